Background: an optimization exercise with open tools, aiming at small area and a short achievable clock period. Do not read the settings as production practice.
At most, simulation tests tie the RTL to the original design; equivalence was not proved.
Order is by start time. A run may have started before the one above it ended, and the first run may already hold edits.
Some runs may be left out. An edit can pass the tests and still lose a function that they never use.
Only the layout flow was run in runs 2 to 11, 13, 14, 16, 17, 20 and 21; the RTL was not checked for function there.

==> flow/design.v <==
package trace_pkg;
    localparam int TRACE_W   = 102;
    localparam int WDATA_LSB = 0;
    localparam int WADDR_LSB = 32;
    localparam int WENA_BIT  = 37;
    localparam int INST_LSB  = 38;
    localparam int PC_LSB    = 70;
    localparam logic [1:0] WORD_PC    = 2'd0;
    localparam logic [1:0] WORD_INST  = 2'd1;
    localparam logic [1:0] WORD_RF    = 2'd2;
    localparam logic [1:0] WORD_WDATA = 2'd3;
    localparam logic [2:0] ST_IDLE = 3'd0;
    localparam logic [2:0] ST_W0   = 3'd1;
    localparam logic [2:0] ST_W1   = 3'd2;
    localparam logic [2:0] ST_W2   = 3'd3;
    localparam logic [2:0] ST_W3   = 3'd4;
endpackage
import trace_pkg::*;
module trace_fifo
#(
    parameter int WIDTH  = TRACE_W,
    parameter int DEPTH  = 16,
    parameter int ADDR_W = 4
) (
    input  logic              clk,
    input  logic              rst,
    input  logic              push,
    input  logic              pop,
    input  logic [WIDTH-1:0]  wdata,
    output logic [WIDTH-1:0]  rdata,
    output logic              full,
    output logic              empty,
    output logic [ADDR_W:0]   count
);
    localparam logic [ADDR_W:0] FULL_COUNT = (ADDR_W + 1)'(DEPTH);
    logic [WIDTH-1:0]  mem [DEPTH];
    logic [ADDR_W-1:0] wptr;
    logic [ADDR_W-1:0] rptr;
    always_ff @(posedge clk) begin
        if (push) begin
            mem[wptr] <= wdata;
        end
    end
    always_ff @(posedge clk or posedge rst) begin
        if (rst) begin
            wptr  <= '0;
            rptr  <= '0;
            count <= '0;
        end else begin
            if (push) begin
                wptr <= wptr + 1'b1;
            end
            if (pop) begin
                rptr <= rptr + 1'b1;
            end
            case ({push, pop})
                2'b10:   count <= count + 1'b1;
                2'b01:   count <= count - 1'b1;
                default: count <= count;
            endcase
        end
    end
    assign rdata = mem[rptr];
    assign full  = (count == FULL_COUNT);
    assign empty = (count == '0);
endmodule
import trace_pkg::*;
module cpu_trace_buffer
#(
    parameter int          DEPTH       = 16,
    parameter int          ADDR_W      = 4,
    parameter logic [31:0] MAX_RECORDS = 32'h0000_0230
) (
    input  logic        clk,
    input  logic        rst,
    input  logic        trace_en,
    input  logic [31:0] pc,
    input  logic [31:0] inst,
    input  logic        rf_wena,
    input  logic [4:0]  rf_waddr,
    input  logic [31:0] rf_wdata,
    output logic        out_valid,
    input  logic        out_ready,
    output logic [31:0] out_data,
    output logic        out_last,
    output logic        full,
    output logic        empty,
    output logic        overflow,
    output logic [15:0] drop_count,
    output logic [31:0] rec_count,
    output logic        done
);
    localparam logic [ADDR_W:0] DEPTH_COUNT = (ADDR_W + 1)'(DEPTH);
    function automatic logic [TRACE_W-1:0] pack_entry(
        input logic [31:0] pc,
        input logic [31:0] inst,
        input logic        wena,
        input logic [4:0]  waddr,
        input logic [31:0] wdata
    );
        pack_entry = {pc, inst, wena, waddr, wdata};
    endfunction
    function automatic logic [31:0] entry_word(
        input logic [TRACE_W-1:0] entry,
        input logic [1:0]         idx
    );
        logic [31:0] word;
        case (idx)
            WORD_PC:   word = entry[PC_LSB +: 32];
            WORD_INST: word = entry[INST_LSB +: 32];
            WORD_RF:   word = {entry[WENA_BIT], 26'b0, entry[WADDR_LSB +: 5]};
            default:   word = entry[WDATA_LSB +: 32];
        endcase
        entry_word = word;
    endfunction
    logic [2:0]         state;
    logic [2:0]         state_next;
    logic [TRACE_W-1:0] entry_q;
    logic [TRACE_W-1:0] head;
    logic [ADDR_W:0]    occupancy;
    logic               cap;
    logic               push_ok;
    logic               pop;
    logic [1:0]         word_idx;
    logic [TRACE_W-1:0] entry_in;
    assign entry_in = pack_entry(pc, inst, rf_wena, rf_waddr, rf_wdata);
    assign done    = (rec_count == MAX_RECORDS);
    assign cap     = trace_en && !done;
    assign push_ok = cap && ((occupancy < DEPTH_COUNT) || pop);
    trace_fifo #(
        .WIDTH  (TRACE_W),
        .DEPTH  (DEPTH),
        .ADDR_W (ADDR_W)
    ) u_fifo (
        .clk   (clk),
        .rst   (rst),
        .push  (push_ok),
        .pop   (pop),
        .wdata (entry_in),
        .rdata (head),
        .full  (full),
        .empty (empty),
        .count (occupancy)
    );
    always_ff @(posedge clk or posedge rst) begin
        if (rst) begin
            rec_count  <= '0;
            overflow   <= 1'b0;
            drop_count <= '0;
        end else begin
            if (push_ok) begin
                rec_count <= rec_count + 32'd1;
            end
            if (cap && !push_ok) begin
                overflow <= 1'b1;
                if (drop_count != 16'hFFFF) begin
                    drop_count <= drop_count + 16'd1;
                end
            end
        end
    end
    always_ff @(posedge clk or posedge rst) begin
        if (rst) begin
            state   <= ST_IDLE;
            entry_q <= '0;
        end else begin
            state <= state_next;
            if (pop) begin
                entry_q <= head;
            end
        end
    end
    always_comb begin
        state_next = state;
        pop        = 1'b0;
        case (state)
            ST_IDLE: begin
                if (!empty) begin
                    pop        = 1'b1;
                    state_next = ST_W0;
                end
            end
            ST_W0: if (out_ready) state_next = ST_W1;
            ST_W1: if (out_ready) state_next = ST_W2;
            ST_W2: if (out_ready) state_next = ST_W3;
            ST_W3: begin
                if (out_ready) begin
                    if (!empty) begin
                        pop        = 1'b1;
                        state_next = ST_W0;
                    end else begin
                        state_next = ST_IDLE;
                    end
                end
            end
            default: state_next = ST_IDLE;
        endcase
    end
    always_comb begin
        word_idx  = WORD_PC;
        out_valid = 1'b0;
        out_last  = 1'b0;
        out_data  = '0;
        case (state)
            ST_W0: word_idx = WORD_PC;
            ST_W1: word_idx = WORD_INST;
            ST_W2: word_idx = WORD_RF;
            ST_W3: word_idx = WORD_WDATA;
            default: word_idx = WORD_PC;
        endcase
        if (state != ST_IDLE) begin
            out_valid = 1'b1;
            out_data  = entry_word(entry_q, word_idx);
            out_last  = (state == ST_W3);
        end
    end
endmodule
==> flow/run.sh <==
#!/bin/bash
# synth_recipe.tcl (not shown) runs the flow's synth.tcl, then flattens the netlist and writes it again
# the make line also repeats each setting of config.mk as NAME=value (left out here)
make -C /OpenROAD-flow-scripts/flow DESIGN_CONFIG=/design/flow/config.mk WORK_HOME=/design/flow/orfs CLKGATE_MAP_FILE= SYNTH_SCRIPT=/design/flow/synth_recipe.tcl finish
==> flow/config.mk <==
export PLATFORM = sky130hd
export DESIGN_NAME = cpu_trace_buffer
export DESIGN_NICKNAME = cpu_trace_buffer
export VERILOG_FILES = /design/flow/design.v
export SDC_FILE = /design/flow/constraint.sdc
export NUM_CORES = 4
export LEC_CHECK = 0
export CAP_MARGIN = 20
export CORE_MARGIN = 2
export CORE_UTILIZATION = 45
export PLACE_DENSITY = 0.6
export SLEW_MARGIN = 20
==> flow/constraint.sdc <==
create_clock -name core_clock -period 5.5 [get_ports {clk}]
set_input_delay 1.1000 -clock core_clock [delete_from_list [all_inputs] [get_ports {clk}]]
set_output_delay 1.1000 -clock core_clock [all_outputs]
set_load 0.01 [all_outputs]
==> results of run 1 <==
[kinds of logic after synthesis]
| group | Yosys count |
|---|---|
| xor gates and xnor gates | 57 |
| DFF | 1799 |
| adders and majority gates | 13 |
| and+or+nand+nor | 225 |
| AOI/OAI and AO/OA | 296 |
| buffers and inverters | 212 |
| muxes | 620 |
[sequential cells by signal, summed over array words and instances (netlist names)]
register,cells
entry_q,102
u_fifo.wptr,4
u_fifo.mem,1632
rec_count,32
u_fifo.rptr,4
overflow,1
drop_count,16
u_fifo.count,5
state,3
[worst min path at each step]
stage / end / from / depth (start not counted)
CTS: overflow / overflow / 1
global placement: overflow / overflow / 1
detailed placement: overflow / overflow / 1
global route: entry_q[80] / entry_q[80] / 1
finish: overflow / overflow / 1
floorplan: entry_q[49] / entry_q[49] / 1
[stage by stage]
stage / std cells / util (%) / setup slack [ns] / hold WS [ns]
2_1_floorplan: 3222 / - / 0.724 / 0.448
3_3_place_gp: 5364 / 48.7 / 1.27 / 0.448
3_5_place_dp: 5364 / 48.7 / 1.27 / 0.457
4_1_cts: 5703 / 52.6 / 0.578 / 0.472
5_1_grt: 5703 / 52.6 / 0.361 / 0.504
6_report: 5706 / 52.6 / 0.510 / 0.471
[cell usage after synthesis, drive strengths merged]
| cell | count | area (um2) |
|---|---|---|
| edfxtp | 1632 | 49000 |
| nand2b | 5 | 38.8 |
| a21o | 87 | 653 |
| or2 | 2 | 12.5 |
| clkbuf | 67 | 251 |
| a222oi | 20 | 200 |
| nor4bb | 2 | 20.0 |
| nor2 | 28 | 113 |
| dfrtp | 167 | 4180 |
| xor2 | 29 | 254 |
| or4 | 3 | 26.3 |
| nor3b | 2 | 15.0 |
| a21oi | 3 | 15.0 |
| nand4 | 14 | 87.6 |
| a221o | 6 | 60.1 |
| ha | 12 | 150 |
| mux2i | 228 | 2280 |
| fa | 1 | 20.0 |
| and2 | 2 | 12.5 |
| nor2b | 23 | 144 |
| mux2 | 1 | 11.3 |
| a22oi | 6 | 45.0 |
| a22o | 21 | 184 |
| nor3 | 15 | 75.1 |
| o21ai | 29 | 149 |
| and3 | 20 | 125 |
| mux4 | 391 | 8810 |
| buf | 109 | 591 |
| inv | 36 | 138 |
| o211ai | 2 | 15.0 |
| o31ai | 18 | 135 |
| or3 | 4 | 25.0 |
| nand3 | 15 | 75.1 |
| nand2 | 73 | 282 |
| nor4 | 14 | 93.8 |
| o211a | 1 | 17.5 |
| o22ai | 103 | 644 |
| xnor2 | 28 | 245 |
| and4 | 3 | 26.3 |
[critical path, delay by kind of cell (launching register included)]
kind | cells | cell delay [ns]
AO/OA/AOI/OAI | 1 | 0.14
buffers and inverters | 4 | 1.35
flip-flops | 1 | 0.65
AND/OR/NAND/NOR | 2 | 0.92
[routing by layer]
layer	global-route usage (%)	wire length, um	vias to the layer above
met5	0	56	-
met4	5.27	3050	10
met3	5.15	13600	213
met2	33.9	80800	1199
met1	32.2	74200	18200
li1	-	-	14000
[final cells by class]
class,count,area share (%)
clock inverter,95,1.01
multi-input combinational,1211,18.9
sequential,1799,66.5
timing repair buffer,288,3.89
clock buffer,244,6.34
inverter,36,0.177
tap,2030,3.17
antenna,3,0.00938
==> flow_metrics.env, run 1 <==
export IMPL_htree_levels=4
export IMPL_drt_iter0_drc=3131
export IMPL_final_cell_mix="edfxtp_1, mux4_2, mux2i_1"
export IMPL_fillCellCount=11800
export IMPL_synth_avg_cell_area_um2=21.5
export IMPL_grt_overflow=0
export IMPL_dieArea_mm2=0.157
export IMPL_crit_end="out_data[28]"
export IMPL_row_count=143
export IMPL_worst_ep_arrival_time_ns=3.89
export IMPL_start_util_pct=45.5
export IMPL_wl_um=172000
export IMPL_cts_tree="built"
export IMPL_r2r_cells=13
export IMPL_period_needed_ns=4.99
export IMPL_drive_gt1_share_pct=21.5
export IMPL_grt_max_degree=103
export IMPL_slew_headroom_pct=20.9
export IMPL_clk_path_buf_depth=3
export IMPL_dpl_instance_area_mm2=0.0742
export IMPL_min_period_over_period_pct=90.7
export IMPL_fin_worst_skew_ns=0.0339
export IMPL_r2r_end="u_fifo.count[4]"
export IMPL_drv_slew=0
export IMPL_final_nets=3638
export IMPL_vias=33600
export IMPL_clock_latency_ns=0.83
export IMPL_ctsRootBufferMaster="clkbuf_16"
export IMPL_ff2ff_setup_slack_ns=1.67
export IMPL_cp_start_kind="flop"
export IMPL_grt_usage_pct=22.1
export IMPL_synth_comb_area_leader="multiplexers"
export IMPL_muxShareOfSynthArea_pct=16.0
export IMPL_gp_congestion=0.815
export IMPL_cts_inserted_buffers=183
export IMPL_end_kind="primary output"
export IMPL_grt_pass1_vias=34100
export IMPL_status="finished clean"
export IMPL_synth_compound_area_share_pct=3.06
export IMPL_postCtsSetupBuffers=0
export IMPL_fin_tns_setup_ns=0
export IMPL_die_y_um=396
export IMPL_grt_setup_unrepaired="no"
export IMPL_hold_class="reg -> reg"
export IMPL_hpwl_um=102000
export IMPL_cpPeakStageDelay_ns=0.65
export IMPL_first_pass_iters=7
export IMPL_fin_area_mm2=0.0800
export IMPL_yosysWarnings=2
export IMPL_ys_seq_elements=1799
export IMPL_netlist_area_mm2=0.0692
export IMPL_pin_count=192
export IMPL_required_ns=4.40
export IMPL_regArea_mm2=0.0532
export IMPL_antenna_left=0
export IMPL_syn_inst=3222
export IMPL_ys_seq_area_share_pct=76.8
export IMPL_clock_sinks=1799
export IMPL_setup_violations=0
export IMPL_cp_slowest_cell="dfrtp_1"
export IMPL_crit_chain="buf_4 > nand2b_1 > nor2_2 > buf_4 > a222oi_1 > inv_1 > clkdlybuf4s50_1"
export IMPL_areaGrowthSynthToFinish_pct=15.6
export IMPL_core_mm2=0.152
export IMPL_fmax_ghz=0.200
export IMPL_synth_distinct_cells=50
export IMPL_crit_top_cell="buf_4"
export IMPL_final_common_cell="edfxtp_1"
export IMPL_crit_path_max_fanout=17
export IMPL_die_w_um=396
export IMPL_clk_pin_slew_ns=0.06
export IMPL_synth_adder_area_share_pct=0.246
export IMPL_synth_simple_gate_area_share_pct=1.69
export IMPL_finalHoldViolCount=0
export IMPL_crit_path_start="state[2]"
export IMPL_wl_per_cell_um=30.1
export IMPL_grt_first_pass_wirelength_um=249000
export IMPL_multi_input_area_mm2=0.0152
export IMPL_drc=0
export IMPL_worst_slew_pin_slew_ns=1.17
export IMPL_portBuffers=191
export IMPL_synth_xor_area_share_pct=0.721
export IMPL_via_per_inst=5.89
export IMPL_cap_violations=0
export IMPL_cts_hold_buffers=0
export IMPL_r2r_start="state[2]"
export IMPL_antenna_found_initial=10
export IMPL_criticalPathCategory="reg -> out"
export IMPL_cts_resized=0
Power of run 1 is not shown: the default activity estimate is doubtful for this run.
==> run 2, diff against run 1 <==
==> flow/design.v (replaced) <==
package trace_pkg;
    localparam int TRACE_W   = 102;
    localparam int WDATA_LSB = 0;
    localparam int WADDR_LSB = 32;
    localparam int WENA_BIT  = 37;
    localparam int INST_LSB  = 38;
    localparam int PC_LSB    = 70;
endpackage
import trace_pkg::*;
module trace_fifo
#(
    parameter int WIDTH = TRACE_W,
    parameter int DEPTH = 16
) (
    input  logic              clk,
    input  logic [DEPTH-1:0]  we,
    input  logic [WIDTH-1:0]  wdata,
    input  logic [DEPTH-1:0]  rsel,
    output logic [WIDTH-1:0]  rdata
);
    logic [WIDTH-1:0] mem [DEPTH];
    always_ff @(posedge clk) begin
        for (int i = 0; i < DEPTH; i++) begin
            if (we[i]) begin
                mem[i] <= wdata;
            end
        end
    end
    always_comb begin
        rdata = '0;
        for (int i = 0; i < DEPTH; i++) begin
            rdata = rdata | (mem[i] & {WIDTH{rsel[i]}});
        end
    end
endmodule
import trace_pkg::*;
module cpu_trace_buffer
#(
    parameter int DEPTH       = 16,
    parameter int MAX_RECORDS = 560
) (
    input  logic        clk,
    input  logic        rst,
    input  logic        trace_en,
    input  logic [31:0] pc,
    input  logic [31:0] inst,
    input  logic        rf_wena,
    input  logic [4:0]  rf_waddr,
    input  logic [31:0] rf_wdata,
    output logic        out_valid,
    input  logic        out_ready,
    output logic [31:0] out_data,
    output logic        out_last,
    output logic        full,
    output logic        empty,
    output logic        overflow,
    output logic [15:0] drop_count,
    output logic [31:0] rec_count,
    output logic        done
);
    localparam int RW = $clog2(MAX_RECORDS + 1);
    logic               w0, w1, w2, w3;
    logic [DEPTH-1:0]   wsel;        
    logic [DEPTH-1:0]   rsel;        
    logic [DEPTH-1:0]   we;
    logic [4:0]         occ;         
    logic [RW-1:0]      rec;
    logic [TRACE_W-1:0] entry_in;
    logic [TRACE_W-1:0] head;
    logic [69:0]        ent;         
    logic               pop, push, drop, accept;
    assign entry_in = {pc, inst, rf_wena, rf_waddr, rf_wdata};
    assign pop    = !empty && (!out_valid || (w3 && out_ready));
    assign accept = trace_en && !done;
    assign push   = accept && (!full || pop);
    assign drop   = accept && full && !pop;
    assign we = wsel & {DEPTH{!full || (w3 && out_ready)}};
    trace_fifo #(
        .WIDTH (TRACE_W),
        .DEPTH (DEPTH)
    ) u_fifo (
        .clk   (clk),
        .we    (we),
        .wdata (entry_in),
        .rsel  (rsel),
        .rdata (head)
    );
    always_ff @(posedge clk or posedge rst) begin
        if (rst) begin
            wsel <= DEPTH'(1);
            rsel <= DEPTH'(1);
            occ  <= '0;
            full  <= 1'b0;
            empty <= 1'b1;
        end else begin
            if (push) wsel <= {wsel[DEPTH-2:0], wsel[DEPTH-1]};
            if (pop)  rsel <= {rsel[DEPTH-2:0], rsel[DEPTH-1]};
            if (push && !pop) begin
                occ   <= occ + 5'd1;
                empty <= 1'b0;
                full  <= (occ == 5'(DEPTH - 1));
            end else if (pop && !push) begin
                occ   <= occ - 5'd1;
                full  <= 1'b0;
                empty <= (occ == 5'd1);
            end
        end
    end
    always_ff @(posedge clk or posedge rst) begin
        if (rst) begin
            rec        <= '0;
            done       <= 1'b0;
            overflow   <= 1'b0;
            drop_count <= '0;
        end else begin
            if (push) begin
                rec  <= rec + 1'b1;
                done <= (rec == RW'(MAX_RECORDS - 1));
            end
            if (drop) begin
                overflow <= 1'b1;
                if (drop_count != 16'hFFFF) begin
                    drop_count <= drop_count + 16'd1;
                end
            end
        end
    end
    assign rec_count = 32'(rec);
    always_ff @(posedge clk or posedge rst) begin
        if (rst) begin
            out_valid <= 1'b0;
            w0 <= 1'b0;
            w1 <= 1'b0;
            w2 <= 1'b0;
            w3 <= 1'b0;
        end else begin
            if (!out_valid || (w3 && out_ready)) begin
                out_valid <= !empty;
                w0 <= !empty;
                w3 <= 1'b0;
            end else if (out_ready) begin
                w0 <= 1'b0;
                w1 <= w0;
                w2 <= w1;
                w3 <= w2;
            end
        end
    end
    assign out_last = w3;
    always_ff @(posedge clk) begin
        if (!out_valid || w3) begin
            ent <= head[69:0];
        end
    end
    always_ff @(posedge clk) begin
        if (!out_valid || out_ready) begin
            if (!out_valid || w3) out_data <= head[PC_LSB +: 32];
            else if (w0)          out_data <= ent[INST_LSB +: 32];
            else if (w1)          out_data <= {ent[WENA_BIT], 26'b0, ent[WADDR_LSB +: 5]};
            else                  out_data <= ent[WDATA_LSB +: 32];
        end
    end
endmodule
==> run 2 against run 1 <==
  * Via count up 2.8%
  * Synthesized area down 6.7%
  * Count of clock-buffer cells in the layout down 5
  * Critical path depth down 2
  * Fmax up 49%
  * Clock skew down 0.015 ns
  * Cell count down 3.9%
  * Non-clock buffer count down 47
  * Still clean
  * Sequential cell count up 7
  * Critical path type is now in -> reg
==> flow_metrics.env, run 2 <==
export IMPL_status="finished clean"
export IMPL_grt_first_pass_wirelength_um=251000
export IMPL_hpwl_um=84600
export IMPL_preCtsSetupSlack_ns=1.37
export IMPL_netlist_area_mm2=0.0646
export IMPL_worst_ep_arrival_time_ns=3.79
export IMPL_grt_usage_pct=24.0
export IMPL_wl_um=178000
export IMPL_htree_levels=4
export IMPL_yosysTopAreaCellShare_pct=80.6
export IMPL_clock_latency_ns=0.82
export IMPL_largest_registers="u_fifo.mem (1632), ent (70), out_data (32)"
export IMPL_synth_distinct_cells=45
export IMPL_synth_top_area_cell="edfxtp_1"
export IMPL_cts_tree="built"
export IMPL_yosys_top_cells_count="edfxtp_1, a221oi_1, a22o_1"
export IMPL_final_common_cell="edfxtp_1"
export IMPL_die_w_um=383
export IMPL_finalHoldViolCount=0
export IMPL_grt_setup_unrepaired="no"
export IMPL_fmax_ghz=0.299
export IMPL_ys_flop_type="edfxtp_1"
export IMPL_hold_class="reg -> reg"
export IMPL_grt_max_degree=103
export IMPL_criticalPathCategory="in -> reg"
export IMPL_drc=0
export IMPL_antenna_found_initial=14
export IMPL_slew_headroom_pct=20.6
export IMPL_cts_inserted_buffers=180
export IMPL_min_period_over_period_pct=60.9
export IMPL_place_inst=5148
export IMPL_row_count=139
export IMPL_ctsRootBufferMaster="clkbuf_16"
export IMPL_die_y_um=383
export IMPL_drt_iter0_drc=4090
export IMPL_via_per_inst=6.30
export IMPL_synth_most_common_cell="edfxtp_1"
export IMPL_grt_pass1_vias=33600
export IMPL_end_kind="flop"
export IMPL_fin_worst_skew_ns=0.0192
export IMPL_final_cells=5485
export IMPL_first_pass_iters=5
export IMPL_worst_slew_pin_slew_ns=1.19
export IMPL_clk_path_buf_depth=3
export IMPL_required_ns=5.94
export IMPL_cp_start_kind="input pin"
export IMPL_cts_resized=0
export IMPL_clock_sinks=1806
export IMPL_grt_overflow=0
export IMPL_ys_seq_elements=1806
export IMPL_gp_congestion=0.738
export IMPL_drv_slew=0
export IMPL_antenna_left=0
export IMPL_vias=34600
export IMPL_areaGrowthSynthToFinish_pct=15.3
export IMPL_final_cell_mix="edfxtp_1, a221oi_1, a22o_1"
export IMPL_synth_avg_cell_area_um2=20.1
export IMPL_postSynth_asyncResetShare_pct=3.99
export IMPL_wl_per_cell_um=32.4
export IMPL_portBuffers=169
export IMPL_fillCellCount=11100
export IMPL_syn_inst=3216
export IMPL_ys_seq_area_share_pct=83.4
export IMPL_finalWorstSetupSlack_ns=2.15
export IMPL_cap_violations=0
export IMPL_synth_area_leaders="edfxtp_1, a221oi_1, a22o_1"
export IMPL_core_mm2=0.143
export IMPL_clk_pin_slew_ns=0.06
export IMPL_largest_register_ffs=1632
export IMPL_period_needed_ns=3.35
export IMPL_final_nets=3542
export IMPL_top_register="u_fifo.mem"
export IMPL_setup_violations=0
export IMPL_start_util_pct=45.2
export IMPL_drive_gt1_share_pct=10.7
export IMPL_dieArea_mm2=0.147
export IMPL_pin_count=192
export IMPL_cts_hold_buffers=0
export IMPL_postCtsSetupBuffers=0
export IMPL_yosysWarnings=3
export IMPL_crit_path_max_fanout=80
export IMPL_synth_edf_count=1734
run 2: changes by cell type after synthesis, sizes merged, moves of 58 or more:
cell,change
mux4,-391
dfrtp,-98
nand4,+61
a21o,-87
o22ai,-103
a221oi,+402
edfxtp,+102
a22o,+355
mux2i,-220
a22oi,+58
clkbuf,+91
run 2: final timing paths:
kind	start	to	slack (ns)	cells past startpoint
min reg2reg	occ[3]	occ[3]	0.49	1
min	occ[3]	occ[3]	0.49	1
max	out_ready	u_fifo.mem[4][56]	2.15	5
max reg2reg	w3	u_fifo.mem[4][56]	2.59	4
min in group asynchronous	rst	drop_count[6]	0.75	2
max in group asynchronous	rst	rsel[11]	3.68	3
run 2: routing by layer:
layer | GRT usage [%] | part of all wire, % | wire [um]
met3 | 4.04 | 7.5 | 13400
met2 | 38.5 | 48 | 85100
met1 | 34.3 | 43 | 75900
met5 | 0 | 0.057 | 102
met4 | 5.73 | 1.9 | 3320
run 2: area by class of cell:
cell class                 count  area (um2)  area share (%)
inverter                       8        30.0          0.0403
tap                         1903        2380            3.20
clock inverter                93         850            1.14
multi-input combinational   1192        9930            13.3
sequential                  1806       53900            72.4
antenna                        3        7.51          0.0101
timing repair buffer         241        2560            3.44
clock buffer                 239        4770            6.40
run 2: cell families (layout without fill, tap and decap cells):
group / after synthesis / after routing / synth area share [%]
other cells: 1 / 25 / 0.00581
simple gates: 198 / 198 / 1.82
flops: 1806 / 1806 / 83.4
compound gates: 895 / 895 / 12.0
fa+ha+maj: 7 / 7 / 0.136
xor+xnor: 28 / 28 / 0.380
mux: 42 / 42 / 0.717
buf+inv: 239 / 581 / 1.56
run 2: critical path: stages:
cell and delay, ns:
clkdlybuf4s50_1 0.63, a21boi_4 0.19, buf_4 0.29, nor2b_4 0.81, buf_12 0.60
run 2: stage by stage:
| step | util [%] | area [um2] | TNS [ns] | hold slack, ns |
|---|---|---|---|---|
| after global routing | 52.1 | 74500 | 0 | 0.525 |
| final | 52.1 | 74500 | 0 | 0.493 |
| after CTS | 52.1 | 74400 | 0 | 0.492 |
| after detailed placement | 48.1 | 68800 | 0 | 0.481 |
| after floorplan | - | 64700 | -1480.80 | 0.456 |
| after global placement | 48.1 | 68800 | 0 | 0.482 |
Power of run 2 is not shown: the default activity estimate is doubtful for this run.
==> run 3, diff against run 2 <==
--- a/flow/config.mk
+++ b/flow/config.mk
@@ -9,4 +9,5 @@
 export CORE_MARGIN = 2
 export CORE_UTILIZATION = 45
 export PLACE_DENSITY = 0.6
+export SETUP_SLACK_MARGIN = 3.0
 export SLEW_MARGIN = 20
==> run 3 against run 2 <==
  * Via count is 2.2% higher
  * Hold slack better by 0.0026 ns
  * Die area stayed put
  * Worst setup slack better by 0.74 ns
  * Cell area is 0.50% higher
  * Register-to-register slack better by 0.30 ns
  * Global-route usage is 0.74 points higher
  * First-iteration DRC count is 20% higher
  * Cell count is 1.0% higher
  * Critical path type is now reg -> reg
==> flow_metrics.env, run 3 <==
export IMPL_crit_buf_inv=2
export IMPL_gp_congestion=0.750
export IMPL_portBuffers=169
export IMPL_yosysWarnings=3
export IMPL_hold_class="reg -> reg"
export IMPL_largest_register_ffs=1632
export IMPL_ys_seq_elements=1806
export IMPL_grt_max_degree=105
export IMPL_yosysTopAreaCellShare_pct=80.6
export IMPL_min_period_over_period_pct=47.4
export IMPL_antenna_found_initial=23
export IMPL_via_per_inst=6.38
export IMPL_fillCellCount=11200
export IMPL_fmax_ghz=0.384
export IMPL_ys_seq_area_share_pct=83.4
export IMPL_start_util_pct=45.2
export IMPL_slew_headroom_pct=27.3
export IMPL_end_kind="flop"
export IMPL_row_count=139
export IMPL_crit_path_max_fanout=64
export IMPL_wl_per_cell_um=33.1
export IMPL_postSynth_asyncResetShare_pct=3.99
export IMPL_worst_slew_pin_slew_ns=1.09
export IMPL_worst_ep_arrival_time_ns=3.09
export IMPL_cts_inserted_buffers=178
export IMPL_cp_slowest_cell="a221oi_1"
export IMPL_cp_start_kind="flop"
export IMPL_drt_iter0_drc=4898
export IMPL_synth_most_common_cell="edfxtp_1"
export IMPL_final_common_cell="edfxtp_1"
export IMPL_ys_flop_type="edfxtp_1"
export IMPL_drive_gt1_share_pct=14.8
export IMPL_final_nets=3605
export IMPL_first_pass_iters=5
export IMPL_grt_setup_unrepaired="yes"
export IMPL_fin_worst_skew_ns=0.0234
export IMPL_grt_pass1_vias=34600
export IMPL_path_delay_family="compound AO/OA/AOI/OAI gates"
export IMPL_netlist_area_mm2=0.0646
export IMPL_grt_usage_pct=24.7
export IMPL_die_w_um=383
export IMPL_areaGrowthSynthToFinish_pct=15.9
export IMPL_clock_sinks=1806
export IMPL_crit_chain="buf_4 > nand2b_4 > buf_12 > a221oi_1 > a41oi_1"
export IMPL_grt_first_pass_wirelength_um=257000
export IMPL_synth_area_leaders="edfxtp_1, a221oi_1, a22o_1"
export IMPL_cts_tree="built"
export IMPL_clk_path_buf_depth=3
export IMPL_drc=0
export IMPL_cpPeakStageDelay_ns=0.60
export IMPL_core_mm2=0.143
export IMPL_criticalPathCategory="reg -> reg"
export IMPL_htree_levels=4
export IMPL_clock_latency_ns=0.82
export IMPL_status="finished clean"
export IMPL_largest_registers="u_fifo.mem (1632), ent (70), out_data (32)"
export IMPL_synth_top_area_cell="edfxtp_1"
export IMPL_grt_overflow=0
export IMPL_synth_distinct_cells=45
export IMPL_fin_tns_setup_ns=0
export IMPL_utilization_pct=52.3
export IMPL_wl_um=183000
export IMPL_final_cell_mix="edfxtp_1, a221oi_1, a22o_1"
export IMPL_pin_count=192
export IMPL_finalHoldViolCount=0
export IMPL_setup_violations=0
export IMPL_required_ns=5.98
export IMPL_drv_slew=0
export IMPL_top_register="u_fifo.mem"
export IMPL_antenna_left=0
export IMPL_cap_violations=0
export IMPL_dieArea_mm2=0.147
export IMPL_yosys_top_cells_count="edfxtp_1, a221oi_1, a22o_1"
export IMPL_vias=35300
export IMPL_synth_edf_count=1734
export IMPL_clk_pin_slew_ns=0.06
export IMPL_hpwl_um=86000
export IMPL_die_y_um=383
export IMPL_synth_avg_cell_area_um2=20.1
export IMPL_period_needed_ns=2.61
export IMPL_ctsRootBufferMaster="clkbuf_16"
export IMPL_syn_inst=3216
## run 3: cell counts after synthesis
No cell type changed its count.
## run 3: worst paths after layout
path                                 end  startpoint  cells after the start  slack [ns]
max                         out_data[13]   out_valid                      5        2.89
min                               occ[3]      occ[3]                      1        0.50
max reg2reg                 out_data[13]   out_valid                      5        2.89
min reg2reg                       occ[3]      occ[3]                      1        0.50
max in group asynchronous       rsel[12]         rst                      3        3.69
min in group asynchronous  drop_count[7]         rst                      2        0.77
## run 3: area by class of cell
| cell class | instances | area (um2) | area share [%] |
|---|---|---|---|
| Tap cell | 1903 | 2380 | 3.18 |
| Timing Repair Buffer | 300 | 3010 | 4.02 |
| Sequential cell | 1806 | 53900 | 72.1 |
| Inverter | 8 | 30.0 | 0.0401 |
| Clock inverter | 87 | 584 | 0.781 |
| Antenna cell | 6 | 15.0 | 0.0201 |
| Multi-Input combinational cell | 1198 | 10100 | 13.5 |
| Clock buffer | 232 | 4790 | 6.40 |
## run 3: cells by family (layout without fill, tap and decap cells)
kind of cell    Yosys count  in the layout  share of synthesized area, %
simple gates            198            204                          1.82
other cells               1             28                       0.00581
mux                      42             42                         0.717
xor+xnor                 28             28                         0.380
buf+inv                 239            627                          1.56
fa+ha+maj                 7              7                         0.136
compound gates          895            895                          12.0
flops                  1806           1806                          83.4
## run 3: timing repair
| action | 4_1_cts | 5_1_grt |
|---|---|---|
| cloned | 8 | 0 |
| setup buffers | 48 | 8 |
| pin swaps | 1 | 1 |
| gates resized for setup | 303 | 10 |
| endpoints found under the setup margin | 1088 | 105 |
| hold buffers | 0 | 0 |
## run 3: stage by stage
stage	worst slack [ns]	std cells	hold slack, ns	instance area [um2]
global route	2.83	5537	0.530	74800
CTS	2.88	5526	0.499	74700
global placement	1.22	5151	0.482	68800
floorplan	2.10	3237	0.456	64800
finish	2.89	5540	0.495	74800
detailed placement	1.17	5151	0.485	68800
## run 3: routing by layer
metal / vias to the layer above / wire length, um / track usage [%]
met4: 22 / 4770 / 7.72
met2: 1831 / 84300 / 37.6
li1: 14400 / - / -
met3: 298 / 17700 / 5.69
met1: 18800 / 76200 / 35.5
met5: - / 133 / 0
Power of run 3 is not shown: the default activity estimate is doubtful for this run.
==> run 4, diff against run 3 <==
--- a/flow/config.mk
+++ b/flow/config.mk
@@ -9,5 +9,5 @@
 export CORE_MARGIN = 2
 export CORE_UTILIZATION = 45
 export PLACE_DENSITY = 0.6
-export SETUP_SLACK_MARGIN = 3.0
+export SETUP_SLACK_MARGIN = 3.6
 export SLEW_MARGIN = 20
==> run 4 against run 3 <==
  * Worst setup slack got worse by 0.0036 ns
  * Fmax down 0.14%
  * Hold slack improved by 0.014 ns
  * Synthesized area is the same
  * Critical path type is now reg -> out
==> flow_metrics.env, run 4 <==
export IMPL_status="finished clean"
export IMPL_dpl_instance_area_mm2=0.0688
export IMPL_synth_adder_area_share_pct=0.136
export IMPL_ctsRootBufferMaster="clkbuf_16"
export IMPL_required_ns=4.40
export IMPL_netlist_area_mm2=0.0646
export IMPL_syn_inst=3216
export IMPL_setup_violations=0
export IMPL_drive_gt1_share_pct=37.6
export IMPL_synth_xor_area_share_pct=0.380
export IMPL_wl_um=319000
export IMPL_r2r_cells=13
export IMPL_fin_tns_setup_ns=0
export IMPL_synth_avg_cell_area_um2=20.1
export IMPL_htree_levels=4
export IMPL_clk_path_buf_depth=3
export IMPL_grt_setup_unrepaired="yes"
export IMPL_synth_distinct_cells=45
export IMPL_start_util_pct=45.2
export IMPL_synth_comb_area_leader="compound AO/OA/AOI/OAI gates"
export IMPL_cts_tree="built"
export IMPL_largest_registers="u_fifo.mem (1632), ent (70), out_data (32)"
export IMPL_via_per_inst=7.51
export IMPL_r2r_start="full"
export IMPL_period_needed_ns=2.61
export IMPL_row_count=139
export IMPL_hold_class="reg -> reg"
export IMPL_grt_first_pass_wirelength_um=364000
export IMPL_core_mm2=0.143
export IMPL_yosysTopAreaCellShare_pct=80.6
export IMPL_synth_area_leaders="edfxtp_1, a221oi_1, a22o_1"
export IMPL_grt_usage_pct=37.1
export IMPL_ys_seq_elements=1806
export IMPL_ys_flop_type="edfxtp_1"
export IMPL_preCtsSetupSlack_ns=1.17
export IMPL_cp_start_kind="flop"
export IMPL_grt_overflow=0
export IMPL_finalWorstSetupSlack_ns=2.89
export IMPL_vias=47500
export IMPL_clk_pin_slew_ns=0.06
export IMPL_criticalPathCategory="reg -> out"
export IMPL_muxShareOfSynthArea_pct=0.717
export IMPL_ys_seq_area_share_pct=83.4
export IMPL_die_w_um=383
export IMPL_cts_inserted_buffers=178
export IMPL_gp_congestion=0.750
export IMPL_synth_simple_gate_area_share_pct=1.82
export IMPL_utilization_pct=65.4
export IMPL_first_pass_iters=9
export IMPL_grt_max_degree=47
export IMPL_crit_chain="buf_6"
export IMPL_largest_register_ffs=1632
export IMPL_drc=0
export IMPL_cp_slowest_cell="edfxtp_1"
export IMPL_fmax_ghz=0.383
export IMPL_hpwl_um=86000
export IMPL_crit_path_max_fanout=1
export IMPL_top_register="u_fifo.mem"
export IMPL_antenna_found_initial=34
export IMPL_finalHoldViolCount=0
export IMPL_cpPeakStageDelay_ns=0.51
export IMPL_areaGrowthSynthToFinish_pct=44.7
export IMPL_postSynth_asyncResetShare_pct=3.99
export IMPL_crit_path_start="out_data[16]"
export IMPL_final_cell_mix="edfxtp_1, a22o_1, buf_16"
export IMPL_final_common_cell="edfxtp_1"
export IMPL_path_delay_family="flip-flops"
export IMPL_yosys_top_cells_count="edfxtp_1, a221oi_1, a22o_1"
export IMPL_worst_slew_pin_slew_ns=0.951
export IMPL_synth_edf_count=1734
export IMPL_r2r_end="u_fifo.mem[11][55]"
export IMPL_slew_headroom_pct=36.4
export IMPL_crit_buf_inv=1
export IMPL_drt_iter0_drc=10800
export IMPL_ff2ff_setup_slack_ns=2.96
export IMPL_antenna_left=0
export IMPL_synth_most_common_cell="edfxtp_1"
export IMPL_clock_latency_ns=0.86
export IMPL_drv_slew=0
export IMPL_yosysWarnings=3
export IMPL_fin_worst_skew_ns=0.0462
export IMPL_fin_area_mm2=0.0935
export IMPL_crit_end="out_data[16]"
export IMPL_end_kind="primary output"
export IMPL_synth_compound_area_share_pct=12.0
export IMPL_clock_sinks=1806
export IMPL_synth_top_area_cell="edfxtp_1"
export IMPL_cts_hold_buffers=0
export IMPL_min_period_over_period_pct=47.5
export IMPL_grt_pass1_vias=41000
export IMPL_pin_count=192
export IMPL_wl_per_cell_um=50.5
export IMPL_final_nets=4372
export IMPL_die_y_um=383
export IMPL_worst_path_stages=1
export IMPL_dieArea_mm2=0.147
export IMPL_portBuffers=169
export IMPL_worst_ep_arrival_time_ns=1.51
export IMPL_cap_violations=0
==> run 4: cell counts after synthesis <==
No cell type changed its count.
==> run 4: layout make-up <==
cell class	instances	area, um2
Sequential cell	1806	53900
Fill cell	8498	49500
Timing Repair Buffer	1064	18500
Multi-Input combinational cell	1201	13100
Clock buffer	232	4790
Tap cell	1903	2380
Clock inverter	87	584
Antenna cell	27	67.6
Inverter	8	31.3
==> run 4: per-layer routing <==
layer  routed length (um)  vias to the layer above  global-route usage [%]
li1                     -                    16200                       -
met1                95600                    23200                    46.8
met2               125000                     6111                    51.5
met3                61400                     1959                    15.2
met4                36300                       42                    26.6
met5                  821                        -                       0
==> run 4: repair_timing <==
item	in CTS	in global routing
cloned	236	71
setup buffers	393	131
pin swaps	108	169
setup endpoints to repair	1918	1883
resized for setup	1161	395
==> run 4: per-stage QoR <==
stage / hold WS, ns / instances
after global routing: 0.531 / 6312
after CTS: 0.498 / 6099
after floorplan: 0.456 / 3237
after detailed placement: 0.485 / 5151
final: 0.509 / 6328
after global placement: 0.482 / 5151
==> run 4: cell families (layout without fill, tap and decap cells) <==
kind of cell / Yosys count / count (layout)
AND/OR/NAND/NOR: 198 / 206
AO/OA/AOI/OAI: 895 / 896
buffers and inverters: 239 / 1391
multiplexers: 42 / 42
other: 1 / 49
XOR/XNOR: 28 / 28
adder cells (fa/ha/maj): 7 / 7
flip-flops: 1806 / 1806
==> run 4: worst min path at each step <==
| stage | start | endpoint | slack, ns | cells past startpoint |
|---|---|---|---|---|
| 2_1_floorplan | occ[3] | occ[3] | 0.46 | 1 |
| 3_3_place_gp | rec[3] | rec[3] | 0.48 | 1 |
| 3_5_place_dp | occ[3] | occ[3] | 0.48 | 1 |
| 4_1_cts | occ[3] | occ[3] | 0.50 | 1 |
| 5_1_grt | occ[3] | occ[3] | 0.53 | 1 |
| 6_report | occ[3] | occ[3] | 0.51 | 1 |
Power of run 4 is not shown: the default activity estimate is doubtful for this run.
==> run 5, diff against run 4 <==
--- a/flow/design.v
+++ b/flow/design.v
@@ -60,9 +60,11 @@
 );
     localparam int RW = $clog2(MAX_RECORDS + 1);
     logic               w0, w1, w2, w3;
-    logic [DEPTH-1:0]   wsel;        
-    logic [DEPTH-1:0]   rsel;        
-    logic [DEPTH-1:0]   we;
+    logic               hsel, nhold;
+    localparam int SLOTS = DEPTH + 1;
+    logic [SLOTS-1:0]   wsel;        
+    logic [SLOTS-1:0]   rsel;        
+    logic [SLOTS-1:0]   we;
     logic [4:0]         occ;         
     logic [RW-1:0]      rec;
     logic [TRACE_W-1:0] entry_in;
@@ -74,10 +76,10 @@
     assign accept = trace_en && !done;
     assign push   = accept && (!full || pop);
     assign drop   = accept && full && !pop;
-    assign we = wsel & {DEPTH{!full || (w3 && out_ready)}};
+    assign we = wsel;
     trace_fifo #(
         .WIDTH (TRACE_W),
-        .DEPTH (DEPTH)
+        .DEPTH (SLOTS)
     ) u_fifo (
         .clk   (clk),
         .we    (we),
@@ -87,14 +89,14 @@
     );
     always_ff @(posedge clk or posedge rst) begin
         if (rst) begin
-            wsel <= DEPTH'(1);
-            rsel <= DEPTH'(1);
+            wsel <= SLOTS'(1);
+            rsel <= SLOTS'(1);
             occ  <= '0;
             full  <= 1'b0;
             empty <= 1'b1;
         end else begin
-            if (push) wsel <= {wsel[DEPTH-2:0], wsel[DEPTH-1]};
-            if (pop)  rsel <= {rsel[DEPTH-2:0], rsel[DEPTH-1]};
+            if (push) wsel <= {wsel[SLOTS-2:0], wsel[SLOTS-1]};
+            if (pop)  rsel <= {rsel[SLOTS-2:0], rsel[SLOTS-1]};
             if (push && !pop) begin
                 occ   <= occ + 5'd1;
                 empty <= 1'b0;
@@ -129,32 +131,38 @@
     always_ff @(posedge clk or posedge rst) begin
         if (rst) begin
             out_valid <= 1'b0;
-            w0 <= 1'b0;
-            w1 <= 1'b0;
-            w2 <= 1'b0;
-            w3 <= 1'b0;
+            w0    <= 1'b0;
+            w1    <= 1'b0;
+            w2    <= 1'b0;
+            w3    <= 1'b0;
+            hsel  <= 1'b1;
+            nhold <= 1'b0;
         end else begin
             if (!out_valid || (w3 && out_ready)) begin
                 out_valid <= !empty;
-                w0 <= !empty;
-                w3 <= 1'b0;
+                w0    <= !empty;
+                w3    <= 1'b0;
+                hsel  <= empty;
+                nhold <= !empty;
             end else if (out_ready) begin
-                w0 <= 1'b0;
-                w1 <= w0;
-                w2 <= w1;
-                w3 <= w2;
+                w0    <= 1'b0;
+                w1    <= w0;
+                w2    <= w1;
+                w3    <= w2;
+                hsel  <= w2;
+                nhold <= !w2;
             end
         end
     end
     assign out_last = w3;
     always_ff @(posedge clk) begin
-        if (!out_valid || w3) begin
+        if (!nhold) begin
             ent <= head[69:0];
         end
     end
     always_ff @(posedge clk) begin
         if (!out_valid || out_ready) begin
-            if (!out_valid || w3) out_data <= head[PC_LSB +: 32];
+            if (hsel)             out_data <= head[PC_LSB +: 32];
             else if (w0)          out_data <= ent[INST_LSB +: 32];
             else if (w1)          out_data <= {ent[WENA_BIT], 26'b0, ent[WADDR_LSB +: 5]};
             else                  out_data <= ent[WDATA_LSB +: 32];
--- a/flow/config.mk
+++ b/flow/config.mk
@@ -9,5 +9,5 @@
 export CORE_MARGIN = 2
 export CORE_UTILIZATION = 45
 export PLACE_DENSITY = 0.6
-export SETUP_SLACK_MARGIN = 3.6
+export SETUP_SLACK_MARGIN = 3.0
 export SLEW_MARGIN = 20
==> run 5 against run 4 <==
  * Critical path type unchanged
  * Critical endpoint is now out_data[1]
  * Highest routed layer unchanged
  * Synthesized cell count rose by 9.7%
  * Worst setup slack gained 0.031 ns
  * Sequential cell count grew 106
==> flow_metrics.env, run 5 <==
export IMPL_dieArea_mm2=0.155
export IMPL_hold_ws_ns=0.473
export IMPL_drc=0
export IMPL_path_delay_family="flip-flops"
export IMPL_criticalPathCategory="reg -> out"
export IMPL_areaGrowthSynthToFinish_pct=15.1
export IMPL_drive_gt1_share_pct=13.2
export IMPL_fmax_ghz=0.388
export IMPL_grt_setup_unrepaired="yes"
export IMPL_largest_registers="u_fifo.mem (1734), ent (70), out_data (32)"
export IMPL_final_cell_mix="edfxtp_1, a22oi_1, a221oi_1"
export IMPL_largest_register_ffs=1734
export IMPL_final_common_cell="edfxtp_1"
export IMPL_cap_violations=0
export IMPL_hold_class="reg -> reg"
export IMPL_clk_pin_slew_ns=0.06
export IMPL_wl_um=203000
export IMPL_status="finished clean"
export IMPL_preCtsSetupSlack_ns=2.02
export IMPL_cts_inserted_buffers=186
export IMPL_cp_slowest_cell="edfxtp_1"
export IMPL_clock_sinks=1912
export IMPL_crit_path_start="out_data[1]"
export IMPL_via_per_inst=6.39
export IMPL_antenna_left=0
export IMPL_synth_distinct_cells=50
export IMPL_crit_buf_inv=1
export IMPL_wl_per_cell_um=33.9
export IMPL_dpl_instance_area_mm2=0.0726
export IMPL_grt_usage_pct=25.5
export IMPL_yosysWarnings=3
export IMPL_syn_inst=3528
export IMPL_crit_path_max_fanout=1
export IMPL_clk_path_buf_depth=3
export IMPL_yosysTopAreaCellShare_pct=80.7
export IMPL_grt_max_degree=105
export IMPL_end_kind="primary output"
export IMPL_postSynth_asyncResetShare_pct=3.97
export IMPL_period_needed_ns=2.58
export IMPL_fillCellCount=12000
export IMPL_worst_slew_pin_slew_ns=1.21
export IMPL_crit_chain="buf_2"
export IMPL_fin_worst_skew_ns=0.0236
export IMPL_die_w_um=394
export IMPL_cpPeakStageDelay_ns=0.48
export IMPL_min_delay_start="overflow"
export IMPL_htree_levels=4
export IMPL_hpwl_um=92600
export IMPL_finalWorstSetupSlack_ns=2.92
export IMPL_row_count=143
export IMPL_ys_seq_elements=1912
export IMPL_r2r_start="w0"
export IMPL_cts_hold_buffers=0
export IMPL_synth_edf_count=1836
export IMPL_cp_start_kind="flop"
export IMPL_cts_tree="built"
export IMPL_required_ns=4.40
export IMPL_setup_violations=0
export IMPL_gp_congestion=0.768
export IMPL_synth_area_leaders="edfxtp_1, a221oi_1, a22oi_1"
export IMPL_synth_avg_cell_area_um2=19.4
export IMPL_pin_count=192
export IMPL_fin_area_mm2=0.0787
export IMPL_antenna_found_initial=35
export IMPL_slew_headroom_pct=19.4
export IMPL_ys_seq_area_share_pct=83.5
export IMPL_finalHoldViolCount=0
export IMPL_die_y_um=394
export IMPL_top_register="u_fifo.mem"
export IMPL_drt_iter0_drc=5617
export IMPL_core_mm2=0.151
export IMPL_first_pass_iters=6
export IMPL_grt_pass1_vias=36800
export IMPL_netlist_area_mm2=0.0684
export IMPL_ys_flop_type="edfxtp_1"
export IMPL_grt_overflow=0
export IMPL_vias=38100
export IMPL_synth_most_common_cell="edfxtp_1"
export IMPL_grt_first_pass_wirelength_um=280000
export IMPL_fin_tns_setup_ns=0
export IMPL_synth_top_area_cell="edfxtp_1"
export IMPL_clock_latency_ns=0.82
export IMPL_portBuffers=169
export IMPL_min_period_over_period_pct=46.9
export IMPL_drv_slew=0
export IMPL_worst_ep_arrival_time_ns=1.48
export IMPL_final_nets=3890
export IMPL_start_util_pct=45.2
export IMPL_yosys_top_cells_count="edfxtp_1, a22oi_1, a221oi_1"
export IMPL_ctsRootBufferMaster="clkbuf_16"
-- run 5: changes by cell type in the layout (fill, tap and decap cells not counted), moves of 155 or more --
| cell | previous run | this run |
|---|---|---|
| nand2_1 | 18 | 173 |
| buf_12 | 205 | 31 |
| a221oi_2 | 226 | 6 |
| buf_16 | 275 | 1 |
| a22oi_1 | 61 | 315 |
| a22o_1 | 365 | 177 |
-- run 5: timing repair --
item	in CTS	in global routing
resized for setup	284	16
pin swaps	1	1
endpoints found under the hold margin	0	0
cloned	1	0
setup buffers	36	7
endpoints found under the setup margin	82	41
-- run 5: final timing paths --
kind                          endpoint  slack, ns  cells after the start
max                        out_data[1]       2.92                      1
max reg2reg                out_data[5]       2.99                      5
max in group asynchronous     rsel[14]       3.68                      3
min in group asynchronous     overflow       0.75                      2
min                           overflow       0.47                      1
min reg2reg                   overflow       0.47                      1
-- run 5: cells by family after synthesis --
family | count (synthesis) | synth area share [%]
DFF | 1912 | 83.5
other | 1 | 0.00549
muxes | 35 | 0.577
and+or+nand+nor | 408 | 2.95
AOI/OAI and AO/OA | 892 | 11.0
buffers and inverters | 246 | 1.57
adders and majority gates | 7 | 0.128
xor gates and xnor gates | 27 | 0.346
-- run 5: per-layer routing --
layer  part of all wire, %  vias to the layer above  routed length [um]  GRT usage, %
li1                      -                    15400                   -             -
met1                    40                    20100               80300          35.5
met2                    47                     2260               95900          40.3
met3                    11                      296               21700          5.91
met4                   2.2                       16                4450          7.56
met5                 0.056                        -                 114             0
-- run 5: final cells by class --
class | instances | area [um2] | area share (%)
antenna | 13 | 32.5 | 0.0413
clock inverter | 91 | 785 | 0.997
timing repair buffer | 275 | 2690 | 3.42
inverter | 10 | 50.0 | 0.0636
tap | 2030 | 2540 | 3.23
timing repair inverter | 1 | 5.00 | 0.00636
sequential | 1912 | 57200 | 72.7
clock buffer | 245 | 5000 | 6.36
multi-input combinational | 1391 | 10400 | 13.2
-- run 5: through the flow --
| stage | util, % | std cells |
|---|---|---|
| 2_1_floorplan | - | 3549 |
| 3_3_place_gp | 47.9 | 5575 |
| 3_5_place_dp | 47.9 | 5575 |
| 4_1_cts | 51.8 | 5948 |
| 5_1_grt | 52.0 | 5964 |
| 6_report | 52.0 | 5968 |
-- run 5: worst reg2reg max path, delay by kind of cell (launching register included) --
kind	cells	cell delay [ns]
compound gates	2	0.91
buf+inv	2	0.57
flops	1	0.66
simple gates	1	0.06
Power of run 5 is not shown: the default activity estimate is doubtful for this run.
==> run 6, diff against run 5 <==
--- a/flow/design.v
+++ b/flow/design.v
@@ -61,10 +61,9 @@
     localparam int RW = $clog2(MAX_RECORDS + 1);
     logic               w0, w1, w2, w3;
     logic               hsel, nhold;
-    localparam int SLOTS = DEPTH + 1;
-    logic [SLOTS-1:0]   wsel;        
-    logic [SLOTS-1:0]   rsel;        
-    logic [SLOTS-1:0]   we;
+    logic [DEPTH-1:0]   wsel;        
+    logic [DEPTH-1:0]   rsel;        
+    logic [DEPTH-1:0]   we;
     logic [4:0]         occ;         
     logic [RW-1:0]      rec;
     logic [TRACE_W-1:0] entry_in;
@@ -76,10 +75,10 @@
     assign accept = trace_en && !done;
     assign push   = accept && (!full || pop);
     assign drop   = accept && full && !pop;
-    assign we = wsel;
+    assign we = wsel & {DEPTH{!full || (w3 && out_ready)}};
     trace_fifo #(
         .WIDTH (TRACE_W),
-        .DEPTH (SLOTS)
+        .DEPTH (DEPTH)
     ) u_fifo (
         .clk   (clk),
         .we    (we),
@@ -89,14 +88,14 @@
     );
     always_ff @(posedge clk or posedge rst) begin
         if (rst) begin
-            wsel <= SLOTS'(1);
-            rsel <= SLOTS'(1);
+            wsel <= DEPTH'(1);
+            rsel <= DEPTH'(1);
             occ  <= '0;
             full  <= 1'b0;
             empty <= 1'b1;
         end else begin
-            if (push) wsel <= {wsel[SLOTS-2:0], wsel[SLOTS-1]};
-            if (pop)  rsel <= {rsel[SLOTS-2:0], rsel[SLOTS-1]};
+            if (push) wsel <= {wsel[DEPTH-2:0], wsel[DEPTH-1]};
+            if (pop)  rsel <= {rsel[DEPTH-2:0], rsel[DEPTH-1]};
             if (push && !pop) begin
                 occ   <= occ + 5'd1;
                 empty <= 1'b0;
==> run 6 against run 5 <==
  * Wire length down 4.1%
  * Cell area down 4.8%
  * Core utilization up 0.32 points
  * Highest routed layer unchanged
==> flow_metrics.env, run 6 <==
export IMPL_status="finished clean"
export IMPL_clk_path_buf_depth=3
export IMPL_grt_first_pass_wirelength_um=268000
export IMPL_finalHoldViolCount=0
export IMPL_synth_distinct_cells=52
export IMPL_synth_top_area_cell="edfxtp_1"
export IMPL_ys_seq_area_share_pct=83.4
export IMPL_synth_simple_gate_area_share_pct=2.32
export IMPL_muxShareOfSynthArea_pct=0.751
export IMPL_vias=36300
export IMPL_cp_start_kind="flop"
export IMPL_synth_most_common_cell="edfxtp_1"
export IMPL_criticalPathCategory="reg -> out"
export IMPL_grt_max_degree=105
export IMPL_cpPeakStageDelay_ns=0.54
export IMPL_antenna_found_initial=17
export IMPL_cap_violations=0
export IMPL_syn_inst=3280
export IMPL_dieArea_mm2=0.147
export IMPL_postSynth_asyncResetShare_pct=4.09
export IMPL_largest_register_ffs=1632
export IMPL_gp_congestion=0.758
export IMPL_crit_buf_inv=1
export IMPL_ys_flop_type="edfxtp_1"
export IMPL_row_count=139
export IMPL_wl_per_cell_um=34.7
export IMPL_hold_class="reg -> reg"
export IMPL_core_mm2=0.143
export IMPL_clk_pin_slew_ns=0.06
export IMPL_areaGrowthSynthToFinish_pct=15.8
export IMPL_crit_path_max_fanout=2
export IMPL_top_register="u_fifo.mem"
export IMPL_min_period_over_period_pct=46.5
export IMPL_yosysWarnings=3
export IMPL_clock_sinks=1808
export IMPL_portBuffers=169
export IMPL_synth_area_leaders="edfxtp_1, a221oi_1, a22o_1"
export IMPL_grt_pass1_vias=35000
export IMPL_die_y_um=383
export IMPL_netlist_area_mm2=0.0646
export IMPL_start_util_pct=45.2
export IMPL_grt_setup_unrepaired="yes"
export IMPL_synth_avg_cell_area_um2=19.7
export IMPL_grt_overflow=0
export IMPL_clock_latency_ns=0.82
export IMPL_synth_edf_count=1734
export IMPL_cp_slowest_cell="dfstp_2"
export IMPL_largest_registers="u_fifo.mem (1632), ent (70), out_data (32)"
export IMPL_synth_comb_area_leader="compound AO/OA/AOI/OAI gates"
export IMPL_fmax_ghz=0.391
export IMPL_first_pass_iters=6
export IMPL_synth_compound_area_share_pct=11.4
export IMPL_yosysTopAreaCellShare_pct=80.5
export IMPL_grt_usage_pct=25.9
export IMPL_hpwl_um=90000
export IMPL_drc=0
export IMPL_final_common_cell="edfxtp_1"
export IMPL_via_per_inst=6.49
export IMPL_setup_violations=0
export IMPL_ctsRootBufferMaster="clkbuf_16"
export IMPL_ys_seq_elements=1808
export IMPL_antenna_left=0
export IMPL_dpl_instance_area_mm2=0.0688
export IMPL_cts_inserted_buffers=178
export IMPL_fin_tns_setup_ns=0
export IMPL_path_delay_family="flip-flops"
export IMPL_wl_um=194000
export IMPL_fin_worst_skew_ns=0.0545
export IMPL_drive_gt1_share_pct=14.2
export IMPL_fin_area_mm2=0.0749
export IMPL_crit_chain="buf_6"
export IMPL_die_w_um=383
export IMPL_cts_tree="built"
export IMPL_worst_slew_pin_slew_ns=1.05
export IMPL_drt_iter0_drc=4989
export IMPL_htree_levels=4
export IMPL_final_cell_mix="edfxtp_1, a221oi_1, a22o_1"
export IMPL_pin_count=192
export IMPL_slew_headroom_pct=30.2
export IMPL_period_needed_ns=2.56
export IMPL_end_kind="primary output"
export IMPL_final_nets=3663
export IMPL_synth_adder_area_share_pct=0.135
export IMPL_yosys_top_cells_count="edfxtp_1, a221oi_1, a22o_1"
export IMPL_worst_ep_arrival_time_ns=1.46
export IMPL_drv_slew=0
export IMPL_required_ns=4.40
export IMPL_synth_xor_area_share_pct=0.379
-- run 6: cell families after synthesis --
family | Yosys count
flip-flops | 1808
AO/OA/AOI/OAI | 879
AND/OR/NAND/NOR | 274
buffers and inverters | 239
multiplexers | 44
XOR/XNOR | 28
adder cells (fa/ha/maj) | 7
other | 1
-- run 6: worst paths after layout --
kind / endpoint / depth (start not counted) / startpoint / slack [ns]
setup / recovery: empty / 1 / empty / 2.94
hold / removal: overflow / 1 / overflow / 0.50
setup reg to reg: out_data[9] / 5 / rsel[10] / 2.99
hold reg to reg: overflow / 1 / overflow / 0.50
max in group asynchronous: out_valid / 3 / rst / 3.70
min in group asynchronous: occ[1] / 2 / rst / 0.76
-- run 6: routing by layer --
metal | up-vias | wire, um | global-route usage [%]
met1 | 19300 | 78700 | 36.9
met2 | 2205 | 93100 | 41.8
met5 | - | 57 | 0
li1 | 14600 | - | -
met3 | 263 | 18300 | 4.20
met4 | 10 | 4170 | 6.39
-- run 6: timing repair --
item | CTS | global route
pin swaps | 1 | 2
endpoints found under the setup margin | 1451 | 196
cloned | 7 | 0
resized for setup | 315 | 9
hold buffers | 0 | 0
setup buffers | 46 | 7
-- run 6: through the flow --
stage	worst slack, ns	hold WS [ns]	util, %	std cells
3_3_place_gp	1.20	0.477	48.0	5211
2_1_floorplan	2.16	0.449	-	3301
4_1_cts	2.89	0.496	52.2	5584
6_report	2.94	0.496	52.3	5597
5_1_grt	2.90	0.530	52.3	5594
3_5_place_dp	1.16	0.485	48.0	5212
-- run 6: final cells by class --
class	instances	area, um2
diodes	5	12.5
clock buffers	232	4680
clock inverters	87	769
fillers	11300	68300
inverters	9	36.3
multi-input cells	1258	9980
flip-flops and latches	1808	54000
well taps	1903	2380
repair buffers	295	2990
Power of run 6 is not shown: the default activity estimate is doubtful for this run.
==> run 7, diff against run 6 <==
--- a/flow/config.mk
+++ b/flow/config.mk
@@ -7,7 +7,7 @@
 export LEC_CHECK = 0
 export CAP_MARGIN = 20
 export CORE_MARGIN = 2
-export CORE_UTILIZATION = 45
-export PLACE_DENSITY = 0.6
+export CORE_UTILIZATION = 65
+export PLACE_DENSITY = 0.75
 export SETUP_SLACK_MARGIN = 3.0
 export SLEW_MARGIN = 20
==> run 7 against run 6 <==
  * Worst setup slack gained 0.0059 ns
  * Synthesized cell count unchanged
  * Global-route usage rose by 11 points
  * Sequential cell count unchanged
  * Cell area fell by 0.91%
==> flow_metrics.env, run 7 <==
export IMPL_status="finished clean"
export IMPL_crit_buf_inv=1
export IMPL_cts_hold_buffers=0
export IMPL_fin_tns_setup_ns=0
export IMPL_die_w_um=319
export IMPL_portBuffers=169
export IMPL_clock_sinks=1808
export IMPL_worst_ep_arrival_time_ns=3.04
export IMPL_drt_iter0_drc=7053
export IMPL_clk_pin_slew_ns=0.06
export IMPL_clock_latency_ns=0.80
export IMPL_grt_pass1_vias=36800
export IMPL_gp_congestion=0.854
export IMPL_pin_count=192
export IMPL_path_delay_family="flip-flops"
export IMPL_ys_seq_elements=1808
export IMPL_postSynth_asyncResetShare_pct=4.09
export IMPL_cp_start_kind="flop"
export IMPL_top_register="u_fifo.mem"
export IMPL_grt_overflow=0
export IMPL_setup_violations=0
export IMPL_synth_distinct_cells=52
export IMPL_areaGrowthSynthToFinish_pct=14.7
export IMPL_largest_register_ffs=1632
export IMPL_fmax_ghz=0.392
export IMPL_antenna_left=0
export IMPL_criticalPathCategory="reg -> reg"
export IMPL_hold_class="reg -> reg"
export IMPL_ys_seq_area_share_pct=83.4
export IMPL_dieArea_mm2=0.102
export IMPL_required_ns=5.99
export IMPL_ctsRootBufferMaster="clkbuf_16"
export IMPL_cts_tree="built"
export IMPL_yosys_top_cells_count="edfxtp_1, a221oi_1, a22o_1"
export IMPL_wl_um=189000
export IMPL_crit_top_cell="o21ai_0"
export IMPL_synth_avg_cell_area_um2=19.7
export IMPL_htree_levels=4
export IMPL_fin_worst_skew_ns=0.0294
export IMPL_first_pass_iters=9
export IMPL_core_mm2=0.0984
export IMPL_antenna_found_initial=22
export IMPL_r2r_end="out_data[4]"
export IMPL_yosysTopAreaCellShare_pct=80.5
export IMPL_row_count=115
export IMPL_synth_most_common_cell="edfxtp_1"
export IMPL_drc=0
export IMPL_drv_slew=0
export IMPL_final_common_cell="edfxtp_1"
export IMPL_syn_inst=3280
export IMPL_via_per_inst=7.57
export IMPL_wl_per_cell_um=37.7
export IMPL_grt_first_pass_wirelength_um=263000
export IMPL_ff2ff_setup_slack_ns=2.95
export IMPL_final_cell_mix="edfxtp_1, a221oi_1, a22o_1"
export IMPL_ys_flop_type="edfxtp_1"
export IMPL_start_util_pct=65.7
export IMPL_netlist_area_mm2=0.0646
export IMPL_synth_top_area_cell="edfxtp_1"
export IMPL_worst_slew_pin_slew_ns=1.14
export IMPL_clk_path_buf_depth=3
export IMPL_cts_inserted_buffers=171
export IMPL_grt_max_degree=105
export IMPL_period_needed_ns=2.55
export IMPL_r2r_start="rsel[4]"
export IMPL_grt_usage_pct=36.7
export IMPL_crit_path_max_fanout=33
export IMPL_crit_chain="buf_4 > a22oi_1 > nand3_1 > o21ai_0 > o21ai_0"
export IMPL_synth_edf_count=1734
export IMPL_end_kind="flop"
export IMPL_cpPeakStageDelay_ns=0.82
export IMPL_hold_depth=1
export IMPL_vias=37900
export IMPL_yosysWarnings=3
export IMPL_largest_registers="u_fifo.mem (1632), ent (70), out_data (32)"
export IMPL_synth_area_leaders="edfxtp_1, a221oi_1, a22o_1"
export IMPL_final_nets=3680
export IMPL_min_period_over_period_pct=46.4
export IMPL_min_delay_start="overflow"
export IMPL_die_y_um=319
export IMPL_drive_gt1_share_pct=14.4
export IMPL_r2r_cells=5
export IMPL_cp_slowest_cell="dfrtp_4"
export IMPL_hpwl_um=87000
export IMPL_grt_setup_unrepaired="yes"
export IMPL_hold_end="overflow"
export IMPL_slew_headroom_pct=23.8
export IMPL_cap_violations=0
export IMPL_finalHoldViolCount=0
run 7: cell types whose count changed in the layout (fill, tap and decap cells not counted), sizes merged, moves of 2 or more:
cell / delta
buf: +18
clkinv: -10
diode: +6
bufinv: +5
clkbuf: -5
and2b: +2
clkdlybuf4s15: +2
inv: +2
run 7: how the worst max path moves through the flow:
stage                          from           endpoint  slack (ns)  cells past startpoint
final                       rsel[4]        out_data[4]        2.95                      5
after global routing          empty              empty        2.93                      1
after CTS                     empty              empty        2.93                      1
after detailed placement  out_ready             occ[3]        1.10                      7
after global placement    out_ready             occ[3]        1.18                      7
after floorplan           out_ready  u_fifo.mem[10][0]        2.16                      3
run 7: routing by layer:
metal	part of all wire, %	GRT usage, %
met2	47	56.5
met4	4.7	17.0
met1	34	50.5
met5	0.056	0
met3	15	8.66
run 7: repair_timing:
item	4_1_cts	5_1_grt
resized for setup	287	17
endpoints found under the setup margin	1729	335
pin swaps	2	1
cloned	9	1
setup buffers	62	9
run 7: worst reg2reg max path, delay by kind of cell (launching register included):
kind / cells / cell delay (ns)
compound gates: 3 / 0.59
buf+inv: 1 / 0.69
flops: 1 / 0.82
simple gates: 1 / 0.15
run 7: cell families after synthesis:
kind of cell | share of synthesized area (%)
XOR/XNOR | 0.379
flip-flops | 83.4
other | 0.00580
AO/OA/AOI/OAI | 11.4
AND/OR/NAND/NOR | 2.32
buffers and inverters | 1.55
multiplexers | 0.751
adder cells (fa/ha/maj) | 0.135
run 7: area by class of cell:
cell class                      count  area, um2
Timing Repair Buffer              316       3200
Multi-Input combinational cell   1261       9980
Inverter                            9       35.0
Sequential cell                  1808      54000
Antenna cell                       11       27.5
Clock inverter                     85        757
Fill cell                        5249      24200
Tap cell                         1287       1610
Clock buffer                      225       4560
run 7: per-stage QoR:
step	utilization, %	cell area [um2]	cells	hold WS (ns)	setup WS, ns
finish	75.4	74200	5002	0.495	2.95
detailed placement	69.1	68000	4600	0.486	1.10
global route	75.4	74200	4999	0.510	2.93
global placement	69.1	68000	4600	0.461	1.18
floorplan	-	64800	3301	0.449	2.16
CTS	75.1	73900	4981	0.499	2.93
Power of run 7 is not shown: the default activity estimate is doubtful for this run.
==> run 8, diff against run 7 <==
--- a/flow/config.mk
+++ b/flow/config.mk
@@ -7,7 +7,9 @@
 export LEC_CHECK = 0
 export CAP_MARGIN = 20
 export CORE_MARGIN = 2
-export CORE_UTILIZATION = 65
-export PLACE_DENSITY = 0.75
+export CORE_UTILIZATION = 45
+export CTS_CLUSTER_DIAMETER = 80
+export CTS_CLUSTER_SIZE = 30
+export PLACE_DENSITY = 0.6
 export SETUP_SLACK_MARGIN = 3.0
 export SLEW_MARGIN = 20
==> run 8 against run 7 <==
  * Still clean
  * Hold slack gained 0.023 ns
  * Sequential share of layout area increased by 1.8 points
  * Register-to-register slack better by 0.07 ns
  * Via count fell by 6.2%
  * Worst setup slack better by 0.064 ns
  * Fmax increased by 2.6%
  * Count of clock-buffer cells in the layout down 138
  * Die area up 44%
  * Wire length rose by 2.8%
  * Global-route usage decreased by 11 points
  * Core utilization is 25 points lower
==> flow_metrics.env, run 8 <==
export IMPL_status="finished clean"
export IMPL_grt_setup_unrepaired="yes"
export IMPL_crit_path_max_fanout=2
export IMPL_drv_slew=0
export IMPL_end_kind="primary output"
export IMPL_cts_inserted_buffers=80
export IMPL_ys_flop_type="edfxtp_1"
export IMPL_clock_sinks=1808
export IMPL_cp_slowest_cell="dfstp_2"
export IMPL_start_util_pct=45.2
export IMPL_clock_latency_ns=0.74
export IMPL_antenna_found_initial=19
export IMPL_fin_tns_setup_ns=0
export IMPL_yosysTopAreaCellShare_pct=80.5
export IMPL_wl_per_cell_um=35.8
export IMPL_dieArea_mm2=0.147
export IMPL_synth_edf_count=1734
export IMPL_wl_um=194000
export IMPL_yosys_top_cells_count="edfxtp_1, a221oi_1, a22o_1"
export IMPL_htree_levels=3
export IMPL_portBuffers=169
export IMPL_areaGrowthSynthToFinish_pct=12.0
export IMPL_path_delay_family="flip-flops"
export IMPL_via_per_inst=6.56
export IMPL_ctsRootBufferMaster="clkbuf_16"
export IMPL_synth_distinct_cells=52
export IMPL_criticalPathCategory="reg -> out"
export IMPL_synth_avg_cell_area_um2=19.7
export IMPL_grt_usage_pct=25.7
export IMPL_worst_ep_arrival_time_ns=1.39
export IMPL_cap_violations=0
export IMPL_fin_worst_skew_ns=0.0434
export IMPL_clk_pin_slew_ns=0.10
export IMPL_grt_max_degree=105
export IMPL_synth_most_common_cell="edfxtp_1"
export IMPL_ys_seq_area_share_pct=83.4
export IMPL_yosysWarnings=3
export IMPL_drive_gt1_share_pct=11.7
export IMPL_netlist_area_mm2=0.0646
export IMPL_gp_congestion=0.758
export IMPL_drt_iter0_drc=5427
export IMPL_required_ns=4.40
export IMPL_min_period_over_period_pct=45.2
export IMPL_synth_top_area_cell="edfxtp_1"
export IMPL_antenna_left=0
export IMPL_hpwl_um=90000
export IMPL_cp_start_kind="flop"
export IMPL_grt_first_pass_wirelength_um=266000
export IMPL_final_cell_mix="edfxtp_1, a221oi_1, a22o_1"
export IMPL_die_y_um=383
export IMPL_largest_register_ffs=1632
export IMPL_core_mm2=0.143
export IMPL_utilization_pct=50.6
export IMPL_crit_chain="buf_6"
export IMPL_top_register="u_fifo.mem"
export IMPL_cts_tree="built"
export IMPL_largest_registers="u_fifo.mem (1632), ent (70), out_data (32)"
export IMPL_synth_area_leaders="edfxtp_1, a221oi_1, a22o_1"
export IMPL_row_count=139
export IMPL_vias=35500
export IMPL_cts_hold_buffers=0
export IMPL_cpPeakStageDelay_ns=0.56
export IMPL_worst_slew_pin_slew_ns=1.13
export IMPL_hold_class="reg -> reg"
export IMPL_slew_headroom_pct=24.5
export IMPL_die_w_um=383
export IMPL_clk_path_buf_depth=3
export IMPL_setup_violations=0
export IMPL_period_needed_ns=2.49
export IMPL_grt_overflow=0
export IMPL_finalHoldViolCount=0
export IMPL_crit_buf_inv=1
export IMPL_fmax_ghz=0.402
export IMPL_final_common_cell="edfxtp_1"
export IMPL_ys_seq_elements=1808
export IMPL_pin_count=192
export IMPL_final_nets=3578
export IMPL_first_pass_iters=6
export IMPL_grt_pass1_vias=33900
export IMPL_syn_inst=3280
export IMPL_postSynth_asyncResetShare_pct=4.09
export IMPL_drc=0
-- run 8: cell counts after synthesis --
Identical to the previous run, type by type.
-- run 8: per-stage QoR --
step                      worst slack [ns]  hold slack [ns]  instances  area (um2)
after CTS                             2.93            0.511       5399       72200
final                                 3.01            0.518       5416       72400
after floorplan                       2.16            0.449       3301       64800
after global routing                  2.97            0.547       5414       72400
after global placement                1.20            0.477       5211       68700
after detailed placement              1.16            0.485       5212       68800
-- run 8: routing by layer --
layer | up-vias | share of wire (%) | wire length, um | global-route usage (%)
li1 | 14300 | - | - | -
met1 | 18800 | 40 | 78200 | 36.9
met2 | 2146 | 47 | 91400 | 41.1
met3 | 251 | 10 | 19400 | 4.01
met4 | 10 | 2.5 | 4920 | 6.85
met5 | - | 0.029 | 57 | 0
-- run 8: final timing paths --
check | start | endpoint | slack (ns) | cells after the start
setup / recovery | empty | empty | 3.01 | 1
min in group asynchronous | rst | drop_count[5] | 0.82 | 2
hold reg to reg | overflow | overflow | 0.52 | 1
hold / removal | overflow | overflow | 0.52 | 1
max in group asynchronous | rst | rsel[4] | 3.62 | 3
setup reg to reg | w1 | out_data[26] | 3.02 | 5
-- run 8: what timing repair did --
action                                   CTS  global route
gates cloned                               8             1
setup buffers                             55             9
pin swaps                                  1             1
endpoints found under the setup margin  1585           460
gates resized for setup                  236            20
-- run 8: area by class of cell --
cell class              count  area (um2)
diodes                      6        15.0
clock buffers              87        2090
clock inverters            37         558
fillers                 11500       70700
inverters                   9        36.3
multi-input cells        1258        9980
flip-flops and latches   1808       54000
well taps                1903        2380
repair buffers            308        3310
-- run 8: cells by family after synthesis --
family,share of synthesized area (%)
DFF,83.4
buffers and inverters,1.55
AOI/OAI and AO/OA,11.4
adders and majority gates,0.135
other,0.00580
and+or+nand+nor,2.32
xor gates and xnor gates,0.379
muxes,0.751
Power of run 8 is not shown: the default activity estimate is doubtful for this run.
==> run 9, diff against run 8 <==
--- a/flow/design.v
+++ b/flow/design.v
@@ -59,8 +59,9 @@
     output logic        done
 );
     localparam int RW = $clog2(MAX_RECORDS + 1);
-    logic               w0, w1, w2, w3;
+    logic               w0, w1, w2, nw3;
     logic               hsel, nhold;
+    logic               nvalid, nempty, nfull, ndone;
     logic [DEPTH-1:0]   wsel;        
     logic [DEPTH-1:0]   rsel;        
     logic [DEPTH-1:0]   we;
@@ -69,13 +70,14 @@
     logic [TRACE_W-1:0] entry_in;
     logic [TRACE_W-1:0] head;
     logic [69:0]        ent;         
-    logic               pop, push, drop, accept;
+    logic               adv, pop, push, drop, accept;
     assign entry_in = {pc, inst, rf_wena, rf_waddr, rf_wdata};
-    assign pop    = !empty && (!out_valid || (w3 && out_ready));
-    assign accept = trace_en && !done;
-    assign push   = accept && (!full || pop);
-    assign drop   = accept && full && !pop;
-    assign we = wsel & {DEPTH{!full || (w3 && out_ready)}};
+    assign adv    = nvalid || (!nw3 && out_ready);
+    assign pop    = nempty && adv;
+    assign accept = trace_en && ndone;
+    assign push   = accept && (nfull || pop);
+    assign drop   = accept && !nfull && !pop;
+    assign we = wsel & {DEPTH{nfull || (!nw3 && out_ready)}};
     trace_fifo #(
         .WIDTH (TRACE_W),
         .DEPTH (DEPTH)
@@ -88,22 +90,28 @@
     );
     always_ff @(posedge clk or posedge rst) begin
         if (rst) begin
-            wsel <= DEPTH'(1);
-            rsel <= DEPTH'(1);
-            occ  <= '0;
-            full  <= 1'b0;
-            empty <= 1'b1;
+            wsel   <= DEPTH'(1);
+            rsel   <= DEPTH'(1);
+            occ    <= '0;
+            full   <= 1'b0;
+            nfull  <= 1'b1;
+            empty  <= 1'b1;
+            nempty <= 1'b0;
         end else begin
             if (push) wsel <= {wsel[DEPTH-2:0], wsel[DEPTH-1]};
             if (pop)  rsel <= {rsel[DEPTH-2:0], rsel[DEPTH-1]};
             if (push && !pop) begin
-                occ   <= occ + 5'd1;
-                empty <= 1'b0;
-                full  <= (occ == 5'(DEPTH - 1));
+                occ    <= occ + 5'd1;
+                empty  <= 1'b0;
+                nempty <= 1'b1;
+                full   <= (occ == 5'(DEPTH - 1));
+                nfull  <= (occ != 5'(DEPTH - 1));
             end else if (pop && !push) begin
-                occ   <= occ - 5'd1;
-                full  <= 1'b0;
-                empty <= (occ == 5'd1);
+                occ    <= occ - 5'd1;
+                full   <= 1'b0;
+                nfull  <= 1'b1;
+                empty  <= (occ == 5'd1);
+                nempty <= (occ != 5'd1);
             end
         end
     end
@@ -111,12 +119,14 @@
         if (rst) begin
             rec        <= '0;
             done       <= 1'b0;
+            ndone      <= 1'b1;
             overflow   <= 1'b0;
             drop_count <= '0;
         end else begin
             if (push) begin
-                rec  <= rec + 1'b1;
-                done <= (rec == RW'(MAX_RECORDS - 1));
+                rec   <= rec + 1'b1;
+                done  <= (rec == RW'(MAX_RECORDS - 1));
+                ndone <= (rec != RW'(MAX_RECORDS - 1));
             end
             if (drop) begin
                 overflow <= 1'b1;
@@ -130,41 +140,45 @@
     always_ff @(posedge clk or posedge rst) begin
         if (rst) begin
             out_valid <= 1'b0;
+            nvalid    <= 1'b1;
+            out_last  <= 1'b0;
             w0    <= 1'b0;
             w1    <= 1'b0;
             w2    <= 1'b0;
-            w3    <= 1'b0;
+            nw3   <= 1'b1;
             hsel  <= 1'b1;
             nhold <= 1'b0;
         end else begin
-            if (!out_valid || (w3 && out_ready)) begin
-                out_valid <= !empty;
-                w0    <= !empty;
-                w3    <= 1'b0;
-                hsel  <= empty;
-                nhold <= !empty;
+            if (adv) begin
+                out_valid <= nempty;
+                nvalid    <= !nempty;
+                out_last  <= 1'b0;
+                w0    <= nempty;
+                nw3   <= 1'b1;
+                hsel  <= !nempty;
+                nhold <= nempty;
             end else if (out_ready) begin
+                out_last <= w2;
                 w0    <= 1'b0;
                 w1    <= w0;
                 w2    <= w1;
-                w3    <= w2;
+                nw3   <= !w2;
                 hsel  <= w2;
                 nhold <= !w2;
             end
         end
     end
-    assign out_last = w3;
     always_ff @(posedge clk) begin
         if (!nhold) begin
             ent <= head[69:0];
         end
     end
     always_ff @(posedge clk) begin
-        if (!out_valid || out_ready) begin
-            if (hsel)             out_data <= head[PC_LSB +: 32];
-            else if (w0)          out_data <= ent[INST_LSB +: 32];
-            else if (w1)          out_data <= {ent[WENA_BIT], 26'b0, ent[WADDR_LSB +: 5]};
-            else                  out_data <= ent[WDATA_LSB +: 32];
+        if (nvalid || out_ready) begin
+            if (hsel)    out_data <= head[PC_LSB +: 32];
+            else if (w0) out_data <= ent[INST_LSB +: 32];
+            else if (w1) out_data <= {ent[WENA_BIT], 26'b0, ent[WADDR_LSB +: 5]};
+            else         out_data <= ent[WDATA_LSB +: 32];
         end
     end
 endmodule
--- a/flow/config.mk
+++ b/flow/config.mk
@@ -8,8 +8,8 @@
 export CAP_MARGIN = 20
 export CORE_MARGIN = 2
 export CORE_UTILIZATION = 45
-export CTS_CLUSTER_DIAMETER = 80
-export CTS_CLUSTER_SIZE = 30
+export CTS_CLUSTER_DIAMETER = 70
+export CTS_CLUSTER_SIZE = 24
 export PLACE_DENSITY = 0.6
 export SETUP_SLACK_MARGIN = 3.0
 export SLEW_MARGIN = 20
==> run 9 against run 8 <==
  * Wire length up 2.4%
  * Synthesized cell count up 2.7%
  * Critical endpoint is now out_data[31]
  * Hold slack worse by 0.021 ns
  * Die area up 0.23%
  * Core utilization up 0.84 points
==> flow_metrics.env, run 9 <==
export IMPL_fin_tns_setup_ns=0
export IMPL_hold_class="reg -> reg"
export IMPL_row_count=139
export IMPL_grt_setup_unrepaired="yes"
export IMPL_min_period_over_period_pct=46.1
export IMPL_path_delay_family="flip-flops"
export IMPL_ys_seq_area_share_pct=83.4
export IMPL_drt_iter0_drc=5627
export IMPL_start_util_pct=45.2
export IMPL_syn_inst=3370
export IMPL_r2r_start="w1"
export IMPL_via_per_inst=6.51
export IMPL_die_y_um=383
export IMPL_min_delay_start="wsel[0]"
export IMPL_clk_path_buf_depth=3
export IMPL_pin_count=192
export IMPL_utilization_pct=51.4
export IMPL_hpwl_um=89700
export IMPL_fmax_ghz=0.395
export IMPL_yosysTopAreaCellShare_pct=80.4
export IMPL_vias=36200
export IMPL_dieArea_mm2=0.147
export IMPL_largest_register_ffs=1632
export IMPL_final_cell_mix="edfxtp_1, a221oi_1, a22o_1"
export IMPL_hold_end="wsel[0]"
export IMPL_finalHoldViolCount=0
export IMPL_grt_usage_pct=25.9
export IMPL_cp_start_kind="flop"
export IMPL_synth_edf_count=1734
export IMPL_worst_slew_pin_slew_ns=1.02
export IMPL_grt_max_degree=103
export IMPL_status="finished clean"
export IMPL_synth_most_common_cell="edfxtp_1"
export IMPL_grt_first_pass_wirelength_um=268000
export IMPL_hold_depth=2
export IMPL_slew_headroom_pct=31.9
export IMPL_fin_worst_skew_ns=0.0392
export IMPL_drive_gt1_share_pct=12.0
export IMPL_wl_um=199000
export IMPL_top_register="u_fifo.mem"
export IMPL_r2r_end="out_data[27]"
export IMPL_synth_avg_cell_area_um2=19.2
export IMPL_portBuffers=169
export IMPL_htree_levels=3
export IMPL_clock_sinks=1813
export IMPL_synth_top_area_cell="edfxtp_1"
export IMPL_worst_path_stages=1
export IMPL_finalWorstSetupSlack_ns=2.97
export IMPL_drv_slew=0
export IMPL_ctsRootBufferMaster="clkbuf_16"
export IMPL_fillCellCount=11400
export IMPL_period_needed_ns=2.53
export IMPL_areaGrowthSynthToFinish_pct=13.7
export IMPL_cp_slowest_cell="edfxtp_1"
export IMPL_end_kind="primary output"
export IMPL_synth_area_leaders="edfxtp_1, a221oi_1, a22o_1"
export IMPL_cpPeakStageDelay_ns=0.50
export IMPL_clock_latency_ns=0.76
export IMPL_cts_inserted_buffers=101
export IMPL_hold_ws_ns=0.497
export IMPL_die_w_um=383
export IMPL_r2r_cells=4
export IMPL_grt_pass1_vias=34200
export IMPL_ys_seq_elements=1813
export IMPL_ff2ff_setup_slack_ns=2.98
export IMPL_netlist_area_mm2=0.0648
export IMPL_preCtsSetupSlack_ns=1.28
export IMPL_antenna_left=0
export IMPL_wl_per_cell_um=35.7
export IMPL_yosysWarnings=3
export IMPL_criticalPathCategory="reg -> out"
export IMPL_crit_chain="buf_2"
export IMPL_first_pass_iters=6
export IMPL_clk_pin_slew_ns=0.09
export IMPL_postSynth_asyncResetShare_pct=4.36
export IMPL_crit_path_max_fanout=1
export IMPL_worst_ep_arrival_time_ns=1.43
export IMPL_antenna_found_initial=17
export IMPL_largest_registers="u_fifo.mem (1632), ent (70), out_data (32)"
export IMPL_synth_distinct_cells=49
export IMPL_core_mm2=0.143
export IMPL_grt_overflow=0
export IMPL_ys_flop_type="edfxtp_1"
export IMPL_yosys_top_cells_count="edfxtp_1, a221oi_1, a22o_1"
export IMPL_setup_violations=0
export IMPL_final_common_cell="edfxtp_1"
export IMPL_drc=0
export IMPL_required_ns=4.40
export IMPL_crit_buf_inv=1
export IMPL_cts_tree="built"
export IMPL_final_nets=3704
export IMPL_cap_violations=0
export IMPL_gp_congestion=0.758
==> run 9: cell count changes in the layout (fill, tap and decap cells not counted), moves of 8 or more <==
| cell | change |
|---|---|
| buf_2 | +8 |
| nand2_1 | +101 |
| clkbuf_2 | -8 |
| dfrtp_2 | -9 |
| dfrtp_1 | +10 |
| clkbuf_16 | +27 |
| mux2_2 | -33 |
==> run 9: cell type report <==
type	instances	area [um2]	share of cell area, %
Clock buffer	107	2550	3.46
Tap cell	1903	2380	3.23
Multi-Input combinational cell	1331	9980	13.5
Timing Repair Buffer	331	3730	5.07
Antenna cell	5	12.5	0.0170
Clock inverter	62	838	1.14
Sequential cell	1813	54100	73.5
Timing Repair inverter	1	5.00	0.00679
Inverter	12	55.1	0.0747
==> run 9: how the worst max path moves through the flow <==
stage / endpoint / start / slack, ns
after floorplan: u_fifo.mem[10][0] / out_ready / 1.97
after CTS: out_data[31] / out_data[31] / 2.93
after global routing: u_fifo.mem[14][21] / out_ready / 2.93
final: out_data[31] / out_data[31] / 2.97
after detailed placement: u_fifo.mem[4][22] / out_ready / 1.28
after global placement: u_fifo.mem[4][6] / out_ready / 1.34
==> run 9: routing by layer <==
layer | routed length, um | vias to the layer above | track usage (%)
met5 | 156 | - | 0
met4 | 5360 | 14 | 7.32
met3 | 20600 | 266 | 4.26
met2 | 93900 | 2205 | 41.8
met1 | 78600 | 19100 | 36.7
li1 | - | 14600 | -
==> run 9: what timing repair did <==
item,CTS,global route
setup buffers,55,14
gates resized for setup,250,21
pin swaps,2,1
gates cloned,10,9
hold buffers,0,0
endpoints found under the setup margin,1663,802
==> run 9: metrics by stage <==
step                instance area (um2)  instances
global placement                  69000       5302
global route                      73700       5564
floorplan                         65000       3391
finish                            73700       5565
CTS                               73200       5537
detailed placement                69000       5303
==> run 9: cells by family after synthesis <==
family / synth area share, %
flops: 83.4
compound gates: 11.3
simple gates: 2.91
buf+inv: 1.63
xor+xnor: 0.351
mux: 0.199
fa+ha+maj: 0.135
other cells: 0.00579
Power of run 9 is not shown: the default activity estimate is doubtful for this run.
==> run 10, diff against run 9 <==
--- a/flow/config.mk
+++ b/flow/config.mk
@@ -8,8 +8,8 @@
 export CAP_MARGIN = 20
 export CORE_MARGIN = 2
 export CORE_UTILIZATION = 45
-export CTS_CLUSTER_DIAMETER = 70
-export CTS_CLUSTER_SIZE = 24
+export CTS_CLUSTER_DIAMETER = 80
+export CTS_CLUSTER_SIZE = 30
 export PLACE_DENSITY = 0.6
 export SETUP_SLACK_MARGIN = 3.0
 export SLEW_MARGIN = 20
==> run 10 against run 9 <==
  * First-iteration DRC count fell by 5.0%
  * Cell area decreased by 1.4%
  * Synthesized cell count is the same
  * Global-route usage shrank 0.57 points
  * Sequential cell count unchanged
  * Clock skew increased by 0.014 ns
  * Hold slack got worse by 0.0049 ns
  * Count of clock-buffer cells in the layout decreased by 21
  * Non-clock buffer count is 2 lower
  * Synthesized area unchanged
  * Core utilization decreased by 0.71 points
  * Largest cell class unchanged
==> flow_metrics.env, run 10 <==
export IMPL_grt_overflow=0
export IMPL_final_nets=3677
export IMPL_final_common_cell="edfxtp_1"
export IMPL_crit_top_cell="nor2b_4"
export IMPL_postSynth_asyncResetShare_pct=4.36
export IMPL_crit_path_start="out_ready"
export IMPL_cp_slowest_cell="clkbuf_16"
export IMPL_clock_sinks=1813
export IMPL_multi_input_area_mm2=0.00999
export IMPL_grt_pass1_vias=33900
export IMPL_pin_count=192
export IMPL_clk_pin_slew_ns=0.11
export IMPL_drt_iter0_drc=5347
export IMPL_largest_registers="u_fifo.mem (1632), ent (70), out_data (32)"
export IMPL_grt_max_degree=103
export IMPL_hpwl_um=89700
export IMPL_yosys_top_cells_count="edfxtp_1, a221oi_1, a22o_1"
export IMPL_wl_per_cell_um=35.2
export IMPL_antenna_found_initial=24
export IMPL_synth_distinct_cells=49
export IMPL_required_ns=5.85
export IMPL_cts_hold_buffers=0
export IMPL_worst_ep_arrival_time_ns=2.89
export IMPL_first_pass_iters=6
export IMPL_period_needed_ns=2.54
export IMPL_top_register="u_fifo.mem"
export IMPL_grt_first_pass_wirelength_um=264000
export IMPL_synth_top_area_cell="edfxtp_1"
export IMPL_antenna_left=0
export IMPL_fillCellCount=11500
export IMPL_wl_um=194000
export IMPL_hold_class="reg -> reg"
export IMPL_setup_violations=0
export IMPL_ctsRootBufferMaster="clkbuf_16"
export IMPL_status="finished clean"
export IMPL_fmax_ghz=0.393
export IMPL_r2r_start="w1"
export IMPL_crit_path_max_fanout=51
export IMPL_dieArea_mm2=0.147
export IMPL_slew_headroom_pct=33.1
export IMPL_cp_start_kind="input pin"
export IMPL_drv_slew=0
export IMPL_syn_inst=3370
export IMPL_drive_gt1_share_pct=9.84
export IMPL_row_count=139
export IMPL_yosysWarnings=3
export IMPL_gp_congestion=0.758
export IMPL_fin_tns_setup_ns=0
export IMPL_htree_levels=3
export IMPL_yosysTopAreaCellShare_pct=80.4
export IMPL_die_y_um=383
export IMPL_end_kind="flop"
export IMPL_min_delay_start="wsel[0]"
export IMPL_synth_avg_cell_area_um2=19.2
export IMPL_netlist_area_mm2=0.0648
export IMPL_worst_slew_pin_slew_ns=1.00
export IMPL_crit_chain="dlygate4sd2_1 > nor2b_4 > nor2_4 > buf_6 > nor2b_4 > clkbuf_16"
export IMPL_synth_area_leaders="edfxtp_1, a221oi_1, a22o_1"
export IMPL_cap_violations=0
export IMPL_criticalPathCategory="in -> reg"
export IMPL_cts_tree="built"
export IMPL_grt_setup_unrepaired="yes"
export IMPL_dpl_instance_area_mm2=0.0690
export IMPL_drc=0
export IMPL_cts_inserted_buffers=76
export IMPL_grt_usage_pct=25.4
export IMPL_via_per_inst=6.51
export IMPL_start_util_pct=45.2
export IMPL_die_w_um=383
export IMPL_largest_register_ffs=1632
export IMPL_synth_most_common_cell="edfxtp_1"
export IMPL_ys_seq_elements=1813
export IMPL_fin_worst_skew_ns=0.0536
export IMPL_cpPeakStageDelay_ns=0.49
export IMPL_vias=35900
export IMPL_ys_seq_area_share_pct=83.4
export IMPL_fin_area_mm2=0.0727
export IMPL_synth_edf_count=1734
export IMPL_clk_path_buf_depth=3
export IMPL_finalHoldViolCount=0
export IMPL_regArea_mm2=0.0541
export IMPL_min_period_over_period_pct=46.2
export IMPL_portBuffers=169
export IMPL_areaGrowthSynthToFinish_pct=12.1
export IMPL_clock_latency_ns=0.72
export IMPL_core_mm2=0.143
export IMPL_final_cell_mix="edfxtp_1, a221oi_1, a22o_1"
export IMPL_ys_flop_type="edfxtp_1"
run 10: cell counts after synthesis:
No cell type changed its count.
run 10: area by class of cell:
cell class	count	area share, %
inverters	12	0.0758
well taps	1903	3.28
diodes	9	0.0310
repair buffers	329	5.15
repair inverters	1	0.00689
flip-flops and latches	1813	74.5
clock inverters	27	0.456
multi-input cells	1331	13.7
clock buffers	86	2.76
run 10: per-layer routing:
| metal | GRT usage [%] | vias up | routed length (um) | part of all wire, % |
|---|---|---|---|---|
| li1 | - | 14500 | - | - |
| met1 | 36.2 | 19100 | 77900 | 40 |
| met2 | 41.0 | 2097 | 91400 | 47 |
| met3 | 3.85 | 229 | 20000 | 10 |
| met4 | 6.74 | 16 | 4570 | 2.4 |
| met5 | 0 | - | 113 | 0.058 |
run 10: logic make-up (layout without fill, tap and decap cells):
kind of cell / count (synthesis) / after routing / share of synthesized area (%)
xor gates and xnor gates: 26 / 26 / 0.351
and+or+nand+nor: 380 / 382 / 2.91
other: 1 / 31 / 0.00579
adders and majority gates: 7 / 7 / 0.135
AOI/OAI and AO/OA: 882 / 882 / 11.3
DFF: 1813 / 1813 / 83.4
buffers and inverters: 249 / 455 / 1.63
muxes: 12 / 12 / 0.199
run 10: worst max-delay path, delay by kind of cell:
kind / cells / cell delay, ns
buf+inv: 3 / 0.99
simple gates: 3 / 0.73
run 10: path summary, 6_finish.rpt:
kind                       slack [ns]  cells after the start           endpoint
setup / recovery                 2.96                      6  u_fifo.mem[2][44]
hold / removal                   0.49                      2            wsel[0]
setup reg to reg                 2.97                      4       out_data[27]
hold reg to reg                  0.49                      2            wsel[0]
max in group asynchronous        3.60                      3             nvalid
min in group asynchronous        0.90                      2     drop_count[10]
run 10: repair_timing:
action / 4_1_cts / 5_1_grt
setup buffers: 64 / 6
pin swaps: 2 / 2
setup endpoints to repair: 1696 / 933
resized for setup: 187 / 28
cloned: 6 / 10
run 10: per-stage QoR:
stage	worst slack, ns	util, %	hold slack [ns]	instances
after floorplan	1.97	-	0.419	3391
after global placement	1.34	48.1	0.464	5302
after detailed placement	1.28	48.1	0.470	5303
after CTS	2.97	50.4	0.486	5486
after global routing	2.92	50.7	0.510	5509
final	2.96	50.7	0.492	5511
Power of run 10 is not shown: the default activity estimate is doubtful for this run.
==> run 11, diff against run 10 <==
--- a/flow/design.v
+++ b/flow/design.v
@@ -15,7 +15,8 @@
     input  logic              clk,
     input  logic [DEPTH-1:0]  we,
     input  logic [WIDTH-1:0]  wdata,
-    input  logic [DEPTH-1:0]  rsel,
+    input  logic [DEPTH-1:0]  rsel_lo,
+    input  logic [DEPTH-1:0]  rsel_hi,
     output logic [WIDTH-1:0]  rdata
 );
     logic [WIDTH-1:0] mem [DEPTH];
@@ -26,10 +27,13 @@
             end
         end
     end
+    localparam int LO_W = WIDTH / 2;
     always_comb begin
         rdata = '0;
         for (int i = 0; i < DEPTH; i++) begin
-            rdata = rdata | (mem[i] & {WIDTH{rsel[i]}});
+            rdata[LO_W-1:0]     = rdata[LO_W-1:0] | (mem[i][LO_W-1:0] & {LO_W{rsel_lo[i]}});
+            rdata[WIDTH-1:LO_W] = rdata[WIDTH-1:LO_W] |
+                                  (mem[i][WIDTH-1:LO_W] & {(WIDTH-LO_W){rsel_hi[i]}});
         end
     end
 endmodule
@@ -58,12 +62,13 @@
     output logic [31:0] rec_count,
     output logic        done
 );
-    localparam int RW = $clog2(MAX_RECORDS + 1);
+    localparam int RW = 10;              
     logic               w0, w1, w2, nw3;
     logic               hsel, nhold;
     logic               nvalid, nempty, nfull, ndone;
     logic [DEPTH-1:0]   wsel;        
     logic [DEPTH-1:0]   rsel;        
+    logic [DEPTH-1:0]   rsel2;       
     logic [DEPTH-1:0]   we;
     logic [4:0]         occ;         
     logic [RW-1:0]      rec;
@@ -71,7 +76,10 @@
     logic [TRACE_W-1:0] head;
     logic [69:0]        ent;         
     logic               adv, pop, push, drop, accept;
+    logic [4:0]         occ_inc, occ_dec;
     assign entry_in = {pc, inst, rf_wena, rf_waddr, rf_wdata};
+    assign occ_inc  = occ + 5'd1;
+    assign occ_dec  = occ - 5'd1;
     assign adv    = nvalid || (!nw3 && out_ready);
     assign pop    = nempty && adv;
     assign accept = trace_en && ndone;
@@ -82,16 +90,18 @@
         .WIDTH (TRACE_W),
         .DEPTH (DEPTH)
     ) u_fifo (
-        .clk   (clk),
-        .we    (we),
-        .wdata (entry_in),
-        .rsel  (rsel),
-        .rdata (head)
+        .clk     (clk),
+        .we      (we),
+        .wdata   (entry_in),
+        .rsel_lo (rsel),
+        .rsel_hi (rsel2),
+        .rdata   (head)
     );
     always_ff @(posedge clk or posedge rst) begin
         if (rst) begin
             wsel   <= DEPTH'(1);
             rsel   <= DEPTH'(1);
+            rsel2  <= DEPTH'(1);
             occ    <= '0;
             full   <= 1'b0;
             nfull  <= 1'b1;
@@ -99,15 +109,18 @@
             nempty <= 1'b0;
         end else begin
             if (push) wsel <= {wsel[DEPTH-2:0], wsel[DEPTH-1]};
-            if (pop)  rsel <= {rsel[DEPTH-2:0], rsel[DEPTH-1]};
+            if (pop) begin
+                rsel  <= {rsel[DEPTH-2:0], rsel[DEPTH-1]};
+                rsel2 <= {rsel2[DEPTH-2:0], rsel2[DEPTH-1]};
+            end
             if (push && !pop) begin
-                occ    <= occ + 5'd1;
+                occ    <= occ_inc;
                 empty  <= 1'b0;
                 nempty <= 1'b1;
                 full   <= (occ == 5'(DEPTH - 1));
                 nfull  <= (occ != 5'(DEPTH - 1));
             end else if (pop && !push) begin
-                occ    <= occ - 5'd1;
+                occ    <= occ_dec;
                 full   <= 1'b0;
                 nfull  <= 1'b1;
                 empty  <= (occ == 5'd1);
@@ -175,10 +188,10 @@
     end
     always_ff @(posedge clk) begin
         if (nvalid || out_ready) begin
-            if (hsel)    out_data <= head[PC_LSB +: 32];
-            else if (w0) out_data <= ent[INST_LSB +: 32];
-            else if (w1) out_data <= {ent[WENA_BIT], 26'b0, ent[WADDR_LSB +: 5]};
-            else         out_data <= ent[WDATA_LSB +: 32];
+            out_data <= ({32{hsel}} & head[PC_LSB +: 32])
+                      | ({32{w0}}   & ent[INST_LSB +: 32])
+                      | ({32{w1}}   & {ent[WENA_BIT], 26'b0, ent[WADDR_LSB +: 5]})
+                      | ({32{w2}}   & ent[WDATA_LSB +: 32]);
         end
     end
 endmodule
==> run 11 against run 10 <==
  * Still clean on timing, DRC and antenna
  * Clock skew decreased by 0.023 ns
  * Critical path depth fell by 5
  * Die area up 0.89%
  * Synthesized cell count decreased by 2.8%
  * Cell count fell by 1.3%
  * Worst setup slack worse by 0.042 ns
  * Via count down 0.85%
  * Non-clock buffer count is 21 higher
  * Sequential share of layout area barely moved
  * Cell area is 0.78% higher
  * Count of clock-buffer cells in the layout rose by 8
  * Critical endpoint is now out_data[30]
==> flow_metrics.env, run 11 <==
export IMPL_pin_count=192
export IMPL_yosysWarnings=3
export IMPL_fin_area_mm2=0.0732
export IMPL_yosysTopAreaCellShare_pct=79.6
export IMPL_crit_buf_inv=1
export IMPL_drt_iter0_drc=4731
export IMPL_finalWorstSetupSlack_ns=2.92
export IMPL_vias=35600
export IMPL_yosys_top_cells_count="edfxtp_1, a22o_1, a221oi_1"
export IMPL_path_delay_family="flip-flops"
export IMPL_cpPeakStageDelay_ns=0.57
export IMPL_min_period_over_period_pct=47.0
export IMPL_regArea_mm2=0.0546
export IMPL_cap_violations=0
export IMPL_wl_um=191000
export IMPL_final_common_cell="edfxtp_1"
export IMPL_crit_path_max_fanout=1
export IMPL_clock_latency_ns=0.72
export IMPL_required_ns=4.40
export IMPL_postSynth_asyncResetShare_pct=5.19
export IMPL_fillCellCount=11400
export IMPL_via_per_inst=6.54
export IMPL_core_mm2=0.144
export IMPL_syn_inst=3276
export IMPL_fmax_ghz=0.387
export IMPL_dpl_instance_area_mm2=0.0695
export IMPL_synth_top_area_cell="edfxtp_1"
export IMPL_fin_worst_skew_ns=0.0307
export IMPL_setup_violations=0
export IMPL_crit_chain="buf_6"
export IMPL_htree_levels=3
export IMPL_synth_most_common_cell="edfxtp_1"
export IMPL_clock_sinks=1829
export IMPL_cp_start_kind="flop"
export IMPL_status="finished clean"
export IMPL_die_y_um=385
export IMPL_worst_slew_pin_slew_ns=0.982
export IMPL_ys_seq_area_share_pct=83.3
export IMPL_cts_inserted_buffers=77
export IMPL_grt_setup_unrepaired="yes"
export IMPL_clk_pin_slew_ns=0.12
export IMPL_grt_usage_pct=25.2
export IMPL_ys_flop_type="edfxtp_1"
export IMPL_grt_first_pass_wirelength_um=262000
export IMPL_synth_distinct_cells=52
export IMPL_drive_gt1_share_pct=13.9
export IMPL_final_nets=3609
export IMPL_drv_slew=0
export IMPL_hold_class="reg -> reg"
export IMPL_slew_headroom_pct=34.5
export IMPL_largest_register_ffs=1632
export IMPL_grt_overflow=0
export IMPL_synth_edf_count=1734
export IMPL_grt_max_degree=103
export IMPL_finalHoldViolCount=0
export IMPL_largest_registers="u_fifo.mem (1632), ent (70), out_data (32)"
export IMPL_top_register="u_fifo.mem"
export IMPL_start_util_pct=45.5
export IMPL_fin_tns_setup_ns=0
export IMPL_synth_area_leaders="edfxtp_1, a22o_1, a221oi_1"
export IMPL_ys_seq_elements=1829
export IMPL_period_needed_ns=2.58
export IMPL_grt_pass1_vias=33900
export IMPL_die_w_um=385
export IMPL_antenna_found_initial=23
export IMPL_row_count=139
export IMPL_final_cell_mix="edfxtp_1, a22o_1, a221oi_1"
export IMPL_gp_congestion=0.767
export IMPL_ctsRootBufferMaster="clkbuf_16"
export IMPL_worst_ep_arrival_time_ns=1.48
export IMPL_preCtsSetupSlack_ns=1.13
export IMPL_dieArea_mm2=0.148
export IMPL_criticalPathCategory="reg -> out"
export IMPL_synth_avg_cell_area_um2=20.0
export IMPL_cp_slowest_cell="edfxtp_1"
export IMPL_portBuffers=169
export IMPL_antenna_left=0
export IMPL_first_pass_iters=8
export IMPL_cts_tree="built"
export IMPL_ff2ff_setup_slack_ns=3.03
export IMPL_drc=0
export IMPL_wl_per_cell_um=35.2
export IMPL_clk_path_buf_depth=3
export IMPL_areaGrowthSynthToFinish_pct=12.0
export IMPL_hpwl_um=95700
export IMPL_netlist_area_mm2=0.0654
export IMPL_multi_input_area_mm2=0.0101
export IMPL_end_kind="primary output"
[run 11: changes by cell type after synthesis, sizes merged, moves of 30 or more]
cell    delta
mux2      +47
a221oi    +76
a22o     +101
buf       -30
a22oi    -151
nand2    -112
[run 11: final timing paths]
kind | start | endpoint | cells past startpoint
max | out_data[30] | out_data[30] | 1
min | empty | empty | 2
max reg2reg | rsel2[4] | out_data[7] | 6
min reg2reg | empty | empty | 2
max in group asynchronous | rst | rsel[7] | 3
min in group asynchronous | rst | drop_count[14] | 2
[run 11: logic make-up after synthesis]
family	after synthesis	share of synthesized area, %
AOI/OAI and AO/OA	872	11.6
other	1	0.00574
DFF	1829	83.3
and+or+nand+nor	215	1.95
muxes	53	0.909
xor gates and xnor gates	28	0.375
buffers and inverters	271	1.72
adders and majority gates	7	0.134
[run 11: per-stage QoR]
stage | cells | hold WS (ns) | util [%]
final | 5442 | 0.489 | 50.9
after global routing | 5439 | 0.504 | 50.9
after CTS | 5416 | 0.496 | 50.7
after detailed placement | 5220 | 0.469 | 48.3
after global placement | 5220 | 0.471 | 48.3
after floorplan | 3297 | 0.449 | -
[run 11: timing repair]
action                                  in CTS  in global routing
gates cloned                                11                  2
gates resized for setup                    264                 66
endpoints found under the setup margin    1733                393
pin swaps                                    8                 11
hold buffers                                 0                  0
setup buffers                               67                 20
[run 11: per-layer routing]
layer / GRT usage [%] / wire, um / up-vias / part of all wire [%]
met3: 5.17 / 19100 / 261 / 10
met4: 6.49 / 5410 / 18 / 2.8
met5: 0 / 106 / - / 0.055
met2: 40.5 / 90700 / 1938 / 47
met1: 35.3 / 76000 / 19000 / 40
li1: - / - / 14400 / -
[run 11: cell type report]
cell class,count,share of cell area (%)
clock buffer,94,2.82
sequential,1829,74.5
antenna,4,0.0137
multi-input combinational,1202,13.9
inverter,36,0.193
timing repair buffer,350,4.93
tap,1903,3.25
clock inverter,24,0.424
Power of run 11 is not shown: the default activity estimate is doubtful for this run.
==> run 12, diff against run 11 <==
==> flow/design.v (replaced) <==
package trace_pkg;
    localparam int TRACE_W   = 102;
    localparam int WDATA_LSB = 0;
    localparam int WADDR_LSB = 32;
    localparam int WENA_BIT  = 37;
    localparam int INST_LSB  = 38;
    localparam int PC_LSB    = 70;
endpackage
import trace_pkg::*;
module trace_fifo
#(
    parameter int WIDTH = TRACE_W,
    parameter int DEPTH = 16
) (
    input  logic              clk,
    input  logic [DEPTH-1:0]  we,
    input  logic [WIDTH-1:0]  wdata,
    input  logic [DEPTH-1:0]  rsel,
    output logic [WIDTH-1:0]  rdata
);
    logic [WIDTH-1:0] mem [DEPTH];
    always_ff @(posedge clk) begin
        for (int i = 0; i < DEPTH; i++) begin
            if (we[i]) begin
                mem[i] <= wdata;
            end
        end
    end
    always_comb begin
        rdata = '0;
        for (int i = 0; i < DEPTH; i++) begin
            rdata = rdata | (mem[i] & {WIDTH{rsel[i]}});
        end
    end
endmodule
import trace_pkg::*;
module cpu_trace_buffer
#(
    parameter int DEPTH       = 16,
    parameter int MAX_RECORDS = 560
) (
    input  logic        clk,
    input  logic        rst,
    input  logic        trace_en,
    input  logic [31:0] pc,
    input  logic [31:0] inst,
    input  logic        rf_wena,
    input  logic [4:0]  rf_waddr,
    input  logic [31:0] rf_wdata,
    output logic        out_valid,
    input  logic        out_ready,
    output logic [31:0] out_data,
    output logic        out_last,
    output logic        full,
    output logic        empty,
    output logic        overflow,
    output logic [15:0] drop_count,
    output logic [31:0] rec_count,
    output logic        done
);
    localparam int RW = 10;              
    logic               w0, w1, w2, w3;
    logic               hsel, nhold;
    logic [DEPTH-1:0]   wsel;        
    logic [DEPTH-1:0]   rsel;        
    logic [DEPTH-1:0]   we;
    logic [4:0]         occ;         
    logic [RW-1:0]      rec;
    logic [TRACE_W-1:0] entry_in;
    logic [TRACE_W-1:0] head;
    logic [69:0]        ent;         
    logic               pop, push, drop, accept;
    assign entry_in = {pc, inst, rf_wena, rf_waddr, rf_wdata};
    assign pop    = !empty && (!out_valid || (w3 && out_ready));
    assign accept = trace_en && !done;
    assign push   = accept && (!full || pop);
    assign drop   = accept && full && !pop;
    assign we = wsel & {DEPTH{!full || (w3 && out_ready)}};
    trace_fifo #(
        .WIDTH (TRACE_W),
        .DEPTH (DEPTH)
    ) u_fifo (
        .clk   (clk),
        .we    (we),
        .wdata (entry_in),
        .rsel  (rsel),
        .rdata (head)
    );
    always_ff @(posedge clk or posedge rst) begin
        if (rst) begin
            wsel <= DEPTH'(1);
            rsel <= DEPTH'(1);
            occ  <= '0;
            full  <= 1'b0;
            empty <= 1'b1;
        end else begin
            if (push) wsel <= {wsel[DEPTH-2:0], wsel[DEPTH-1]};
            if (pop)  rsel <= {rsel[DEPTH-2:0], rsel[DEPTH-1]};
            if (push && !pop) begin
                occ   <= occ + 5'd1;
                empty <= 1'b0;
                full  <= (occ == 5'(DEPTH - 1));
            end else if (pop && !push) begin
                occ   <= occ - 5'd1;
                full  <= 1'b0;
                empty <= (occ == 5'd1);
            end
        end
    end
    always_ff @(posedge clk or posedge rst) begin
        if (rst) begin
            rec        <= '0;
            done       <= 1'b0;
            overflow   <= 1'b0;
            drop_count <= '0;
        end else begin
            if (push) begin
                rec  <= rec + 1'b1;
                done <= (rec == RW'(MAX_RECORDS - 1));
            end
            if (drop) begin
                overflow <= 1'b1;
                if (drop_count != 16'hFFFF) begin
                    drop_count <= drop_count + 16'd1;
                end
            end
        end
    end
    assign rec_count = 32'(rec);
    always_ff @(posedge clk or posedge rst) begin
        if (rst) begin
            out_valid <= 1'b0;
            w0    <= 1'b0;
            w1    <= 1'b0;
            w2    <= 1'b0;
            w3    <= 1'b0;
            hsel  <= 1'b1;
            nhold <= 1'b0;
        end else begin
            if (!out_valid || (w3 && out_ready)) begin
                out_valid <= !empty;
                w0    <= !empty;
                w3    <= 1'b0;
                hsel  <= empty;
                nhold <= !empty;
            end else if (out_ready) begin
                w0    <= 1'b0;
                w1    <= w0;
                w2    <= w1;
                w3    <= w2;
                hsel  <= w2;
                nhold <= !w2;
            end
        end
    end
    assign out_last = w3;
    always_ff @(posedge clk) begin
        if (!nhold) begin
            ent <= head[69:0];
        end
    end
    always_ff @(posedge clk) begin
        if (!out_valid || out_ready) begin
            if (hsel)             out_data <= head[PC_LSB +: 32];
            else if (w0)          out_data <= ent[INST_LSB +: 32];
            else if (w1)          out_data <= {ent[WENA_BIT], 26'b0, ent[WADDR_LSB +: 5]};
            else                  out_data <= ent[WDATA_LSB +: 32];
        end
    end
endmodule
==> run 12 against run 11 <==
  * Cell area is 1.1% lower
  * Highest routed layer unchanged
  * Core utilization shrank 0.34 points
  * Worst setup slack gained 0.097 ns
  * Clock skew up 0.013 ns
  * Die area is 1.1% lower
  * Wire length is 1.3% higher
  * Largest cell class unchanged
  * Sequential cell count fell by 21
  * Via count down 0.18%
==> flow_metrics.env, run 12 <==
export IMPL_utilization_pct=50.6
export IMPL_drt_iter0_drc=5427
export IMPL_hold_class="reg -> reg"
export IMPL_largest_registers="u_fifo.mem (1632), ent (70), out_data (32)"
export IMPL_cp_slowest_cell="dfstp_2"
export IMPL_crit_buf_inv=1
export IMPL_core_mm2=0.143
export IMPL_multi_input_area_mm2=0.00998
export IMPL_slew_headroom_pct=24.5
export IMPL_drv_slew=0
export IMPL_cpPeakStageDelay_ns=0.56
export IMPL_cts_tree="built"
export IMPL_top_register="u_fifo.mem"
export IMPL_die_y_um=383
export IMPL_crit_path_start="empty"
export IMPL_grt_setup_unrepaired="yes"
export IMPL_clock_latency_ns=0.74
export IMPL_yosys_top_cells_count="edfxtp_1, a221oi_1, a22o_1"
export IMPL_antenna_left=0
export IMPL_cts_hold_buffers=0
export IMPL_grt_pass1_vias=33900
export IMPL_dieArea_mm2=0.147
export IMPL_cap_violations=0
export IMPL_largest_register_ffs=1632
export IMPL_drive_gt1_share_pct=11.7
export IMPL_min_period_over_period_pct=45.2
export IMPL_wl_per_cell_um=35.8
export IMPL_start_util_pct=45.2
export IMPL_syn_inst=3280
export IMPL_worst_slew_pin_slew_ns=1.13
export IMPL_cts_inserted_buffers=80
export IMPL_fin_worst_skew_ns=0.0434
export IMPL_finalHoldViolCount=0
export IMPL_synth_area_leaders="edfxtp_1, a221oi_1, a22o_1"
export IMPL_path_delay_family="flip-flops"
export IMPL_grt_usage_pct=25.7
export IMPL_fin_area_mm2=0.0724
export IMPL_end_kind="primary output"
export IMPL_grt_overflow=0
export IMPL_via_per_inst=6.56
export IMPL_period_needed_ns=2.49
export IMPL_synth_edf_count=1734
export IMPL_die_w_um=383
export IMPL_row_count=139
export IMPL_ys_seq_elements=1808
export IMPL_synth_top_area_cell="edfxtp_1"
export IMPL_regArea_mm2=0.0540
export IMPL_hpwl_um=90000
export IMPL_synth_avg_cell_area_um2=19.7
export IMPL_dpl_instance_area_mm2=0.0688
export IMPL_htree_levels=3
export IMPL_final_common_cell="edfxtp_1"
export IMPL_min_delay_start="overflow"
export IMPL_setup_violations=0
export IMPL_r2r_start="w1"
export IMPL_areaGrowthSynthToFinish_pct=12.0
export IMPL_wl_um=194000
export IMPL_ctsRootBufferMaster="clkbuf_16"
export IMPL_clk_path_buf_depth=3
export IMPL_ys_flop_type="edfxtp_1"
export IMPL_clock_sinks=1808
export IMPL_grt_max_degree=105
export IMPL_gp_congestion=0.758
export IMPL_final_cell_mix="edfxtp_1, a221oi_1, a22o_1"
export IMPL_portBuffers=169
export IMPL_clk_pin_slew_ns=0.10
export IMPL_netlist_area_mm2=0.0646
export IMPL_yosysWarnings=3
export IMPL_synth_most_common_cell="edfxtp_1"
export IMPL_status="finished clean"
export IMPL_postSynth_asyncResetShare_pct=4.09
export IMPL_crit_chain="buf_6"
export IMPL_final_nets=3578
export IMPL_antenna_found_initial=19
export IMPL_pin_count=192
export IMPL_fin_tns_setup_ns=0
export IMPL_cp_start_kind="flop"
export IMPL_fmax_ghz=0.402
export IMPL_worst_ep_arrival_time_ns=1.39
export IMPL_ys_seq_area_share_pct=83.4
export IMPL_criticalPathCategory="reg -> out"
export IMPL_required_ns=4.40
export IMPL_drc=0
export IMPL_first_pass_iters=6
export IMPL_grt_first_pass_wirelength_um=266000
export IMPL_synth_distinct_cells=52
export IMPL_fillCellCount=11500
export IMPL_crit_path_max_fanout=2
export IMPL_vias=35500
export IMPL_yosysTopAreaCellShare_pct=80.5
run 12: logic make-up (layout without fill, tap and decap cells):
family	Yosys count	in the layout	synth area share [%]
buffers and inverters	239	441	1.55
multiplexers	44	44	0.751
other	1	28	0.00580
adder cells (fa/ha/maj)	7	7	0.135
AND/OR/NAND/NOR	274	278	2.32
flip-flops	1808	1808	83.4
XOR/XNOR	28	28	0.379
AO/OA/AOI/OAI	879	879	11.4
run 12: metal layers:
layer	GRT usage [%]	wire length, um	vias to the layer above
met5	0	57	-
met1	36.9	78200	18800
met3	4.01	19400	251
met2	41.1	91400	2146
li1	-	-	14300
met4	6.85	4920	10
run 12: metrics by stage:
step           hold slack (ns)  std cells  setup slack, ns
3_5_place_dp             0.485       5212             1.16
2_1_floorplan            0.449       3301             2.16
3_3_place_gp             0.477       5211             1.20
4_1_cts                  0.511       5399             2.93
6_report                 0.518       5416             3.01
5_1_grt                  0.547       5414             2.97
run 12: final cells by class:
cell class              instances  share of cell area [%]
clock inverters                37                   0.771
clock buffers                  87                    2.89
flip-flops and latches       1808                    74.6
repair buffers                308                    4.58
diodes                          6                  0.0207
inverters                       9                  0.0501
multi-input cells            1258                    13.8
well taps                    1903                    3.29
run 12: what timing repair did:
item                                   4_1_cts  5_1_grt
pin swaps                                    1        1
endpoints found under the hold margin        0        0
setup endpoints to repair                 1585      460
gates cloned                                 8        1
gates resized for setup                    236       20
setup buffers                               55        9
run 12: worst paths after layout:
kind                            endpoint  slack, ns  cells after the start
max                                empty       3.01                      1
min                             overflow       0.52                      1
max reg2reg                 out_data[26]       3.02                      5
min reg2reg                     overflow       0.52                      1
max in group asynchronous        rsel[4]       3.62                      3
min in group asynchronous  drop_count[5]       0.82                      2
Power of run 12 is not shown: the default activity estimate is doubtful for this run.
==> run 13, diff against run 12 <==
==> flow/design.v: back to that of run 11 <==
--- a/flow/config.mk
+++ b/flow/config.mk
@@ -11,5 +11,5 @@
 export CTS_CLUSTER_DIAMETER = 80
 export CTS_CLUSTER_SIZE = 30
 export PLACE_DENSITY = 0.6
-export SETUP_SLACK_MARGIN = 3.0
+export SETUP_SLACK_MARGIN = 3.2
 export SLEW_MARGIN = 20
==> run 13 against run 12 <==
  * Still clean
  * Synthesized area rose by 1.1%
  * Hold slack got worse by 0.031 ns
  * Non-clock buffer count rose by 131
  * Sequential share of layout area fell by 1.9 points
  * Clock skew fell by 0.012 ns
  * Die area rose by 1.1%
  * Synthesized cell count fell by 0.12%
  * Count of clock-buffer cells in the layout rose by 7
  * Critical endpoint is now out_data[30]
==> flow_metrics.env, run 13 <==
export IMPL_status="finished clean"
export IMPL_synth_area_leaders="edfxtp_1, a22o_1, a221oi_1"
export IMPL_gp_congestion=0.767
export IMPL_syn_inst=3276
export IMPL_first_pass_iters=6
export IMPL_grt_max_degree=54
export IMPL_netlist_area_mm2=0.0654
export IMPL_grt_setup_unrepaired="yes"
export IMPL_worst_ep_arrival_time_ns=1.51
export IMPL_synth_comb_area_leader="compound AO/OA/AOI/OAI gates"
export IMPL_fin_worst_skew_ns=0.0309
export IMPL_crit_path_max_fanout=1
export IMPL_antenna_found_initial=19
export IMPL_start_util_pct=45.5
export IMPL_hold_ws_ns=0.487
export IMPL_grt_pass1_vias=34200
export IMPL_ys_seq_elements=1829
export IMPL_min_period_over_period_pct=47.5
export IMPL_yosysTopAreaCellShare_pct=79.6
export IMPL_crit_chain="buf_6"
export IMPL_row_count=139
export IMPL_grt_overflow=0
export IMPL_pin_count=192
export IMPL_ys_seq_area_share_pct=83.3
export IMPL_final_nets=3698
export IMPL_clk_path_buf_depth=3
export IMPL_synth_distinct_cells=52
export IMPL_largest_register_ffs=1632
export IMPL_final_common_cell="edfxtp_1"
export IMPL_worst_slew_pin_slew_ns=0.977
export IMPL_ctsRootBufferMaster="clkbuf_16"
export IMPL_synth_xor_area_share_pct=0.375
export IMPL_cp_slowest_cell="edfxtp_1"
export IMPL_drv_slew=0
export IMPL_synth_avg_cell_area_um2=20.0
export IMPL_synth_compound_area_share_pct=11.6
export IMPL_vias=36400
export IMPL_synth_adder_area_share_pct=0.134
export IMPL_synth_edf_count=1734
export IMPL_criticalPathCategory="reg -> out"
export IMPL_slew_headroom_pct=34.9
export IMPL_muxShareOfSynthArea_pct=0.909
export IMPL_yosys_top_cells_count="edfxtp_1, a22o_1, a221oi_1"
export IMPL_clock_latency_ns=0.72
export IMPL_hold_class="reg -> reg"
export IMPL_fmax_ghz=0.383
export IMPL_postSynth_asyncResetShare_pct=5.19
export IMPL_largest_registers="u_fifo.mem (1632), ent (70), out_data (32)"
export IMPL_cap_violations=0
export IMPL_hpwl_um=95700
export IMPL_core_mm2=0.144
export IMPL_finalHoldViolCount=0
export IMPL_synth_simple_gate_area_share_pct=1.95
export IMPL_cts_inserted_buffers=77
export IMPL_grt_usage_pct=26.1
export IMPL_end_kind="primary output"
export IMPL_top_register="u_fifo.mem"
export IMPL_via_per_inst=6.58
export IMPL_clk_pin_slew_ns=0.11
export IMPL_htree_levels=3
export IMPL_clock_sinks=1829
export IMPL_period_needed_ns=2.61
export IMPL_wl_um=199000
export IMPL_drt_met1_wl_um=79400
export IMPL_wl_per_cell_um=36.0
export IMPL_setup_violations=0
export IMPL_areaGrowthSynthToFinish_pct=14.8
export IMPL_crit_buf_inv=1
export IMPL_place_inst=5220
export IMPL_yosysWarnings=3
export IMPL_final_cell_mix="edfxtp_1, a22o_1, a221oi_1"
export IMPL_path_delay_family="flip-flops"
export IMPL_cts_tree="built"
export IMPL_drc=0
export IMPL_grt_first_pass_wirelength_um=271000
export IMPL_detailroute_wirelength_met3_um=19400
export IMPL_required_ns=4.40
export IMPL_portBuffers=169
export IMPL_cp_start_kind="flop"
export IMPL_drive_gt1_share_pct=17.4
export IMPL_fin_tns_setup_ns=0
export IMPL_synth_top_area_cell="edfxtp_1"
export IMPL_synth_most_common_cell="edfxtp_1"
export IMPL_ys_flop_type="edfxtp_1"
export IMPL_wl_met2_um=95700
export IMPL_die_y_um=385
export IMPL_cpPeakStageDelay_ns=0.59
export IMPL_dieArea_mm2=0.148
export IMPL_die_w_um=385
export IMPL_antenna_left=0
export IMPL_utilization_pct=52.2
export IMPL_drt_iter0_drc=5412
export IMPL_top_layer="met5"
export IMPL_final_cells=5530
## run 13: changes by cell type after synthesis, moves of 16 or more
cell | previous run | this run
a221oi_1 | 320 | 396
a22o_1 | 295 | 397
a22oi_1 | 176 | 25
a31oi_1 | 25 | 0
clkbuf_1 | 166 | 188
dfrtp_1 | 70 | 86
inv_1 | 9 | 36
nand3_1 | 43 | 22
nor2_1 | 39 | 16
## run 13: area by class of cell
type	count	area, um2
sequential	1829	54600
antenna	3	7.51
timing repair buffer	439	5120
tap	1903	2380
fill	11200	68800
clock inverter	24	310
clock buffer	94	2060
multi-input combinational	1202	10400
inverter	36	141
## run 13: metal layers
| layer | track usage, % | vias up |
|---|---|---|
| li1 | - | 14600 |
| met2 | 42.3 | 2189 |
| met5 | 0 | - |
| met1 | 37.4 | 19400 |
| met4 | 5.81 | 14 |
| met3 | 4.31 | 251 |
## run 13: final timing paths
check                            endpoint    startpoint  slack, ns  depth (start not counted)
min in group asynchronous  drop_count[14]           rst       0.85                          2
setup reg to reg             out_data[23]      rsel2[4]       3.10                          8
setup / recovery             out_data[30]  out_data[30]       2.89                          1
max in group asynchronous        rsel[13]           rst       3.59                          3
hold / removal                      empty         empty       0.49                          2
hold reg to reg                     empty         empty       0.49                          2
## run 13: stage by stage
stage / cell area (um2) / worst slack (ns)
after global routing: 75000 / 2.85
after CTS: 74200 / 2.88
after global placement: 69500 / 1.16
final: 75000 / 2.89
after detailed placement: 69500 / 1.13
after floorplan: 65600 / 1.97
## run 13: cell families (layout without fill, tap and decap cells)
logic type / after synthesis / count (layout)
mux: 53 / 53
simple gates: 215 / 220
fa+ha+maj: 7 / 7
buf+inv: 271 / 593
compound gates: 872 / 872
flops: 1829 / 1829
xor+xnor: 28 / 28
other cells: 1 / 25
## run 13: what timing repair did
action | in CTS | in global routing
gates cloned | 24 | 6
setup buffers | 120 | 39
hold buffers | 0 | 0
pin swaps | 21 | 41
endpoints found under the setup margin | 1813 | 256
gates resized for setup | 420 | 67
Power of run 13 is not shown: the default activity estimate is doubtful for this run.
==> run 14, diff against run 13 <==
==> flow/flow/run.sh (new file) <==
#!/bin/bash
# Own layout flow: the standard flow (standard.sh, unchanged synthesis),
# with the port buffers made as buf_2 cells instead of the default delay
# buffer. The full make output goes to make.log in this folder; ORFS keeps
# each step's own log under orfs/logs/.
set -euo pipefail
export BUFFER_PORTS_ARGS="-buffer_cell sky130_fd_sc_hd__buf_2"
bash standard.sh finish > make.log 2>&1
==> flow/standard.sh (new file) <==
#!/bin/bash
# synth_recipe.tcl (not shown) runs the flow's synth.tcl, then flattens the netlist and writes it again
# the make line also repeats each setting of config.mk as NAME=value (left out here)
make -C /OpenROAD-flow-scripts/flow DESIGN_CONFIG=/design/flow/config.mk WORK_HOME=/design/flow/orfs CLKGATE_MAP_FILE= SYNTH_SCRIPT=/design/flow/synth_recipe.tcl "${@:-finish}"
--- a/flow/config.mk
+++ b/flow/config.mk
@@ -11,5 +11,5 @@
 export CTS_CLUSTER_DIAMETER = 80
 export CTS_CLUSTER_SIZE = 30
 export PLACE_DENSITY = 0.6
-export SETUP_SLACK_MARGIN = 3.2
+export SETUP_SLACK_MARGIN = 3.0
 export SLEW_MARGIN = 20
removed: flow/run.sh
==> run 14 against run 13 <==
  * First-iteration DRC count shrank 13%
  * Die area is the same
  * Synthesized cell count is the same
  * Wire length shrank 6.3%
  * Non-clock buffer count shrank 147
  * Register-to-register slack lost 0.08 ns
  * Critical path depth is the same
  * Core utilization shrank 2.2 points
  * Cell area shrank 4.3%
  * Fmax is essentially flat
  * Highest routed layer unchanged
==> flow_metrics.env, run 14 <==
export IMPL_crit_path_start="out_data[30]"
export IMPL_ctsRootBufferMaster="clkbuf_16"
export IMPL_cts_inserted_buffers=77
export IMPL_grt_setup_unrepaired="yes"
export IMPL_drive_gt1_share_pct=15.5
export IMPL_synth_xor_area_share_pct=0.375
export IMPL_wl_um=187000
export IMPL_largest_registers="u_fifo.mem (1632), ent (70), out_data (32)"
export IMPL_row_count=139
export IMPL_ys_seq_elements=1829
export IMPL_top_register="u_fifo.mem"
export IMPL_dieArea_mm2=0.148
export IMPL_grt_max_degree=103
export IMPL_yosysTopAreaCellShare_pct=79.6
export IMPL_worst_ep_arrival_time_ns=1.51
export IMPL_required_ns=4.40
export IMPL_cts_tree="built"
export IMPL_crit_path_max_fanout=1
export IMPL_synth_distinct_cells=52
export IMPL_cpPeakStageDelay_ns=0.56
export IMPL_ys_seq_area_share_pct=83.3
export IMPL_synth_area_leaders="edfxtp_1, a22o_1, a221oi_1"
export IMPL_detailroute_wirelength_met3_um=15700
export IMPL_fin_tns_setup_ns=0
export IMPL_muxShareOfSynthArea_pct=0.909
export IMPL_top_layer="met5"
export IMPL_drt_iter0_drc=4684
export IMPL_fin_worst_skew_ns=0.0479
export IMPL_areaGrowthSynthToFinish_pct=9.89
export IMPL_yosysWarnings=3
export IMPL_hpwl_um=91000
export IMPL_grt_first_pass_wirelength_um=258000
export IMPL_synth_adder_area_share_pct=0.134
export IMPL_antenna_found_initial=31
export IMPL_drt_met1_wl_um=76500
export IMPL_first_pass_iters=6
export IMPL_cp_start_kind="flop"
export IMPL_synth_most_common_cell="edfxtp_1"
export IMPL_crit_buf_inv=1
export IMPL_vias=35100
export IMPL_largest_register_ffs=1632
export IMPL_final_cell_mix="edfxtp_1, a22o_1, a221oi_1"
export IMPL_antenna_left=0
export IMPL_cp_slowest_cell="edfxtp_1"
export IMPL_drc=0
export IMPL_final_nets=3548
export IMPL_wl_met2_um=90100
export IMPL_synth_avg_cell_area_um2=20.0
export IMPL_grt_usage_pct=24.5
export IMPL_drv_slew=0
export IMPL_cap_violations=0
export IMPL_synth_compound_area_share_pct=11.6
export IMPL_die_y_um=385
export IMPL_gp_congestion=0.778
export IMPL_via_per_inst=6.52
export IMPL_clk_pin_slew_ns=0.11
export IMPL_final_common_cell="edfxtp_1"
export IMPL_hold_class="in -> async"
export IMPL_grt_pass1_vias=33500
export IMPL_core_mm2=0.144
export IMPL_synth_simple_gate_area_share_pct=1.95
export IMPL_clock_sinks=1829
export IMPL_crit_chain="buf_2"
export IMPL_synth_top_area_cell="edfxtp_1"
export IMPL_pin_count=192
export IMPL_ys_flop_type="edfxtp_1"
export IMPL_period_needed_ns=2.61
export IMPL_yosys_top_cells_count="edfxtp_1, a22o_1, a221oi_1"
export IMPL_netlist_area_mm2=0.0654
export IMPL_htree_levels=3
export IMPL_slew_headroom_pct=28.6
export IMPL_min_period_over_period_pct=47.5
export IMPL_grt_overflow=0
export IMPL_syn_inst=3276
export IMPL_start_util_pct=45.5
export IMPL_synth_comb_area_leader="compound AO/OA/AOI/OAI gates"
export IMPL_worst_slew_pin_slew_ns=1.07
export IMPL_die_w_um=385
export IMPL_criticalPathCategory="reg -> out"
export IMPL_path_delay_family="flip-flops"
export IMPL_clock_latency_ns=0.74
export IMPL_r2r_start="rsel[12]"
export IMPL_setup_violations=0
export IMPL_portBuffers=169
export IMPL_end_kind="primary output"
export IMPL_clk_path_buf_depth=3
export IMPL_finalHoldViolCount=0
export IMPL_synth_edf_count=1734
export IMPL_status="finished clean"
export IMPL_fmax_ghz=0.383
export IMPL_cts_hold_buffers=0
export IMPL_postSynth_asyncResetShare_pct=5.19
export IMPL_wl_per_cell_um=34.7
run 14: cell counts after synthesis:
Identical to the previous run, type by type.
run 14: per-layer routing:
layer / global-route usage (%) / vias to the layer above
li1: - / 14200
met1: 35.0 / 18900
met2: 40.3 / 1767
met3: 3.73 / 242
met4: 4.91 / 18
met5: 0 / -
run 14: final cells by class:
cell class	instances	area, um2
Fill cell	11600	72000
Sequential cell	1829	54600
Multi-Input combinational cell	1199	10000
Tap cell	1903	2380
Timing Repair Buffer	292	2300
Clock buffer	87	1990
Clock inverter	30	392
Inverter	36	141
Antenna cell	7	17.5
run 14: path summary, 6_finish.rpt:
check                                end  slack [ns]  cells after the start
max in group asynchronous        rsel[1]        4.22                      3
hold / removal             drop_count[3]        0.32                      2
setup / recovery            out_data[30]        2.89                      1
setup reg to reg                 ent[49]        3.02                      4
min in group core_clock            empty        0.49                      2
hold reg to reg                    empty        0.49                      2
run 14: what timing repair did:
item / 4_1_cts / 5_1_grt
setup endpoints to repair: 1514 / 150
pin swaps: 4 / 7
gates cloned: 2 / 1
setup buffers: 41 / 10
resized for setup: 55 / 12
endpoints found under the hold margin: 0 / 0
run 14: logic make-up after synthesis:
kind of cell / count (synthesis)
AOI/OAI and AO/OA: 872
xor gates and xnor gates: 28
adders and majority gates: 7
buffers and inverters: 271
DFF: 1829
muxes: 53
other: 1
and+or+nand+nor: 215
run 14: per-stage QoR:
step	area, um2	cells	utilization, %	hold slack, ns	setup WS (ns)
after floorplan	65600	3297	-	0.449	1.97
after global placement	68600	5205	47.7	0.462	1.65
after detailed placement	68600	5205	47.7	0.467	1.64
after CTS	71600	5365	49.8	0.272	2.84
after global routing	71800	5376	49.9	0.317	2.84
final	71800	5383	50.0	0.324	2.89
Power of run 14 is not shown: the default activity estimate is doubtful for this run.
==> run 15, diff against run 14 <==
--- a/flow/design.v
+++ b/flow/design.v
@@ -64,7 +64,6 @@
 );
     localparam int RW = 10;              
     logic               w0, w1, w2, nw3;
-    logic               hsel, nhold;
     logic               nvalid, nempty, nfull, ndone;
     logic [DEPTH-1:0]   wsel;        
     logic [DEPTH-1:0]   rsel;        
@@ -74,7 +73,7 @@
     logic [RW-1:0]      rec;
     logic [TRACE_W-1:0] entry_in;
     logic [TRACE_W-1:0] head;
-    logic [69:0]        ent;         
+    logic [TRACE_W-1:0] ent;         
     logic               adv, pop, push, drop, accept;
     logic [4:0]         occ_inc, occ_dec;
     assign entry_in = {pc, inst, rf_wena, rf_waddr, rf_wdata};
@@ -159,8 +158,6 @@
             w1    <= 1'b0;
             w2    <= 1'b0;
             nw3   <= 1'b1;
-            hsel  <= 1'b1;
-            nhold <= 1'b0;
         end else begin
             if (adv) begin
                 out_valid <= nempty;
@@ -168,30 +165,31 @@
                 out_last  <= 1'b0;
                 w0    <= nempty;
                 nw3   <= 1'b1;
-                hsel  <= !nempty;
-                nhold <= nempty;
             end else if (out_ready) begin
                 out_last <= w2;
                 w0    <= 1'b0;
                 w1    <= w0;
                 w2    <= w1;
                 nw3   <= !w2;
-                hsel  <= w2;
-                nhold <= !w2;
             end
         end
     end
     always_ff @(posedge clk) begin
-        if (!nhold) begin
-            ent <= head[69:0];
+        if (adv) begin
+            ent <= head;
         end
     end
+    logic s_head, s_pc, s_inst, s_rf, s_wdata;
+    assign s_head  = adv;
+    assign s_pc    = w0 && !out_ready;
+    assign s_inst  = out_ready ? w0 : w1;
+    assign s_rf    = out_ready ? w1 : w2;
+    assign s_wdata = out_ready ? w2 : !nw3;
     always_ff @(posedge clk) begin
-        if (nvalid || out_ready) begin
-            out_data <= ({32{hsel}} & head[PC_LSB +: 32])
-                      | ({32{w0}}   & ent[INST_LSB +: 32])
-                      | ({32{w1}}   & {ent[WENA_BIT], 26'b0, ent[WADDR_LSB +: 5]})
-                      | ({32{w2}}   & ent[WDATA_LSB +: 32]);
-        end
+        out_data <= ({32{s_head}}  & head[PC_LSB +: 32])
+                  | ({32{s_pc}}    & ent[PC_LSB +: 32])
+                  | ({32{s_inst}}  & ent[INST_LSB +: 32])
+                  | ({32{s_rf}}    & {ent[WENA_BIT], 26'b0, ent[WADDR_LSB +: 5]})
+                  | ({32{s_wdata}} & ent[WDATA_LSB +: 32]);
     end
 endmodule
--- a/flow/config.mk
+++ b/flow/config.mk
@@ -11,5 +11,5 @@
 export CTS_CLUSTER_DIAMETER = 80
 export CTS_CLUSTER_SIZE = 30
 export PLACE_DENSITY = 0.6
-export SETUP_SLACK_MARGIN = 3.0
+export SETUP_SLACK_MARGIN = 3.25
 export SLEW_MARGIN = 20
==> run 15 against run 14 <==
  * Still clean
  * Sequential cell count is 30 higher
  * Synthesized cell count rose by 6.7%
  * Wire length increased by 6.4%
  * Via count increased by 5.0%
  * Sequential share of layout area fell by 2.1 points
  * Register-to-register slack gained 0.21 ns
  * Global-route usage up 0.53 points
  * Non-clock buffer count up 59
  * Synthesized area up 1.9%
  * Critical path type unchanged
  * Highest routed layer unchanged
==> flow_metrics.env, run 15 <==
export IMPL_core_mm2=0.147
export IMPL_ys_flop_type="edfxtp_1"
export IMPL_yosysWarnings=3
export IMPL_clk_path_buf_depth=3
export IMPL_cap_violations=0
export IMPL_vias=36900
export IMPL_clock_latency_ns=0.74
export IMPL_postSynth_asyncResetShare_pct=5.00
export IMPL_worst_ep_arrival_time_ns=1.41
export IMPL_synth_avg_cell_area_um2=19.1
export IMPL_crit_chain="buf_6"
export IMPL_largest_register_ffs=1632
export IMPL_min_period_over_period_pct=45.7
export IMPL_finalHoldViolCount=0
export IMPL_cts_tree="built"
export IMPL_grt_setup_unrepaired="yes"
export IMPL_status="finished clean"
export IMPL_largest_registers="u_fifo.mem (1632), ent (102), out_data (32)"
export IMPL_grt_overflow=0
export IMPL_row_count=141
export IMPL_synth_top_area_cell="edfxtp_1"
export IMPL_via_per_inst=6.44
export IMPL_synth_distinct_cells=48
export IMPL_first_pass_iters=6
export IMPL_drv_slew=0
export IMPL_hold_class="reg -> reg"
export IMPL_fmax_ghz=0.398
export IMPL_cts_inserted_buffers=86
export IMPL_final_nets=3832
export IMPL_areaGrowthSynthToFinish_pct=12.3
export IMPL_syn_inst=3495
export IMPL_period_needed_ns=2.51
export IMPL_crit_path_max_fanout=2
export IMPL_final_common_cell="edfxtp_1"
export IMPL_ys_seq_area_share_pct=82.7
export IMPL_worst_path_stages=1
export IMPL_cp_start_kind="flop"
export IMPL_synth_area_leaders="edfxtp_1, a22o_1, a221oi_1"
export IMPL_grt_first_pass_wirelength_um=269000
export IMPL_grt_usage_pct=25.0
export IMPL_r2r_cells=4
export IMPL_regArea_mm2=0.0553
export IMPL_gp_congestion=0.773
export IMPL_drt_met1_wl_um=79400
export IMPL_pin_count=192
export IMPL_hpwl_um=92100
export IMPL_die_w_um=389
export IMPL_wl_per_cell_um=34.7
export IMPL_cpPeakStageDelay_ns=0.57
export IMPL_synth_edf_count=1734
export IMPL_multi_input_area_mm2=0.0106
export IMPL_fin_tns_setup_ns=0
export IMPL_drt_iter0_drc=5368
export IMPL_setup_violations=0
export IMPL_htree_levels=3
export IMPL_top_register="u_fifo.mem"
export IMPL_cts_hold_buffers=0
export IMPL_clock_sinks=1859
export IMPL_slew_headroom_pct=20.1
export IMPL_cp_slowest_cell="dfstp_2"
export IMPL_end_kind="primary output"
export IMPL_yosys_top_cells_count="edfxtp_1, a22o_1, a221oi_1"
export IMPL_fin_worst_skew_ns=0.0531
export IMPL_grt_pass1_vias=34600
export IMPL_antenna_found_initial=39
export IMPL_top_layer="met5"
export IMPL_hold_depth=2
export IMPL_grt_max_degree=116
export IMPL_drive_gt1_share_pct=17.7
export IMPL_antenna_left=0
export IMPL_criticalPathCategory="reg -> out"
export IMPL_wl_um=199000
export IMPL_ctsRootBufferMaster="clkbuf_16"
export IMPL_synth_most_common_cell="edfxtp_1"
export IMPL_path_delay_family="flip-flops"
export IMPL_die_y_um=389
export IMPL_portBuffers=169
export IMPL_wl_met2_um=95500
export IMPL_yosysTopAreaCellShare_pct=78.2
export IMPL_netlist_area_mm2=0.0666
export IMPL_detailroute_wirelength_met3_um=19200
export IMPL_clk_pin_slew_ns=0.11
export IMPL_drc=0
export IMPL_required_ns=4.40
export IMPL_worst_slew_pin_slew_ns=1.19
export IMPL_final_cell_mix="edfxtp_1, a22o_1, a221oi_1"
export IMPL_dieArea_mm2=0.151
export IMPL_crit_buf_inv=1
export IMPL_start_util_pct=45.2
export IMPL_ys_seq_elements=1859
export IMPL_fillCellCount=11700
-- run 15: cell count changes in the layout (fill, tap and decap cells not counted), sizes merged, moves of 24 or more --
cell / change
nand2: +230
a221oi: -116
a22oi: +244
buf: +52
dfxtp: +32
a22o: -116
or4: +31
nand4: -24
-- run 15: final timing paths --
path / startpoint / endpoint / slack [ns]
setup / recovery: empty / empty / 2.99
hold / removal: ent[44] / out_data[6] / 0.47
setup reg to reg: rsel2[5] / ent[55] / 3.23
hold reg to reg: ent[44] / out_data[6] / 0.47
max in group asynchronous: rst / rsel[0] / 3.99
min in group asynchronous: rst / rec[6] / 0.52
-- run 15: kinds of logic after synthesis --
family | after synthesis | share of synthesized area (%)
buffers and inverters | 250 | 1.88
adders and majority gates | 7 | 0.131
xor gates and xnor gates | 28 | 0.368
DFF | 1859 | 82.7
muxes | 38 | 0.639
AOI/OAI and AO/OA | 877 | 11.0
and+or+nand+nor | 435 | 3.28
other | 1 | 0.00563
-- run 15: layer usage --
metal | vias to the layer above | GRT usage, %
met1 | 19600 | 35.6
li1 | 15000 | -
met3 | 269 | 4.20
met2 | 2042 | 41.0
met5 | - | 0
met4 | 26 | 5.11
-- run 15: final cells by class --
| type | instances | area share, % |
|---|---|---|
| Sequential cell | 1859 | 73.9 |
| Multi-Input combinational cell | 1410 | 14.2 |
| Timing Repair Buffer | 351 | 4.71 |
| Tap cell | 1930 | 3.23 |
| Clock buffer | 97 | 2.97 |
| Clock inverter | 53 | 0.881 |
| Inverter | 11 | 0.110 |
| Antenna cell | 11 | 0.0368 |
-- run 15: metrics by stage --
stage	util (%)	area [um2]	setup slack, ns	hold slack, ns	cells
after floorplan	-	66800	1.98	0.411	3516
after CTS	50.3	74100	2.94	0.477	5663
final	50.8	74800	2.99	0.468	5722
after global routing	50.8	74800	2.94	0.495	5715
after global placement	47.2	69500	1.37	0.445	5434
after detailed placement	47.2	69500	1.38	0.450	5434
-- run 15: timing repair --
action,4_1_cts,5_1_grt
endpoints found under the hold margin,0,0
setup buffers,68,39
gates cloned,11,9
setup endpoints to repair,1816,753
gates resized for setup,198,52
pin swaps,5,6
Power of run 15 is not shown: the default activity estimate is doubtful for this run.
==> run 16, diff against run 15 <==
--- a/flow/design.v
+++ b/flow/design.v
@@ -64,7 +64,8 @@
 );
     localparam int RW = 10;              
     logic               w0, w1, w2, nw3;
-    logic               nvalid, nempty, nfull, ndone;
+    logic               nvalid, iempty, nfull, ndone;
+    logic               empty_n;     
     logic [DEPTH-1:0]   wsel;        
     logic [DEPTH-1:0]   rsel;        
     logic [DEPTH-1:0]   rsel2;       
@@ -80,7 +81,7 @@
     assign occ_inc  = occ + 5'd1;
     assign occ_dec  = occ - 5'd1;
     assign adv    = nvalid || (!nw3 && out_ready);
-    assign pop    = nempty && adv;
+    assign pop    = !iempty && adv;
     assign accept = trace_en && ndone;
     assign push   = accept && (nfull || pop);
     assign drop   = accept && !nfull && !pop;
@@ -104,8 +105,8 @@
             occ    <= '0;
             full   <= 1'b0;
             nfull  <= 1'b1;
-            empty  <= 1'b1;
-            nempty <= 1'b0;
+            iempty  <= 1'b1;
+            empty_n <= 1'b0;
         end else begin
             if (push) wsel <= {wsel[DEPTH-2:0], wsel[DEPTH-1]};
             if (pop) begin
@@ -114,16 +115,16 @@
             end
             if (push && !pop) begin
                 occ    <= occ_inc;
-                empty  <= 1'b0;
-                nempty <= 1'b1;
+                iempty  <= 1'b0;
+                empty_n <= 1'b1;
                 full   <= (occ == 5'(DEPTH - 1));
                 nfull  <= (occ != 5'(DEPTH - 1));
             end else if (pop && !push) begin
                 occ    <= occ_dec;
                 full   <= 1'b0;
                 nfull  <= 1'b1;
-                empty  <= (occ == 5'd1);
-                nempty <= (occ != 5'd1);
+                iempty  <= (occ == 5'd1);
+                empty_n <= (occ != 5'd1);
             end
         end
     end
@@ -149,6 +150,7 @@
         end
     end
     assign rec_count = 32'(rec);
+    assign empty     = !empty_n;
     always_ff @(posedge clk or posedge rst) begin
         if (rst) begin
             out_valid <= 1'b0;
@@ -160,10 +162,10 @@
             nw3   <= 1'b1;
         end else begin
             if (adv) begin
-                out_valid <= nempty;
-                nvalid    <= !nempty;
+                out_valid <= !iempty;
+                nvalid    <= iempty;
                 out_last  <= 1'b0;
-                w0    <= nempty;
+                w0    <= !iempty;
                 nw3   <= 1'b1;
             end else if (out_ready) begin
                 out_last <= w2;
--- a/flow/config.mk
+++ b/flow/config.mk
@@ -11,5 +11,5 @@
 export CTS_CLUSTER_DIAMETER = 80
 export CTS_CLUSTER_SIZE = 30
 export PLACE_DENSITY = 0.6
-export SETUP_SLACK_MARGIN = 3.25
+export SETUP_SLACK_MARGIN = 3.1
 export SLEW_MARGIN = 20
==> run 16 against run 15 <==
  * Still clean on timing, DRC and antenna
  * Clock skew decreased by 0.020 ns
  * Die area decreased by 0.44%
  * Cell area decreased by 1.5%
  * Register-to-register slack got worse by 0.15 ns
  * Sequential share of layout area increased by 1.1 points
  * Global-route usage decreased by 0.30 points
  * Synthesized cell count decreased by 0.60%
  * Cell count decreased by 1.2%
  * Via count decreased by 2.0%
  * Core utilization decreased by 0.29 points
  * First-iteration DRC count decreased by 9.8%
  * Largest cell class unchanged
==> flow_metrics.env, run 16 <==
export IMPL_status="finished clean"
export IMPL_dieArea_mm2=0.150
export IMPL_crit_path_max_fanout=51
export IMPL_postSynth_asyncResetShare_pct=5.00
export IMPL_die_y_um=388
export IMPL_fmax_ghz=0.401
export IMPL_muxShareOfSynthArea_pct=0.642
export IMPL_grt_usage_pct=24.7
export IMPL_clk_pin_slew_ns=0.11
export IMPL_yosysWarnings=3
export IMPL_cpPeakStageDelay_ns=0.32
export IMPL_synth_distinct_cells=47
export IMPL_grt_overflow=0
export IMPL_drv_slew=0
export IMPL_top_register="u_fifo.mem"
export IMPL_setup_violations=0
export IMPL_cts_hold_buffers=0
export IMPL_yosys_top_cells_count="edfxtp_1, a221oi_1, a22o_1"
export IMPL_cp_slowest_cell="nor2b_4"
export IMPL_synth_comb_area_leader="compound AO/OA/AOI/OAI gates"
export IMPL_grt_max_degree=103
export IMPL_cts_tree="built"
export IMPL_grt_pass1_vias=34100
export IMPL_synth_edf_count=1734
export IMPL_fin_tns_setup_ns=0
export IMPL_yosysTopAreaCellShare_pct=78.5
export IMPL_synth_simple_gate_area_share_pct=3.01
export IMPL_fin_worst_skew_ns=0.0334
export IMPL_ff2ff_setup_slack_ns=3.08
export IMPL_clk_path_buf_depth=3
export IMPL_cts_inserted_buffers=73
export IMPL_synth_top_area_cell="edfxtp_1"
export IMPL_start_util_pct=45.4
export IMPL_antenna_left=0
export IMPL_portBuffers=169
export IMPL_end_kind="flop"
export IMPL_drive_gt1_share_pct=15.4
export IMPL_final_cells=5651
export IMPL_crit_chain="buf_4 > nor2b_4 > buf_12 > nor2_4 > buf_12 > nor2b_4 > buf_16"
export IMPL_wl_per_cell_um=34.1
export IMPL_preCtsSetupSlack_ns=1.74
export IMPL_worst_ep_arrival_time_ns=2.83
export IMPL_min_period_over_period_pct=45.3
export IMPL_wl_um=193000
export IMPL_largest_registers="u_fifo.mem (1632), ent (102), out_data (32)"
export IMPL_ys_flop_type="edfxtp_1"
export IMPL_synth_adder_area_share_pct=0.132
export IMPL_slew_headroom_pct=21.4
export IMPL_synth_area_leaders="edfxtp_1, a221oi_1, a22o_1"
export IMPL_r2r_start="rsel[8]"
export IMPL_cap_violations=0
export IMPL_syn_inst=3474
export IMPL_hpwl_um=98100
export IMPL_die_w_um=388
export IMPL_final_common_cell="edfxtp_1"
export IMPL_netlist_area_mm2=0.0663
export IMPL_drc=0
export IMPL_core_mm2=0.146
export IMPL_clock_latency_ns=0.72
export IMPL_hold_class="in -> async"
export IMPL_worst_slew_pin_slew_ns=1.17
export IMPL_pin_count=192
export IMPL_antenna_found_initial=28
export IMPL_period_needed_ns=2.49
export IMPL_finalHoldViolCount=0
export IMPL_synth_compound_area_share_pct=11.2
export IMPL_cp_start_kind="input pin"
export IMPL_final_nets=3787
export IMPL_place_inst=5419
export IMPL_largest_register_ffs=1632
export IMPL_row_count=140
export IMPL_criticalPathCategory="in -> reg"
export IMPL_r2r_cells=3
export IMPL_vias=36100
export IMPL_required_ns=5.83
export IMPL_r2r_end="ent[50]"
export IMPL_synth_avg_cell_area_um2=19.1
export IMPL_ys_seq_area_share_pct=83.0
export IMPL_grt_first_pass_wirelength_um=264000
export IMPL_htree_levels=3
export IMPL_areaGrowthSynthToFinish_pct=11.2
export IMPL_gp_congestion=0.780
export IMPL_synth_most_common_cell="edfxtp_1"
export IMPL_ys_seq_elements=1859
export IMPL_grt_setup_unrepaired="yes"
export IMPL_via_per_inst=6.39
export IMPL_first_pass_iters=7
export IMPL_ctsRootBufferMaster="clkbuf_16"
export IMPL_drt_iter0_drc=4843
export IMPL_finalWorstSetupSlack_ns=3.01
export IMPL_clock_sinks=1859
export IMPL_final_cell_mix="edfxtp_1, a221oi_1, a22o_1"
export IMPL_synth_xor_area_share_pct=0.370
run 16: cell count changes in the layout (fill, tap and decap cells not counted), sizes merged, moves of 6 or more:
| cell | previous run | this run |
|---|---|---|
| a22oi | 269 | 233 |
| nand2 | 260 | 227 |
| clkinv | 23 | 3 |
| clkbuf | 105 | 124 |
| inv | 37 | 18 |
| a221oi | 280 | 298 |
| a22o | 281 | 293 |
| a221o | 0 | 6 |
| a222oi | 26 | 32 |
| and3 | 5 | 11 |
| o2111ai | 6 | 0 |
| or4 | 33 | 27 |
run 16: critical path: cells and delay by family:
family                 cells  cell delay (ns)
buffers and inverters      4             0.79
AND/OR/NAND/NOR            3             0.59
run 16: kinds of logic after synthesis:
| family | Yosys count |
|---|---|
| AO/OA/AOI/OAI | 881 |
| XOR/XNOR | 28 |
| adder cells (fa/ha/maj) | 7 |
| buffers and inverters | 253 |
| flip-flops | 1859 |
| multiplexers | 38 |
| other | 1 |
| AND/OR/NAND/NOR | 407 |
run 16: what timing repair did:
item,CTS,global route
resized for setup,120,17
gates cloned,2,7
pin swaps,5,8
endpoints found under the setup margin,1726,373
setup buffers,70,18
run 16: how the worst max path moves through the flow:
stage,cells past startpoint,endpoint,slack (ns),from
2_1_floorplan,5,u_fifo.mem[10][0],1.84,out_ready
3_3_place_gp,5,u_fifo.mem[14][61],1.59,out_ready
3_5_place_dp,5,u_fifo.mem[8][41],1.74,out_ready
4_1_cts,1,out_last,3.00,out_last
5_1_grt,1,out_last,2.97,out_last
6_report,7,u_fifo.mem[10][22],3.01,out_ready
run 16: layout make-up:
| cell class | count | area, um2 |
|---|---|---|
| Clock inverter | 9 | 105 |
| Tap cell | 1917 | 2400 |
| Sequential cell | 1859 | 55200 |
| Clock buffer | 117 | 2120 |
| Inverter | 13 | 58.8 |
| Fill cell | 11700 | 72200 |
| Timing Repair Buffer | 344 | 3270 |
| Antenna cell | 9 | 22.5 |
| Multi-Input combinational cell | 1383 | 10500 |
run 16: through the flow:
stage	instance area [um2]	hold slack, ns	util [%]
detailed placement	69800	0.451	47.9
finish	73700	0.467	50.5
global placement	69700	0.444	47.8
global route	73700	0.482	50.5
CTS	73300	0.438	50.2
floorplan	66500	0.435	-
run 16: metal layers:
metal | track usage [%] | wire length, um | up-vias
met5 | 0 | 176 | -
met4 | 5.93 | 5090 | 26
met3 | 5.64 | 19300 | 261
met2 | 39.7 | 92000 | 1948
met1 | 34.5 | 76300 | 19000
li1 | - | - | 14800
Power of run 16 is not shown: the default activity estimate is doubtful for this run.
==> run 17, diff against run 16 <==
--- a/flow/config.mk
+++ b/flow/config.mk
@@ -11,5 +11,5 @@
 export CTS_CLUSTER_DIAMETER = 80
 export CTS_CLUSTER_SIZE = 30
 export PLACE_DENSITY = 0.6
-export SETUP_SLACK_MARGIN = 3.1
+export SETUP_SLACK_MARGIN = 3.0
 export SLEW_MARGIN = 20
==> run 17 against run 16 <==
  * Largest cell class unchanged
  * Sequential share of layout area rose by 0.69 points
  * First-iteration DRC count rose by 6.6%
  * Clock skew rose by 0.0033 ns
==> flow_metrics.env, run 17 <==
export IMPL_die_y_um=388
export IMPL_met3_usage_pct=5.46
export IMPL_ys_flop_type="edfxtp_1"
export IMPL_cpPeakStageDelay_ns=0.61
export IMPL_synth_area_leaders="edfxtp_1, a221oi_1, a22o_1"
export IMPL_drv_slew=0
export IMPL_yosysTopAreaCellShare_pct=78.5
export IMPL_areaGrowthSynthToFinish_pct=9.99
export IMPL_slew_headroom_pct=20.5
export IMPL_ys_seq_elements=1859
export IMPL_pin_count=192
export IMPL_worst_slew_pin_slew_ns=1.19
export IMPL_core_mm2=0.146
export IMPL_start_util_pct=45.4
export IMPL_criticalPathCategory="reg -> reg"
export IMPL_yosys_top_cells_count="edfxtp_1, a221oi_1, a22o_1"
export IMPL_crit_buf_inv=2
export IMPL_drc=0
export IMPL_period_needed_ns=2.54
export IMPL_htree_levels=3
export IMPL_hold_class="in -> async"
export IMPL_cp_start_kind="flop"
export IMPL_grt_setup_unrepaired="yes"
export IMPL_cp_slowest_cell="dfrtp_4"
export IMPL_required_ns=5.79
export IMPL_clk_pin_slew_ns=0.12
export IMPL_end_kind="flop"
export IMPL_setup_violations=0
export IMPL_antenna_left=0
export IMPL_top_register="u_fifo.mem"
export IMPL_grt_use_met1_pct=34.9
export IMPL_fin_worst_skew_ns=0.0367
export IMPL_fin_tns_setup_ns=0
export IMPL_synth_top_area_cell="edfxtp_1"
export IMPL_wl_um=191000
export IMPL_crit_chain="buf_6 > buf_6 > a22o_1 > a221oi_1 > nand4_1"
export IMPL_synth_avg_cell_area_um2=19.1
export IMPL_cts_tree="built"
export IMPL_cts_hold_buffers=0
export IMPL_synth_most_common_cell="edfxtp_1"
export IMPL_status="finished clean"
export IMPL_min_period_over_period_pct=46.2
export IMPL_final_common_cell="edfxtp_1"
export IMPL_drt_iter0_drc=5163
export IMPL_dieArea_mm2=0.150
export IMPL_postSynth_asyncResetShare_pct=5.00
export IMPL_clock_latency_ns=0.73
export IMPL_place_inst=5419
export IMPL_die_w_um=388
export IMPL_clk_path_buf_depth=3
export IMPL_grt_usage_pct=24.9
export IMPL_final_cell_mix="edfxtp_1, a221oi_1, a22o_1"
export IMPL_clock_sinks=1859
export IMPL_vias=35900
export IMPL_final_nets=3731
export IMPL_fillCellCount=11800
export IMPL_cap_violations=0
export IMPL_syn_inst=3474
export IMPL_crit_path_max_fanout=22
export IMPL_utilization_pct=50.0
export IMPL_synth_distinct_cells=47
export IMPL_grt_max_degree=103
export IMPL_netlist_area_mm2=0.0663
export IMPL_fmax_ghz=0.393
export IMPL_use_met2_pct=39.8
export IMPL_grt_first_pass_wirelength_um=265000
export IMPL_portBuffers=169
export IMPL_grt_overflow=0
export IMPL_largest_register_ffs=1632
export IMPL_largest_registers="u_fifo.mem (1632), ent (102), out_data (32)"
export IMPL_ys_seq_area_share_pct=83.0
export IMPL_cts_inserted_buffers=73
export IMPL_dpl_instance_area_mm2=0.0698
export IMPL_crit_top_cell="buf_6"
export IMPL_first_pass_iters=7
export IMPL_drive_gt1_share_pct=13.7
export IMPL_row_count=140
export IMPL_via_per_inst=6.42
export IMPL_final_cells=5594
export IMPL_finalHoldViolCount=0
export IMPL_wl_per_cell_um=34.2
export IMPL_hpwl_um=98100
export IMPL_path_delay_family="flip-flops"
export IMPL_busiest_layer="met2"
export IMPL_synth_edf_count=1734
export IMPL_antenna_found_initial=30
export IMPL_worst_ep_arrival_time_ns=2.83
export IMPL_yosysWarnings=3
export IMPL_ctsRootBufferMaster="clkbuf_16"
export IMPL_grt_pass1_vias=33900
export IMPL_fin_area_mm2=0.0729
export IMPL_gp_congestion=0.780
-- run 17: kinds of logic after synthesis --
family / share of synthesized area, %
mux: 0.642
flops: 83.0
buf+inv: 1.59
compound gates: 11.2
fa+ha+maj: 0.132
xor+xnor: 0.370
simple gates: 3.01
other cells: 0.00566
-- run 17: worst paths after layout --
kind                               start       end  slack (ns)  cells past startpoint
min in group core_clock         overflow  overflow        0.48                      1
max in group asynchronous            rst   rsel[1]        3.79                      3
worst max register to register   rsel[6]   ent[50]        2.96                      5
worst min-delay path                 rst  rsel2[5]        0.46                      2
worst max-delay path             rsel[6]   ent[50]        2.96                      5
worst min register to register  overflow  overflow        0.48                      1
-- run 17: worst register-to-register path, stage by stage, from the launching register on --
cell and delay, ns:
dfrtp_4 0.61, buf_6 0.26, buf_6 0.26, a22o_1 0.24
a221oi_1 0.23, nand4_1 0.51
-- run 17: through the flow --
step / hold slack (ns) / worst slack, ns
3_5_place_dp: 0.451 / 1.74
3_3_place_gp: 0.444 / 1.59
6_report: 0.464 / 2.96
5_1_grt: 0.482 / 2.93
2_1_floorplan: 0.435 / 1.84
4_1_cts: 0.438 / 3.00
-- run 17: what timing repair did --
item                                    4_1_cts  5_1_grt
pin swaps                                     4        5
cloned                                        7        0
setup buffers                                24       10
hold endpoints to repair                      0        0
endpoints found under the setup margin     1395       20
resized for setup                            51       17
-- run 17: cell type report --
class	count	area [um2]	share of cell area (%)
repair buffers	288	2600	3.56
diodes	8	20.0	0.0275
inverters	13	58.8	0.0806
multi-input cells	1383	10500	14.3
flip-flops and latches	1859	55200	75.7
clock buffers	117	2120	2.91
clock inverters	9	105	0.144
well taps	1917	2400	3.29
-- run 17: layer usage --
layer | up-vias | wire length, um
met5 | - | 173
met4 | 26 | 4620
met3 | 227 | 19100
met2 | 1914 | 91200
met1 | 19000 | 76200
li1 | 14700 | -
Power of run 17 is not shown: the default activity estimate is doubtful for this run.
==> run 18, diff against run 17 <==
--- a/flow/design.v
+++ b/flow/design.v
@@ -64,8 +64,7 @@
 );
     localparam int RW = 10;              
     logic               w0, w1, w2, nw3;
-    logic               nvalid, iempty, nfull, ndone;
-    logic               empty_n;     
+    logic               nvalid, nempty, nfull, ndone;
     logic [DEPTH-1:0]   wsel;        
     logic [DEPTH-1:0]   rsel;        
     logic [DEPTH-1:0]   rsel2;       
@@ -81,7 +80,7 @@
     assign occ_inc  = occ + 5'd1;
     assign occ_dec  = occ - 5'd1;
     assign adv    = nvalid || (!nw3 && out_ready);
-    assign pop    = !iempty && adv;
+    assign pop    = nempty && adv;
     assign accept = trace_en && ndone;
     assign push   = accept && (nfull || pop);
     assign drop   = accept && !nfull && !pop;
@@ -105,8 +104,8 @@
             occ    <= '0;
             full   <= 1'b0;
             nfull  <= 1'b1;
-            iempty  <= 1'b1;
-            empty_n <= 1'b0;
+            empty  <= 1'b1;
+            nempty <= 1'b0;
         end else begin
             if (push) wsel <= {wsel[DEPTH-2:0], wsel[DEPTH-1]};
             if (pop) begin
@@ -115,16 +114,16 @@
             end
             if (push && !pop) begin
                 occ    <= occ_inc;
-                iempty  <= 1'b0;
-                empty_n <= 1'b1;
+                empty  <= 1'b0;
+                nempty <= 1'b1;
                 full   <= (occ == 5'(DEPTH - 1));
                 nfull  <= (occ != 5'(DEPTH - 1));
             end else if (pop && !push) begin
                 occ    <= occ_dec;
                 full   <= 1'b0;
                 nfull  <= 1'b1;
-                iempty  <= (occ == 5'd1);
-                empty_n <= (occ != 5'd1);
+                empty  <= (occ == 5'd1);
+                nempty <= (occ != 5'd1);
             end
         end
     end
@@ -150,7 +149,6 @@
         end
     end
     assign rec_count = 32'(rec);
-    assign empty     = !empty_n;
     always_ff @(posedge clk or posedge rst) begin
         if (rst) begin
             out_valid <= 1'b0;
@@ -162,10 +160,10 @@
             nw3   <= 1'b1;
         end else begin
             if (adv) begin
-                out_valid <= !iempty;
-                nvalid    <= iempty;
+                out_valid <= nempty;
+                nvalid    <= !nempty;
                 out_last  <= 1'b0;
-                w0    <= !iempty;
+                w0    <= nempty;
                 nw3   <= 1'b1;
             end else if (out_ready) begin
                 out_last <= w2;
==> flow/run.sh (new file) <==
#!/bin/bash
# synth_recipe.tcl (not shown) runs the flow's synth.tcl, then flattens the netlist and writes it again
# the make line also repeats each setting of config.mk as NAME=value (left out here)
make -C /OpenROAD-flow-scripts/flow DESIGN_CONFIG=/design/flow/config.mk WORK_HOME=/design/flow/orfs CLKGATE_MAP_FILE= SYNTH_SCRIPT=/design/flow/synth_recipe.tcl finish
removed: flow/flow/run.sh
removed: flow/standard.sh
==> run 18 against run 17 <==
  * Global-route usage is 0.21 points higher
  * Still clean on timing, DRC and antenna
  * Sequential share of layout area is 1.7 points lower
  * Via count is 1.7% higher
  * Critical path depth is 5 higher
  * Wire length is 1.9% higher
  * Non-clock buffer count is 30 higher
  * Count of clock-buffer cells in the layout is 20 lower
  * Fmax is 0.48% higher
  * Hold slack better by 0.012 ns
  * Cell area is 2.5% higher
  * Highest routed layer unchanged
  * Synthesized area is 0.45% higher
==> flow_metrics.env, run 18 <==
export IMPL_netlist_area_mm2=0.0666
export IMPL_place_inst=5428
export IMPL_required_ns=6.17
export IMPL_ys_flop_type="edfxtp_1"
export IMPL_setup_violations=0
export IMPL_postSynth_asyncResetShare_pct=5.00
export IMPL_criticalPathCategory="in -> reg"
export IMPL_cts_hold_buffers=0
export IMPL_fin_tns_setup_ns=0
export IMPL_min_period_over_period_pct=46.0
export IMPL_grt_setup_unrepaired="yes"
export IMPL_regArea_mm2=0.0552
export IMPL_min_delay_start="ent[11]"
export IMPL_wl_um=195000
export IMPL_crit_path_max_fanout=19
export IMPL_final_cells=5668
export IMPL_status="finished clean"
export IMPL_hold_ws_ns=0.476
export IMPL_clk_path_buf_depth=3
export IMPL_pin_count=192
export IMPL_multi_input_area_mm2=0.0106
export IMPL_drt_iter0_drc=5174
export IMPL_vias=36500
export IMPL_top_register="u_fifo.mem"
export IMPL_finalHoldViolCount=0
export IMPL_grt_max_degree=103
export IMPL_antenna_found_initial=25
export IMPL_antenna_left=0
export IMPL_crit_top_cell="buf_6"
export IMPL_synth_most_common_cell="edfxtp_1"
export IMPL_r2r_start="rsel[0]"
export IMPL_slew_headroom_pct=27.1
export IMPL_end_kind="flop"
export IMPL_die_w_um=389
export IMPL_htree_levels=3
export IMPL_hpwl_um=87600
export IMPL_drv_slew=0
export IMPL_cp_start_kind="input pin"
export IMPL_ys_seq_elements=1859
export IMPL_period_needed_ns=2.53
export IMPL_final_cell_mix="edfxtp_1, a22o_1, a221oi_1"
export IMPL_crit_buf_inv=4
export IMPL_worst_ep_arrival_time_ns=3.20
export IMPL_worst_slew_pin_slew_ns=1.09
export IMPL_ys_seq_area_share_pct=82.7
export IMPL_clk_pin_slew_ns=0.11
export IMPL_dieArea_mm2=0.151
export IMPL_grt_overflow=0
export IMPL_grt_pass1_vias=34300
export IMPL_synth_top_area_cell="edfxtp_1"
export IMPL_cap_violations=0
export IMPL_hold_class="reg -> reg"
export IMPL_yosysTopAreaCellShare_pct=78.2
export IMPL_fillCellCount=11700
export IMPL_portBuffers=169
export IMPL_clock_sinks=1859
export IMPL_synth_avg_cell_area_um2=19.1
export IMPL_core_mm2=0.147
export IMPL_crit_chain="clkdlybuf4s50_1 > buf_6 > and2b_4 > o31ai_4 > buf_6 > inv_4 > ha_4 > or4_1 > a21oi_2 > xor2_1"
export IMPL_final_nets=3793
export IMPL_largest_registers="u_fifo.mem (1632), ent (102), out_data (32)"
export IMPL_syn_inst=3495
export IMPL_areaGrowthSynthToFinish_pct=12.2
export IMPL_crit_path_start="out_ready"
export IMPL_clock_latency_ns=0.76
export IMPL_start_util_pct=45.2
export IMPL_grt_usage_pct=25.1
export IMPL_drc=0
export IMPL_via_per_inst=6.44
export IMPL_path_delay_family="buffers and inverters"
export IMPL_cts_inserted_buffers=81
export IMPL_fin_worst_skew_ns=0.0506
export IMPL_synth_distinct_cells=48
export IMPL_drive_gt1_share_pct=13.4
export IMPL_row_count=141
export IMPL_synth_edf_count=1734
export IMPL_synth_area_leaders="edfxtp_1, a22o_1, a221oi_1"
export IMPL_yosys_top_cells_count="edfxtp_1, a22o_1, a221oi_1"
export IMPL_die_y_um=389
export IMPL_final_common_cell="edfxtp_1"
export IMPL_cts_tree="built"
export IMPL_cpPeakStageDelay_ns=0.41
export IMPL_cp_slowest_cell="clkdlybuf4s50_1"
export IMPL_gp_congestion=0.765
export IMPL_ctsRootBufferMaster="clkbuf_16"
export IMPL_yosysWarnings=3
export IMPL_largest_register_ffs=1632
export IMPL_grt_first_pass_wirelength_um=268000
export IMPL_first_pass_iters=7
export IMPL_fmax_ghz=0.395
export IMPL_wl_per_cell_um=34.4
-- run 18: changes by cell type after synthesis, sizes merged, moves of 12 or more --
cell / previous run / this run
a221oi: 298 / 280
nand2: 227 / 260
a22oi: 233 / 269
a22o: 293 / 281
buf: 48 / 105
clkbuf: 192 / 134
-- run 18: layer usage --
metal	GRT usage, %	up-vias	part of all wire, %
met5	0	-	0.081
met4	5.69	24	2.6
met3	4.37	289	10
li1	-	14900	-
met2	40.6	2075	47
met1	35.7	19300	40
-- run 18: what timing repair did --
action,in CTS,in global routing
resized for setup,349,28
setup endpoints to repair,1728,478
gates cloned,28,7
setup buffers,60,4
pin swaps,3,5
-- run 18: layout make-up --
class                      instances  share of cell area (%)
sequential                      1859                    73.9
multi-input combinational       1409                    14.2
timing repair buffer             318                    5.04
tap                             1930                    3.23
clock buffer                      97                    2.81
clock inverter                    38                   0.705
inverter                          11                  0.0971
antenna                            6                  0.0201
-- run 18: stage by stage --
stage / utilization [%] / setup slack, ns / area [um2]
after floorplan: - / 1.98 / 66800
after global placement: 47.8 / 1.07 / 70400
after detailed placement: 47.8 / 1.22 / 70400
after CTS: 50.6 / 2.95 / 74500
after global routing: 50.7 / 2.96 / 74700
final: 50.7 / 2.97 / 74700
-- run 18: worst paths after layout --
check	endpoint	slack, ns	depth (start not counted)
worst min-delay path	out_data[11]	0.48	2
max in group asynchronous	rsel2[0]	3.64	3
worst max-delay path	occ[3]	2.97	10
worst max register to register	ent[35]	3.08	4
min in group asynchronous	rec[2]	0.92	2
worst min register to register	out_data[11]	0.48	2
-- run 18: tightest hold or removal path, cell delays in order (launching register included) --
cell and delay (ns):
edfxtp_1 0.34, a222oi_1 0.08, nand2_1 0.05
-- run 18: cells by family after synthesis --
logic type      count (synthesis)  share of synthesized area, %
compound gates                877                          11.0
xor+xnor                       28                         0.368
fa+ha+maj                       7                         0.131
buf+inv                       250                          1.88
flops                        1859                          82.7
mux                            38                         0.639
other cells                     1                       0.00563
simple gates                  435                          3.28
Power of run 18 is not shown: the default activity estimate is doubtful for this run.
==> run 19, diff against run 18 <==
==> flow/flow/run.sh (new file) <==
#!/bin/bash
# Own layout flow: the standard flow (standard.sh, unchanged synthesis),
# with the port buffers made as buf_2 cells instead of the default delay
# buffer. The full make output goes to make.log in this folder; ORFS keeps
# each step's own log under orfs/logs/.
set -euo pipefail
export BUFFER_PORTS_ARGS="-buffer_cell sky130_fd_sc_hd__buf_2"
bash standard.sh finish > make.log 2>&1
==> flow/standard.sh (new file) <==
#!/bin/bash
# synth_recipe.tcl (not shown) runs the flow's synth.tcl, then flattens the netlist and writes it again
# the make line also repeats each setting of config.mk as NAME=value (left out here)
make -C /OpenROAD-flow-scripts/flow DESIGN_CONFIG=/design/flow/config.mk WORK_HOME=/design/flow/orfs CLKGATE_MAP_FILE= SYNTH_SCRIPT=/design/flow/synth_recipe.tcl "${@:-finish}"
removed: flow/run.sh
==> run 19 against run 18 <==
  * Still clean on timing, DRC and antenna
  * Wire length shrank 5.0%
  * Core utilization shrank 1.2 points
  * Critical path depth shrank 9
  * Register-to-register slack lost 0.05 ns
  * Non-clock buffer count shrank 65
  * Cell count shrank 0.83%
  * Synthesized area is the same
==> flow_metrics.env, run 19 <==
export IMPL_status="finished clean"
export IMPL_netlist_area_mm2=0.0666
export IMPL_start_util_pct=45.2
export IMPL_die_w_um=389
export IMPL_cpPeakStageDelay_ns=0.57
export IMPL_via_per_inst=6.36
export IMPL_cp_slowest_cell="dfstp_2"
export IMPL_final_common_cell="edfxtp_1"
export IMPL_grt_first_pass_wirelength_um=260000
export IMPL_antenna_left=0
export IMPL_drv_slew=0
export IMPL_finalHoldViolCount=0
export IMPL_fillCellCount=11900
export IMPL_ctsRootBufferMaster="clkbuf_16"
export IMPL_wl_met2_um=90400
export IMPL_ys_seq_elements=1859
export IMPL_hpwl_um=92100
export IMPL_clk_path_buf_depth=3
export IMPL_final_cells=5621
export IMPL_synth_top_area_cell="edfxtp_1"
export IMPL_synth_avg_cell_area_um2=19.1
export IMPL_crit_path_max_fanout=2
export IMPL_gp_congestion=0.773
export IMPL_fmax_ghz=0.398
export IMPL_clock_latency_ns=0.74
export IMPL_worst_ep_arrival_time_ns=1.41
export IMPL_crit_path_start="empty"
export IMPL_drt_met1_wl_um=75900
export IMPL_final_cell_mix="edfxtp_1, a22o_1, a221oi_1"
export IMPL_yosysTopAreaCellShare_pct=78.2
export IMPL_fin_tns_setup_ns=0
export IMPL_antenna_found_initial=38
export IMPL_die_y_um=389
export IMPL_utilization_pct=49.5
export IMPL_multi_input_area_mm2=0.0106
export IMPL_largest_registers="u_fifo.mem (1632), ent (102), out_data (32)"
export IMPL_detailroute_wirelength_met3_um=15400
export IMPL_grt_usage_pct=24.0
export IMPL_min_period_over_period_pct=45.7
export IMPL_drc=0
export IMPL_clk_pin_slew_ns=0.11
export IMPL_r2r_start="nw3"
export IMPL_ys_seq_area_share_pct=82.7
export IMPL_htree_levels=3
export IMPL_ys_flop_type="edfxtp_1"
export IMPL_cts_inserted_buffers=86
export IMPL_synth_edf_count=1734
export IMPL_grt_max_degree=116
export IMPL_path_delay_family="flip-flops"
export IMPL_syn_inst=3495
export IMPL_crit_chain="buf_6"
export IMPL_period_needed_ns=2.51
export IMPL_criticalPathCategory="reg -> out"
export IMPL_drt_iter0_drc=4568
export IMPL_yosys_top_cells_count="edfxtp_1, a22o_1, a221oi_1"
export IMPL_min_delay_start="ent[44]"
export IMPL_finalWorstSetupSlack_ns=2.99
export IMPL_regArea_mm2=0.0552
export IMPL_preCtsSetupSlack_ns=1.38
export IMPL_drive_gt1_share_pct=15.0
export IMPL_cp_start_kind="flop"
export IMPL_clock_sinks=1859
export IMPL_slew_headroom_pct=21.9
export IMPL_largest_register_ffs=1632
export IMPL_postSynth_asyncResetShare_pct=5.00
export IMPL_crit_buf_inv=1
export IMPL_pin_count=192
export IMPL_grt_overflow=0
export IMPL_grt_pass1_vias=34300
export IMPL_synth_area_leaders="edfxtp_1, a22o_1, a221oi_1"
export IMPL_grt_setup_unrepaired="yes"
export IMPL_required_ns=4.40
export IMPL_hold_class="reg -> reg"
export IMPL_top_layer="met5"
export IMPL_wl_per_cell_um=32.9
export IMPL_wl_um=185000
export IMPL_cts_tree="built"
export IMPL_dieArea_mm2=0.151
export IMPL_top_register="u_fifo.mem"
export IMPL_fin_worst_skew_ns=0.0501
export IMPL_core_mm2=0.147
export IMPL_synth_distinct_cells=48
export IMPL_synth_most_common_cell="edfxtp_1"
export IMPL_setup_violations=0
export IMPL_final_nets=3734
export IMPL_portBuffers=169
export IMPL_vias=35700
export IMPL_areaGrowthSynthToFinish_pct=9.59
export IMPL_first_pass_iters=6
export IMPL_cap_violations=0
export IMPL_place_inst=5434
export IMPL_row_count=141
export IMPL_end_kind="primary output"
export IMPL_worst_slew_pin_slew_ns=1.17
export IMPL_yosysWarnings=3
run 19: cell types whose count changed in the layout (fill, tap and decap cells not counted), sizes merged, moves of 6 or more:
| cell | previous run | this run |
|---|---|---|
| buf | 185 | 246 |
| clkbuf | 107 | 101 |
| inv | 27 | 39 |
| clkinv | 15 | 22 |
| clkdlybuf4s15 | 6 | 0 |
| clkdlybuf4s50 | 105 | 0 |
| bufbuf | 11 | 3 |
run 19: layer usage:
metal  up-vias  track usage (%)
li1      14700                -
met5         -                0
met4        28             4.51
met3       232             4.07
met2      1682             39.5
met1     19100             34.1
run 19: area by class of cell:
class                           count  share of cell area (%)
Timing Repair Buffer              253                    2.54
Antenna cell                        8                  0.0274
Clock inverter                     53                   0.903
Clock buffer                       97                    3.05
Tap cell                         1930                    3.31
Sequential cell                  1859                    75.6
Multi-Input combinational cell   1410                    14.5
Inverter                           11                  0.0737
run 19: stage by stage:
stage	cell area (um2)	hold WS [ns]
2_1_floorplan	66800	0.411
3_3_place_gp	69500	0.445
3_5_place_dp	69500	0.450
4_1_cts	72900	0.477
5_1_grt	73000	0.497
6_report	73000	0.467
run 19: final timing paths:
check,cells after the start,slack (ns),end
max in group asynchronous,3,3.99,rsel[0]
worst min register to register,2,0.47,out_data[6]
min in group asynchronous,2,0.53,rec[6]
worst max-delay path,1,2.99,empty
worst max register to register,5,3.03,u_fifo.mem[8][52]
worst min-delay path,2,0.47,out_data[6]
run 19: kinds of logic after synthesis:
kind of cell               synth area share [%]
adders and majority gates                 0.131
other                                   0.00563
DFF                                        82.7
and+or+nand+nor                            3.28
muxes                                     0.639
AOI/OAI and AO/OA                          11.0
buffers and inverters                      1.88
xor gates and xnor gates                  0.368
run 19: timing repair:
action / CTS / global route
setup buffers: 18 / 3
pin swaps: 1 / 3
hold buffers: 0 / 0
resized for setup: 69 / 20
cloned: 6 / 2
endpoints found under the setup margin: 1290 / 405
Power of run 19 is not shown: the default activity estimate is doubtful for this run.
==> run 20, diff against run 19 <==
--- a/flow/design.v
+++ b/flow/design.v
@@ -64,27 +64,27 @@
 );
     localparam int RW = 10;              
     logic               w0, w1, w2, nw3;
-    logic               nvalid, nempty, nfull, ndone;
+    logic               nvalid, iempty, nfull, ndone;
+    logic               empty_n;     
     logic [DEPTH-1:0]   wsel;        
     logic [DEPTH-1:0]   rsel;        
     logic [DEPTH-1:0]   rsel2;       
     logic [DEPTH-1:0]   we;
-    logic [4:0]         occ;         
     logic [RW-1:0]      rec;
     logic [TRACE_W-1:0] entry_in;
     logic [TRACE_W-1:0] head;
     logic [TRACE_W-1:0] ent;         
     logic               adv, pop, push, drop, accept;
-    logic [4:0]         occ_inc, occ_dec;
+    logic               occ_is_1, occ_is_15;
     assign entry_in = {pc, inst, rf_wena, rf_waddr, rf_wdata};
-    assign occ_inc  = occ + 5'd1;
-    assign occ_dec  = occ - 5'd1;
+    assign occ_is_1  = |(wsel & {rsel2[DEPTH-2:0], rsel2[DEPTH-1]});
+    assign occ_is_15 = |(rsel2 & {wsel[DEPTH-2:0], wsel[DEPTH-1]});
     assign adv    = nvalid || (!nw3 && out_ready);
-    assign pop    = nempty && adv;
+    assign pop    = !iempty && adv;
     assign accept = trace_en && ndone;
     assign push   = accept && (nfull || pop);
     assign drop   = accept && !nfull && !pop;
-    assign we = wsel & {DEPTH{nfull || (!nw3 && out_ready)}};
+    assign we = (wsel & {DEPTH{nfull}}) | (wsel & {DEPTH{!nw3}} & {DEPTH{out_ready}});
     trace_fifo #(
         .WIDTH (TRACE_W),
         .DEPTH (DEPTH)
@@ -101,11 +101,10 @@
             wsel   <= DEPTH'(1);
             rsel   <= DEPTH'(1);
             rsel2  <= DEPTH'(1);
-            occ    <= '0;
             full   <= 1'b0;
             nfull  <= 1'b1;
-            empty  <= 1'b1;
-            nempty <= 1'b0;
+            iempty  <= 1'b1;
+            empty_n <= 1'b0;
         end else begin
             if (push) wsel <= {wsel[DEPTH-2:0], wsel[DEPTH-1]};
             if (pop) begin
@@ -113,17 +112,15 @@
                 rsel2 <= {rsel2[DEPTH-2:0], rsel2[DEPTH-1]};
             end
             if (push && !pop) begin
-                occ    <= occ_inc;
-                empty  <= 1'b0;
-                nempty <= 1'b1;
-                full   <= (occ == 5'(DEPTH - 1));
-                nfull  <= (occ != 5'(DEPTH - 1));
+                iempty  <= 1'b0;
+                empty_n <= 1'b1;
+                full   <= occ_is_15;
+                nfull  <= !occ_is_15;
             end else if (pop && !push) begin
-                occ    <= occ_dec;
                 full   <= 1'b0;
                 nfull  <= 1'b1;
-                empty  <= (occ == 5'd1);
-                nempty <= (occ != 5'd1);
+                iempty  <= occ_is_1;
+                empty_n <= !occ_is_1;
             end
         end
     end
@@ -149,6 +146,7 @@
         end
     end
     assign rec_count = 32'(rec);
+    assign empty     = !empty_n;
     always_ff @(posedge clk or posedge rst) begin
         if (rst) begin
             out_valid <= 1'b0;
@@ -160,10 +158,10 @@
             nw3   <= 1'b1;
         end else begin
             if (adv) begin
-                out_valid <= nempty;
-                nvalid    <= !nempty;
+                out_valid <= !iempty;
+                nvalid    <= iempty;
                 out_last  <= 1'b0;
-                w0    <= nempty;
+                w0    <= !iempty;
                 nw3   <= 1'b1;
             end else if (out_ready) begin
                 out_last <= w2;
--- a/flow/config.mk
+++ b/flow/config.mk
@@ -11,5 +11,5 @@
 export CTS_CLUSTER_DIAMETER = 80
 export CTS_CLUSTER_SIZE = 30
 export PLACE_DENSITY = 0.6
-export SETUP_SLACK_MARGIN = 3.0
+export SETUP_SLACK_MARGIN = 3.15
 export SLEW_MARGIN = 20
==> run 20 against run 19 <==
  * Non-clock buffer count increased by 97
  * Cell area is 2.0% higher
  * Core utilization rose by 1.5 points
  * Synthesized cell count increased by 1.5%
  * Sequential share of layout area down 1.5 points
  * Hold slack got worse by 0.041 ns
  * Via count grew 3.6%
  * Sequential cell count shrank 5
  * Synthesized area decreased by 0.63%
==> flow_metrics.env, run 20 <==
export IMPL_fin_worst_skew_ns=0.0516
export IMPL_netlist_area_mm2=0.0662
export IMPL_antenna_found_initial=30
export IMPL_slew_headroom_pct=32.7
export IMPL_pin_count=192
export IMPL_areaGrowthSynthToFinish_pct=12.5
export IMPL_drc=0
export IMPL_cp_start_kind="flop"
export IMPL_required_ns=4.40
export IMPL_synth_distinct_cells=53
export IMPL_synth_area_leaders="edfxtp_1, a221oi_1, a22o_1"
export IMPL_synth_avg_cell_area_um2=18.6
export IMPL_period_needed_ns=2.55
export IMPL_finalHoldViolCount=0
export IMPL_crit_buf_inv=1
export IMPL_criticalPathCategory="reg -> out"
export IMPL_die_y_um=387
export IMPL_vias=37000
export IMPL_portBuffers=169
export IMPL_clk_pin_slew_ns=0.11
export IMPL_gp_congestion=0.778
export IMPL_grt_first_pass_wirelength_um=275000
export IMPL_largest_registers="u_fifo.mem (1632), ent (102), out_data (32)"
export IMPL_synth_most_common_cell="edfxtp_1"
export IMPL_hpwl_um=95400
export IMPL_row_count=140
export IMPL_hold_ws_ns=0.427
export IMPL_crit_chain="buf_6"
export IMPL_yosysWarnings=3
export IMPL_antenna_left=0
export IMPL_final_cell_mix="edfxtp_1, nand2_1, a22o_1"
export IMPL_via_per_inst=6.44
export IMPL_grt_max_degree=103
export IMPL_grt_usage_pct=25.7
export IMPL_cp_slowest_cell="dfrtp_2"
export IMPL_cpPeakStageDelay_ns=0.54
export IMPL_cts_inserted_buffers=82
export IMPL_ys_seq_elements=1854
export IMPL_dieArea_mm2=0.150
export IMPL_final_nets=3873
export IMPL_drive_gt1_share_pct=15.7
export IMPL_htree_levels=3
export IMPL_wl_per_cell_um=34.7
export IMPL_die_w_um=387
export IMPL_drt_iter0_drc=5547
export IMPL_clock_sinks=1854
export IMPL_final_common_cell="edfxtp_1"
export IMPL_first_pass_iters=6
export IMPL_start_util_pct=45.4
export IMPL_largest_register_ffs=1632
export IMPL_syn_inst=3549
export IMPL_clock_latency_ns=0.74
export IMPL_core_mm2=0.146
export IMPL_fmax_ghz=0.393
export IMPL_yosys_top_cells_count="edfxtp_1, nand2_1, a221oi_1, a22o_1, a22oi_1"
export IMPL_setup_violations=0
export IMPL_wl_um=200000
export IMPL_synth_top_area_cell="edfxtp_1"
export IMPL_postSynth_asyncResetShare_pct=4.75
export IMPL_crit_path_max_fanout=2
export IMPL_grt_setup_unrepaired="yes"
export IMPL_utilization_pct=51.0
export IMPL_status="finished clean"
export IMPL_ctsRootBufferMaster="clkbuf_16"
export IMPL_end_kind="primary output"
export IMPL_clk_path_buf_depth=3
export IMPL_cap_violations=0
export IMPL_min_period_over_period_pct=46.3
export IMPL_grt_pass1_vias=35000
export IMPL_worst_slew_pin_slew_ns=1.01
export IMPL_final_cells=5749
export IMPL_drv_slew=0
export IMPL_ys_flop_type="edfxtp_1"
export IMPL_worst_ep_arrival_time_ns=1.45
export IMPL_grt_overflow=0
export IMPL_place_inst=5486
export IMPL_hold_class="in -> async"
export IMPL_cts_tree="built"
export IMPL_ys_seq_area_share_pct=83.0
export IMPL_path_delay_family="flip-flops"
export IMPL_top_register="u_fifo.mem"
export IMPL_fin_tns_setup_ns=0
export IMPL_synth_edf_count=1734
export IMPL_yosysTopAreaCellShare_pct=78.7
[run 20: kinds of logic after synthesis]
group,synth area share (%)
DFF,83.0
AOI/OAI and AO/OA,11.3
and+or+nand+nor,3.68
buffers and inverters,1.55
xor gates and xnor gates,0.318
muxes,0.0737
adders and majority gates,0.0567
other,0.00567
[run 20: path summary, 6_finish.rpt]
| path | startpoint | to | slack [ns] | cells past startpoint |
|---|---|---|---|---|
| max | out_valid | out_valid | 2.95 | 1 |
| min | rst | rec[7] | 0.43 | 2 |
| max reg2reg | rsel[4] | ent[1] | 3.11 | 4 |
| min reg2reg | ent[61] | out_data[23] | 0.46 | 2 |
| max in group asynchronous | rst | rsel[8] | 3.96 | 3 |
| min in group core_clock | ent[61] | out_data[23] | 0.46 | 2 |
[run 20: area by class of cell]
type | count | area (um2)
Fill cell | 11500 | 71500
Sequential cell | 1854 | 55100
Multi-Input combinational cell | 1465 | 10500
Timing Repair Buffer | 350 | 3570
Tap cell | 1917 | 2400
Clock buffer | 107 | 2230
Clock inverter | 38 | 519
Inverter | 11 | 48.8
Antenna cell | 7 | 17.5
[run 20: stage by stage]
| step | cell area [um2] | setup WS (ns) |
|---|---|---|
| floorplan | 66400 | 1.94 |
| global placement | 69500 | 1.60 |
| detailed placement | 69500 | 1.55 |
| CTS | 74000 | 2.94 |
| global route | 74400 | 2.91 |
| finish | 74500 | 2.95 |
[run 20: per-layer routing]
layer | part of all wire, % | wire length, um | vias up | track usage, %
met5 | 0.090 | 179 | - | 0
met4 | 1.9 | 3770 | 28 | 5.36
met3 | 9.7 | 19400 | 247 | 4.25
met2 | 48 | 94900 | 1986 | 41.1
met1 | 41 | 81500 | 19700 | 37.3
li1 | - | - | 15100 | -
[run 20: repair_timing]
item / CTS / global route
pin swaps: 7 / 5
gates cloned: 6 / 6
hold buffers: 0 / 0
endpoints found under the setup margin: 1779 / 896
endpoints found under the hold margin: 0 / 0
gates resized for setup: 167 / 23
setup buffers: 74 / 24
Power of run 20 is not shown: the default activity estimate is doubtful for this run.
==> run 21, diff against run 20 <==
--- a/flow/config.mk
+++ b/flow/config.mk
@@ -11,5 +11,5 @@
 export CTS_CLUSTER_DIAMETER = 80
 export CTS_CLUSTER_SIZE = 30
 export PLACE_DENSITY = 0.6
-export SETUP_SLACK_MARGIN = 3.15
+export SETUP_SLACK_MARGIN = 3.0
 export SLEW_MARGIN = 20
==> run 21 against run 20 <==
  * Critical path depth unchanged
  * Synthesized cell count unchanged
  * Via count down 1.6%
  * Hold slack better by 0.0086 ns
  * Die area unchanged
  * Sequential cell count unchanged
  * Count of clock-buffer cells in the layout unchanged
  * Still clean on timing, DRC and antenna
==> flow_metrics.env, run 21 <==
export IMPL_portBuffers=169
export IMPL_grt_pass1_vias=34600
export IMPL_muxShareOfSynthArea_pct=0.0737
export IMPL_final_common_cell="edfxtp_1"
export IMPL_first_pass_iters=8
export IMPL_ys_flop_type="edfxtp_1"
export IMPL_start_util_pct=45.4
export IMPL_drive_gt1_share_pct=13.4
export IMPL_pin_count=192
export IMPL_drt_iter0_drc=5083
export IMPL_status="finished clean"
export IMPL_clock_sinks=1854
export IMPL_hold_class="in -> async"
export IMPL_worst_ep_arrival_time_ns=1.43
export IMPL_grt_overflow=0
export IMPL_areaGrowthSynthToFinish_pct=10.3
export IMPL_ys_seq_area_share_pct=83.0
export IMPL_drc=0
export IMPL_crit_buf_inv=1
export IMPL_finalHoldViolCount=0
export IMPL_clock_latency_ns=0.74
export IMPL_grt_max_degree=103
export IMPL_min_period_over_period_pct=46.1
export IMPL_cts_hold_buffers=0
export IMPL_synth_distinct_cells=53
export IMPL_period_needed_ns=2.53
export IMPL_clk_path_buf_depth=3
export IMPL_dieArea_mm2=0.150
export IMPL_synth_area_leaders="edfxtp_1, a221oi_1, a22o_1"
export IMPL_cp_slowest_cell="dfrtp_2"
export IMPL_cts_inserted_buffers=82
export IMPL_yosys_top_cells_count="edfxtp_1, nand2_1, a221oi_1, a22o_1, a22oi_1"
export IMPL_cpPeakStageDelay_ns=0.54
export IMPL_required_ns=4.40
export IMPL_largest_registers="u_fifo.mem (1632), ent (102), out_data (32)"
export IMPL_worst_slew_pin_slew_ns=1.18
export IMPL_synth_top_area_cell="edfxtp_1"
export IMPL_grt_usage_pct=24.7
export IMPL_top_register="u_fifo.mem"
export IMPL_setup_violations=0
export IMPL_die_w_um=387
export IMPL_synth_edf_count=1734
export IMPL_netlist_area_mm2=0.0662
export IMPL_cts_tree="built"
export IMPL_row_count=140
export IMPL_postSynth_asyncResetShare_pct=4.75
export IMPL_criticalPathCategory="reg -> out"
export IMPL_synth_xor_area_share_pct=0.318
export IMPL_slew_headroom_pct=21.1
export IMPL_hpwl_um=95400
export IMPL_synth_avg_cell_area_um2=18.6
export IMPL_synth_adder_area_share_pct=0.0567
export IMPL_ys_seq_elements=1854
export IMPL_wl_um=190000
export IMPL_antenna_left=0
export IMPL_final_nets=3798
export IMPL_synth_most_common_cell="edfxtp_1"
export IMPL_gp_congestion=0.778
export IMPL_cap_violations=0
export IMPL_final_cell_mix="edfxtp_1, nand2_1, a22o_1"
export IMPL_cp_start_kind="flop"
export IMPL_core_mm2=0.146
export IMPL_fillCellCount=11700
export IMPL_fin_tns_setup_ns=0
export IMPL_crit_chain="buf_6"
export IMPL_yosysWarnings=3
export IMPL_antenna_found_initial=34
export IMPL_grt_first_pass_wirelength_um=267000
export IMPL_die_y_um=387
export IMPL_largest_register_ffs=1632
export IMPL_vias=36400
export IMPL_synth_simple_gate_area_share_pct=3.68
export IMPL_fin_worst_skew_ns=0.0469
export IMPL_wl_per_cell_um=33.5
export IMPL_fmax_ghz=0.395
export IMPL_yosysTopAreaCellShare_pct=78.7
export IMPL_synth_compound_area_share_pct=11.3
export IMPL_drv_slew=0
export IMPL_ctsRootBufferMaster="clkbuf_16"
export IMPL_clk_pin_slew_ns=0.11
export IMPL_grt_setup_unrepaired="yes"
export IMPL_crit_path_max_fanout=2
export IMPL_synth_comb_area_leader="compound AO/OA/AOI/OAI gates"
export IMPL_via_per_inst=6.41
export IMPL_path_delay_family="flip-flops"
export IMPL_end_kind="primary output"
export IMPL_htree_levels=3
export IMPL_syn_inst=3549
-- run 21: cell counts after synthesis --
Identical to the previous run, type by type.
-- run 21: area by class of cell --
cell class	count	area (um2)	area share, %
sequential	1854	55100	75.4
antenna	14	35.0	0.0480
timing repair buffer	275	2210	3.03
clock buffer	107	2230	3.05
tap	1917	2400	3.29
clock inverter	38	519	0.711
multi-input combinational	1465	10500	14.4
inverter	11	48.8	0.0668
-- run 21: routing by layer --
metal | routed length [um] | track usage (%) | part of all wire (%)
met1 | 79500 | 36.3 | 42
met2 | 89300 | 39.3 | 47
met3 | 18000 | 3.95 | 9.5
met4 | 3130 | 4.99 | 1.6
met5 | 138 | 0 | 0.073
-- run 21: worst register-to-register path, delay by kind of cell (launching register included) --
| kind | cells | cell delay, ns |
|---|---|---|
| AO/OA/AOI/OAI | 1 | 0.35 |
| buffers and inverters | 1 | 0.33 |
| flip-flops | 1 | 0.72 |
| AND/OR/NAND/NOR | 2 | 0.81 |
-- run 21: kinds of logic after synthesis --
| logic type | Yosys count |
|---|---|
| AOI/OAI and AO/OA | 890 |
| xor gates and xnor gates | 24 |
| adders and majority gates | 3 |
| buffers and inverters | 251 |
| DFF | 1854 |
| muxes | 4 |
| other | 1 |
| and+or+nand+nor | 522 |
-- run 21: path summary, 6_finish.rpt --
kind                                 from            to  slack (ns)  cells after the start
worst max-delay path            out_valid     out_valid        2.97                      1
worst min-delay path                  rst        rec[7]        0.44                      2
worst max register to register   rsel2[5]       ent[87]        3.00                      4
worst min register to register    ent[61]  out_data[23]        0.47                      2
max in group asynchronous             rst      rsel[12]        3.96                      3
min in group core_clock           ent[61]  out_data[23]        0.47                      2
-- run 21: timing repair --
action | 4_1_cts | 5_1_grt
setup buffers | 26 | 5
gates cloned | 4 | 1
resized for setup | 56 | 10
endpoints found under the setup margin | 1264 | 746
pin swaps | 3 | 4
-- run 21: stage by stage --
stage	std cells	hold slack [ns]	instance area (um2)	setup WS [ns]	utilization, %
after detailed placement	5486	0.445	69500	1.55	47.6
after global placement	5486	0.448	69500	1.60	47.6
after CTS	5661	0.424	72800	2.94	49.9
after floorplan	3570	0.435	66400	1.94	-
final	5681	0.435	73000	2.97	50.0
after global routing	5669	0.472	73000	2.92	50.0
Power of run 21 is not shown: the default activity estimate is doubtful for this run.
==> run 22, diff against run 21 <==
==> flow/design.v: back to that of run 15 <==
--- a/flow/config.mk
+++ b/flow/config.mk
@@ -10,6 +10,7 @@
 export CORE_UTILIZATION = 45
 export CTS_CLUSTER_DIAMETER = 80
 export CTS_CLUSTER_SIZE = 30
+export GPL_ROUTABILITY_DRIVEN = 0
 export PLACE_DENSITY = 0.6
 export SETUP_SLACK_MARGIN = 3.0
 export SLEW_MARGIN = 20
==> run 22 against run 21 <==
  * Still clean on timing, DRC and antenna
  * Synthesized cell count decreased by 1.5%
  * Die area is 0.63% higher
  * Wire length down 2.6%
  * Global-route usage is 0.65 points lower
  * Register-to-register slack better by 0.03 ns
  * Sequential share of layout area rose by 0.18 points
  * Count of clock-buffer cells in the layout decreased by 10
  * Critical path depth stayed put
  * Worst setup slack better by 0.020 ns
  * Cell area is essentially flat
  * Critical path type unchanged
  * Highest routed layer unchanged
==> flow_metrics.env, run 22 <==
export IMPL_hold_class="reg -> reg"
export IMPL_multi_input_area_mm2=0.0106
export IMPL_finalHoldViolCount=0
export IMPL_synth_avg_cell_area_um2=19.1
export IMPL_syn_inst=3495
export IMPL_largest_register_ffs=1632
export IMPL_final_common_cell="edfxtp_1"
export IMPL_portBuffers=169
export IMPL_wl_met2_um=90400
export IMPL_synth_edf_count=1734
export IMPL_ys_seq_elements=1859
export IMPL_cts_inserted_buffers=86
export IMPL_synth_top_area_cell="edfxtp_1"
export IMPL_cap_violations=0
export IMPL_crit_chain="buf_6"
export IMPL_fillCellCount=11900
export IMPL_fin_tns_setup_ns=0
export IMPL_clock_sinks=1859
export IMPL_path_delay_family="flip-flops"
export IMPL_crit_buf_inv=1
export IMPL_grt_max_degree=116
export IMPL_ys_flop_type="edfxtp_1"
export IMPL_clk_pin_slew_ns=0.11
export IMPL_htree_levels=3
export IMPL_vias=35700
export IMPL_pin_count=192
export IMPL_areaGrowthSynthToFinish_pct=9.59
export IMPL_fmax_ghz=0.398
export IMPL_detailroute_wirelength_met3_um=15400
export IMPL_slew_headroom_pct=21.9
export IMPL_fin_worst_skew_ns=0.0501
export IMPL_regArea_mm2=0.0552
export IMPL_largest_registers="u_fifo.mem (1632), ent (102), out_data (32)"
export IMPL_top_layer="met5"
export IMPL_crit_path_max_fanout=2
export IMPL_required_ns=4.40
export IMPL_grt_usage_pct=24.0
export IMPL_clk_path_buf_depth=3
export IMPL_first_pass_iters=6
export IMPL_status="finished clean"
export IMPL_drv_slew=0
export IMPL_period_needed_ns=2.51
export IMPL_final_cell_mix="edfxtp_1, a22o_1, a221oi_1"
export IMPL_drt_met1_wl_um=75900
export IMPL_ctsRootBufferMaster="clkbuf_16"
export IMPL_ff2ff_setup_slack_ns=3.03
export IMPL_yosysWarnings=3
export IMPL_top_register="u_fifo.mem"
export IMPL_worst_slew_pin_slew_ns=1.17
export IMPL_cp_start_kind="flop"
export IMPL_cpPeakStageDelay_ns=0.57
export IMPL_yosys_top_cells_count="edfxtp_1, a22o_1, a221oi_1"
export IMPL_die_y_um=389
export IMPL_ys_seq_area_share_pct=82.7
export IMPL_dieArea_mm2=0.151
export IMPL_wl_per_cell_um=32.9
export IMPL_netlist_area_mm2=0.0666
export IMPL_start_util_pct=45.2
export IMPL_end_kind="primary output"
export IMPL_antenna_left=0
export IMPL_antenna_found_initial=38
export IMPL_grt_first_pass_wirelength_um=260000
export IMPL_synth_most_common_cell="edfxtp_1"
export IMPL_hpwl_um=92100
export IMPL_row_count=141
export IMPL_criticalPathCategory="reg -> out"
export IMPL_cts_tree="built"
export IMPL_die_w_um=389
export IMPL_min_period_over_period_pct=45.7
export IMPL_worst_ep_arrival_time_ns=1.41
export IMPL_core_mm2=0.147
export IMPL_synth_distinct_cells=48
export IMPL_drive_gt1_share_pct=15.0
export IMPL_grt_pass1_vias=34300
export IMPL_clock_latency_ns=0.74
export IMPL_via_per_inst=6.36
export IMPL_postSynth_asyncResetShare_pct=5.00
export IMPL_setup_violations=0
export IMPL_cp_slowest_cell="dfstp_2"
export IMPL_final_nets=3734
export IMPL_drt_iter0_drc=4568
export IMPL_grt_overflow=0
export IMPL_synth_area_leaders="edfxtp_1, a22o_1, a221oi_1"
export IMPL_yosysTopAreaCellShare_pct=78.2
export IMPL_grt_setup_unrepaired="yes"
export IMPL_drc=0
export IMPL_wl_um=185000
[run 22: cell count changes in the layout (fill, tap and decap cells not counted), moves of 9 or more]
| cell | before | now |
|---|---|---|
| nand2_1 | 350 | 260 |
| mux2_2 | 3 | 36 |
| or4_1 | 31 | 5 |
| or4_4 | 2 | 28 |
| buf_12 | 25 | 3 |
| clkbuf_1 | 20 | 9 |
| buf_4 | 58 | 48 |
| buf_8 | 0 | 9 |
[run 22: per-layer routing]
| layer | GRT usage, % | up-vias |
|---|---|---|
| li1 | - | 14700 |
| met1 | 34.1 | 19100 |
| met2 | 39.5 | 1682 |
| met3 | 4.07 | 232 |
| met4 | 4.51 | 28 |
| met5 | 0 | - |
[run 22: stage by stage]
stage          area, um2  util [%]  hold WS [ns]  cells  worst slack, ns
2_1_floorplan      66800         -         0.411   3516             1.98
3_3_place_gp       69500      47.2         0.445   5434             1.37
3_5_place_dp       69500      47.2         0.450   5434             1.38
4_1_cts            72900      49.5         0.477   5608             2.85
5_1_grt            73000      49.5         0.497   5616             2.94
6_report           73000      49.5         0.467   5621             2.99
[run 22: final timing paths]
path                         start  cells after the start                 to
max reg2reg                    nw3                      5  u_fifo.mem[8][52]
min reg2reg                ent[44]                      2        out_data[6]
min                        ent[44]                      2        out_data[6]
max                          empty                      1              empty
min in group asynchronous      rst                      2             rec[6]
max in group asynchronous      rst                      3            rsel[0]
[run 22: logic make-up after synthesis]
kind of cell	after synthesis	share of synthesized area, %
simple gates	435	3.28
xor+xnor	28	0.368
flops	1859	82.7
buf+inv	250	1.88
other cells	1	0.00563
fa+ha+maj	7	0.131
mux	38	0.639
compound gates	877	11.0
[run 22: repair_timing]
item / 4_1_cts / 5_1_grt
setup buffers: 18 / 3
hold buffers: 0 / 0
pin swaps: 1 / 3
endpoints found under the setup margin: 1290 / 405
gates cloned: 6 / 2
gates resized for setup: 69 / 20
[run 22: layout make-up]
cell class | count | area share (%)
clock buffers | 97 | 3.05
inverters | 11 | 0.0737
well taps | 1930 | 3.31
repair buffers | 253 | 2.54
diodes | 8 | 0.0274
clock inverters | 53 | 0.903
multi-input cells | 1410 | 14.5
flip-flops and latches | 1859 | 75.6
Power of run 22 is not shown: the default activity estimate is doubtful for this run.
==> run 23, diff against run 22 <==
--- a/flow/config.mk
+++ b/flow/config.mk
@@ -7,10 +7,9 @@
 export LEC_CHECK = 0
 export CAP_MARGIN = 20
 export CORE_MARGIN = 2
-export CORE_UTILIZATION = 45
+export CORE_UTILIZATION = 55
 export CTS_CLUSTER_DIAMETER = 80
 export CTS_CLUSTER_SIZE = 30
-export GPL_ROUTABILITY_DRIVEN = 0
-export PLACE_DENSITY = 0.6
+export PLACE_DENSITY = 0.7
 export SETUP_SLACK_MARGIN = 3.0
 export SLEW_MARGIN = 20
==> run 23 against run 22 <==
  * Still clean on timing, DRC and antenna
  * Register-to-register slack about the same
  * Synthesized cell count did not move
  * Non-clock buffer count grew 10
==> flow_metrics.env, run 23 <==
export IMPL_status="finished clean"
export IMPL_gp_congestion=0.791
export IMPL_start_util_pct=55.5
export IMPL_cap_violations=0
export IMPL_end_kind="flop"
export IMPL_hold_class="reg -> reg"
export IMPL_yosysTopAreaCellShare_pct=78.2
export IMPL_top_register="u_fifo.mem"
export IMPL_core_mm2=0.120
export IMPL_multi_input_area_mm2=0.0106
export IMPL_htree_levels=3
export IMPL_postSynth_asyncResetShare_pct=5.00
export IMPL_grt_max_degree=103
export IMPL_row_count=127
export IMPL_ys_seq_elements=1859
export IMPL_setup_violations=0
export IMPL_synth_distinct_cells=48
export IMPL_regArea_mm2=0.0551
export IMPL_antenna_left=0
export IMPL_drive_gt1_share_pct=13.8
export IMPL_grt_overflow=0
export IMPL_clk_pin_slew_ns=0.11
export IMPL_clock_latency_ns=0.72
export IMPL_drc=0
export IMPL_criticalPathCategory="in -> reg"
export IMPL_synth_top_area_cell="edfxtp_1"
export IMPL_period_needed_ns=2.50
export IMPL_final_common_cell="edfxtp_1"
export IMPL_grt_first_pass_wirelength_um=247000
export IMPL_largest_registers="u_fifo.mem (1632), ent (102), out_data (32)"
export IMPL_wl_per_cell_um=33.1
export IMPL_r2r_cells=4
export IMPL_hpwl_um=89200
export IMPL_clock_sinks=1859
export IMPL_r2r_end="ent[19]"
export IMPL_fmax_ghz=0.401
export IMPL_cp_start_kind="input pin"
export IMPL_ys_flop_type="edfxtp_1"
export IMPL_dieArea_mm2=0.124
export IMPL_min_delay_start="ent[56]"
export IMPL_via_per_inst=6.79
export IMPL_vias=35900
export IMPL_cts_hold_buffers=0
export IMPL_synth_avg_cell_area_um2=19.1
export IMPL_first_pass_iters=8
export IMPL_hold_depth=2
export IMPL_worst_ep_arrival_time_ns=2.83
export IMPL_finalHoldViolCount=0
export IMPL_ys_seq_area_share_pct=82.7
export IMPL_syn_inst=3495
export IMPL_hold_end="out_data[18]"
export IMPL_worst_slew_pin_slew_ns=1.08
export IMPL_r2r_start="rsel[13]"
export IMPL_portBuffers=169
export IMPL_netlist_area_mm2=0.0666
export IMPL_hold_ws_ns=0.460
export IMPL_synth_most_common_cell="edfxtp_1"
export IMPL_ctsRootBufferMaster="clkbuf_16"
export IMPL_wl_um=175000
export IMPL_cts_tree="built"
export IMPL_min_period_over_period_pct=45.4
export IMPL_synth_edf_count=1734
export IMPL_synth_area_leaders="edfxtp_1, a22o_1, a221oi_1"
export IMPL_grt_usage_pct=27.6
export IMPL_grt_setup_unrepaired="yes"
export IMPL_pin_count=192
export IMPL_fin_tns_setup_ns=0
export IMPL_drt_iter0_drc=5561
export IMPL_ff2ff_setup_slack_ns=3.02
export IMPL_clk_path_buf_depth=3
export IMPL_yosys_top_cells_count="edfxtp_1, a22o_1, a221oi_1"
export IMPL_drv_slew=0
export IMPL_required_ns=5.83
export IMPL_fillCellCount=8498
export IMPL_slew_headroom_pct=28.0
export IMPL_antenna_found_initial=38
export IMPL_fin_worst_skew_ns=0.0550
export IMPL_cts_inserted_buffers=75
export IMPL_die_w_um=352
export IMPL_final_cell_mix="edfxtp_1, a22o_1, a221oi_1"
export IMPL_die_y_um=352
export IMPL_grt_pass1_vias=34400
export IMPL_final_nets=3732
export IMPL_areaGrowthSynthToFinish_pct=8.04
export IMPL_yosysWarnings=3
export IMPL_largest_register_ffs=1632
export IMPL_crit_path_max_fanout=47
[run 23: cell counts after synthesis]
No cell type changed its count.
[run 23: per-layer routing]
metal	vias up	part of all wire, %	track usage, %	wire length (um)
li1	14700	-	-	-
met1	18700	38	38.1	66300
met2	2173	48	44.1	83300
met3	284	12	7.04	20500
met4	18	2.7	7.57	4700
met5	-	0.068	0	119
[run 23: through the flow]
step / utilization, % / area, um2 / std cells / setup WS (ns)
floorplan: - / 66800 / 3516 / 1.98
global placement: 57.6 / 69100 / 5121 / 1.27
detailed placement: 57.6 / 69100 / 5122 / 1.51
CTS: 59.8 / 71800 / 5259 / 2.97
global route: 60.0 / 71900 / 5279 / 2.96
finish: 60.0 / 72000 / 5286 / 3.00
[run 23: cell families (layout without fill, tap and decap cells)]
logic type,Yosys count,after routing,share of synthesized area [%]
DFF,1859,1859,82.7
AOI/OAI and AO/OA,877,877,11.0
and+or+nand+nor,435,437,3.28
buffers and inverters,250,390,1.88
muxes,38,38,0.639
xor gates and xnor gates,28,28,0.368
adders and majority gates,7,7,0.131
other,1,38,0.00563
[run 23: how the worst max path moves through the flow]
| stage | start | endpoint | depth (start not counted) | slack, ns |
|---|---|---|---|---|
| after CTS | out_ready | u_fifo.mem[14][74] | 7 | 2.97 |
| after floorplan | out_ready | u_fifo.mem[10][0] | 4 | 1.98 |
| after global routing | empty | empty | 1 | 2.96 |
| final | out_ready | u_fifo.mem[2][59] | 7 | 3.00 |
| after global placement | out_ready | u_fifo.mem[1][91] | 5 | 1.27 |
| after detailed placement | out_ready | u_fifo.mem[3][94] | 5 | 1.51 |
[run 23: what timing repair did]
action / CTS / global route
pin swaps: 1 / 1
setup endpoints to repair: 1462 / 558
gates cloned: 3 / 0
setup buffers: 18 / 10
gates resized for setup: 60 / 15
[run 23: cell type report]
class	instances	share of cell area [%]
flip-flops and latches	1859	76.6
multi-input cells	1409	14.7
well taps	1612	2.80
clock buffers	100	2.77
repair buffers	263	2.61
clock inverters	16	0.362
inverters	11	0.0678
diodes	16	0.0556
[run 23: critical path: stages]
cell and delay, ns:
clkbuf_4 0.24, and2b_4 0.26, nor2_4 0.06, buf_12 0.17, buf_4 0.20, nor2b_4 0.15, buf_6 0.52
Power of run 23 is not shown: the default activity estimate is doubtful for this run.
==> run 24, diff against run 23 <==
--- a/flow/config.mk
+++ b/flow/config.mk
@@ -7,9 +7,10 @@
 export LEC_CHECK = 0
 export CAP_MARGIN = 20
 export CORE_MARGIN = 2
-export CORE_UTILIZATION = 55
+export CORE_UTILIZATION = 45
 export CTS_CLUSTER_DIAMETER = 80
 export CTS_CLUSTER_SIZE = 30
-export PLACE_DENSITY = 0.7
-export SETUP_SLACK_MARGIN = 3.0
+export PLACE_DENSITY = 0.6
+export SETUP_SLACK_MARGIN = 3.1
 export SLEW_MARGIN = 20
+export TNS_END_PERCENT = 10
==> run 24 against run 23 <==
  * Sequential share of layout area down 1.0 points
  * Fmax down 3.1%
  * Global-route usage down 3.7 points
  * Hold slack better by 0.012 ns
  * Sequential cell count unchanged
  * Critical path type unchanged
  * Via count down 0.31%
  * Critical endpoint is now u_fifo.mem[8][52]
  * First-iteration DRC count down 17%
  * Count of clock-buffer cells in the layout down 3
  * Die area up 22%
  * Non-clock buffer count down 12
  * Wire length up 5.4%
  * Synthesized cell count unchanged
==> flow_metrics.env, run 24 <==
export IMPL_fin_tns_setup_ns=0
export IMPL_drc=0
export IMPL_portBuffers=169
export IMPL_final_cells=5619
export IMPL_worst_ep_arrival_time_ns=2.92
export IMPL_dpl_instance_area_mm2=0.0695
export IMPL_min_delay_start="ent[44]"
export IMPL_synth_simple_gate_area_share_pct=3.28
export IMPL_final_nets=3732
export IMPL_largest_register_ffs=1632
export IMPL_wl_per_cell_um=32.8
export IMPL_cap_violations=0
export IMPL_grt_first_pass_wirelength_um=259000
export IMPL_row_count=141
export IMPL_criticalPathCategory="in -> reg"
export IMPL_clock_latency_ns=0.74
export IMPL_grt_pass1_vias=34300
export IMPL_synth_top_area_cell="edfxtp_1"
export IMPL_grt_overflow=0
export IMPL_cp_start_kind="input pin"
export IMPL_dieArea_mm2=0.151
export IMPL_synth_most_common_cell="edfxtp_1"
export IMPL_finalHoldViolCount=0
export IMPL_place_inst=5434
export IMPL_r2r_start="rsel2[13]"
export IMPL_required_ns=5.84
export IMPL_clk_pin_slew_ns=0.10
export IMPL_largest_registers="u_fifo.mem (1632), ent (102), out_data (32)"
export IMPL_die_y_um=389
export IMPL_grt_setup_unrepaired="yes"
export IMPL_synth_xor_area_share_pct=0.368
export IMPL_setup_violations=0
export IMPL_drv_slew=0
export IMPL_antenna_found_initial=33
export IMPL_grt_usage_pct=23.9
export IMPL_netlist_area_mm2=0.0666
export IMPL_end_kind="flop"
export IMPL_synth_area_leaders="edfxtp_1, a22o_1, a221oi_1"
export IMPL_die_w_um=389
export IMPL_crit_path_max_fanout=50
export IMPL_ys_seq_elements=1859
export IMPL_busiest_layer="met2"
export IMPL_postSynth_asyncResetShare_pct=5.00
export IMPL_hold_class="reg -> reg"
export IMPL_wl_um=184000
export IMPL_grt_use_met1_pct=34.1
export IMPL_ys_seq_area_share_pct=82.7
export IMPL_yosysWarnings=3
export IMPL_top_register="u_fifo.mem"
export IMPL_start_util_pct=45.2
export IMPL_fin_worst_skew_ns=0.0508
export IMPL_hpwl_um=92100
export IMPL_synth_edf_count=1734
export IMPL_cts_hold_buffers=0
export IMPL_cts_inserted_buffers=86
export IMPL_synth_distinct_cells=48
export IMPL_final_cell_mix="edfxtp_1, a22o_1, a221oi_1"
export IMPL_fmax_ghz=0.388
export IMPL_drive_gt1_share_pct=14.5
export IMPL_fin_area_mm2=0.0730
export IMPL_synth_comb_area_leader="compound AO/OA/AOI/OAI gates"
export IMPL_status="finished clean"
export IMPL_yosysTopAreaCellShare_pct=78.2
export IMPL_first_pass_iters=7
export IMPL_grt_max_degree=116
export IMPL_yosys_top_cells_count="edfxtp_1, a22o_1, a221oi_1"
export IMPL_ff2ff_setup_slack_ns=2.93
export IMPL_drt_iter0_drc=4592
export IMPL_synth_adder_area_share_pct=0.132
export IMPL_ys_flop_type="edfxtp_1"
export IMPL_period_needed_ns=2.57
export IMPL_ctsRootBufferMaster="clkbuf_16"
export IMPL_synth_compound_area_share_pct=11.0
export IMPL_clock_sinks=1859
export IMPL_synth_avg_cell_area_um2=19.1
export IMPL_pin_count=192
export IMPL_utilization_pct=49.5
export IMPL_use_met2_pct=39.3
export IMPL_cts_tree="built"
export IMPL_crit_path_start="out_ready"
export IMPL_htree_levels=3
export IMPL_slew_headroom_pct=22.1
export IMPL_met3_usage_pct=3.76
export IMPL_areaGrowthSynthToFinish_pct=9.53
export IMPL_via_per_inst=6.36
export IMPL_core_mm2=0.147
export IMPL_vias=35800
export IMPL_final_common_cell="edfxtp_1"
export IMPL_muxShareOfSynthArea_pct=0.639
export IMPL_antenna_left=0
export IMPL_worst_slew_pin_slew_ns=1.16
export IMPL_syn_inst=3495
export IMPL_min_period_over_period_pct=46.8
export IMPL_clk_path_buf_depth=3
export IMPL_gp_congestion=0.773
==> run 24: final timing paths <==
kind / end / cells after the start
hold reg to reg: out_data[6] / 2
max in group asynchronous: rsel[0] / 3
min in group asynchronous: rec[6] / 2
hold / removal: out_data[6] / 2
setup / recovery: u_fifo.mem[8][52] / 6
setup reg to reg: ent[55] / 4
==> run 24: metal layers <==
metal | wire, um | vias to the layer above
li1 | - | 14700
met1 | 76900 | 19100
met2 | 89400 | 1715
met3 | 14700 | 233
met4 | 3220 | 24
met5 | 149 | -
==> run 24: cells by family after synthesis <==
group	Yosys count
flops	1859
compound gates	877
simple gates	435
buf+inv	250
mux	38
xor+xnor	28
fa+ha+maj	7
other cells	1
==> run 24: area by class of cell <==
| type | instances | area, um2 |
|---|---|---|
| Sequential cell | 1859 | 55200 |
| Multi-Input combinational cell | 1410 | 10600 |
| Tap cell | 1930 | 2410 |
| Fill cell | 12000 | 74400 |
| Clock inverter | 53 | 659 |
| Clock buffer | 97 | 2220 |
| Inverter | 11 | 53.8 |
| Antenna cell | 8 | 20.0 |
| Timing Repair Buffer | 251 | 1820 |
==> run 24: worst max-delay path: stages <==
cell and delay [ns]:
buf_4 0.21, and2b_4 0.25, nor2_4 0.09, buf_8 0.21, nor2b_4 0.15, buf_4 0.74
==> run 24: stage by stage <==
step	setup slack, ns	hold WS [ns]
after floorplan	1.98	0.411
after global placement	1.37	0.445
after detailed placement	1.38	0.450
after CTS	2.76	0.477
after global routing	2.90	0.493
final	2.93	0.472
==> run 24: what timing repair did <==
action,in CTS,in global routing
setup endpoints to repair,1454,707
resized for setup,28,36
pin swaps,0,2
setup buffers,10,10
cloned,5,1
Power of run 24 is not shown: the default activity estimate is doubtful for this run.
==> run 25, diff against run 24 <==
--- a/flow/config.mk
+++ b/flow/config.mk
@@ -11,6 +11,6 @@
 export CTS_CLUSTER_DIAMETER = 80
 export CTS_CLUSTER_SIZE = 30
 export PLACE_DENSITY = 0.6
-export SETUP_SLACK_MARGIN = 3.1
+export SETUP_SLACK_MARGIN = 3.2
 export SLEW_MARGIN = 20
 export TNS_END_PERCENT = 10
==> run 25 against run 24 <==
  * Synthesized area unchanged
  * Wire length about the same
  * Die area unchanged
  * Cell count unchanged
  * Critical path type is now reg -> reg
  * Largest cell class unchanged
  * Highest routed layer unchanged
==> flow_metrics.env, run 25 <==
export IMPL_muxShareOfSynthArea_pct=0.639
export IMPL_r2r_start="rsel2[13]"
export IMPL_grt_max_degree=116
export IMPL_final_common_cell="edfxtp_1"
export IMPL_grt_setup_unrepaired="yes"
export IMPL_dieArea_mm2=0.151
export IMPL_fillCellCount=11900
export IMPL_wl_per_cell_um=32.8
export IMPL_worst_ep_arrival_time_ns=2.89
export IMPL_grt_pass1_vias=34200
export IMPL_hold_end="out_data[6]"
export IMPL_largest_register_ffs=1632
export IMPL_drc=0
export IMPL_netlist_area_mm2=0.0666
export IMPL_synth_top_area_cell="edfxtp_1"
export IMPL_multi_input_area_mm2=0.0106
export IMPL_via_per_inst=6.35
export IMPL_wl_um=184000
export IMPL_synth_simple_gate_area_share_pct=3.28
export IMPL_postSynth_asyncResetShare_pct=5.00
export IMPL_final_cell_mix="edfxtp_1, a22o_1, a221oi_1"
export IMPL_top_register="u_fifo.mem"
export IMPL_start_util_pct=45.2
export IMPL_synth_avg_cell_area_um2=19.1
export IMPL_hpwl_um=92100
export IMPL_hold_class="reg -> reg"
export IMPL_synth_distinct_cells=48
export IMPL_gp_congestion=0.773
export IMPL_r2r_cells=4
export IMPL_worst_slew_pin_slew_ns=1.16
export IMPL_die_w_um=389
export IMPL_status="finished clean"
export IMPL_final_nets=3731
export IMPL_clock_sinks=1859
export IMPL_ff2ff_setup_slack_ns=2.95
export IMPL_areaGrowthSynthToFinish_pct=9.59
export IMPL_vias=35700
export IMPL_fmax_ghz=0.392
export IMPL_yosys_top_cells_count="edfxtp_1, a22o_1, a221oi_1"
export IMPL_clk_pin_slew_ns=0.11
export IMPL_drive_gt1_share_pct=14.6
export IMPL_cts_inserted_buffers=86
export IMPL_drt_iter0_drc=4574
export IMPL_synth_compound_area_share_pct=11.0
export IMPL_cts_hold_buffers=0
export IMPL_hold_depth=2
export IMPL_cp_start_kind="flop"
export IMPL_period_needed_ns=2.55
export IMPL_clock_latency_ns=0.74
export IMPL_portBuffers=169
export IMPL_synth_xor_area_share_pct=0.368
export IMPL_antenna_left=0
export IMPL_min_delay_start="ent[44]"
export IMPL_cap_violations=0
export IMPL_required_ns=5.84
export IMPL_yosysTopAreaCellShare_pct=78.2
export IMPL_die_y_um=389
export IMPL_syn_inst=3495
export IMPL_synth_comb_area_leader="compound AO/OA/AOI/OAI gates"
export IMPL_ys_seq_area_share_pct=82.7
export IMPL_setup_violations=0
export IMPL_clk_path_buf_depth=3
export IMPL_criticalPathCategory="reg -> reg"
export IMPL_synth_edf_count=1734
export IMPL_fin_worst_skew_ns=0.0517
export IMPL_yosysWarnings=3
export IMPL_grt_first_pass_wirelength_um=259000
export IMPL_grt_overflow=0
export IMPL_pin_count=192
export IMPL_end_kind="flop"
export IMPL_grt_usage_pct=23.9
export IMPL_ctsRootBufferMaster="clkbuf_16"
export IMPL_fin_tns_setup_ns=0
export IMPL_cts_tree="built"
export IMPL_crit_path_max_fanout=38
export IMPL_largest_registers="u_fifo.mem (1632), ent (102), out_data (32)"
export IMPL_ys_flop_type="edfxtp_1"
export IMPL_finalHoldViolCount=0
export IMPL_synth_most_common_cell="edfxtp_1"
export IMPL_antenna_found_initial=33
export IMPL_drv_slew=0
export IMPL_row_count=141
export IMPL_ys_seq_elements=1859
export IMPL_min_period_over_period_pct=46.3
export IMPL_core_mm2=0.147
export IMPL_synth_area_leaders="edfxtp_1, a22o_1, a221oi_1"
export IMPL_synth_adder_area_share_pct=0.132
export IMPL_first_pass_iters=6
export IMPL_regArea_mm2=0.0552
export IMPL_htree_levels=3
export IMPL_r2r_end="ent[55]"
export IMPL_slew_headroom_pct=22.3
[run 25: cell count changes in the layout (fill, tap and decap cells not counted), moves of 3 or more]
cell | before | now
buf_2 | 162 | 158
dfxtp_1 | 25 | 22
buf_6 | 16 | 20
buf_8 | 7 | 4
dfxtp_4 | 7 | 10
[run 25: kinds of logic after synthesis]
| group | count (synthesis) |
|---|---|
| compound gates | 877 |
| xor+xnor | 28 |
| fa+ha+maj | 7 |
| buf+inv | 250 |
| flops | 1859 |
| mux | 38 |
| other cells | 1 |
| simple gates | 435 |
[run 25: worst max path at each step]
stage | start | endpoint | slack, ns | cells past startpoint
after floorplan | out_ready | u_fifo.mem[10][0] | 1.98 | 4
after global placement | out_ready | u_fifo.mem[1][33] | 1.37 | 6
after detailed placement | out_ready | u_fifo.mem[11][78] | 1.38 | 7
after CTS | nw3 | drop_count[1] | 2.76 | 5
after global routing | out_ready | u_fifo.mem[8][27] | 2.93 | 6
final | rsel2[13] | ent[55] | 2.95 | 4
[run 25: cell type report]
cell class | count | share of cell area, %
sequential | 1859 | 75.6
multi-input combinational | 1410 | 14.5
antenna | 9 | 0.0309
tap | 1930 | 3.31
timing repair buffer | 250 | 2.51
clock buffer | 97 | 3.05
clock inverter | 53 | 0.903
inverter | 11 | 0.0737
[run 25: stage by stage]
step	util, %	std cells	hold slack (ns)	instance area (um2)	worst slack (ns)
after global routing	49.5	5612	0.494	73000	2.93
after CTS	49.3	5599	0.477	72700	2.76
after floorplan	-	3516	0.411	66800	1.98
final	49.5	5619	0.475	73000	2.95
after detailed placement	47.2	5434	0.450	69500	1.38
after global placement	47.2	5434	0.445	69500	1.37
[run 25: timing repair]
| item | CTS | global route |
|---|---|---|
| cloned | 5 | 1 |
| pin swaps | 0 | 1 |
| resized for setup | 30 | 48 |
| setup endpoints to repair | 1694 | 1127 |
| hold endpoints to repair | 0 | 0 |
| setup buffers | 10 | 9 |
[run 25: worst max-delay path, stage by stage (launching register included)]
cell and delay (ns):
dfrtp_4 0.64, buf_4 0.39, a22o_1 0.30, a221oi_1 0.33
nand4_1 0.45
[run 25: per-layer routing]
metal	global-route usage [%]	wire [um]	vias to the layer above
met3	3.63	14600	227
met1	34.2	76600	19000
met4	4.32	3170	22
met2	39.3	89800	1670
met5	0	141	-
li1	-	-	14700
Power of run 25 is not shown: the default activity estimate is doubtful for this run.
==> run 26, diff against run 25 <==
--- a/flow/design.v
+++ b/flow/design.v
@@ -15,8 +15,7 @@
     input  logic              clk,
     input  logic [DEPTH-1:0]  we,
     input  logic [WIDTH-1:0]  wdata,
-    input  logic [DEPTH-1:0]  rsel_lo,
-    input  logic [DEPTH-1:0]  rsel_hi,
+    input  logic [DEPTH-1:0]  rsel,
     output logic [WIDTH-1:0]  rdata
 );
     logic [WIDTH-1:0] mem [DEPTH];
@@ -27,13 +26,10 @@
             end
         end
     end
-    localparam int LO_W = WIDTH / 2;
     always_comb begin
         rdata = '0;
         for (int i = 0; i < DEPTH; i++) begin
-            rdata[LO_W-1:0]     = rdata[LO_W-1:0] | (mem[i][LO_W-1:0] & {LO_W{rsel_lo[i]}});
-            rdata[WIDTH-1:LO_W] = rdata[WIDTH-1:LO_W] |
-                                  (mem[i][WIDTH-1:LO_W] & {(WIDTH-LO_W){rsel_hi[i]}});
+            rdata = rdata | (mem[i] & {WIDTH{rsel[i]}});
         end
     end
 endmodule
@@ -64,27 +60,26 @@
 );
     localparam int RW = 10;              
     logic               w0, w1, w2, nw3;
-    logic               nvalid, nempty, nfull, ndone;
+    logic               nvalid, iempty, nfull, ndone;
+    logic               empty_n;     
     logic [DEPTH-1:0]   wsel;        
     logic [DEPTH-1:0]   rsel;        
-    logic [DEPTH-1:0]   rsel2;       
     logic [DEPTH-1:0]   we;
-    logic [4:0]         occ;         
     logic [RW-1:0]      rec;
     logic [TRACE_W-1:0] entry_in;
     logic [TRACE_W-1:0] head;
     logic [TRACE_W-1:0] ent;         
     logic               adv, pop, push, drop, accept;
-    logic [4:0]         occ_inc, occ_dec;
+    logic               occ_is_1, occ_is_15;
     assign entry_in = {pc, inst, rf_wena, rf_waddr, rf_wdata};
-    assign occ_inc  = occ + 5'd1;
-    assign occ_dec  = occ - 5'd1;
+    assign occ_is_1  = |(wsel & {rsel[DEPTH-2:0], rsel[DEPTH-1]});
+    assign occ_is_15 = |(rsel & {wsel[DEPTH-2:0], wsel[DEPTH-1]});
     assign adv    = nvalid || (!nw3 && out_ready);
-    assign pop    = nempty && adv;
+    assign pop    = !iempty && adv;
     assign accept = trace_en && ndone;
     assign push   = accept && (nfull || pop);
     assign drop   = accept && !nfull && !pop;
-    assign we = wsel & {DEPTH{nfull || (!nw3 && out_ready)}};
+    assign we = (wsel & {DEPTH{nfull}}) | (wsel & {DEPTH{!nw3}} & {DEPTH{out_ready}});
     trace_fifo #(
         .WIDTH (TRACE_W),
         .DEPTH (DEPTH)
@@ -92,38 +87,30 @@
         .clk     (clk),
         .we      (we),
         .wdata   (entry_in),
-        .rsel_lo (rsel),
-        .rsel_hi (rsel2),
+        .rsel    (rsel),
         .rdata   (head)
     );
     always_ff @(posedge clk or posedge rst) begin
         if (rst) begin
             wsel   <= DEPTH'(1);
             rsel   <= DEPTH'(1);
-            rsel2  <= DEPTH'(1);
-            occ    <= '0;
             full   <= 1'b0;
             nfull  <= 1'b1;
-            empty  <= 1'b1;
-            nempty <= 1'b0;
+            iempty  <= 1'b1;
+            empty_n <= 1'b0;
         end else begin
             if (push) wsel <= {wsel[DEPTH-2:0], wsel[DEPTH-1]};
-            if (pop) begin
-                rsel  <= {rsel[DEPTH-2:0], rsel[DEPTH-1]};
-                rsel2 <= {rsel2[DEPTH-2:0], rsel2[DEPTH-1]};
-            end
+            if (pop)  rsel <= {rsel[DEPTH-2:0], rsel[DEPTH-1]};
             if (push && !pop) begin
-                occ    <= occ_inc;
-                empty  <= 1'b0;
-                nempty <= 1'b1;
-                full   <= (occ == 5'(DEPTH - 1));
-                nfull  <= (occ != 5'(DEPTH - 1));
+                iempty  <= 1'b0;
+                empty_n <= 1'b1;
+                full   <= occ_is_15;
+                nfull  <= !occ_is_15;
             end else if (pop && !push) begin
-                occ    <= occ_dec;
                 full   <= 1'b0;
                 nfull  <= 1'b1;
-                empty  <= (occ == 5'd1);
-                nempty <= (occ != 5'd1);
+                iempty  <= occ_is_1;
+                empty_n <= !occ_is_1;
             end
         end
     end
@@ -149,6 +136,7 @@
         end
     end
     assign rec_count = 32'(rec);
+    assign empty     = !empty_n;
     always_ff @(posedge clk or posedge rst) begin
         if (rst) begin
             out_valid <= 1'b0;
@@ -160,10 +148,10 @@
             nw3   <= 1'b1;
         end else begin
             if (adv) begin
-                out_valid <= nempty;
-                nvalid    <= !nempty;
+                out_valid <= !iempty;
+                nvalid    <= iempty;
                 out_last  <= 1'b0;
-                w0    <= nempty;
+                w0    <= !iempty;
                 nw3   <= 1'b1;
             end else if (out_ready) begin
                 out_last <= w2;
--- a/flow/config.mk
+++ b/flow/config.mk
@@ -11,6 +11,5 @@
 export CTS_CLUSTER_DIAMETER = 80
 export CTS_CLUSTER_SIZE = 30
 export PLACE_DENSITY = 0.6
-export SETUP_SLACK_MARGIN = 3.2
+export SETUP_SLACK_MARGIN = 3.0
 export SLEW_MARGIN = 20
-export TNS_END_PERCENT = 10
==> run 26 against run 25 <==
  * Still clean
  * Cell count is 0.59% higher
  * Die area is 1.4% lower
  * Sequential cell count is 21 lower
==> flow_metrics.env, run 26 <==
export IMPL_ys_seq_elements=1838
export IMPL_core_mm2=0.145
export IMPL_grt_usage_pct=26.2
export IMPL_clk_pin_slew_ns=0.11
export IMPL_clk_path_buf_depth=3
export IMPL_htree_levels=3
export IMPL_drv_slew=0
export IMPL_setup_violations=0
export IMPL_criticalPathCategory="reg -> reg"
export IMPL_antenna_found_initial=47
export IMPL_place_inst=5418
export IMPL_cts_tree="built"
export IMPL_cts_inserted_buffers=83
export IMPL_final_cell_mix="edfxtp_1, nand2_1, a22o_1, a221oi_1, a22oi_1"
export IMPL_synth_most_common_cell="edfxtp_1"
export IMPL_die_w_um=386
export IMPL_final_nets=3778
export IMPL_portBuffers=169
export IMPL_gp_congestion=0.777
export IMPL_syn_inst=3486
export IMPL_finalHoldViolCount=0
export IMPL_ctsRootBufferMaster="clkbuf_16"
export IMPL_yosysTopAreaCellShare_pct=79.3
export IMPL_vias=36700
export IMPL_hold_ws_ns=0.466
export IMPL_grt_overflow=0
export IMPL_fillCellCount=11600
export IMPL_grt_max_degree=103
export IMPL_netlist_area_mm2=0.0656
export IMPL_synth_edf_count=1734
export IMPL_grt_pass1_vias=34400
export IMPL_cp_start_kind="flop"
export IMPL_ys_flop_type="edfxtp_1"
export IMPL_clock_latency_ns=0.74
export IMPL_ys_seq_area_share_pct=83.1
export IMPL_wl_um=202000
export IMPL_drc=0
export IMPL_cts_hold_buffers=0
export IMPL_antenna_left=0
export IMPL_crit_chain="buf_12 > a221oi_1 > nand4_1"
export IMPL_yosysWarnings=3
export IMPL_grt_setup_unrepaired="no"
export IMPL_first_pass_iters=9
export IMPL_die_y_um=386
export IMPL_wl_per_cell_um=35.7
export IMPL_fin_worst_skew_ns=0.0352
export IMPL_synth_avg_cell_area_um2=18.8
export IMPL_via_per_inst=6.50
export IMPL_grt_first_pass_wirelength_um=273000
export IMPL_final_cells=5652
export IMPL_final_common_cell="edfxtp_1"
export IMPL_min_period_over_period_pct=46.7
export IMPL_drt_iter0_drc=5665
export IMPL_hold_class="reg -> reg"
export IMPL_status="finished clean"
export IMPL_crit_path_max_fanout=87
export IMPL_end_kind="flop"
export IMPL_largest_register_ffs=1632
export IMPL_fmax_ghz=0.389
export IMPL_pin_count=192
export IMPL_cap_violations=0
export IMPL_fin_tns_setup_ns=0
export IMPL_cp_slowest_cell="dfrtp_4"
export IMPL_drive_gt1_share_pct=14.0
export IMPL_areaGrowthSynthToFinish_pct=11.7
export IMPL_required_ns=5.80
export IMPL_slew_headroom_pct=24.9
export IMPL_synth_distinct_cells=52
export IMPL_cpPeakStageDelay_ns=0.65
export IMPL_worst_slew_pin_slew_ns=1.12
export IMPL_top_register="u_fifo.mem"
export IMPL_clock_sinks=1838
export IMPL_start_util_pct=45.2
export IMPL_synth_top_area_cell="edfxtp_1"
export IMPL_synth_area_leaders="edfxtp_1, a221oi_1, a22o_1"
export IMPL_dieArea_mm2=0.149
export IMPL_worst_ep_arrival_time_ns=2.87
export IMPL_row_count=140
export IMPL_period_needed_ns=2.57
export IMPL_largest_registers="u_fifo.mem (1632), ent (102), out_data (32)"
export IMPL_hpwl_um=92300
export IMPL_postSynth_asyncResetShare_pct=3.92
export IMPL_yosys_top_cells_count="edfxtp_1, nand2_1, a221oi_1, a22o_1, a22oi_1"
-- run 26: cell count changes after synthesis, moves of 13 or more --
cell      delta
buf_6       -19
or4_1       +27
or4_4       -27
clkbuf_1    +13
nand2_1     +44
dfrtp_1     -20
mux2_2      -33
-- run 26: path summary, 6_finish.rpt --
| kind | start | to | slack [ns] | depth (start not counted) |
|---|---|---|---|---|
| max | rsel[3] | ent[27] | 2.93 | 3 |
| min | ent[65] | out_data[27] | 0.47 | 2 |
| max reg2reg | rsel[3] | ent[27] | 2.93 | 3 |
| min reg2reg | ent[65] | out_data[27] | 0.47 | 2 |
| max in group asynchronous | rst | rsel[12] | 3.98 | 3 |
| min in group asynchronous | rst | rec[9] | 0.48 | 2 |
-- run 26: per-stage QoR --
step                setup WS [ns]  cell area (um2)  util, %
finish                       2.93            73300     50.5
global route                 2.99            73300     50.5
CTS                          2.97            72800     50.1
detailed placement           1.34            68900     47.5
global placement             1.36            68900     47.5
floorplan                    1.92            65900        -
-- run 26: final cells by class --
| type | count | area (um2) | share of cell area (%) |
|---|---|---|---|
| sequential | 1838 | 54600 | 74.5 |
| multi-input combinational | 1425 | 10300 | 14.1 |
| timing repair buffer | 311 | 3110 | 4.25 |
| tap | 1917 | 2400 | 3.27 |
| clock buffer | 94 | 2180 | 2.98 |
| clock inverter | 42 | 584 | 0.797 |
| inverter | 10 | 50.0 | 0.0683 |
| antenna | 15 | 37.5 | 0.0512 |
-- run 26: repair_timing --
| action | CTS | global route |
|---|---|---|
| pin swaps | 6 | 7 |
| gates cloned | 10 | 8 |
| gates resized for setup | 55 | 19 |
| setup buffers | 45 | 20 |
| setup endpoints to repair | 1544 | 397 |
-- run 26: routing by layer --
layer  GRT usage (%)  share of wire (%)  up-vias  routed length [um]
li1                -                  -    14800                   -
met3            4.22                 10      270               20800
met1            37.7                 40    19500               79900
met4            6.84                2.7       26                5470
met2            41.6                 47     2119               95400
met5               0              0.078        -                 158
-- run 26: cells by family (layout without fill, tap and decap cells) --
| family | count (synthesis) | count (layout) | share of synthesized area [%] |
|---|---|---|---|
| AOI/OAI and AO/OA | 890 | 890 | 11.4 |
| xor gates and xnor gates | 24 | 24 | 0.320 |
| adders and majority gates | 3 | 3 | 0.0572 |
| buffers and inverters | 246 | 457 | 1.62 |
| DFF | 1838 | 1838 | 83.1 |
| muxes | 4 | 4 | 0.0743 |
| other | 1 | 37 | 0.00571 |
| and+or+nand+nor | 480 | 482 | 3.45 |
-- run 26: worst max-delay path: cells and delay by family, from the launching register on --
kind	cells	cell delay (ns)
AOI/OAI and AO/OA	1	0.50
buffers and inverters	1	0.28
DFF	1	0.65
and+or+nand+nor	1	0.52
Power of run 26 is not shown: the default activity estimate is doubtful for this run.
==> run 27, diff against run 26 <==
--- a/flow/config.mk
+++ b/flow/config.mk
@@ -11,5 +11,5 @@
 export CTS_CLUSTER_DIAMETER = 80
 export CTS_CLUSTER_SIZE = 30
 export PLACE_DENSITY = 0.6
-export SETUP_SLACK_MARGIN = 3.0
+export SETUP_SLACK_MARGIN = 3.2
 export SLEW_MARGIN = 20
==> run 27 against run 26 <==
  * Still clean on timing, DRC and antenna
  * Non-clock buffer count up 95
  * Cell area up 2.8%
  * Global-route usage up 1.9 points
  * Critical path depth down 2
  * Count of clock-buffer cells in the layout unchanged
  * Worst setup slack better by 0.12 ns
  * Die area unchanged
  * Register-to-register slack better by 0.14 ns
  * Hold slack better by 0.0025 ns
  * Synthesized area unchanged
  * Highest routed layer unchanged
  * First-iteration DRC count up 9.4%
  * Via count up 3.1%
==> flow_metrics.env, run 27 <==
export IMPL_final_nets=3873
export IMPL_first_pass_iters=7
export IMPL_clock_sinks=1838
export IMPL_dieArea_mm2=0.149
export IMPL_drc=0
export IMPL_period_needed_ns=2.45
export IMPL_wl_um=213000
export IMPL_antenna_found_initial=44
export IMPL_netlist_area_mm2=0.0656
export IMPL_areaGrowthSynthToFinish_pct=14.8
export IMPL_crit_buf_inv=1
export IMPL_largest_registers="u_fifo.mem (1632), ent (102), out_data (32)"
export IMPL_cts_hold_buffers=0
export IMPL_synth_top_area_cell="edfxtp_1"
export IMPL_antenna_left=0
export IMPL_start_util_pct=45.2
export IMPL_worst_slew_pin_slew_ns=1.14
export IMPL_row_count=140
export IMPL_drv_slew=0
export IMPL_cap_violations=0
export IMPL_ys_flop_type="edfxtp_1"
export IMPL_r2r_start="rsel[14]"
export IMPL_grt_first_pass_wirelength_um=288000
export IMPL_fmax_ghz=0.408
export IMPL_fin_tns_setup_ns=0
export IMPL_synth_most_common_cell="edfxtp_1"
export IMPL_grt_pass1_vias=34800
export IMPL_final_cell_mix="edfxtp_1, nand2_1, a22o_1"
export IMPL_core_mm2=0.145
export IMPL_clock_latency_ns=0.74
export IMPL_min_delay_start="ent[65]"
export IMPL_drive_gt1_share_pct=17.5
export IMPL_yosysTopAreaCellShare_pct=79.3
export IMPL_syn_inst=3486
export IMPL_finalHoldViolCount=0
export IMPL_worst_ep_arrival_time_ns=1.35
export IMPL_grt_setup_unrepaired="yes"
export IMPL_wl_per_cell_um=37.0
export IMPL_crit_chain="buf_2"
export IMPL_grt_usage_pct=28.1
export IMPL_synth_edf_count=1734
export IMPL_hold_ws_ns=0.468
export IMPL_clk_pin_slew_ns=0.12
export IMPL_final_common_cell="edfxtp_1"
export IMPL_pin_count=192
export IMPL_synth_distinct_cells=52
export IMPL_end_kind="primary output"
export IMPL_min_period_over_period_pct=44.6
export IMPL_gp_congestion=0.777
export IMPL_grt_overflow=0
export IMPL_ctsRootBufferMaster="clkbuf_16"
export IMPL_postSynth_asyncResetShare_pct=3.92
export IMPL_htree_levels=3
export IMPL_die_y_um=386
export IMPL_cts_tree="built"
export IMPL_via_per_inst=6.58
export IMPL_vias=37900
export IMPL_ys_seq_elements=1838
export IMPL_slew_headroom_pct=23.5
export IMPL_setup_violations=0
export IMPL_yosys_top_cells_count="edfxtp_1, nand2_1, a221oi_1, a22o_1, a22oi_1"
export IMPL_required_ns=4.40
export IMPL_grt_max_degree=103
export IMPL_status="finished clean"
export IMPL_synth_area_leaders="edfxtp_1, a221oi_1, a22o_1"
export IMPL_drt_iter0_drc=6200
export IMPL_crit_path_max_fanout=2
export IMPL_largest_register_ffs=1632
export IMPL_ys_seq_area_share_pct=83.1
export IMPL_cp_slowest_cell="dfrtp_1"
export IMPL_crit_path_start="out_valid"
export IMPL_hpwl_um=92300
export IMPL_top_register="u_fifo.mem"
export IMPL_cpPeakStageDelay_ns=0.46
export IMPL_fin_worst_skew_ns=0.0333
export IMPL_portBuffers=169
export IMPL_hold_class="reg -> reg"
export IMPL_cts_inserted_buffers=83
export IMPL_synth_avg_cell_area_um2=18.8
export IMPL_yosysWarnings=3
export IMPL_cp_start_kind="flop"
export IMPL_path_delay_family="flip-flops"
export IMPL_die_w_um=386
export IMPL_clk_path_buf_depth=3
export IMPL_criticalPathCategory="reg -> out"
[run 27: cell counts after synthesis]
No cell type changed its count.
[run 27: tightest hold or removal path, cell delays in order (launching register included)]
cell and delay (ns):
edfxtp_1 0.34, a222oi_1 0.07, nand2_1 0.05
[run 27: logic make-up after synthesis]
| group | count (synthesis) | share of synthesized area [%] |
|---|---|---|
| buffers and inverters | 246 | 1.62 |
| other | 1 | 0.00571 |
| and+or+nand+nor | 480 | 3.45 |
| AOI/OAI and AO/OA | 890 | 11.4 |
| adders and majority gates | 3 | 0.0572 |
| DFF | 1838 | 83.1 |
| xor gates and xnor gates | 24 | 0.320 |
| muxes | 4 | 0.0743 |
[run 27: path summary, 6_finish.rpt]
check	slack (ns)	endpoint	cells past startpoint
hold / removal	0.47	out_data[27]	2
setup / recovery	3.05	out_valid	1
setup reg to reg	3.07	ent[33]	4
hold reg to reg	0.47	out_data[27]	2
min in group asynchronous	0.48	rec[9]	2
max in group asynchronous	3.98	rsel[12]	3
[run 27: repair_timing]
item	in CTS	in global routing
setup buffers	120	19
pin swaps	10	16
cloned	36	3
endpoints found under the setup margin	1854	309
resized for setup	197	40
[run 27: metrics by stage]
stage	instances	setup WS [ns]	util (%)	instance area (um2)
CTS	5710	3.02	51.6	74900
finish	5754	3.05	51.9	75400
global placement	5418	1.36	47.5	68900
global route	5744	3.01	51.9	75300
floorplan	3507	1.92	-	65900
detailed placement	5418	1.34	47.5	68900
[run 27: layer usage]
metal,global-route usage [%],vias up,part of all wire [%]
met3,5.26,329,11
met1,40.3,20000,39
met5,0,-,0.089
met4,9.63,30,3.4
met2,43.2,2428,47
li1,-,15100,-
[run 27: cell type report]
type / count / area [um2]
Sequential cell: 1838 / 54700
Multi-Input combinational cell: 1425 / 10500
Timing Repair Buffer: 406 / 4900
Antenna cell: 22 / 55.1
Clock inverter: 42 / 584
Inverter: 10 / 57.6
Clock buffer: 94 / 2180
Tap cell: 1917 / 2400
Fill cell: 11300 / 69900
Power of run 27 is not shown: the default activity estimate is doubtful for this run.
==> run 28, diff against run 27 <==
--- a/flow/config.mk
+++ b/flow/config.mk
@@ -11,5 +11,5 @@
 export CTS_CLUSTER_DIAMETER = 80
 export CTS_CLUSTER_SIZE = 30
 export PLACE_DENSITY = 0.6
-export SETUP_SLACK_MARGIN = 3.2
+export SETUP_SLACK_MARGIN = 3.1
 export SLEW_MARGIN = 20
==> run 28 against run 27 <==
  * Still clean
  * Worst setup slack worse by 0.0027 ns
  * Global-route usage is 0.90 points lower
  * Non-clock buffer count is 35 lower
  * Sequential cell count stayed put
  * Highest routed layer unchanged
==> flow_metrics.env, run 28 <==
export IMPL_multi_input_area_mm2=0.0104
export IMPL_wl_per_cell_um=36.1
export IMPL_antenna_left=0
export IMPL_ctsRootBufferMaster="clkbuf_16"
export IMPL_cp_slowest_cell="dfrtp_1"
export IMPL_cp_start_kind="flop"
export IMPL_synth_distinct_cells=52
export IMPL_largest_register_ffs=1632
export IMPL_areaGrowthSynthToFinish_pct=13.2
export IMPL_htree_levels=3
export IMPL_synth_most_common_cell="edfxtp_1"
export IMPL_drv_slew=0
export IMPL_portBuffers=169
export IMPL_r2r_cells=4
export IMPL_first_pass_iters=7
export IMPL_crit_path_start="out_valid"
export IMPL_yosys_top_cells_count="edfxtp_1, nand2_1, a221oi_1, a22o_1, a22oi_1"
export IMPL_synth_edf_count=1734
export IMPL_fin_tns_setup_ns=0
export IMPL_finalHoldViolCount=0
export IMPL_fmax_ghz=0.407
export IMPL_synth_avg_cell_area_um2=18.8
export IMPL_die_y_um=386
export IMPL_grt_pass1_vias=34400
export IMPL_core_mm2=0.145
export IMPL_top_register="u_fifo.mem"
export IMPL_regArea_mm2=0.0547
export IMPL_r2r_end="ent[33]"
export IMPL_ys_seq_elements=1838
export IMPL_ff2ff_setup_slack_ns=3.10
export IMPL_ys_seq_area_share_pct=83.1
export IMPL_clk_pin_slew_ns=0.10
export IMPL_slew_headroom_pct=18.8
export IMPL_grt_usage_pct=27.2
export IMPL_drc=0
export IMPL_min_period_over_period_pct=44.6
export IMPL_period_needed_ns=2.45
export IMPL_cts_hold_buffers=0
export IMPL_final_nets=3838
export IMPL_dieArea_mm2=0.149
export IMPL_hold_class="reg -> reg"
export IMPL_cts_tree="built"
export IMPL_pin_count=192
export IMPL_via_per_inst=6.50
export IMPL_setup_violations=0
export IMPL_ys_flop_type="edfxtp_1"
export IMPL_cpPeakStageDelay_ns=0.46
export IMPL_gp_congestion=0.777
export IMPL_yosysWarnings=3
export IMPL_worst_path_stages=1
export IMPL_final_cell_mix="edfxtp_1, nand2_1, a22o_1"
export IMPL_worst_ep_arrival_time_ns=1.35
export IMPL_crit_path_max_fanout=2
export IMPL_grt_overflow=0
export IMPL_hpwl_um=92300
export IMPL_drive_gt1_share_pct=15.9
export IMPL_netlist_area_mm2=0.0656
export IMPL_required_ns=4.40
export IMPL_end_kind="primary output"
export IMPL_cts_inserted_buffers=83
export IMPL_yosysTopAreaCellShare_pct=79.3
export IMPL_path_delay_family="flip-flops"
export IMPL_drt_iter0_drc=5988
export IMPL_syn_inst=3486
export IMPL_antenna_found_initial=42
export IMPL_largest_registers="u_fifo.mem (1632), ent (102), out_data (32)"
export IMPL_vias=37100
export IMPL_start_util_pct=45.2
export IMPL_synth_area_leaders="edfxtp_1, a221oi_1, a22o_1"
export IMPL_wl_um=207000
export IMPL_hold_depth=2
export IMPL_status="finished clean"
export IMPL_die_w_um=386
export IMPL_synth_top_area_cell="edfxtp_1"
export IMPL_clock_latency_ns=0.74
export IMPL_r2r_start="rsel[1]"
export IMPL_worst_slew_pin_slew_ns=1.22
export IMPL_crit_chain="buf_2"
export IMPL_clk_path_buf_depth=3
export IMPL_grt_max_degree=103
export IMPL_grt_first_pass_wirelength_um=281000
export IMPL_crit_buf_inv=1
export IMPL_criticalPathCategory="reg -> out"
export IMPL_crit_end="out_valid"
export IMPL_fin_worst_skew_ns=0.0307
export IMPL_postSynth_asyncResetShare_pct=3.92
export IMPL_cap_violations=0
export IMPL_fillCellCount=11400
export IMPL_row_count=140
export IMPL_grt_setup_unrepaired="yes"
export IMPL_clock_sinks=1838
export IMPL_final_common_cell="edfxtp_1"
## run 28: worst min path at each step
stage	startpoint	end	slack (ns)
floorplan	ent[48]	out_data[10]	0.43
global placement	ent[49]	out_data[11]	0.45
finish	ent[55]	out_data[17]	0.47
detailed placement	ent[55]	out_data[17]	0.45
CTS	ent[65]	out_data[27]	0.47
global route	ent[65]	out_data[27]	0.49
## run 28: metal layers
metal  wire length, um  global-route usage, %  share of wire, %  vias to the layer above
li1                  -                      -                 -                    15000
met4              6720                   7.76               3.3                       24
met3             22300                   5.24                11                      318
met5               153                      0             0.074                        -
met1             80400                   38.6                39                    19600
met2             97000                   42.9                47                     2241
## run 28: final cells by class
| cell class | count | share of cell area (%) |
|---|---|---|
| diodes | 18 | 0.0606 |
| multi-input cells | 1425 | 13.9 |
| clock inverters | 42 | 0.786 |
| repair buffers | 371 | 5.42 |
| clock buffers | 94 | 2.94 |
| flip-flops and latches | 1838 | 73.6 |
| inverters | 10 | 0.0673 |
| well taps | 1917 | 3.23 |
## run 28: what timing repair did
action / 4_1_cts / 5_1_grt
cloned: 24 / 2
pin swaps: 7 / 6
setup buffers: 94 / 23
resized for setup: 122 / 27
endpoints found under the setup margin: 1789 / 308
## run 28: through the flow
step | utilization [%] | hold slack [ns] | cell area (um2) | cells | worst slack (ns)
detailed placement | 47.5 | 0.451 | 68900 | 5418 | 1.34
floorplan | - | 0.435 | 65900 | 3507 | 1.92
global route | 51.2 | 0.487 | 74300 | 5704 | 3.02
CTS | 50.9 | 0.466 | 73900 | 5672 | 2.82
global placement | 47.5 | 0.449 | 68900 | 5418 | 1.36
finish | 51.2 | 0.471 | 74300 | 5715 | 3.05
## run 28: cell families after synthesis
family / Yosys count / share of synthesized area [%]
and+or+nand+nor: 480 / 3.45
xor gates and xnor gates: 24 / 0.320
muxes: 4 / 0.0743
DFF: 1838 / 83.1
adders and majority gates: 3 / 0.0572
other: 1 / 0.00571
buffers and inverters: 246 / 1.62
AOI/OAI and AO/OA: 890 / 11.4
Power of run 28 is not shown: the default activity estimate is doubtful for this run.

port drivers added, routing unchanged:
Ports are ideal in the flow. The routed layouts listed here were re-timed in OpenROAD.
Step 1: set_driving_cell puts a clkbuf_16 on clk and a buf_2 on each other input, an assumption about the parent block.
Step 2, shift: input delay + t, output delay - t, t = (earliest + latest rising clock arrival at the registers) / 2. This alone moves slack from input paths to output paths.
a / b / c = ideal / step 1 / step 2; a / b = the first two.
run | t (ns) | setup slack, ns | worst slew at a driven data input, ns
run 1 | 0.894 | 0.510 / 0.428 / 1.101 | 0.18
run 2 | 0.880 | 2.152 / 2.188 / 1.308 | 0.18
run 3 | 0.875 | 2.893 / 2.864 / 2.171 | 0.21
run 4 | 0.909 | 2.889 / 2.814 / 2.325 | 0.18
run 5 | 0.891 | 2.920 / 2.833 / 2.266 | 0.20
run 6 | 0.891 | 2.943 / 2.850 / 2.253 | 0.17
run 7 | 0.849 | 2.949 / 2.900 / 2.250 | 0.17
run 8 | 0.796 | 3.013 / 2.937 / 2.330 | 0.16
run 9 | 0.812 | 2.967 / 2.893 / 2.176 | 0.22
run 10 | 0.765 | 2.958 / 2.913 / 2.213 | 0.21
run 11 | 0.780 | 2.916 / 2.840 / 2.234 | 0.19
run 12 | 0.796 | 3.013 / 2.937 / 2.330 | 0.16
run 13 | 0.782 | 2.887 / 2.810 / 2.439 | 0.18
run 14 | 0.790 | 2.887 / 2.814 / 2.255 | 0.18
run 15 | 0.804 | 2.987 / 2.901 / 2.394 | 0.19
run 16 | 0.784 | 3.006 / 2.956 / 2.274 | 0.20
run 17 | 0.785 | 2.957 / 2.933 / 2.265 | 0.17
run 18 | 0.800 | 2.969 / 2.943 / 2.223 | 0.17
run 19 | 0.803 | 2.986 / 2.902 / 2.271 | 0.16
run 20 | 0.795 | 2.953 / 2.876 / 2.417 | 0.18
run 21 | 0.792 | 2.966 / 2.889 / 2.267 | 0.18
run 22 | 0.803 | 2.986 / 2.902 / 2.271 | 0.16
run 23 | 0.762 | 3.004 / 2.940 / 2.260 | 0.21
run 24 | 0.798 | 2.925 / 2.878 / 2.157 | 0.18
run 25 | 0.796 | 2.951 / 2.883 / 2.197 | 0.17
run 26 | 0.811 | 2.932 / 2.923 / 2.148 | 0.23
run 27 | 0.812 | 3.048 / 2.963 / 2.364 | 0.22
run 28 | 0.802 | 3.046 / 2.970 / 2.220 | 0.25
After both steps setup and hold are still met in every run listed. For run 2, which loses most, drivers alone change the setup slack by +0.036 ns; drivers and shift together by -0.844 ns.
